Source: an optimization exercise on an open RTL-to-GDS flow (aim: small area, a short achievable clock period and few clock cycles). Production flows keep margins and buffers that such runs may drop.
In this exercise RTL edits were held to simulation tests only and were not proved equivalent to the original.
Runs are listed by start time; runs that overlapped did not see each other's results, and the first one shown may already differ from the original design.
Not every run is shown, and edits may drop behaviour that the tests do not exercise.

==> flow/design.v <==
`timescale 1ns / 1ps
package lsga_pkg;
    localparam int IDX_W        = 4;
    localparam int BYTES_W      = 12;
    localparam int DEST_W       = 4;
    localparam int SERVED_W     = 24;
    localparam int OPCODE_W     = 2;
    localparam int S_TDATA_W    = 24;
    localparam int M_TDATA_W    = 24;
    localparam int MAX_SLAVES_DEF    = 14;
    localparam int ACTIVE_RESET      = 14;
    typedef enum logic [OPCODE_W-1:0] {
        OP_CLR_REQ = 2'd0,
        OP_RECORD  = 2'd1,
        OP_GRANT   = 2'd2,
        OP_CLR_ALL = 2'd3
    } t_opcode;
    typedef struct packed {
        logic                found;
        logic [SERVED_W-1:0] served;
        logic [IDX_W-1:0]    idx;      
        logic [BYTES_W-1:0]  size;
        logic [DEST_W-1:0]   dest;
    } t_cand;
    typedef struct packed {
        logic               clr_req;
        logic               clr_tot;
        logic               rec_en;
        logic               upd_en;
        logic [IDX_W-1:0]   sel;       
        logic [BYTES_W-1:0] bytes;
        logic [DEST_W-1:0]  dest;
    } t_cell_cmd;
endpackage
`timescale 1ns / 1ps
module lsga_cell #(
    parameter int CELL_ID = 0
) (
    input  logic      i_clk,
    input  logic      i_rst_n,
    input  lsga_pkg::t_cell_cmd i_cmd,
    input  logic      i_tok,
    input  lsga_pkg::t_cand     i_cand,
    output logic      o_tok,
    output lsga_pkg::t_cand     o_cand,
    output logic      o_pending
);
    logic                r_flag;
    logic [lsga_pkg::SERVED_W-1:0] r_served;
    logic [lsga_pkg::BYTES_W-1:0]  r_size;
    logic [lsga_pkg::DEST_W-1:0]   r_dest;
    logic                r_tok;
    lsga_pkg::t_cand               r_cand;
    logic                w_hit;
    logic [lsga_pkg::SERVED_W:0]   w_sum;
    logic                w_take_own;
    lsga_pkg::t_cand               w_own;
    assign w_hit = (i_cmd.sel == lsga_pkg::IDX_W'(CELL_ID));
    assign w_sum = {1'b0, r_served} + (lsga_pkg::SERVED_W + 1)'(r_size);
    always_ff @(posedge i_clk) begin
        if (!i_rst_n) begin
            r_flag   <= 1'b0;
            r_served <= '0;
        end else begin
            if (i_cmd.clr_req) begin
                r_flag <= 1'b0;
            end
            if (i_cmd.clr_tot) begin
                r_served <= '0;
            end
            if (i_cmd.rec_en && w_hit) begin
                r_flag <= 1'b1;
            end
            if (i_cmd.upd_en && w_hit) begin
                r_flag   <= 1'b0;
                r_served <= w_sum[lsga_pkg::SERVED_W] ? '1 : w_sum[lsga_pkg::SERVED_W-1:0];
            end
        end
    end
    always_ff @(posedge i_clk) begin
        if (i_cmd.rec_en && w_hit) begin
            r_size <= i_cmd.bytes;
            r_dest <= i_cmd.dest;
        end
    end
    always_comb begin
        w_own.found  = 1'b1;
        w_own.served = r_served;
        w_own.idx    = lsga_pkg::IDX_W'(CELL_ID);
        w_own.size   = r_size;
        w_own.dest   = r_dest;
    end
    assign w_take_own = r_flag && (!i_cand.found || (r_served < i_cand.served));
    always_ff @(posedge i_clk) begin
        if (!i_rst_n) begin
            r_tok <= 1'b0;
        end else begin
            r_tok <= i_tok;
        end
    end
    always_ff @(posedge i_clk) begin
        if (i_tok) begin
            r_cand <= w_take_own ? w_own : i_cand;
        end
    end
    assign o_tok     = r_tok;
    assign o_cand    = r_cand;
    assign o_pending = r_flag;
endmodule
`timescale 1ns / 1ps
module least_served_grant_arbiter_core #(
    parameter int MAX_SLAVES = lsga_pkg::MAX_SLAVES_DEF
) (
    input  logic                 i_clk,
    input  logic                 i_rst_n,
    input  logic                 i_cfg_we,
    input  logic [lsga_pkg::IDX_W-1:0]     i_cfg_wdata,       
    input  logic                 i_s_axis_tvalid,
    output logic                 o_s_axis_tready,
    input  logic [lsga_pkg::S_TDATA_W-1:0] i_s_axis_tdata,    
    input  logic [lsga_pkg::OPCODE_W-1:0]  i_s_axis_tuser,    
    output logic                 o_m_axis_tvalid,
    input  logic                 i_m_axis_tready,
    output logic [lsga_pkg::M_TDATA_W-1:0] o_m_axis_tdata     
);
    typedef enum logic [2:0] {
        ST_IDLE = 3'b001,
        ST_SCAN = 3'b010,
        ST_DONE = 3'b100
    } t_state;
    t_state             r_state, n_state;
    logic [lsga_pkg::IDX_W-1:0]   r_active;
    logic               r_out_valid;
    logic [lsga_pkg::M_TDATA_W-1:0] r_out_data, n_out_data;
    lsga_pkg::t_opcode            w_op;
    logic [lsga_pkg::IDX_W-1:0]   w_idx;
    logic [lsga_pkg::BYTES_W-1:0] w_bytes;
    logic [lsga_pkg::DEST_W-1:0]  w_dest;
    logic               w_out_free;
    logic               w_accept;
    logic               w_rec_ok;
    logic               w_bad;
    logic               w_load;
    logic               w_finish;
    lsga_pkg::t_cell_cmd          w_cmd;
    logic [MAX_SLAVES-1:0] w_tok;
    logic [MAX_SLAVES-1:0] w_pend;
    logic [MAX_SLAVES-1:0] w_pend_left;
    localparam int       CAND_W = 1 + lsga_pkg::SERVED_W + lsga_pkg::IDX_W + lsga_pkg::BYTES_W + lsga_pkg::DEST_W;
    logic [MAX_SLAVES*CAND_W-1:0] w_cand;
    lsga_pkg::t_cand                 w_cand_in0;
    lsga_pkg::t_cand                 w_win;
    assign w_op    = lsga_pkg::t_opcode'(i_s_axis_tuser);
    assign w_idx   = i_s_axis_tdata[lsga_pkg::IDX_W-1:0];
    assign w_bytes = i_s_axis_tdata[lsga_pkg::IDX_W +: lsga_pkg::BYTES_W];
    assign w_dest  = i_s_axis_tdata[lsga_pkg::IDX_W+lsga_pkg::BYTES_W +: lsga_pkg::DEST_W];
    assign w_out_free      = !r_out_valid || i_m_axis_tready;
    assign o_s_axis_tready = (r_state == ST_IDLE) && w_out_free;
    assign w_accept        = i_s_axis_tvalid && o_s_axis_tready;
    assign w_rec_ok = (w_idx != '0) && (w_idx <= r_active);
    assign w_bad    = !w_rec_ok;
    assign w_win    = w_cand[(MAX_SLAVES-1)*CAND_W +: CAND_W];
    assign w_finish = (r_state == ST_DONE) && w_out_free;
    always_comb begin
        w_cmd.clr_req = i_cfg_we;
        w_cmd.clr_tot = i_cfg_we;
        w_cmd.rec_en  = 1'b0;
        w_cmd.upd_en  = 1'b0;
        w_cmd.sel     = w_idx - lsga_pkg::IDX_W'(1);
        w_cmd.bytes   = w_bytes;
        w_cmd.dest    = w_dest;
        if (w_finish) begin
            w_cmd.upd_en = w_win.found;
            w_cmd.sel    = w_win.idx;
        end else if (w_accept) begin
            unique case (w_op)
                lsga_pkg::OP_CLR_REQ: w_cmd.clr_req = 1'b1;
                lsga_pkg::OP_CLR_ALL: begin
                    w_cmd.clr_req = 1'b1;
                    w_cmd.clr_tot = 1'b1;
                end
                lsga_pkg::OP_RECORD:  w_cmd.rec_en = w_rec_ok && (w_bytes != '0);
                lsga_pkg::OP_GRANT:   w_cmd.rec_en = 1'b0;
                default:    w_cmd.rec_en = 1'b0;
            endcase
        end
    end
    always_comb begin
        w_cand_in0        = '0;
        w_cand_in0.found  = 1'b0;
    end
    genvar gk;
    generate
        for (gk = 0; gk < MAX_SLAVES; gk++) begin : g_cell
            if (gk == 0) begin : g_first
                lsga_cell #(.CELL_ID(gk)) u_cell (
                    .i_clk     (i_clk),
                    .i_rst_n   (i_rst_n),
                    .i_cmd     (w_cmd),
                    .i_tok     (w_accept && (w_op == lsga_pkg::OP_GRANT)),
                    .i_cand    (w_cand_in0),
                    .o_tok     (w_tok[gk]),
                    .o_cand    (w_cand[gk*CAND_W +: CAND_W]),
                    .o_pending (w_pend[gk])
                );
            end else begin : g_next
                lsga_cell #(.CELL_ID(gk)) u_cell (
                    .i_clk     (i_clk),
                    .i_rst_n   (i_rst_n),
                    .i_cmd     (w_cmd),
                    .i_tok     (w_tok[gk-1]),
                    .i_cand    (w_cand[(gk-1)*CAND_W +: CAND_W]),
                    .o_tok     (w_tok[gk]),
                    .o_cand    (w_cand[gk*CAND_W +: CAND_W]),
                    .o_pending (w_pend[gk])
                );
            end
            assign w_pend_left[gk] = w_pend[gk] &&
                                     !(w_win.found && (w_win.idx == lsga_pkg::IDX_W'(gk)));
        end
    endgenerate
    always_comb begin
        n_state = r_state;
        unique case (r_state)
            ST_IDLE: if (w_accept && (w_op == lsga_pkg::OP_GRANT)) n_state = ST_SCAN;
            ST_SCAN: if (w_tok[MAX_SLAVES-1]) n_state = ST_DONE;
            ST_DONE: if (w_out_free) n_state = ST_IDLE;
            default: n_state = ST_IDLE;
        endcase
    end
    always_comb begin
        n_out_data = '0;
        w_load     = 1'b0;
        if (w_finish) begin
            w_load = 1'b1;
            if (w_win.found) begin
                n_out_data[0]     = 1'b1;
                n_out_data[4:1]   = w_win.idx + lsga_pkg::IDX_W'(1);
                n_out_data[16:5]  = w_win.size;
                n_out_data[20:17] = w_win.dest;
            end
            n_out_data[21] = |w_pend_left;
        end else if (w_accept) begin
            unique case (w_op)
                lsga_pkg::OP_CLR_REQ, lsga_pkg::OP_CLR_ALL: begin
                    w_load         = 1'b1;
                    n_out_data[21] = 1'b0;
                end
                lsga_pkg::OP_RECORD: begin
                    w_load         = 1'b1;
                    n_out_data[21] = (|w_pend) || (w_rec_ok && (w_bytes != '0));
                    n_out_data[22] = w_bad;
                end
                lsga_pkg::OP_GRANT:  w_load = 1'b0;
                default:   w_load = 1'b0;
            endcase
        end
    end
    always_ff @(posedge i_clk) begin
        if (!i_rst_n) begin
            r_state     <= ST_IDLE;
            r_out_valid <= 1'b0;
            r_active    <= (MAX_SLAVES < lsga_pkg::ACTIVE_RESET) ? lsga_pkg::IDX_W'(MAX_SLAVES)
                                                       : lsga_pkg::IDX_W'(lsga_pkg::ACTIVE_RESET);
        end else begin
            r_state <= n_state;
            if (w_load) begin
                r_out_valid <= 1'b1;
            end else if (i_m_axis_tready) begin
                r_out_valid <= 1'b0;
            end
            if (i_cfg_we) begin
                r_active <= (i_cfg_wdata > lsga_pkg::IDX_W'(MAX_SLAVES)) ? lsga_pkg::IDX_W'(MAX_SLAVES)
                                                               : i_cfg_wdata;
            end
        end
    end
    always_ff @(posedge i_clk) begin
        if (w_load) begin
            r_out_data <= n_out_data;
        end
    end
    assign o_m_axis_tvalid = r_out_valid;
    assign o_m_axis_tdata  = r_out_data;
endmodule
==> flow/run.sh <==
#!/bin/bash
# synth_recipe.tcl (not shown) runs the flow's synth.tcl, then flattens the netlist and writes it again
# the make line also repeats each setting of config.mk as NAME=value (left out here)
make -C /OpenROAD-flow-scripts/flow DESIGN_CONFIG=/design/flow/config.mk WORK_HOME=/design/flow/orfs CLKGATE_MAP_FILE= SYNTH_SCRIPT=/design/flow/synth_recipe.tcl finish
==> flow/config.mk <==
export PLATFORM = sky130hd
export DESIGN_NAME = least_served_grant_arbiter_core
export DESIGN_NICKNAME = least_served_grant_arbiter_core
export VERILOG_FILES = /design/flow/design.v
export SDC_FILE = /design/flow/constraint.sdc
export NUM_CORES = 4
export LEC_CHECK = 0
export CAP_MARGIN = 20
export CORE_MARGIN = 2
export CORE_UTILIZATION = 45
export SLEW_MARGIN = 20
==> flow/constraint.sdc <==
create_clock -name core_clock -period 5.0 [get_ports {i_clk}]
set_input_delay 1.0000 -clock core_clock [delete_from_list [all_inputs] [get_ports {i_clk}]]
set_output_delay 1.0000 -clock core_clock [all_outputs]
set_load 0.01 [all_outputs]
==> flow_metrics.py, run 1 <==
metrics = {
    "worst_setup_path": {
        "critPathBufInv": 0,
        "r2r_start": "g_cell[4].g_next.u_cell.r_size[0]$_DFFE_PP_",
        "cp_num_cells": 10,
        "endpoint": "g_cell[4].g_next.u_cell.r_served[6]$_SDFFE_PN0P_",
        "crit_fanout": 10,
        "reg2reg_slack_ns": 1.07,
        "r2r-end": "g_cell[4].g_next.u_cell.r_served[6]$_SDFFE_PN0P_",
        "crit_path_end_kind": "flop",
        "cpPeakStageDelay_ns": 0.59,
        "worstPathRequired_ns": 5.61,
        "cp-start-kind": "flop",
        "crit_path_start": "g_cell[4].g_next.u_cell.r_size[0]$_DFFE_PP_",
        "reg2reg_depth": 10,
        "crit_chain": "ha_1 -> fa_1 -> a211oi_1 -> o21bai_1 -> o41ai_1 -> o21ai_0 -> nand2_1 -> nor2_1 -> nor2_1 -> a211oi_1",
        "path_class": "reg -> reg",
        "crit_family": "compound AO/OA/AOI/OAI gates",
        "crit_arrival_ns": 4.54,
        "cp_slowest_cell": "o41ai_1",
    },
    "global_route": {
        "met1_usage_pct": 31.5,
        "antenna_found_initial": 13,
        "grt_max_degree": 88,
        "busiest_layer": "met2",
        "grt.total_usage_pct": 23.8,
        "grt_pass1_vias": 43600,
        "met2_usage_pct": 39.4,
        "overflow": 0,
        "grt_use_met3_pct": 2.79,
        "grt_first_pass_wirelength_mm": 265,
    },
    "die": {
        "rows": 138,
        "die_x_um": 380,
        "ios": 61,
        "dieArea_um2": 145000,
        "fp.dieH_um": 380,
        "core_area_um2": 141000,
        "start_util_pct": 45.2,
    },
    "layout": {
        "final_nets": 6286,
        "layout-drive-gt1-share_pct": 15.1,
        "final_common_cell": "edfxtp_1",
        "ff_latch_area_um2": 32600,
        "multi_input_area_um2": 29000,
        "fillerInstances": 12500,
        "area_growth_pct": 12.1,
        "final_cell_mix": "edfxtp_1, ha_1, mux2_2",
    },
    "worst_hold_path": {
        "hold_path_class": "reg -> reg",
    },
    "drt": {
        "routed_wirelength_mm": 174,
        "wire_per_inst_um": 22.4,
        "remaining_drc_errors": 0,
        "vias": 44800,
        "ant_nets": 0,
        "drt-vias-per-instance": 5.78,
        "drt-initial-drc-count": 4074,
        "dr.pass1.iters": 7,
    },
    "clock_tree": {
        "hold_buffers": 0,
        "cts.path.max_buffers": 3,
        "clock-sinks": 1210,
        "cts-root-buf": "clkbuf_16",
        "clock_latency_ns": 0.77,
        "post_cts_buffers": 0,
        "cts_tree": "built",
        "cts_made_buffers": 137,
        "clk_pin_slew_ns": 0.06,
        "cts_resized": 0,
        "htree_num_levels": 4,
    },
    "placed_design": {
        "post-dp-hpwl_mm": 127,
        "gp_congestion": 0.892,
        "io_buffer_count": 55,
        "post-place-ws_ns": 0.661,
    },
    "synthesis": {
        "yosysTopAreaCell": "edfxtp_1",
        "synth_edf_count": 838,
        "synth.area.top_cells": "edfxtp_1, dfxtp_1, ha_1, mux2_2, a21oi_1",
        "ys_warn_count": 15,
        "async_flop_share_pct": 0,
        "ys_ff_latch": 1210,
        "synth_top_area_share_pct": 39.5,
        "netlist_area_um2": 63700,
        "synthCells": 5645,
        "syn_area_per_cell_um2": 11.3,
        "synthFlopType": "edfxtp_1",
        "ys_types": 91,
        "ys_seq_area_share_pct": 51.2,
    },
    "timing": {
        "tightest_slew_ns": 1.15,
        "min_period_over_period_pct": 78.6,
        "slew_viol_final": 0,
        "holdWs_ns": 0.448,
        "skew_ns": 0.0316,
        "hold_viol_final": 0,
        "clock.fmax_mhz": 254,
        "rsz0062_at_grt": "no",
        "setup_ws_ns": 1.07,
        "setup-tns-final_ns": 0,
        "period_minus_slack_ns": 3.93,
        "relSlewSlack_pct": 23.5,
        "setup_viol_count_final": 0,
    },
    "run": {
        "drv_cap": 0,
    },
    "outcome": {
        "status": "finished clean",
    },
}
-- per-layer routing --
metal	wire length [um]	vias up	share of wire, %
met3	9130	310	5.2
met1	74600	21800	43
met2	82800	1271	48
li1	-	21500	-
met4	7700	2	4.4
met5	13	-	0.0075
-- logic make-up (layout without fill, tap and decap cells) --
family / count (synthesis) / in the layout / share of synthesized area [%]
other: 1 / 4 / 0.00589
multiplexers: 509 / 509 / 8.92
buffers and inverters: 587 / 811 / 3.59
AO/OA/AOI/OAI: 1399 / 1399 / 14.0
flip-flops: 1210 / 1210 / 51.2
AND/OR/NAND/NOR: 1307 / 1307 / 10.5
adder cells (fa/ha/maj): 494 / 494 / 9.87
XOR/XNOR: 138 / 138 / 1.90
-- final cells by class --
cell class / instances / area share (%)
Multi-Input combinational cell: 3848 / 40.6
Inverter: 391 / 2.07
Timing Repair Buffer: 169 / 2.14
Sequential cell: 1210 / 45.7
Antenna cell: 3 / 0.0105
Clock inverter: 60 / 0.876
Clock buffer: 191 / 5.33
Tap cell: 1890 / 3.31
-- cells in the mapped netlist, types with 76 or more instances --
| master | n |
|---|---|
| ha_1 | 480 |
| mux2_2 | 467 |
| nand2_1 | 266 |
| nor2_1 | 264 |
| nor3_1 | 158 |
| dfxtp_1 | 372 |
| nand4_1 | 82 |
| a211oi_1 | 76 |
| edfxtp_1 | 838 |
| a311oi_1 | 85 |
| a21o_1 | 167 |
| o21ai_0 | 306 |
| clkbuf_1 | 125 |
| inv_1 | 390 |
| nand3_1 | 142 |
| a21oi_1 | 424 |
| and2_1 | 81 |
-- sequential cells by signal, summed over array words and instances, names as in the netlist --
register,cells
g_cell.g_first.u_cell.r_dest,4
g_cell.g_first.u_cell.r_served,24
r_out_valid,1
g_cell.g_next.u_cell.r_size,156
g_cell.g_next.u_cell.r_tok,13
o_m_axis_tdata,23
g_cell.g_next.u_cell.r_flag,13
g_cell.g_first.u_cell.r_size,12
g_cell.g_next.u_cell.r_dest,52
g_cell.g_first.u_cell.r_tok,1
g_cell.g_next.u_cell.r_served,312
g_cell.g_first.u_cell.r_flag,1
r_state,3
g_cell.g_first.u_cell.r_cand,41
r_active,4
g_cell.g_next.u_cell.r_cand,550
-- worst register-to-register path, delay by kind of cell, from the launching register on --
kind / cells / cell delay [ns]
compound gates: 5 / 1.57
fa+ha+maj: 2 / 0.74
simple gates: 3 / 1.05
flops: 1 / 0.42
-- worst min-delay path by stage --
stage / startpoint / endpoint / slack (ns) / depth (start not counted)
global placement: g_cell[5].g_next.u_cell.r_tok$_SDFF_PN0_ / g_cell[6].g_next.u_cell.r_cand[41]$_DFFE_PP_ / 0.43 / 0
CTS: g_cell[5].g_next.u_cell.r_tok$_SDFF_PN0_ / g_cell[6].g_next.u_cell.r_cand[41]$_DFFE_PP_ / 0.45 / 0
floorplan: g_cell[13].g_next.u_cell.r_served[10]$_SDFFE_PN0P_ / g_cell[13].g_next.u_cell.r_served[10]$_SDFFE_PN0P_ / 0.44 / 2
global route: g_cell[5].g_next.u_cell.r_tok$_SDFF_PN0_ / g_cell[6].g_next.u_cell.r_cand[41]$_DFFE_PP_ / 0.46 / 0
finish: g_cell[5].g_next.u_cell.r_tok$_SDFF_PN0_ / g_cell[6].g_next.u_cell.r_cand[41]$_DFFE_PP_ / 0.45 / 0
detailed placement: g_cell[5].g_next.u_cell.r_tok$_SDFF_PN0_ / g_cell[6].g_next.u_cell.r_cand[41]$_DFFE_PP_ / 0.44 / 0
-- through the flow --
step	cell area, um^2	std cells	util, %
detailed placement	66900	7506	47.4
CTS	71400	7757	50.6
floorplan	63700	5645	-
global route	71400	7759	50.6
finish	71400	7762	50.6
global placement	66900	7506	47.4
Testbench counts, summed over its fixed seeds: cycles 80,753.
Power of run 1 is not shown: the default activity estimate is doubtful for this run.
==> run 2: changes to the inputs <==
==> flow/design.v (replaced) <==
`timescale 1ns / 1ps
package lsga_pkg;
    localparam int IDX_W        = 4;
    localparam int BYTES_W      = 12;
    localparam int DEST_W       = 4;
    localparam int SERVED_W     = 24;
    localparam int OPCODE_W     = 2;
    localparam int S_TDATA_W    = 24;
    localparam int M_TDATA_W    = 24;
    localparam int MAX_SLAVES_DEF    = 14;
    localparam int ACTIVE_RESET      = 14;
    localparam logic [OPCODE_W-1:0] OP_CLR_REQ = 2'd0;
    localparam logic [OPCODE_W-1:0] OP_RECORD  = 2'd1;
    localparam logic [OPCODE_W-1:0] OP_GRANT   = 2'd2;
    localparam logic [OPCODE_W-1:0] OP_CLR_ALL = 2'd3;
endpackage
`timescale 1ns / 1ps
module lsga_cell (
    input  logic                          i_clk,
    input  logic                          i_rst_n,
    input  logic                          i_clr_flag,   
    input  logic                          i_clr_tot,    
    input  logic                          i_rec,        
    input  logic                          i_win,        
    input  logic                          i_upd,        
    input  logic [lsga_pkg::BYTES_W-1:0]  i_bytes,
    input  logic [lsga_pkg::DEST_W-1:0]   i_dest,
    input  logic [lsga_pkg::SERVED_W-1:0] i_tot,        
    input  logic                          i_tie,        
    output logic                          o_flag,
    output logic [lsga_pkg::SERVED_W-1:0] o_served,
    output logic [lsga_pkg::BYTES_W-1:0]  o_size,
    output logic [lsga_pkg::DEST_W-1:0]   o_dest,
    output logic                          o_bc_wins     
);
    logic                          r_flag;
    logic [lsga_pkg::SERVED_W-1:0] r_served;
    logic [lsga_pkg::BYTES_W-1:0]  r_size;
    logic [lsga_pkg::DEST_W-1:0]   r_dest;
    always_ff @(posedge i_clk) begin
        if (!i_rst_n) begin
            r_flag <= 1'b0;
        end else if (i_clr_flag || i_win) begin
            r_flag <= 1'b0;
        end else if (i_rec) begin
            r_flag <= 1'b1;
        end
    end
    always_ff @(posedge i_clk) begin
        if (!i_rst_n) begin
            r_served <= '0;
        end else if (i_clr_tot) begin
            r_served <= '0;
        end else if (i_upd) begin
            r_served <= i_tot;
        end
    end
    always_ff @(posedge i_clk) begin
        if (i_rec) begin
            r_size <= i_bytes;
            r_dest <= i_dest;
        end
    end
    assign o_bc_wins = {i_tot, 1'b0} < {r_served, i_tie};
    assign o_flag   = r_flag;
    assign o_served = r_served;
    assign o_size   = r_size;
    assign o_dest   = r_dest;
endmodule
`timescale 1ns / 1ps
module least_served_grant_arbiter_core #(
    parameter int MAX_SLAVES = lsga_pkg::MAX_SLAVES_DEF
) (
    input  logic                 i_clk,
    input  logic                 i_rst_n,
    input  logic                 i_cfg_we,
    input  logic [lsga_pkg::IDX_W-1:0]     i_cfg_wdata,       
    input  logic                 i_s_axis_tvalid,
    output logic                 o_s_axis_tready,
    input  logic [lsga_pkg::S_TDATA_W-1:0] i_s_axis_tdata,    
    input  logic [lsga_pkg::OPCODE_W-1:0]  i_s_axis_tuser,    
    output logic                 o_m_axis_tvalid,
    input  logic                 i_m_axis_tready,
    output logic [lsga_pkg::M_TDATA_W-1:0] o_m_axis_tdata     
);
    localparam int N   = MAX_SLAVES;
    localparam int SW  = lsga_pkg::SERVED_W;
    localparam int BW  = lsga_pkg::BYTES_W;
    localparam int DW  = lsga_pkg::DEST_W;
    localparam int IW  = lsga_pkg::IDX_W;
    localparam logic [IW-1:0] ACT_RST = (N < lsga_pkg::ACTIVE_RESET) ? IW'(N) : IW'(lsga_pkg::ACTIVE_RESET);
    logic [1:0]    w_op;
    logic [IW-1:0] w_idx;
    logic [BW-1:0] w_bytes;
    logic [DW-1:0] w_dest;
    assign w_op    = i_s_axis_tuser;
    assign w_idx   = i_s_axis_tdata[IW-1:0];
    assign w_bytes = i_s_axis_tdata[IW +: BW];
    assign w_dest  = i_s_axis_tdata[IW+BW +: DW];
    logic          r_out_valid;
    logic [23:0]   r_out_data;
    logic [IW-1:0] r_active;
    logic w_accept;
    assign o_s_axis_tready = !r_out_valid || i_m_axis_tready;
    assign w_accept        = i_s_axis_tvalid && o_s_axis_tready;
    logic w_rec_ok, w_rec_set, w_clr_req, w_clr_all, w_grant;
    assign w_rec_ok  = (w_idx != '0) && (w_idx <= r_active);
    assign w_rec_set = w_accept && (w_op == lsga_pkg::OP_RECORD) && w_rec_ok && (w_bytes != '0);
    assign w_clr_req = i_cfg_we || (w_accept && (w_op == lsga_pkg::OP_CLR_REQ || w_op == lsga_pkg::OP_CLR_ALL));
    assign w_clr_all = i_cfg_we || (w_accept && (w_op == lsga_pkg::OP_CLR_ALL));
    assign w_grant   = w_accept && (w_op == lsga_pkg::OP_GRANT);
    logic [N-1:0]  w_flag;
    logic [SW-1:0] w_served [N];
    logic [BW-1:0] w_size [N];
    logic [DW-1:0] w_sdest [N];
    logic [N-1:0]  w_bc_wins;
    logic [N-1:0]  r_m [N];
    logic [N-1:0]  w_beats [N];
    logic          r_u_valid;
    logic [N-1:0]  r_u_oh;
    logic [N-1:0]  r_u_below;    
    logic [SW-1:0] r_u_tot;
    logic [N-1:0]  w_win;
    logic          w_any;
    always_comb begin
        for (int i = 0; i < N; i++) begin
            for (int j = 0; j < N; j++) begin
                if (i < j)       w_beats[i][j] = r_m[i][j];
                else if (i > j)  w_beats[i][j] = !r_m[j][i];
                else             w_beats[i][j] = 1'b1;
            end
        end
        for (int i = 0; i < N; i++) begin
            w_win[i] = w_flag[i] && (&(w_beats[i] | ~w_flag));
        end
    end
    assign w_any = |w_flag;
    genvar gk;
    generate
        for (gk = 0; gk < N; gk++) begin : g_cell
            lsga_cell u_cell (
                .i_clk      (i_clk),
                .i_rst_n    (i_rst_n),
                .i_clr_flag (w_clr_req),
                .i_clr_tot  (w_clr_all),
                .i_rec      (w_rec_set && (w_idx == IW'(gk + 1))),
                .i_win      (w_grant && w_win[gk]),
                .i_upd      (r_u_valid && r_u_oh[gk]),
                .i_bytes    (w_bytes),
                .i_dest     (w_dest),
                .i_tot      (r_u_tot),
                .i_tie      (r_u_below[gk]),
                .o_flag     (w_flag[gk]),
                .o_served   (w_served[gk]),
                .o_size     (w_size[gk]),
                .o_dest     (w_sdest[gk]),
                .o_bc_wins  (w_bc_wins[gk])
            );
        end
    endgenerate
    logic [SW-1:0] w_sel_served;
    logic [BW-1:0] w_sel_size;
    logic [DW-1:0] w_sel_dest;
    logic [IW-1:0] w_sel_idx;
    logic [SW:0]   w_sum;
    logic [SW-1:0] w_new_tot;
    logic [N-1:0]  w_below;
    always_comb begin
        w_sel_served = '0;
        w_sel_size   = '0;
        w_sel_dest   = '0;
        w_sel_idx    = '0;
        for (int i = 0; i < N; i++) begin
            w_sel_served |= {SW{w_win[i]}} & w_served[i];
            w_sel_size   |= {BW{w_win[i]}} & w_size[i];
            w_sel_dest   |= {DW{w_win[i]}} & w_sdest[i];
            w_sel_idx    |= {IW{w_win[i]}} & IW'(i + 1);
        end
        w_below[0] = 1'b0;
        for (int i = 1; i < N; i++) w_below[i] = w_below[i-1] | w_win[i-1];
    end
    assign w_sum     = {1'b0, w_sel_served} + (SW + 1)'(w_sel_size);
    assign w_new_tot = w_sum[SW] ? '1 : w_sum[SW-1:0];
    logic [23:0] w_res;
    always_comb begin
        w_res = '0;
        unique case (w_op)
            lsga_pkg::OP_RECORD: begin
                w_res[21] = w_any || (w_rec_ok && (w_bytes != '0));
                w_res[22] = !w_rec_ok;
            end
            lsga_pkg::OP_GRANT: begin
                w_res[0]     = w_any;
                w_res[4:1]   = w_sel_idx;
                w_res[16:5]  = w_sel_size;
                w_res[20:17] = w_sel_dest;
                w_res[21]    = |(w_flag & ~w_win);
            end
            default: w_res = '0;
        endcase
    end
    always_ff @(posedge i_clk) begin
        for (int i = 0; i < N; i++) begin
            for (int j = 0; j < N; j++) begin
                if (i < j) begin
                    if (!i_rst_n || w_clr_all) begin
                        r_m[i][j] <= 1'b1;
                    end else if (r_u_valid && r_u_oh[i]) begin
                        r_m[i][j] <= w_bc_wins[j];
                    end else if (r_u_valid && r_u_oh[j]) begin
                        r_m[i][j] <= !w_bc_wins[i];
                    end
                end else begin
                    r_m[i][j] <= 1'b0;
                end
            end
        end
    end
    always_ff @(posedge i_clk) begin
        if (!i_rst_n) begin
            r_u_valid   <= 1'b0;
            r_out_valid <= 1'b0;
            r_active    <= ACT_RST;
        end else begin
            r_u_valid <= w_grant && w_any && !w_clr_all;
            if (w_accept) begin
                r_out_valid <= 1'b1;
            end else if (i_m_axis_tready) begin
                r_out_valid <= 1'b0;
            end
            if (i_cfg_we) begin
                r_active <= (i_cfg_wdata > IW'(N)) ? IW'(N) : i_cfg_wdata;
            end
        end
    end
    always_ff @(posedge i_clk) begin
        if (w_grant) begin
            r_u_oh    <= w_win;
            r_u_below <= w_below;
            r_u_tot   <= w_new_tot;
        end
        if (w_accept) begin
            r_out_data <= w_res;
        end
    end
    assign o_m_axis_tvalid = r_out_valid;
    assign o_m_axis_tdata  = r_out_data;
endmodule
==> flow_metrics.py, run 2 <==
metrics = {
    "outcome": {
        "status": "finished clean",
    },
    "synthesis": {
        "ys_seq_area_share_pct": 45.6,
        "synth_edf_count": 297,
        "syn_area_per_cell_um2": 8.99,
        "synthCells": 4358,
        "synth_top_area_share_pct": 22.8,
        "yosysMostFrequentCell": "nand2_1",
        "ys_types": 74,
        "synthFlopType": "dfxtp_1",
        "netlist_area_um2": 39200,
        "ys_ff_latch": 744,
        "synth.area.top_cells": "dfxtp_1, edfxtp_1, ha_1, nand2_1, a21oi_1",
        "synth_commonest_cells": "nand2_1, dfxtp_1, a21oi_1",
        "async_flop_share_pct": 0,
        "ys_warn_count": 9,
        "yosysTopAreaCell": "dfxtp_1",
    },
    "worst_setup_path": {
        "crit_path_frequent_cell": "buf_4",
        "reg2reg_depth": 25,
        "crit_path_end_kind": "flop",
        "crit_family": "compound AO/OA/AOI/OAI gates",
        "cp_slowest_cell": "fa_2",
        "crit_fanout": 7,
        "worstPathRequired_ns": 5.53,
        "path_class": "reg -> reg",
        "cp-start-kind": "flop",
        "crit_arrival_ns": 5.32,
        "cp_num_cells": 25,
        "critPathBufInv": 6,
        "cpPeakStageDelay_ns": 0.40,
    },
    "layout": {
        "final_nets": 4862,
        "area_growth_pct": 16.1,
        "final_cell_mix": "nand2_1, a21oi_1, dfxtp_1",
        "top_register": "g_cell.u_cell.r_served",
        "num_antenna_cells": 0,
        "largest_reg_flops": 336,
        "stdcell_area_um2": 45500,
        "reg_top3": "g_cell.u_cell.r_served: 336 flops, g_cell.u_cell.r_size: 168 flops, r_m: 91 flops",
        "final_common_cell": "nand2_1",
        "layout-drive-gt1-share_pct": 10.9,
    },
    "placed_design": {
        "dpl_cell_area_um2": 42200,
        "io_buffer_count": 55,
        "post-dp-hpwl_mm": 98.0,
        "gp_congestion": 0.966,
    },
    "clock_tree": {
        "clock_latency_ns": 0.69,
        "cts.path.max_buffers": 3,
        "cts_tree": "built",
        "cts_made_buffers": 84,
        "clock-sinks": 744,
        "cts-root-buf": "clkbuf_16",
        "hold_buffers": 0,
        "clk_pin_slew_ns": 0.07,
        "htree_num_levels": 3,
    },
    "drt": {
        "dr.pass1.iters": 6,
        "drt-vias-per-instance": 6.02,
        "drt-initial-drc-count": 3952,
        "ant_nets": 0,
        "wire_per_inst_um": 25.7,
        "remaining_drc_errors": 0,
        "vias": 34300,
        "routed_wirelength_mm": 146,
    },
    "global_route": {
        "grt.total_usage_pct": 31.9,
        "grt_max_degree": 105,
        "antenna_found_initial": 0,
        "grt_first_pass_wirelength_mm": 214,
        "grt_pass1_vias": 32100,
        "overflow": 0,
    },
    "timing": {
        "hold_viol_final": 0,
        "min_period_over_period_pct": 95.9,
        "relSlewSlack_pct": 20.3,
        "setup_viol_count_final": 0,
        "holdWs_ns": 0.455,
        "tightest_slew_ns": 1.20,
        "slew_viol_final": 0,
        "rsz0062_at_grt": "no",
        "skew_ns": 0.0577,
        "period_minus_slack_ns": 4.79,
        "clock.fmax_mhz": 209,
    },
    "die": {
        "die_x_um": 299,
        "fp.dieH_um": 299,
        "core_area_um2": 86500,
        "rows": 108,
        "ios": 61,
        "start_util_pct": 45.3,
        "dieArea_um2": 89500,
    },
    "run": {
        "drv_cap": 0,
    },
    "worst_hold_path": {
        "hold_path_class": "reg -> reg",
        "hold_depth": 2,
    },
}
==> run 2: cell types whose count changed in the layout (fill, tap and decap cells not counted), moves of 71 or more <==
cell,before,now
nand2_1,266,861
edfxtp_1,838,297
mux2_2,467,0
o21ai_0,303,147
a22oi_1,13,165
ha_1,480,353
nor2_1,260,136
a21o_1,167,54
buf_4,105,214
nor3_1,155,49
nand3_1,141,41
a311oi_1,85,1
dfxtp_1,359,442
and3_1,73,2
==> run 2: what timing repair did <==
item / 4_1_cts / 5_1_grt
setup endpoints to repair: 23 / 24
setup buffers: 11 / 3
gates cloned: 1 / 1
resized for setup: 13 / 45
pin swaps: 6 / 13
hold endpoints to repair: 0 / 0
==> run 2: metrics by stage <==
| stage | TNS, ns | util, % | instances | setup slack, ns |
|---|---|---|---|---|
| finish | 0 | 52.6 | 5696 | 0.207 |
| global route | 0 | 52.6 | 5696 | 0.0000746 |
| CTS | 0 | 52.3 | 5691 | 0.0343 |
| detailed placement | -4.67 | 48.8 | 5524 | -0.222 |
| global placement | -4.91 | 48.8 | 5524 | -0.229 |
| floorplan | 0 | - | 4358 | 0.112 |
==> run 2: worst paths after layout <==
path                                                                 start  slack (ns)                                         end
worst max-delay path                 g_cell[11].u_cell.r_flag$_SDFFE_PP0P_        0.21                    r_u_tot[4]$_SDFFCE_PP1P_
worst min-delay path            g_cell[5].u_cell.r_served[10]$_SDFFE_PP0P_        0.45  g_cell[5].u_cell.r_served[10]$_SDFFE_PP0P_
worst max register to register       g_cell[11].u_cell.r_flag$_SDFFE_PP0P_        0.21                    r_u_tot[4]$_SDFFCE_PP1P_
worst min register to register  g_cell[5].u_cell.r_served[10]$_SDFFE_PP0P_        0.45  g_cell[5].u_cell.r_served[10]$_SDFFE_PP0P_
==> run 2: tightest hold or removal path: cells and delay by family (launching register included) <==
family,cells,cell delay [ns]
flops,1,0.31
simple gates,1,0.05
compound gates,1,0.05
==> run 2: metal layers <==
metal | GRT usage, % | share of wire [%] | up-vias
li1 | - | - | 15800
met1 | 43.4 | 42 | 16500
met2 | 51.1 | 45 | 1625
met3 | 5.36 | 8.9 | 323
met4 | 11.7 | 4.2 | 0
met5 | 0 | 0 | -
==> run 2: cell families (layout without fill, tap and decap cells) <==
group | Yosys count | after routing | share of synthesized area (%)
and+or+nand+nor | 1399 | 1399 | 16.2
AOI/OAI and AO/OA | 1207 | 1207 | 20.1
DFF | 744 | 744 | 45.6
buffers and inverters | 637 | 820 | 6.37
adders and majority gates | 355 | 355 | 11.4
xor gates and xnor gates | 13 | 13 | 0.291
muxes | 2 | 2 | 0.0511
other | 1 | 1 | 0.00957
==> run 2: area by class of cell <==
cell class                 instances  area [um^2]
fill                            7946        41000
multi-input combinational       2977        19200
sequential                       744        17900
timing repair buffer             303         2810
clock buffer                     120         2350
tap                             1155         1450
inverter                         362         1370
clock inverter                    35          493
Testbench counts for the RTL of run 2, summed over its fixed seeds: cycles 12,008.
Power of run 2 is not shown: the default activity estimate is doubtful for this run.
==> run 3: changes to the inputs <==
==> flow/design.v (replaced) <==
`timescale 1ns / 1ps
package lsga_pkg;
    localparam int IDX_W        = 4;
    localparam int BYTES_W      = 12;
    localparam int DEST_W       = 4;
    localparam int SERVED_W     = 24;
    localparam int OPCODE_W     = 2;
    localparam int S_TDATA_W    = 24;
    localparam int M_TDATA_W    = 24;
    localparam int MAX_SLAVES_DEF    = 14;
    localparam int ACTIVE_RESET      = 14;
    localparam logic [OPCODE_W-1:0] OP_CLR_REQ = 2'd0;
    localparam logic [OPCODE_W-1:0] OP_RECORD  = 2'd1;
    localparam logic [OPCODE_W-1:0] OP_GRANT   = 2'd2;
    localparam logic [OPCODE_W-1:0] OP_CLR_ALL = 2'd3;
endpackage
`timescale 1ns / 1ps
module lsga_cell (
    input  logic                          i_clk,
    input  logic                          i_rst_n,
    input  logic                          i_clr_flag,   
    input  logic                          i_rec,        
    input  logic                          i_win,        
    input  logic                          i_tot_we,     
    input  logic [lsga_pkg::BYTES_W-1:0]  i_bytes,
    input  logic [lsga_pkg::DEST_W-1:0]   i_dest,
    input  logic [lsga_pkg::SERVED_W-1:0] i_tot_wd,     
    input  logic [lsga_pkg::SERVED_W-1:0] i_tot,        
    input  logic                          i_tie,        
    output logic                          o_flag,
    output logic [lsga_pkg::SERVED_W-1:0] o_served,
    output logic [lsga_pkg::BYTES_W-1:0]  o_size,
    output logic [lsga_pkg::DEST_W-1:0]   o_dest,
    output logic                          o_bc_wins     
);
    logic                          r_flag;
    logic [lsga_pkg::SERVED_W-1:0] r_served;
    logic [lsga_pkg::BYTES_W-1:0]  r_size;
    logic [lsga_pkg::DEST_W-1:0]   r_dest;
    always_ff @(posedge i_clk) begin
        if (!i_rst_n) begin
            r_flag <= 1'b0;
        end else if (i_clr_flag || i_win) begin
            r_flag <= 1'b0;
        end else if (i_rec) begin
            r_flag <= 1'b1;
        end
    end
    always_ff @(posedge i_clk) begin
        if (i_tot_we) begin
            r_served <= i_tot_wd;
        end
    end
    always_ff @(posedge i_clk) begin
        if (i_rec) begin
            r_size <= i_bytes;
            r_dest <= i_dest;
        end
    end
    function automatic logic lt_fn(input logic [23:0] x, input logic [23:0] s, input logic tie);
        logic [23:0] g, l; logic [11:0] g1, l1; logic [5:0] g2, l2; logic [2:0] g3, l3;
        g = ~x & s;
        l = x & ~s;
        for (int k = 0; k < 12; k++) begin g1[k] = g[2*k+1] | (~l[2*k+1] & g[2*k]); l1[k] = l[2*k+1] | (~g[2*k+1] & l[2*k]); end
        for (int k = 0; k < 6; k++) begin g2[k] = g1[2*k+1] | (~l1[2*k+1] & g1[2*k]); l2[k] = l1[2*k+1] | (~g1[2*k+1] & l1[2*k]); end
        for (int k = 0; k < 3; k++) begin g3[k] = g2[2*k+1] | (~l2[2*k+1] & g2[2*k]); l3[k] = l2[2*k+1] | (~g2[2*k+1] & l2[2*k]); end
        lt_fn = g3[2] | (~l3[2] & (g3[1] | (~l3[1] & (g3[0] | (~l3[0] & tie)))));
    endfunction
    assign o_bc_wins = lt_fn(i_tot, r_served, i_tie);
    assign o_flag   = r_flag;
    assign o_served = r_served;
    assign o_size   = r_size;
    assign o_dest   = r_dest;
endmodule
`timescale 1ns / 1ps
module least_served_grant_arbiter_core #(
    parameter int MAX_SLAVES = lsga_pkg::MAX_SLAVES_DEF
) (
    input  logic                 i_clk,
    input  logic                 i_rst_n,
    input  logic                 i_cfg_we,
    input  logic [lsga_pkg::IDX_W-1:0]     i_cfg_wdata,       
    input  logic                 i_s_axis_tvalid,
    output logic                 o_s_axis_tready,
    input  logic [lsga_pkg::S_TDATA_W-1:0] i_s_axis_tdata,    
    input  logic [lsga_pkg::OPCODE_W-1:0]  i_s_axis_tuser,    
    output logic                 o_m_axis_tvalid,
    input  logic                 i_m_axis_tready,
    output logic [lsga_pkg::M_TDATA_W-1:0] o_m_axis_tdata     
);
    localparam int N   = MAX_SLAVES;
    localparam int SW  = lsga_pkg::SERVED_W;
    localparam int BW  = lsga_pkg::BYTES_W;
    localparam int DW  = lsga_pkg::DEST_W;
    localparam int IW  = lsga_pkg::IDX_W;
    localparam logic [IW-1:0] ACT_RST = (N < lsga_pkg::ACTIVE_RESET) ? IW'(N) : IW'(lsga_pkg::ACTIVE_RESET);
    logic [1:0]    w_op;
    logic [IW-1:0] w_idx;
    logic [BW-1:0] w_bytes;
    logic [DW-1:0] w_dest;
    assign w_op    = i_s_axis_tuser;
    assign w_idx   = i_s_axis_tdata[IW-1:0];
    assign w_bytes = i_s_axis_tdata[IW +: BW];
    assign w_dest  = i_s_axis_tdata[IW+BW +: DW];
    logic          r_out_valid, r_sk_valid, r_g_sk;
    logic [22:0]   r_out_data, r_sk_data;
    logic [N-1:0]  r_act;        
    logic [N-1:0]  w_flag;
    logic [SW-1:0] w_served [N];
    logic [BW-1:0] w_size [N];
    logic [DW-1:0] w_sdest [N];
    logic [N-1:0]  w_bc_wins;
    logic [N-1:0]  r_g_oh;       
    logic [N-1:0]  r_t_oh;       
    logic [SW-1:0] r_tot;
    logic w_hold, w_accept, w_out_free;
    assign w_hold          = |(r_t_oh & w_flag);
    assign o_s_axis_tready = !w_hold && !r_sk_valid;
    assign w_accept        = i_s_axis_tvalid && o_s_axis_tready;
    assign w_out_free      = !r_out_valid || i_m_axis_tready;
    logic [N-1:0] w_dec;
    always_comb begin
        for (int k = 0; k < N; k++) w_dec[k] = (w_idx == IW'(k + 1));
    end
    logic w_rec_ok, w_rec_set, w_clr_req, w_clr_all, w_grant;
    assign w_rec_ok  = |(w_dec & r_act);
    assign w_rec_set = w_accept && (w_op == lsga_pkg::OP_RECORD) && (w_bytes != '0);
    assign w_clr_req = i_cfg_we || (w_accept && (w_op == lsga_pkg::OP_CLR_REQ || w_op == lsga_pkg::OP_CLR_ALL));
    assign w_clr_all = !i_rst_n || i_cfg_we || (w_accept && (w_op == lsga_pkg::OP_CLR_ALL));
    assign w_grant   = w_accept && (w_op == lsga_pkg::OP_GRANT);
    logic [N-1:0]  r_m [N];
    logic [N-1:0]  w_beats [N];
    logic [N-1:0]  w_win;
    logic          w_any;
    always_comb begin
        for (int i = 0; i < N; i++) begin
            for (int j = 0; j < N; j++) begin
                if (i < j)       w_beats[i][j] = r_m[i][j];
                else if (i > j)  w_beats[i][j] = !r_m[j][i];
                else             w_beats[i][j] = 1'b1;
            end
        end
        for (int i = 0; i < N; i++) begin
            w_win[i] = w_flag[i] && (&(w_beats[i] | ~w_flag));
        end
    end
    assign w_any = |w_flag;
    logic [N-1:0]  w_g_above, r_t_above;
    logic [SW-1:0] w_tot_wd;
    always_comb begin
        w_g_above[0] = 1'b0;
        for (int i = 1; i < N; i++) w_g_above[i] = w_g_above[i-1] | r_g_oh[i-1];
    end
    assign w_tot_wd = w_clr_all ? '0 : r_tot;
    genvar gk;
    generate
        for (gk = 0; gk < N; gk++) begin : g_cell
            lsga_cell u_cell (
                .i_clk      (i_clk),
                .i_rst_n    (i_rst_n),
                .i_clr_flag (w_clr_req),
                .i_rec      (w_rec_set && w_dec[gk] && r_act[gk]),
                .i_win      (w_grant && w_win[gk]),
                .i_tot_we   (w_clr_all || r_t_oh[gk]),
                .i_bytes    (w_bytes),
                .i_dest     (w_dest),
                .i_tot_wd   (w_tot_wd),
                .i_tot      (r_tot),
                .i_tie      (r_t_above[gk]),
                .o_flag     (w_flag[gk]),
                .o_served   (w_served[gk]),
                .o_size     (w_size[gk]),
                .o_dest     (w_sdest[gk]),
                .o_bc_wins  (w_bc_wins[gk])
            );
        end
    endgenerate
    logic [BW-1:0] w_sel_size;
    logic [DW-1:0] w_sel_dest;
    logic [IW-1:0] w_sel_idx;
    always_comb begin
        w_sel_size = '0;
        w_sel_dest = '0;
        w_sel_idx  = '0;
        for (int i = 0; i < N; i++) begin
            w_sel_size |= {BW{w_win[i]}} & w_size[i];
            w_sel_dest |= {DW{w_win[i]}} & w_sdest[i];
            w_sel_idx  |= {IW{w_win[i]}} & IW'(i + 1);
        end
    end
    logic [SW-1:0] w_sel_served, r_g_served;
    always_comb begin
        w_sel_served = '0;
        for (int i = 0; i < N; i++) w_sel_served |= {SW{w_win[i]}} & w_served[i];
    end
    logic [BW-1:0] w_g_size;
    assign w_g_size = r_g_sk ? r_sk_data[16:5] : r_out_data[16:5];
    logic [BW-1:0] w_lo_g, w_lo_p, w_lo_cg, w_lo_cp;
    logic [BW:0]   w_lo_c;
    logic [BW-1:0] w_lo_sum;
    logic [SW-BW-1:0] w_hi, w_hi_t, w_hi_inc;
    logic [SW-1:0] w_new_tot;
    always_comb begin
        w_lo_g = r_g_served[BW-1:0] & w_g_size;
        w_lo_p = r_g_served[BW-1:0] ^ w_g_size;
        w_lo_cg = w_lo_g;
        w_lo_cp = w_lo_p;
        for (int d = 1; d < BW; d = d * 2) begin
            for (int i = BW - 1; i >= d; i--) begin
                w_lo_cg[i] = w_lo_cg[i] | (w_lo_cp[i] & w_lo_cg[i-d]);
                w_lo_cp[i] = w_lo_cp[i] & w_lo_cp[i-d];
            end
        end
        w_lo_c[0] = 1'b0;
        for (int i = 0; i < BW; i++) w_lo_c[i+1] = w_lo_cg[i];
        w_lo_sum = w_lo_p ^ w_lo_c[BW-1:0];
        w_hi = r_g_served[SW-1:BW];
        w_hi_t[0] = 1'b1;
        for (int i = 1; i < SW - BW; i++) w_hi_t[i] = w_hi_t[i-1] & w_hi[i-1];
        w_hi_inc = w_hi ^ w_hi_t;
        if (w_lo_c[BW] && (&w_hi)) w_new_tot = '1;
        else if (w_lo_c[BW])       w_new_tot = {w_hi_inc, w_lo_sum};
        else                       w_new_tot = {w_hi, w_lo_sum};
    end
    logic [22:0] w_res;
    always_comb begin
        w_res = '0;
        unique case (w_op)
            lsga_pkg::OP_RECORD: begin
                w_res[21] = w_any || (w_rec_ok && (w_bytes != '0));
                w_res[22] = !w_rec_ok;
            end
            lsga_pkg::OP_GRANT: begin
                w_res[0]     = w_any;
                w_res[4:1]   = w_sel_idx;
                w_res[16:5]  = w_sel_size;
                w_res[20:17] = w_sel_dest;
                w_res[21]    = |(w_flag & ~w_win);
            end
            default: w_res = '0;
        endcase
    end
    logic [N-1:0] w_mu, w_mv;
    always_comb begin
        for (int k = 0; k < N; k++) begin
            w_mu[k] = w_clr_all || r_t_oh[k];
            w_mv[k] = w_clr_all || (r_t_above[k] ? w_bc_wins[k] : !w_bc_wins[k]);
        end
    end
    always_ff @(posedge i_clk) begin
        for (int i = 0; i < N; i++) begin
            for (int j = i + 1; j < N; j++) begin
                if (w_mu[i] || w_mu[j]) begin
                    r_m[i][j] <= (w_mu[i] && w_mv[j]) || (w_mu[j] && w_mv[i]);
                end
            end
        end
    end
    always_ff @(posedge i_clk) begin
        if (!i_rst_n) begin
            r_out_valid <= 1'b0;
            r_sk_valid  <= 1'b0;
            for (int k = 0; k < N; k++) r_act[k] <= (k + 1 <= ACT_RST);
        end else begin
            if (w_accept) begin
                r_out_valid <= 1'b1;
                r_sk_valid  <= !w_out_free;
            end else if (i_m_axis_tready) begin
                r_out_valid <= r_sk_valid;
                r_sk_valid  <= 1'b0;
            end
            if (i_cfg_we) begin
                for (int k = 0; k < N; k++) r_act[k] <= (IW'(k + 1) <= i_cfg_wdata);
            end
        end
    end
    always_ff @(posedge i_clk) begin
        if (w_clr_all) begin
            r_g_oh <= '0;
            r_t_oh <= '0;
        end else begin
            r_g_oh <= w_grant ? w_win : '0;
            r_t_oh <= r_g_oh;
        end
        r_t_above <= w_g_above;
    end
    always_ff @(posedge i_clk) begin
        r_tot <= w_new_tot;
        if (w_grant) begin
            r_g_served <= w_sel_served;
        end
        if (w_accept && w_out_free) begin
            r_out_data <= w_res;
        end else if (r_sk_valid && i_m_axis_tready) begin
            r_out_data <= r_sk_data;
        end
        if (w_accept && !w_out_free) begin
            r_sk_data <= w_res;
        end
        r_g_sk <= !w_out_free;
    end
    assign o_m_axis_tvalid = r_out_valid;
    assign o_m_axis_tdata  = {1'b0, r_out_data};
endmodule
==> flow_metrics.py, run 3 <==
metrics = {
    "clock_tree": {
        "cts_made_buffers": 86,
        "cts_tree": "built",
        "clock_latency_ns": 0.70,
        "hold_buffers": 0,
        "post_cts_buffers": 0,
        "htree_num_levels": 3,
        "cts_resized": 0,
        "clock-sinks": 817,
        "cts.path.max_buffers": 3,
        "cts-root-buf": "clkbuf_16",
        "clk_pin_slew_ns": 0.06,
    },
    "layout": {
        "top_register": "g_cell.u_cell.r_served",
        "fillerInstances": 7437,
        "ff_latch_area_um2": 23600,
        "layout-drive-gt1-share_pct": 11.6,
        "largest_reg_flops": 336,
        "final_nets": 3290,
        "area_growth_pct": 12.9,
        "final_common_cell": "edfxtp_1",
        "reg_top3": "g_cell.u_cell.r_served: 336 flops, g_cell.u_cell.r_size: 168 flops, r_m: 91 flops",
        "final_cell_mix": "edfxtp_1, a22oi_1, nand2_1",
        "final_core_util_pct": 51.3,
        "multi_input_area_um2": 13700,
    },
    "drt": {
        "routed_wirelength_mm": 137,
        "dr.pass1.iters": 7,
        "vias": 29800,
        "drt-vias-per-instance": 6.71,
        "drt-initial-drc-count": 4232,
        "wire_per_inst_um": 30.9,
        "remaining_drc_errors": 0,
        "ant_nets": 0,
    },
    "timing": {
        "period_minus_slack_ns": 4.39,
        "setup-tns-final_ns": 0,
        "rsz0062_at_grt": "no",
        "skew_ns": 0.0724,
        "slew_viol_final": 0,
        "tightest_slew_ns": 1.14,
        "setup_viol_count_final": 0,
        "relSlewSlack_pct": 23.9,
        "hold_viol_final": 0,
        "min_period_over_period_pct": 87.8,
        "clock.fmax_mhz": 228,
    },
    "synthesis": {
        "yosysTopAreaCell": "edfxtp_1",
        "syn_area_per_cell_um2": 12.1,
        "synth_edf_count": 721,
        "synth_commonest_cells": "edfxtp_1, nor2_1, a22oi_1",
        "ys_seq_area_share_pct": 60.9,
        "synthFlopType": "edfxtp_1",
        "synthCells": 3208,
        "synth_top_area_share_pct": 55.9,
        "synth.area.top_cells": "edfxtp_1, dfxtp_1, a22oi_1, a221o_1, maj3_1",
        "ys_types": 84,
        "ys_warn_count": 9,
        "netlist_area_um2": 38700,
        "yosysMostFrequentCell": "edfxtp_1",
        "ys_ff_latch": 817,
        "async_flop_share_pct": 0,
    },
    "global_route": {
        "met1_usage_pct": 42.6,
        "grt_max_degree": 183,
        "antenna_found_initial": 2,
        "grt_use_met3_pct": 4.94,
        "grt_pass1_vias": 28500,
        "busiest_layer": "met2",
        "overflow": 0,
        "met2_usage_pct": 47.5,
        "grt_first_pass_wirelength_mm": 199,
        "grt.total_usage_pct": 30.3,
    },
    "placed_design": {
        "io_buffer_count": 55,
        "gp_congestion": 0.980,
        "post-dp-hpwl_mm": 87.6,
    },
    "worst_hold_path": {
        "hold_depth": 0,
        "hold_path_class": "reg -> reg",
        "min_from": "r_g_oh[0]$_SDFF_PP0_",
        "hold_end": "r_t_above[1]$_DFF_P_",
    },
    "worst_setup_path": {
        "r2r-end": "r_m[8][10]$_DFFE_PP_",
        "cp-start-kind": "flop",
        "path_class": "reg -> reg",
        "crit_fanout": 13,
        "crit_arrival_ns": 4.91,
        "r2r_start": "r_tot[2]$_SDFF_PP1_",
        "reg2reg_slack_ns": 0.61,
        "worstPathRequired_ns": 5.52,
        "reg2reg_depth": 10,
        "crit_path_end_kind": "flop",
    },
    "die": {
        "start_util_pct": 45.5,
        "dieArea_um2": 88400,
        "ios": 61,
        "die_x_um": 297,
        "core_area_um2": 85100,
        "rows": 107,
        "fp.dieH_um": 297,
    },
    "run": {
        "drv_cap": 0,
    },
    "outcome": {
        "status": "finished clean",
    },
}
==> run 3: cells by family after synthesis <==
family / synth area share, %
AO/OA/AOI/OAI: 19.7
other: 0.00969
flip-flops: 60.9
buffers and inverters: 3.90
adder cells (fa/ha/maj): 4.13
AND/OR/NAND/NOR: 9.96
multiplexers: 1.01
XOR/XNOR: 0.423
==> run 3: worst max path at each step <==
stage,startpoint,to,slack [ns],cells past startpoint
3_5_place_dp,r_tot[8]$_SDFF_PP1_,r_m[8][10]$_DFFE_PP_,0.80,10
2_1_floorplan,r_g_sk$_DFF_P_,r_tot[23]$_SDFF_PP1_,1.65,15
3_3_place_gp,r_tot[6]$_SDFF_PP1_,r_m[2][5]$_DFFE_PP_,0.79,10
6_report,r_tot[2]$_SDFF_PP1_,r_m[8][10]$_DFFE_PP_,0.61,10
5_1_grt,r_tot[2]$_SDFF_PP1_,r_m[8][10]$_DFFE_PP_,0.51,10
4_1_cts,r_tot[8]$_SDFF_PP1_,r_m[8][10]$_DFFE_PP_,0.79,10
==> run 3: layout make-up <==
type	instances	area share, %
flip-flops and latches	817	54.0
multi-input cells	2012	31.4
clock buffers	112	5.34
repair buffers	190	3.72
well taps	1144	3.28
clock inverters	49	1.23
inverters	122	1.05
diodes	1	0.00573
==> run 3: through the flow <==
stage               setup WS (ns)  instances  hold WS, ns  instance area, um^2
finish                      0.608       4447        0.383                43700
CTS                         0.789       4446        0.380                43700
global placement            0.788       4285        0.373                40800
floorplan                    1.65       3208        0.350                38700
detailed placement          0.795       4285        0.369                40800
global route                0.513       4447        0.414                43700
==> run 3: layer usage <==
metal,share of wire (%),up-vias
met3,9.6,354
met5,0,-
met1,41,14900
li1,-,12700
met4,4.3,0
met2,45,1894
==> run 3: critical path: stages, from the launching register on <==
cell and delay (ns):
dfxtp_1 0.65, clkinv_1 0.47, buf_4 0.30, o31a_1 0.29
a2111oi_0 0.44, nor3_1 0.19, a211oi_1 0.53, o21ai_1 0.20
a31oi_2 0.33, xor2_2 0.54, a221o_1 0.27
Testbench counts for the RTL of run 3, summed over its fixed seeds: cycles 12,129.
Power of run 3 is not shown: the default activity estimate is doubtful for this run.
==> run 4: changes to the inputs <==
--- a/flow/design.v
+++ b/flow/design.v
@@ -102,8 +102,8 @@
     assign w_idx   = i_s_axis_tdata[IW-1:0];
     assign w_bytes = i_s_axis_tdata[IW +: BW];
     assign w_dest  = i_s_axis_tdata[IW+BW +: DW];
-    logic          r_out_valid, r_sk_valid, r_g_sk;
-    logic [22:0]   r_out_data, r_sk_data;
+    logic          r_out_valid;
+    logic [22:0]   r_out_data;
     logic [N-1:0]  r_act;        
     logic [N-1:0]  w_flag;
     logic [SW-1:0] w_served [N];
@@ -113,11 +113,10 @@
     logic [N-1:0]  r_g_oh;       
     logic [N-1:0]  r_t_oh;       
     logic [SW-1:0] r_tot;
-    logic w_hold, w_accept, w_out_free;
+    logic w_hold, w_accept;
     assign w_hold          = |(r_t_oh & w_flag);
-    assign o_s_axis_tready = !w_hold && !r_sk_valid;
+    assign o_s_axis_tready = !w_hold && (!r_out_valid || i_m_axis_tready);
     assign w_accept        = i_s_axis_tvalid && o_s_axis_tready;
-    assign w_out_free      = !r_out_valid || i_m_axis_tready;
     logic [N-1:0] w_dec;
     always_comb begin
         for (int k = 0; k < N; k++) w_dec[k] = (w_idx == IW'(k + 1));
@@ -194,7 +193,7 @@
         for (int i = 0; i < N; i++) w_sel_served |= {SW{w_win[i]}} & w_served[i];
     end
     logic [BW-1:0] w_g_size;
-    assign w_g_size = r_g_sk ? r_sk_data[16:5] : r_out_data[16:5];
+    assign w_g_size = r_out_data[16:5];
     logic [BW-1:0] w_lo_g, w_lo_p, w_lo_cg, w_lo_cp;
     logic [BW:0]   w_lo_c;
     logic [BW-1:0] w_lo_sum;
@@ -240,18 +239,11 @@
             default: w_res = '0;
         endcase
     end
-    logic [N-1:0] w_mu, w_mv;
-    always_comb begin
-        for (int k = 0; k < N; k++) begin
-            w_mu[k] = w_clr_all || r_t_oh[k];
-            w_mv[k] = w_clr_all || (r_t_above[k] ? w_bc_wins[k] : !w_bc_wins[k]);
-        end
-    end
     always_ff @(posedge i_clk) begin
         for (int i = 0; i < N; i++) begin
             for (int j = i + 1; j < N; j++) begin
-                if (w_mu[i] || w_mu[j]) begin
-                    r_m[i][j] <= (w_mu[i] && w_mv[j]) || (w_mu[j] && w_mv[i]);
+                if (w_clr_all || r_t_oh[i] || r_t_oh[j]) begin
+                    r_m[i][j] <= w_clr_all || (r_t_oh[i] && w_bc_wins[j]) || (r_t_oh[j] && !w_bc_wins[i]);
                 end
             end
         end
@@ -259,15 +251,12 @@
     always_ff @(posedge i_clk) begin
         if (!i_rst_n) begin
             r_out_valid <= 1'b0;
-            r_sk_valid  <= 1'b0;
             for (int k = 0; k < N; k++) r_act[k] <= (k + 1 <= ACT_RST);
         end else begin
             if (w_accept) begin
                 r_out_valid <= 1'b1;
-                r_sk_valid  <= !w_out_free;
             end else if (i_m_axis_tready) begin
-                r_out_valid <= r_sk_valid;
-                r_sk_valid  <= 1'b0;
+                r_out_valid <= 1'b0;
             end
             if (i_cfg_we) begin
                 for (int k = 0; k < N; k++) r_act[k] <= (IW'(k + 1) <= i_cfg_wdata);
@@ -289,15 +278,9 @@
         if (w_grant) begin
             r_g_served <= w_sel_served;
         end
-        if (w_accept && w_out_free) begin
+        if (w_accept) begin
             r_out_data <= w_res;
-        end else if (r_sk_valid && i_m_axis_tready) begin
-            r_out_data <= r_sk_data;
-        end
-        if (w_accept && !w_out_free) begin
-            r_sk_data <= w_res;
-        end
-        r_g_sk <= !w_out_free;
+        end
     end
     assign o_m_axis_tvalid = r_out_valid;
     assign o_m_axis_tdata  = {1'b0, r_out_data};
--- a/flow/config.mk
+++ b/flow/config.mk
@@ -8,4 +8,5 @@
 export CAP_MARGIN = 20
 export CORE_MARGIN = 2
 export CORE_UTILIZATION = 45
+export SETUP_SLACK_MARGIN = 1.5
 export SLEW_MARGIN = 20
==> flow_metrics.py, run 4 <==
metrics = {
    "timing": {
        "rsz0062_at_grt": "yes",
        "min_period_over_period_pct": 69.3,
        "slew_viol_final": 0,
        "period_minus_slack_ns": 3.47,
        "relSlewSlack_pct": 31.5,
        "setup_viol_count_final": 0,
        "tightest_slew_ns": 1.02,
        "setup-tns-final_ns": 0,
        "clock.fmax_mhz": 289,
        "hold_viol_final": 0,
        "skew_ns": 0.0392,
        "holdWs_ns": 0.394,
    },
    "clock_tree": {
        "htree_num_levels": 3,
        "clock-sinks": 792,
        "clock_latency_ns": 0.68,
        "clk_pin_slew_ns": 0.06,
        "hold_buffers": 0,
        "cts_made_buffers": 85,
        "cts.path.max_buffers": 3,
        "cts_tree": "built",
        "cts-root-buf": "clkbuf_16",
    },
    "global_route": {
        "antenna_found_initial": 1,
        "grt.total_usage_pct": 32.6,
        "grt_pass1_vias": 28500,
        "grt_max_degree": 47,
        "grt_first_pass_wirelength_mm": 203,
        "overflow": 0,
    },
    "worst_hold_path": {
        "hold_path_class": "reg -> reg",
    },
    "layout": {
        "ff_latch_area_um2": 22900,
        "stdcell_area_um2": 43800,
        "top_register": "g_cell.u_cell.r_served",
        "layout-drive-gt1-share_pct": 14.2,
        "multi_input_area_um2": 13900,
        "largest_reg_flops": 336,
        "final_nets": 3381,
        "instances_no_fill": 4469,
        "fillerInstances": 7156,
        "final_common_cell": "edfxtp_1",
        "final_cell_mix": "edfxtp_1, nand2_1, a21oi_1",
        "reg_top3": "g_cell.u_cell.r_served: 336 flops, g_cell.u_cell.r_size: 168 flops, r_m: 91 flops",
        "area_growth_pct": 15.9,
        "num_antenna_cells": 0,
    },
    "drt": {
        "drt-vias-per-instance": 6.80,
        "met2_wirelength_mm": 62.9,
        "ant_nets": 0,
        "drt-met1-wl_mm": 59.0,
        "routed_wirelength_mm": 144,
        "drt-initial-drc-count": 4344,
        "wl_met3_mm": 15.4,
        "dr.pass1.iters": 7,
        "vias": 30400,
        "wire_per_inst_um": 32.3,
        "remaining_drc_errors": 0,
        "dr.max_layer_used": "met5",
    },
    "synthesis": {
        "ys_ff_latch": 792,
        "synth_commonest_cells": "edfxtp_1, nand2_1, a21oi_1",
        "yosysMostFrequentCell": "edfxtp_1",
        "ys_warn_count": 9,
        "syn_area_per_cell_um2": 11.7,
        "synthCells": 3229,
        "synthFlopType": "edfxtp_1",
        "netlist_area_um2": 37800,
        "synth_edf_count": 698,
        "synth_top_area_share_pct": 55.5,
        "ys_seq_area_share_pct": 60.5,
        "async_flop_share_pct": 0,
        "ys_types": 85,
        "yosysTopAreaCell": "edfxtp_1",
        "synth.area.top_cells": "edfxtp_1, dfxtp_1, a22oi_1, maj3_1, a21oi_1",
    },
    "worst_setup_path": {
        "crit_fanout": 17,
        "crit_path_end_kind": "flop",
        "crit_arrival_ns": 3.93,
        "cpPeakStageDelay_ns": 0.57,
        "path_class": "reg -> reg",
        "cp-start-kind": "flop",
        "worstPathRequired_ns": 5.47,
        "cp_slowest_cell": "or4_1",
        "r2r-end": "r_g_served[9]$_DFFE_PP_",
        "endpoint": "r_g_served[9]$_DFFE_PP_",
        "reg2reg_depth": 9,
        "r2r_start": "g_cell[3].u_cell.r_flag$_SDFFE_PP0P_",
        "reg2reg_slack_ns": 1.53,
        "crit_chain": "inv_1 -> o22ai_1 -> or4_1 -> nor4_2 -> and2_4 -> buf_4 -> a221o_1 -> a221oi_1 -> nand4_1",
        "crit_path_start": "g_cell[3].u_cell.r_flag$_SDFFE_PP0P_",
    },
    "placed_design": {
        "dpl_cell_area_um2": 40100,
        "io_buffer_count": 55,
        "gp_congestion": 0.965,
        "place_inst": 4272,
        "post-dp-hpwl_mm": 93.2,
    },
    "die": {
        "core_area_um2": 83400,
        "start_util_pct": 45.3,
        "rows": 106,
        "die_x_um": 294,
        "dieArea_um2": 86300,
        "fp.dieH_um": 294,
        "ios": 61,
    },
    "run": {
        "drv_cap": 0,
    },
    "outcome": {
        "status": "finished clean",
    },
}
run 4: per-layer routing:
layer | GRT usage [%] | up-vias
met5 | 0 | -
met4 | 13.9 | 2
met3 | 5.17 | 368
met2 | 48.8 | 2069
met1 | 47.1 | 15100
li1 | - | 12900
run 4: timing repair:
| item | CTS | global route |
|---|---|---|
| gates resized for setup | 75 | 54 |
| cloned | 0 | 4 |
| pin swaps | 7 | 15 |
| setup buffers | 16 | 21 |
| setup endpoints to repair | 200 | 235 |
run 4: logic make-up (layout without fill, tap and decap cells):
kind of cell	after synthesis	after routing	synth area share [%]
other cells	1	1	0.00992
mux	1	1	0.0265
simple gates	774	774	10.2
flops	792	792	60.5
buf+inv	391	550	4.04
fa+ha+maj	144	144	4.06
compound gates	1119	1120	21.1
xor+xnor	7	7	0.162
run 4: final cells by class:
class                      count  share of cell area [%]
clock inverter                47                    1.16
sequential                   792                    52.3
clock buffer                 109                    5.30
inverter                     155                    1.45
tap                         1080                    3.09
timing repair inverter         3                  0.0343
timing repair buffer         236                    4.88
multi-input combinational   2047                    31.8
run 4: worst min-delay path by stage:
stage                                      end            startpoint  cells past startpoint
after global routing      r_t_above[1]$_DFF_P_  r_g_oh[0]$_SDFF_PP0_                      0
after CTS                 r_t_above[1]$_DFF_P_  r_g_oh[0]$_SDFF_PP0_                      0
final                     r_t_above[1]$_DFF_P_  r_g_oh[0]$_SDFF_PP0_                      0
after detailed placement  r_t_above[1]$_DFF_P_  r_g_oh[0]$_SDFF_PP0_                      0
after global placement    r_t_above[1]$_DFF_P_  r_g_oh[0]$_SDFF_PP0_                      0
after floorplan           r_t_above[1]$_DFF_P_  r_g_oh[0]$_SDFF_PP0_                      0
run 4: worst max-delay path: cells and delay by family (launching register included):
kind	cells	cell delay, ns
buf+inv	2	0.71
flops	1	0.42
compound gates	3	0.43
simple gates	4	1.68
run 4: metrics by stage:
step / util [%] / worst slack (ns)
6_report: 52.5 / 1.53
3_3_place_gp: 48.1 / 0.858
3_5_place_dp: 48.1 / 0.732
2_1_floorplan: - / 1.45
5_1_grt: 52.5 / 1.45
4_1_cts: 52.0 / 1.50
Testbench counts for the RTL of run 4, summed over its fixed seeds: cycles 12,129.
Power of run 4 is not shown: the default activity estimate is doubtful for this run.
==> run 5: changes to the inputs <==
==> flow/flow/run.sh (new file) <==
#!/bin/bash
set -euo pipefail
MARGIN=1.5
bash standard.sh synth floorplan place > flow_1_synth_place.log 2>&1
bash standard.sh SETUP_SLACK_MARGIN=$MARGIN finish > flow_2_cts_route_finish.log 2>&1
==> flow/standard.sh (new file) <==
#!/bin/bash
# synth_recipe.tcl (not shown) runs the flow's synth.tcl, then flattens the netlist and writes it again
# the make line also repeats each setting of config.mk as NAME=value (left out here)
make -C /OpenROAD-flow-scripts/flow DESIGN_CONFIG=/design/flow/config.mk WORK_HOME=/design/flow/orfs CLKGATE_MAP_FILE= SYNTH_SCRIPT=/design/flow/synth_recipe.tcl "${@:-finish}"
--- a/flow/config.mk
+++ b/flow/config.mk
@@ -8,5 +8,4 @@
 export CAP_MARGIN = 20
 export CORE_MARGIN = 2
 export CORE_UTILIZATION = 45
-export SETUP_SLACK_MARGIN = 1.5
 export SLEW_MARGIN = 20
removed: flow/run.sh
==> flow_metrics.py, run 5 <==
metrics = {
    "timing": {
        "rsz0062_at_grt": "yes",
        "min_period_over_period_pct": 70.2,
        "skew_ns": 0.0517,
        "setup_viol_count_final": 0,
        "relSlewSlack_pct": 28.0,
        "clock.fmax_mhz": 285,
        "tightest_slew_ns": 1.08,
        "slew_viol_final": 0,
        "setup-tns-final_ns": 0,
        "hold_viol_final": 0,
        "period_minus_slack_ns": 3.51,
    },
    "synthesis": {
        "yosysTopAreaCell": "edfxtp_1",
        "synthCells": 3229,
        "synth_edf_count": 698,
        "ys_seq_area_share_pct": 60.5,
        "ys_ff_latch": 792,
        "syn_area_per_cell_um2": 11.7,
        "synthFlopType": "edfxtp_1",
        "yosysMostFrequentCell": "edfxtp_1",
        "synth_commonest_cells": "edfxtp_1, nand2_1, a21oi_1",
        "synth.area.top_cells": "edfxtp_1, dfxtp_1, a22oi_1, maj3_1, a21oi_1",
        "async_flop_share_pct": 0,
        "ys_types": 85,
        "ys_warn_count": 9,
        "netlist_area_um2": 37800,
        "synth_top_area_share_pct": 55.5,
    },
    "worst_setup_path": {
        "r2r-end": "r_m[1][5]$_DFFE_PP_",
        "crit_path_end_kind": "flop",
        "reg2reg_depth": 12,
        "path_class": "reg -> reg",
        "reg2reg_slack_ns": 1.49,
        "crit_family": "compound AO/OA/AOI/OAI gates",
        "endpoint": "r_m[1][5]$_DFFE_PP_",
        "crit_fanout": 14,
        "cp-start-kind": "flop",
        "worstPathRequired_ns": 5.40,
        "cp_slowest_cell": "maj3_1",
        "r2r_start": "r_tot[0]$_SDFF_PP1_",
        "cpPeakStageDelay_ns": 0.42,
        "critPathBufInv": 3,
        "crit_arrival_ns": 3.91,
        "crit_path_start": "r_tot[0]$_SDFF_PP1_",
        "crit_chain": "inv_4 -> maj3_1 -> a221oi_4 -> o41ai_2 -> buf_4 -> a21oi_1 -> o211ai_1 -> buf_4 -> a32oi_2 -> o32ai_4 -> or2_2 -> a221o_1",
        "cp_num_cells": 12,
        "crit_path_frequent_cell": "buf_4",
    },
    "global_route": {
        "overflow": 0,
        "grt_max_degree": 81,
        "antenna_found_initial": 0,
        "grt_pass1_vias": 28500,
        "grt_first_pass_wirelength_mm": 205,
        "grt.total_usage_pct": 32.8,
    },
    "clock_tree": {
        "hold_buffers": 0,
        "clock_latency_ns": 0.70,
        "cts-root-buf": "clkbuf_16",
        "clock-sinks": 792,
        "clk_pin_slew_ns": 0.07,
        "htree_num_levels": 3,
        "cts_tree": "built",
        "cts.path.max_buffers": 3,
        "cts_made_buffers": 87,
    },
    "drt": {
        "vias": 30400,
        "dr.max_layer_used": "met4",
        "remaining_drc_errors": 0,
        "drt-initial-drc-count": 4709,
        "dr.pass1.iters": 8,
        "drt-vias-per-instance": 6.73,
        "met2_wirelength_mm": 63.8,
        "ant_nets": 0,
        "drt-met1-wl_mm": 59.1,
        "wl_met3_mm": 15.7,
        "routed_wirelength_mm": 145,
        "wire_per_inst_um": 32.2,
    },
    "die": {
        "core_area_um2": 83400,
        "fp.dieH_um": 294,
        "ios": 61,
        "rows": 106,
        "start_util_pct": 45.3,
        "die_x_um": 294,
        "dieArea_um2": 86300,
    },
    "layout": {
        "stdcell_area_um2": 44600,
        "layout-drive-gt1-share_pct": 15.7,
        "instances_no_fill": 4510,
        "final_common_cell": "edfxtp_1",
        "area_growth_pct": 17.9,
        "final_cell_mix": "edfxtp_1, nand2_1, a21oi_1",
        "top_register": "g_cell.u_cell.r_served",
        "final_core_util_pct": 53.4,
        "final_nets": 3416,
        "reg_top3": "g_cell.u_cell.r_served: 336 flops, g_cell.u_cell.r_size: 168 flops, r_m: 91 flops",
        "largest_reg_flops": 336,
    },
    "worst_hold_path": {
        "hold_path_class": "reg -> reg",
    },
    "placed_design": {
        "gp_congestion": 0.969,
        "post-dp-hpwl_mm": 93.4,
        "io_buffer_count": 55,
        "place_inst": 4265,
        "dpl_cell_area_um2": 40000,
    },
    "outcome": {
        "status": "finished clean",
    },
    "run": {
        "drv_cap": 0,
    },
}
run 5: timing repair:
action                                  CTS  global route
gates resized for setup                  95            73
pin swaps                                11            20
endpoints found under the setup margin  491           548
setup buffers                            20            53
cloned                                    2             6
run 5: logic make-up (layout without fill, tap and decap cells):
| family | Yosys count | count (layout) | share of synthesized area [%] |
|---|---|---|---|
| buffers and inverters | 391 | 587 | 4.04 |
| flip-flops | 792 | 792 | 60.5 |
| multiplexers | 1 | 1 | 0.0265 |
| AND/OR/NAND/NOR | 774 | 776 | 10.2 |
| adder cells (fa/ha/maj) | 144 | 144 | 4.06 |
| other | 1 | 2 | 0.00992 |
| AO/OA/AOI/OAI | 1119 | 1121 | 21.1 |
| XOR/XNOR | 7 | 7 | 0.162 |
run 5: through the flow:
step	hold slack, ns	setup slack, ns
final	0.381	1.49
after global routing	0.397	1.45
after CTS	0.383	1.35
after detailed placement	0.373	0.692
after global placement	0.365	0.690
after floorplan	0.350	0.955
run 5: routing by layer:
metal,track usage (%),up-vias
met5,0,-
met4,13.2,0
met3,6.02,334
met2,49.3,1901
met1,47.0,15200
li1,-,13000
run 5: worst register-to-register path, stage by stage, from the launching register on:
cell and delay (ns):
dfxtp_4 0.40, inv_4 0.10, maj3_1 0.43, a221oi_4 0.33, o41ai_2 0.12, buf_4 0.15, a21oi_1 0.15, o211ai_1 0.24
buf_4 0.25, a32oi_2 0.19, o32ai_4 0.17, or2_2 0.39, a221o_1 0.32
run 5: final cells by class:
class	instances	area, um^2
flip-flops and latches	792	22900
clock inverters	45	622
diodes	1	2.50
multi-input cells	2050	14000
fillers	7065	38900
inverters	155	631
clock buffers	118	2520
well taps	1080	1350
repair inverters	3	15.0
repair buffers	266	2480
run 5: how the worst min path moves through the flow:
stage                              start  cells past startpoint              endpoint  slack (ns)
floorplan           r_g_oh[0]$_SDFF_PP0_                      0  r_t_above[1]$_DFF_P_        0.35
detailed placement  r_g_oh[0]$_SDFF_PP0_                      0  r_t_above[1]$_DFF_P_        0.37
global placement    r_g_oh[0]$_SDFF_PP0_                      0  r_t_above[1]$_DFF_P_        0.37
finish              r_g_oh[0]$_SDFF_PP0_                      0  r_t_above[1]$_DFF_P_        0.38
global route        r_g_oh[0]$_SDFF_PP0_                      0  r_t_above[1]$_DFF_P_        0.40
CTS                 r_g_oh[0]$_SDFF_PP0_                      0  r_t_above[1]$_DFF_P_        0.38
Power of run 5 is not shown: the default activity estimate is doubtful for this run.
==> run 6: changes to the inputs <==
==> flow/run.sh (new file) <==
#!/bin/bash
# synth_recipe.tcl (not shown) runs the flow's synth.tcl, then flattens the netlist and writes it again
# the make line also repeats each setting of config.mk as NAME=value (left out here)
make -C /OpenROAD-flow-scripts/flow DESIGN_CONFIG=/design/flow/config.mk WORK_HOME=/design/flow/orfs CLKGATE_MAP_FILE= SYNTH_SCRIPT=/design/flow/synth_recipe.tcl finish
--- a/flow/config.mk
+++ b/flow/config.mk
@@ -8,4 +8,5 @@
 export CAP_MARGIN = 20
 export CORE_MARGIN = 2
 export CORE_UTILIZATION = 45
+export SETUP_SLACK_MARGIN = 1.9
 export SLEW_MARGIN = 20
removed: flow/flow/run.sh
removed: flow/standard.sh
==> flow_metrics.py, run 6 <==
metrics = {
    "synthesis": {
        "ys_types": 85,
        "synth.area.top_cells": "edfxtp_1, dfxtp_1, a22oi_1, maj3_1, a21oi_1",
        "synthFlopType": "edfxtp_1",
        "ys_ff_latch": 792,
        "synthCells": 3229,
        "netlist_area_um2": 37800,
        "ys_warn_count": 9,
        "synth_top_area_share_pct": 55.5,
        "ys_seq_area_share_pct": 60.5,
        "synth_commonest_cells": "edfxtp_1, nand2_1, a21oi_1",
        "async_flop_share_pct": 0,
        "syn_area_per_cell_um2": 11.7,
        "yosysTopAreaCell": "edfxtp_1",
        "synth_edf_count": 698,
        "yosysMostFrequentCell": "edfxtp_1",
    },
    "layout": {
        "layout-drive-gt1-share_pct": 24.5,
        "largest_reg_flops": 336,
        "final_common_cell": "edfxtp_1",
        "final_core_util_pct": 57.0,
        "fillerInstances": 6714,
        "instances_no_fill": 4637,
        "area_growth_pct": 25.9,
        "final_nets": 3546,
        "num_antenna_cells": 0,
        "top_register": "g_cell.u_cell.r_served",
        "final_cell_mix": "edfxtp_1, buf_4, nand2_1",
        "reg_top3": "g_cell.u_cell.r_served: 336 flops, g_cell.u_cell.r_size: 168 flops, r_m: 91 flops",
    },
    "worst_setup_path": {
        "reg2reg_depth": 13,
        "crit_arrival_ns": 3.74,
        "worstPathRequired_ns": 5.42,
        "reg2reg_slack_ns": 1.67,
        "crit_path_end_kind": "flop",
        "r2r_start": "r_tot[1]$_SDFF_PP1_",
        "cp-start-kind": "flop",
        "path_class": "reg -> reg",
        "r2r-end": "r_m[11][13]$_DFFE_PP_",
        "crit_fanout": 4,
    },
    "die": {
        "ios": 61,
        "fp.dieH_um": 294,
        "start_util_pct": 45.3,
        "dieArea_um2": 86300,
        "rows": 106,
        "die_x_um": 294,
        "core_area_um2": 83400,
    },
    "timing": {
        "setup_viol_count_final": 0,
        "min_period_over_period_pct": 66.5,
        "hold_viol_final": 0,
        "period_minus_slack_ns": 3.33,
        "slew_viol_final": 0,
        "rsz0062_at_grt": "yes",
        "skew_ns": 0.0459,
        "clock.fmax_mhz": 301,
        "relSlewSlack_pct": 27.0,
        "tightest_slew_ns": 1.09,
        "setup-tns-final_ns": 0,
    },
    "global_route": {
        "grt_pass1_vias": 29400,
        "antenna_found_initial": 2,
        "grt.total_usage_pct": 33.4,
        "grt_max_degree": 77,
        "grt_first_pass_wirelength_mm": 209,
        "overflow": 0,
    },
    "clock_tree": {
        "clock_latency_ns": 0.69,
        "clk_pin_slew_ns": 0.06,
        "htree_num_levels": 3,
        "clock-sinks": 792,
        "cts-root-buf": "clkbuf_16",
        "cts_tree": "built",
        "cts_made_buffers": 85,
        "cts.path.max_buffers": 3,
    },
    "run": {
        "drv_cap": 0,
    },
    "worst_hold_path": {
        "hold_depth": 0,
        "hold_end": "r_t_above[1]$_DFF_P_",
        "min_from": "r_g_oh[0]$_SDFF_PP0_",
        "hold_path_class": "reg -> reg",
    },
    "outcome": {
        "status": "finished clean",
    },
    "placed_design": {
        "io_buffer_count": 55,
        "gp_congestion": 0.998,
        "place_inst": 4252,
        "post-dp-hpwl_mm": 91.2,
    },
    "drt": {
        "routed_wirelength_mm": 149,
        "ant_nets": 0,
        "dr.pass1.iters": 10,
        "drt-vias-per-instance": 6.84,
        "remaining_drc_errors": 0,
        "wire_per_inst_um": 32.1,
        "drt-initial-drc-count": 4867,
        "vias": 31700,
    },
}
==> run 6: area by class of cell <==
type | instances | area, um^2 | area share [%]
sequential | 792 | 22900 | 48.1
multi-input combinational | 2054 | 15400 | 32.3
tap | 1080 | 1350 | 2.84
inverter | 155 | 693 | 1.46
clock buffer | 108 | 2370 | 4.97
timing repair buffer | 392 | 4020 | 8.45
clock inverter | 51 | 845 | 1.77
timing repair inverter | 5 | 23.8 | 0.0500
==> run 6: through the flow <==
stage	hold slack (ns)	setup WS, ns	instance area [um^2]
final	0.396	1.67	47600
after global routing	0.408	1.64	47600
after CTS	0.393	1.66	46100
after detailed placement	0.376	0.792	40000
after global placement	0.375	0.808	40000
after floorplan	0.350	1.96	37900
==> run 6: what timing repair did <==
action	in CTS	in global routing
gates cloned	15	3
setup buffers	141	67
gates resized for setup	361	206
hold buffers	0	0
setup endpoints to repair	1115	695
pin swaps	108	104
==> run 6: metal layers <==
layer  up-vias  track usage [%]  share of wire, %
met5         -                0             0.013
met4         4             14.8               5.0
met3       457             6.05                12
met2      2258             50.9                44
met1     15800             46.8                39
li1      13200                -                 -
==> run 6: cell families after synthesis <==
logic type      Yosys count  share of synthesized area [%]
other cells               1                        0.00992
xor+xnor                  7                          0.162
buf+inv                 391                           4.04
simple gates            774                           10.2
compound gates         1119                           21.1
mux                       1                         0.0265
fa+ha+maj               144                           4.06
flops                   792                           60.5
==> run 6: worst max path at each step <==
stage                        startpoint                                     to  slack (ns)  depth (start not counted)
floorplan               i_m_axis_tready  g_cell[11].u_cell.r_dest[0]$_DFFE_PP_        1.96                         10
global placement    r_tot[1]$_SDFF_PP1_                   r_m[8][10]$_DFFE_PP_        0.81                         11
detailed placement  r_tot[1]$_SDFF_PP1_                   r_m[8][10]$_DFFE_PP_        0.79                         11
CTS                 r_tot[9]$_SDFF_PP1_                   r_m[0][13]$_DFFE_PP_        1.66                         14
global route        r_tot[1]$_SDFF_PP1_                  r_m[11][12]$_DFFE_PP_        1.64                         13
finish              r_tot[1]$_SDFF_PP1_                  r_m[11][13]$_DFFE_PP_        1.67                         13
==> run 6: worst max-delay path, stage by stage (launching register included) <==
cell,delay [ns]
dfxtp_4,0.36
buf_8,0.12
buf_6,0.13
o22ai_4,0.19
o211a_1,0.22
a211oi_4,0.05
maj3_2,0.40
o311ai_4,0.40
a31oi_2,0.16
nor4_2,0.27
buf_4,0.21
a21oi_4,0.08
buf_6,0.16
a221o_1,0.30
Power of run 6 is not shown: the default activity estimate is doubtful for this run.
==> run 7: changes to the inputs <==
--- a/flow/design.v
+++ b/flow/design.v
@@ -94,17 +94,24 @@
     localparam int DW  = lsga_pkg::DEST_W;
     localparam int IW  = lsga_pkg::IDX_W;
     localparam logic [IW-1:0] ACT_RST = (N < lsga_pkg::ACTIVE_RESET) ? IW'(N) : IW'(lsga_pkg::ACTIVE_RESET);
-    logic [1:0]    w_op;
-    logic [IW-1:0] w_idx;
-    logic [BW-1:0] w_bytes;
-    logic [DW-1:0] w_dest;
-    assign w_op    = i_s_axis_tuser;
-    assign w_idx   = i_s_axis_tdata[IW-1:0];
-    assign w_bytes = i_s_axis_tdata[IW +: BW];
-    assign w_dest  = i_s_axis_tdata[IW+BW +: DW];
-    logic          r_out_valid;
-    logic [22:0]   r_out_data;
     logic [N-1:0]  r_act;        
+    logic          r_a_valid;
+    logic [1:0]    r_a_op;
+    logic [IW-1:0] r_a_idx;
+    logic [BW-1:0] r_a_bytes;
+    logic [DW-1:0] r_a_dest;
+    logic          r_a_ok;       
+    logic          r_a_nz;       
+    logic [IW-1:0] w_in_idx;
+    logic [BW-1:0] w_in_bytes;
+    logic [N-1:0]  w_in_dec;
+    assign w_in_idx   = i_s_axis_tdata[IW-1:0];
+    assign w_in_bytes = i_s_axis_tdata[IW +: BW];
+    always_comb begin
+        for (int k = 0; k < N; k++) w_in_dec[k] = (w_in_idx == IW'(k + 1));
+    end
+    logic r_out_valid, r_sk_valid, r_g_sk;
+    logic [22:0] r_out_data, r_sk_data;
     logic [N-1:0]  w_flag;
     logic [SW-1:0] w_served [N];
     logic [BW-1:0] w_size [N];
@@ -112,21 +119,23 @@
     logic [N-1:0]  w_bc_wins;
     logic [N-1:0]  r_g_oh;       
     logic [N-1:0]  r_t_oh;       
+    logic [N-1:0]  r_t_above;    
     logic [SW-1:0] r_tot;
-    logic w_hold, w_accept;
+    logic w_hold, w_exec, w_take, w_out_free;
     assign w_hold          = |(r_t_oh & w_flag);
-    assign o_s_axis_tready = !w_hold && (!r_out_valid || i_m_axis_tready);
-    assign w_accept        = i_s_axis_tvalid && o_s_axis_tready;
+    assign w_exec          = r_a_valid && !w_hold && !r_sk_valid;
+    assign o_s_axis_tready = !r_a_valid || w_exec;
+    assign w_take          = i_s_axis_tvalid && o_s_axis_tready;
+    assign w_out_free      = !r_out_valid || i_m_axis_tready;
     logic [N-1:0] w_dec;
     always_comb begin
-        for (int k = 0; k < N; k++) w_dec[k] = (w_idx == IW'(k + 1));
+        for (int k = 0; k < N; k++) w_dec[k] = (r_a_idx == IW'(k + 1));
     end
-    logic w_rec_ok, w_rec_set, w_clr_req, w_clr_all, w_grant;
-    assign w_rec_ok  = |(w_dec & r_act);
-    assign w_rec_set = w_accept && (w_op == lsga_pkg::OP_RECORD) && (w_bytes != '0);
-    assign w_clr_req = i_cfg_we || (w_accept && (w_op == lsga_pkg::OP_CLR_REQ || w_op == lsga_pkg::OP_CLR_ALL));
-    assign w_clr_all = !i_rst_n || i_cfg_we || (w_accept && (w_op == lsga_pkg::OP_CLR_ALL));
-    assign w_grant   = w_accept && (w_op == lsga_pkg::OP_GRANT);
+    logic w_rec_set, w_clr_req, w_clr_all, w_grant;
+    assign w_rec_set = w_exec && (r_a_op == lsga_pkg::OP_RECORD) && r_a_ok && r_a_nz;
+    assign w_clr_req = i_cfg_we || (w_exec && (r_a_op == lsga_pkg::OP_CLR_REQ || r_a_op == lsga_pkg::OP_CLR_ALL));
+    assign w_clr_all = !i_rst_n || i_cfg_we || (w_exec && (r_a_op == lsga_pkg::OP_CLR_ALL));
+    assign w_grant   = w_exec && (r_a_op == lsga_pkg::OP_GRANT);
     logic [N-1:0]  r_m [N];
     logic [N-1:0]  w_beats [N];
     logic [N-1:0]  w_win;
@@ -144,7 +153,7 @@
         end
     end
     assign w_any = |w_flag;
-    logic [N-1:0]  w_g_above, r_t_above;
+    logic [N-1:0]  w_g_above;
     logic [SW-1:0] w_tot_wd;
     always_comb begin
         w_g_above[0] = 1'b0;
@@ -158,11 +167,11 @@
                 .i_clk      (i_clk),
                 .i_rst_n    (i_rst_n),
                 .i_clr_flag (w_clr_req),
-                .i_rec      (w_rec_set && w_dec[gk] && r_act[gk]),
+                .i_rec      (w_rec_set && w_dec[gk]),
                 .i_win      (w_grant && w_win[gk]),
                 .i_tot_we   (w_clr_all || r_t_oh[gk]),
-                .i_bytes    (w_bytes),
-                .i_dest     (w_dest),
+                .i_bytes    (r_a_bytes),
+                .i_dest     (r_a_dest),
                 .i_tot_wd   (w_tot_wd),
                 .i_tot      (r_tot),
                 .i_tie      (r_t_above[gk]),
@@ -174,26 +183,24 @@
             );
         end
     endgenerate
+    logic [SW-1:0] w_sel_served, r_g_served;
     logic [BW-1:0] w_sel_size;
     logic [DW-1:0] w_sel_dest;
     logic [IW-1:0] w_sel_idx;
     always_comb begin
-        w_sel_size = '0;
-        w_sel_dest = '0;
-        w_sel_idx  = '0;
+        w_sel_served = '0;
+        w_sel_size   = '0;
+        w_sel_dest   = '0;
+        w_sel_idx    = '0;
         for (int i = 0; i < N; i++) begin
-            w_sel_size |= {BW{w_win[i]}} & w_size[i];
-            w_sel_dest |= {DW{w_win[i]}} & w_sdest[i];
-            w_sel_idx  |= {IW{w_win[i]}} & IW'(i + 1);
+            w_sel_served |= {SW{w_win[i]}} & w_served[i];
+            w_sel_size   |= {BW{w_win[i]}} & w_size[i];
+            w_sel_dest   |= {DW{w_win[i]}} & w_sdest[i];
+            w_sel_idx    |= {IW{w_win[i]}} & IW'(i + 1);
         end
     end
-    logic [SW-1:0] w_sel_served, r_g_served;
-    always_comb begin
-        w_sel_served = '0;
-        for (int i = 0; i < N; i++) w_sel_served |= {SW{w_win[i]}} & w_served[i];
-    end
     logic [BW-1:0] w_g_size;
-    assign w_g_size = r_out_data[16:5];
+    assign w_g_size = r_g_sk ? r_sk_data[16:5] : r_out_data[16:5];
     logic [BW-1:0] w_lo_g, w_lo_p, w_lo_cg, w_lo_cp;
     logic [BW:0]   w_lo_c;
     logic [BW-1:0] w_lo_sum;
@@ -224,10 +231,10 @@
     logic [22:0] w_res;
     always_comb begin
         w_res = '0;
-        unique case (w_op)
+        unique case (r_a_op)
             lsga_pkg::OP_RECORD: begin
-                w_res[21] = w_any || (w_rec_ok && (w_bytes != '0));
-                w_res[22] = !w_rec_ok;
+                w_res[21] = w_any || (r_a_ok && r_a_nz);
+                w_res[22] = !r_a_ok;
             end
             lsga_pkg::OP_GRANT: begin
                 w_res[0]     = w_any;
@@ -250,13 +257,22 @@
     end
     always_ff @(posedge i_clk) begin
         if (!i_rst_n) begin
+            r_a_valid   <= 1'b0;
             r_out_valid <= 1'b0;
+            r_sk_valid  <= 1'b0;
             for (int k = 0; k < N; k++) r_act[k] <= (k + 1 <= ACT_RST);
         end else begin
-            if (w_accept) begin
+            if (w_take) begin
+                r_a_valid <= 1'b1;
+            end else if (w_exec) begin
+                r_a_valid <= 1'b0;
+            end
+            if (w_exec) begin
                 r_out_valid <= 1'b1;
+                r_sk_valid  <= !w_out_free;
             end else if (i_m_axis_tready) begin
-                r_out_valid <= 1'b0;
+                r_out_valid <= r_sk_valid;
+                r_sk_valid  <= 1'b0;
             end
             if (i_cfg_we) begin
                 for (int k = 0; k < N; k++) r_act[k] <= (IW'(k + 1) <= i_cfg_wdata);
@@ -264,6 +280,16 @@
         end
     end
     always_ff @(posedge i_clk) begin
+        if (w_take) begin
+            r_a_op    <= i_s_axis_tuser;
+            r_a_idx   <= w_in_idx;
+            r_a_bytes <= w_in_bytes;
+            r_a_dest  <= i_s_axis_tdata[IW+BW +: DW];
+            r_a_ok    <= |(w_in_dec & r_act);
+            r_a_nz    <= (w_in_bytes != '0);
+        end
+    end
+    always_ff @(posedge i_clk) begin
         if (w_clr_all) begin
             r_g_oh <= '0;
             r_t_oh <= '0;
@@ -278,9 +304,15 @@
         if (w_grant) begin
             r_g_served <= w_sel_served;
         end
-        if (w_accept) begin
+        if (w_exec && w_out_free) begin
             r_out_data <= w_res;
+        end else if (r_sk_valid && i_m_axis_tready) begin
+            r_out_data <= r_sk_data;
+        end
+        if (w_exec && !w_out_free) begin
+            r_sk_data <= w_res;
         end
+        r_g_sk <= !w_out_free;
     end
     assign o_m_axis_tvalid = r_out_valid;
     assign o_m_axis_tdata  = {1'b0, r_out_data};
--- a/flow/config.mk
+++ b/flow/config.mk
@@ -8,5 +8,5 @@
 export CAP_MARGIN = 20
 export CORE_MARGIN = 2
 export CORE_UTILIZATION = 45
-export SETUP_SLACK_MARGIN = 1.9
+export SETUP_SLACK_MARGIN = 2.0
 export SLEW_MARGIN = 20
==> flow_metrics.py, run 7 <==
metrics = {
    "drt": {
        "remaining_drc_errors": 0,
        "drt-vias-per-instance": 6.73,
        "dr.pass1.iters": 6,
        "ant_nets": 0,
        "routed_wirelength_mm": 150,
        "vias": 32100,
        "drt-initial-drc-count": 4701,
        "wire_per_inst_um": 31.5,
    },
    "synthesis": {
        "netlist_area_um2": 39200,
        "yosys.area_share.simple_pct": 9.29,
        "synth_xor_area_share_pct": 0.156,
        "ys_types": 85,
        "synth.area.top_cells": "edfxtp_1, dfxtp_1, a22oi_1, maj3_1, a221oi_1",
        "ys_seq_area_share_pct": 62.0,
        "async_flop_share_pct": 0,
        "ys_ff_latch": 842,
        "synth_compound_area_share_pct": 19.6,
        "synthMuxAreaShare_pct": 1.12,
        "synthCells": 3252,
        "synthAdderAreaFrac_pct": 3.91,
        "synth_top_area_share_pct": 57.1,
        "synth_commonest_cells": "edfxtp_1, nand2_1, clkbuf_1",
        "yosysMostFrequentCell": "edfxtp_1",
        "synth_edf_count": 745,
        "syn_area_per_cell_um2": 12.1,
        "ys_warn_count": 9,
        "synth_comb_area_leader": "compound AO/OA/AOI/OAI gates",
        "yosysTopAreaCell": "edfxtp_1",
        "synthFlopType": "edfxtp_1",
    },
    "global_route": {
        "antenna_found_initial": 3,
        "grt_first_pass_wirelength_mm": 211,
        "grt_max_degree": 54,
        "grt.total_usage_pct": 32.2,
        "grt_pass1_vias": 30000,
        "overflow": 0,
    },
    "worst_setup_path": {
        "crit_path_start": "r_tot[0]$_SDFF_PP1_",
        "endpoint": "r_m[2][5]$_DFFE_PP_",
        "r2r-end": "r_m[2][5]$_DFFE_PP_",
        "cp_slowest_cell": "o211ai_1",
        "r2r_start": "r_tot[0]$_SDFF_PP1_",
        "cpPeakStageDelay_ns": 0.46,
        "crit_path_frequent_cell": "maj3_2",
        "crit_family": "adder cells",
        "cp_num_cells": 11,
        "path_class": "reg -> reg",
        "crit_chain": "inv_8 -> maj3_2 -> maj3_2 -> maj3_2 -> maj3_2 -> o211ai_1 -> a41oi_2 -> o21ai_2 -> buf_6 -> nor2_2 -> a211o_1",
        "reg2reg_slack_ns": 1.65,
        "crit_path_end_kind": "flop",
        "worstPathRequired_ns": 5.44,
        "reg2reg_depth": 11,
        "crit_arrival_ns": 3.79,
        "crit_fanout": 7,
        "critPathBufInv": 2,
        "cp-start-kind": "flop",
    },
    "timing": {
        "skew_ns": 0.0582,
        "min_period_over_period_pct": 67.0,
        "period_minus_slack_ns": 3.35,
        "hold_viol_final": 0,
        "setup-tns-final_ns": 0,
        "slew_viol_final": 0,
        "holdWs_ns": 0.397,
        "relSlewSlack_pct": 33.6,
        "clock.fmax_mhz": 299,
        "setup_viol_count_final": 0,
        "tightest_slew_ns": 0.988,
        "rsz0062_at_grt": "yes",
    },
    "layout": {
        "final_common_cell": "edfxtp_1",
        "final_cell_mix": "edfxtp_1, buf_4, nand2_1",
        "fillerInstances": 6922,
        "num_antenna_cells": 0,
        "largest_reg_flops": 336,
        "layout-drive-gt1-share_pct": 27.9,
        "area_growth_pct": 26.9,
        "final_nets": 3604,
        "reg_top3": "g_cell.u_cell.r_served: 336 flops, g_cell.u_cell.r_size: 168 flops, r_m: 91 flops",
        "top_register": "g_cell.u_cell.r_served",
    },
    "die": {
        "start_util_pct": 45.3,
        "fp.dieH_um": 299,
        "rows": 108,
        "ios": 61,
        "dieArea_um2": 89500,
        "core_area_um2": 86500,
        "die_x_um": 299,
    },
    "clock_tree": {
        "hold_buffers": 0,
        "htree_num_levels": 3,
        "clock_latency_ns": 0.70,
        "cts.path.max_buffers": 3,
        "cts_made_buffers": 89,
        "clock-sinks": 842,
        "cts-root-buf": "clkbuf_16",
        "clk_pin_slew_ns": 0.06,
        "cts_tree": "built",
    },
    "outcome": {
        "status": "finished clean",
    },
    "run": {
        "drv_cap": 0,
    },
    "placed_design": {
        "io_buffer_count": 55,
        "gp_congestion": 0.987,
        "post-dp-hpwl_mm": 89.9,
    },
    "worst_hold_path": {
        "hold_path_class": "reg -> reg",
    },
}
-- run 7: changes by cell type after synthesis, moves of 16 or more --
cell / change
or3_1: -20
nor2_1: +19
nand3_1: +25
nand2_1: -16
edfxtp_1: +47
a21oi_1: -42
mux2_2: +36
-- run 7: worst min-delay path by stage --
stage / from / end / cells past startpoint
detailed placement: r_g_oh[0]$_SDFF_PP0_ / r_t_above[1]$_DFF_P_ / 0
floorplan: r_g_oh[0]$_SDFF_PP0_ / r_t_above[1]$_DFF_P_ / 0
finish: r_g_oh[0]$_SDFF_PP0_ / r_t_above[1]$_DFF_P_ / 0
global route: r_g_oh[0]$_SDFF_PP0_ / r_t_above[1]$_DFF_P_ / 0
CTS: r_g_oh[0]$_SDFF_PP0_ / r_t_above[1]$_DFF_P_ / 0
global placement: r_g_oh[0]$_SDFF_PP0_ / r_t_above[1]$_DFF_P_ / 0
-- run 7: final cells by class --
type / count / area [um^2] / area share, %
repair buffers: 427 / 4390 / 8.82
clock buffers: 115 / 2430 / 4.88
flip-flops and latches: 842 / 24400 / 49.1
clock inverters: 47 / 528 / 1.06
repair inverters: 4 / 35.0 / 0.0704
inverters: 154 / 736 / 1.48
well taps: 1155 / 1450 / 2.91
multi-input cells: 2025 / 15800 / 31.7
-- run 7: kinds of logic after synthesis --
kind of cell	count (synthesis)
simple gates	747
xor+xnor	7
buf+inv	395
other cells	1
fa+ha+maj	144
flops	842
mux	38
compound gates	1078
-- run 7: through the flow --
stage | worst slack [ns] | instances | instance area (um^2) | utilization (%)
after detailed placement | 0.873 | 4336 | 41300 | 47.8
after global placement | 0.859 | 4336 | 41300 | 47.8
final | 1.65 | 4769 | 49700 | 57.5
after CTS | 1.72 | 4660 | 47400 | 54.8
after global routing | 1.55 | 4769 | 49700 | 57.5
after floorplan | 1.80 | 3252 | 39200 | -
-- run 7: what timing repair did --
| item | 4_1_cts | 5_1_grt |
|---|---|---|
| setup buffers | 148 | 101 |
| pin swaps | 142 | 169 |
| resized for setup | 434 | 293 |
| gates cloned | 14 | 7 |
| endpoints found under the setup margin | 1233 | 710 |
-- run 7: routing by layer --
| layer | wire, um | vias to the layer above | GRT usage, % | share of wire, % |
|---|---|---|---|---|
| met3 | 17300 | 425 | 6.72 | 12 |
| li1 | - | 13400 | - | - |
| met1 | 60000 | 16100 | 45.4 | 40 |
| met5 | 13 | - | 0 | 0.0086 |
| met2 | 66100 | 2196 | 49.2 | 44 |
| met4 | 6920 | 2 | 11.9 | 4.6 |
Testbench counts for the RTL of run 7, summed over its fixed seeds: cycles 12,137.
Power of run 7 is not shown: the default activity estimate is doubtful for this run.
==> run 8: changes to the inputs <==
--- a/flow/design.v
+++ b/flow/design.v
@@ -94,24 +94,17 @@
     localparam int DW  = lsga_pkg::DEST_W;
     localparam int IW  = lsga_pkg::IDX_W;
     localparam logic [IW-1:0] ACT_RST = (N < lsga_pkg::ACTIVE_RESET) ? IW'(N) : IW'(lsga_pkg::ACTIVE_RESET);
+    logic [1:0]    w_op;
+    logic [IW-1:0] w_idx;
+    logic [BW-1:0] w_bytes;
+    logic [DW-1:0] w_dest;
+    assign w_op    = i_s_axis_tuser;
+    assign w_idx   = i_s_axis_tdata[IW-1:0];
+    assign w_bytes = i_s_axis_tdata[IW +: BW];
+    assign w_dest  = i_s_axis_tdata[IW+BW +: DW];
+    logic          r_out_valid;
+    logic [22:0]   r_out_data;
     logic [N-1:0]  r_act;        
-    logic          r_a_valid;
-    logic [1:0]    r_a_op;
-    logic [IW-1:0] r_a_idx;
-    logic [BW-1:0] r_a_bytes;
-    logic [DW-1:0] r_a_dest;
-    logic          r_a_ok;       
-    logic          r_a_nz;       
-    logic [IW-1:0] w_in_idx;
-    logic [BW-1:0] w_in_bytes;
-    logic [N-1:0]  w_in_dec;
-    assign w_in_idx   = i_s_axis_tdata[IW-1:0];
-    assign w_in_bytes = i_s_axis_tdata[IW +: BW];
-    always_comb begin
-        for (int k = 0; k < N; k++) w_in_dec[k] = (w_in_idx == IW'(k + 1));
-    end
-    logic r_out_valid, r_sk_valid, r_g_sk;
-    logic [22:0] r_out_data, r_sk_data;
     logic [N-1:0]  w_flag;
     logic [SW-1:0] w_served [N];
     logic [BW-1:0] w_size [N];
@@ -119,23 +112,21 @@
     logic [N-1:0]  w_bc_wins;
     logic [N-1:0]  r_g_oh;       
     logic [N-1:0]  r_t_oh;       
-    logic [N-1:0]  r_t_above;    
     logic [SW-1:0] r_tot;
-    logic w_hold, w_exec, w_take, w_out_free;
+    logic w_hold, w_accept;
     assign w_hold          = |(r_t_oh & w_flag);
-    assign w_exec          = r_a_valid && !w_hold && !r_sk_valid;
-    assign o_s_axis_tready = !r_a_valid || w_exec;
-    assign w_take          = i_s_axis_tvalid && o_s_axis_tready;
-    assign w_out_free      = !r_out_valid || i_m_axis_tready;
+    assign o_s_axis_tready = !w_hold && (!r_out_valid || i_m_axis_tready);
+    assign w_accept        = i_s_axis_tvalid && o_s_axis_tready;
     logic [N-1:0] w_dec;
     always_comb begin
-        for (int k = 0; k < N; k++) w_dec[k] = (r_a_idx == IW'(k + 1));
+        for (int k = 0; k < N; k++) w_dec[k] = (w_idx == IW'(k + 1));
     end
-    logic w_rec_set, w_clr_req, w_clr_all, w_grant;
-    assign w_rec_set = w_exec && (r_a_op == lsga_pkg::OP_RECORD) && r_a_ok && r_a_nz;
-    assign w_clr_req = i_cfg_we || (w_exec && (r_a_op == lsga_pkg::OP_CLR_REQ || r_a_op == lsga_pkg::OP_CLR_ALL));
-    assign w_clr_all = !i_rst_n || i_cfg_we || (w_exec && (r_a_op == lsga_pkg::OP_CLR_ALL));
-    assign w_grant   = w_exec && (r_a_op == lsga_pkg::OP_GRANT);
+    logic w_rec_ok, w_rec_set, w_clr_req, w_clr_all, w_grant;
+    assign w_rec_ok  = |(w_dec & r_act);
+    assign w_rec_set = w_accept && (w_op == lsga_pkg::OP_RECORD) && (w_bytes != '0);
+    assign w_clr_req = i_cfg_we || (w_accept && (w_op == lsga_pkg::OP_CLR_REQ || w_op == lsga_pkg::OP_CLR_ALL));
+    assign w_clr_all = !i_rst_n || i_cfg_we || (w_accept && (w_op == lsga_pkg::OP_CLR_ALL));
+    assign w_grant   = w_accept && (w_op == lsga_pkg::OP_GRANT);
     logic [N-1:0]  r_m [N];
     logic [N-1:0]  w_beats [N];
     logic [N-1:0]  w_win;
@@ -153,7 +144,7 @@
         end
     end
     assign w_any = |w_flag;
-    logic [N-1:0]  w_g_above;
+    logic [N-1:0]  w_g_above, r_t_above;
     logic [SW-1:0] w_tot_wd;
     always_comb begin
         w_g_above[0] = 1'b0;
@@ -167,11 +158,11 @@
                 .i_clk      (i_clk),
                 .i_rst_n    (i_rst_n),
                 .i_clr_flag (w_clr_req),
-                .i_rec      (w_rec_set && w_dec[gk]),
+                .i_rec      (w_rec_set && w_dec[gk] && r_act[gk]),
                 .i_win      (w_grant && w_win[gk]),
                 .i_tot_we   (w_clr_all || r_t_oh[gk]),
-                .i_bytes    (r_a_bytes),
-                .i_dest     (r_a_dest),
+                .i_bytes    (w_bytes),
+                .i_dest     (w_dest),
                 .i_tot_wd   (w_tot_wd),
                 .i_tot      (r_tot),
                 .i_tie      (r_t_above[gk]),
@@ -183,24 +174,26 @@
             );
         end
     endgenerate
-    logic [SW-1:0] w_sel_served, r_g_served;
     logic [BW-1:0] w_sel_size;
     logic [DW-1:0] w_sel_dest;
     logic [IW-1:0] w_sel_idx;
     always_comb begin
-        w_sel_served = '0;
-        w_sel_size   = '0;
-        w_sel_dest   = '0;
-        w_sel_idx    = '0;
+        w_sel_size = '0;
+        w_sel_dest = '0;
+        w_sel_idx  = '0;
         for (int i = 0; i < N; i++) begin
-            w_sel_served |= {SW{w_win[i]}} & w_served[i];
-            w_sel_size   |= {BW{w_win[i]}} & w_size[i];
-            w_sel_dest   |= {DW{w_win[i]}} & w_sdest[i];
-            w_sel_idx    |= {IW{w_win[i]}} & IW'(i + 1);
+            w_sel_size |= {BW{w_win[i]}} & w_size[i];
+            w_sel_dest |= {DW{w_win[i]}} & w_sdest[i];
+            w_sel_idx  |= {IW{w_win[i]}} & IW'(i + 1);
         end
     end
+    logic [SW-1:0] w_sel_served, r_g_served;
+    always_comb begin
+        w_sel_served = '0;
+        for (int i = 0; i < N; i++) w_sel_served |= {SW{w_win[i]}} & w_served[i];
+    end
     logic [BW-1:0] w_g_size;
-    assign w_g_size = r_g_sk ? r_sk_data[16:5] : r_out_data[16:5];
+    assign w_g_size = r_out_data[16:5];
     logic [BW-1:0] w_lo_g, w_lo_p, w_lo_cg, w_lo_cp;
     logic [BW:0]   w_lo_c;
     logic [BW-1:0] w_lo_sum;
@@ -231,10 +224,10 @@
     logic [22:0] w_res;
     always_comb begin
         w_res = '0;
-        unique case (r_a_op)
+        unique case (w_op)
             lsga_pkg::OP_RECORD: begin
-                w_res[21] = w_any || (r_a_ok && r_a_nz);
-                w_res[22] = !r_a_ok;
+                w_res[21] = w_any || (w_rec_ok && (w_bytes != '0));
+                w_res[22] = !w_rec_ok;
             end
             lsga_pkg::OP_GRANT: begin
                 w_res[0]     = w_any;
@@ -257,22 +250,13 @@
     end
     always_ff @(posedge i_clk) begin
         if (!i_rst_n) begin
-            r_a_valid   <= 1'b0;
             r_out_valid <= 1'b0;
-            r_sk_valid  <= 1'b0;
             for (int k = 0; k < N; k++) r_act[k] <= (k + 1 <= ACT_RST);
         end else begin
-            if (w_take) begin
-                r_a_valid <= 1'b1;
-            end else if (w_exec) begin
-                r_a_valid <= 1'b0;
-            end
-            if (w_exec) begin
+            if (w_accept) begin
                 r_out_valid <= 1'b1;
-                r_sk_valid  <= !w_out_free;
             end else if (i_m_axis_tready) begin
-                r_out_valid <= r_sk_valid;
-                r_sk_valid  <= 1'b0;
+                r_out_valid <= 1'b0;
             end
             if (i_cfg_we) begin
                 for (int k = 0; k < N; k++) r_act[k] <= (IW'(k + 1) <= i_cfg_wdata);
@@ -280,16 +264,6 @@
         end
     end
     always_ff @(posedge i_clk) begin
-        if (w_take) begin
-            r_a_op    <= i_s_axis_tuser;
-            r_a_idx   <= w_in_idx;
-            r_a_bytes <= w_in_bytes;
-            r_a_dest  <= i_s_axis_tdata[IW+BW +: DW];
-            r_a_ok    <= |(w_in_dec & r_act);
-            r_a_nz    <= (w_in_bytes != '0);
-        end
-    end
-    always_ff @(posedge i_clk) begin
         if (w_clr_all) begin
             r_g_oh <= '0;
             r_t_oh <= '0;
@@ -301,18 +275,10 @@
     end
     always_ff @(posedge i_clk) begin
         r_tot <= w_new_tot;
-        if (w_grant) begin
-            r_g_served <= w_sel_served;
-        end
-        if (w_exec && w_out_free) begin
+        r_g_served <= w_sel_served;      
+        if (w_accept) begin
             r_out_data <= w_res;
-        end else if (r_sk_valid && i_m_axis_tready) begin
-            r_out_data <= r_sk_data;
-        end
-        if (w_exec && !w_out_free) begin
-            r_sk_data <= w_res;
         end
-        r_g_sk <= !w_out_free;
     end
     assign o_m_axis_tvalid = r_out_valid;
     assign o_m_axis_tdata  = {1'b0, r_out_data};
--- a/flow/config.mk
+++ b/flow/config.mk
@@ -8,5 +8,7 @@
 export CAP_MARGIN = 20
 export CORE_MARGIN = 2
 export CORE_UTILIZATION = 45
-export SETUP_SLACK_MARGIN = 2.0
+export CTS_CLUSTER_DIAMETER = 80
+export CTS_CLUSTER_SIZE = 30
+export SETUP_SLACK_MARGIN = 1.5
 export SLEW_MARGIN = 20
==> flow_metrics.py, run 8 <==
metrics = {
    "drt": {
        "dr.pass1.iters": 6,
        "wl_met3_mm": 13.3,
        "wire_per_inst_um": 31.1,
        "drt-vias-per-instance": 6.74,
        "drt-met1-wl_mm": 53.7,
        "remaining_drc_errors": 0,
        "dr.max_layer_used": "met5",
        "met2_wirelength_mm": 60.3,
        "drt-initial-drc-count": 3928,
        "ant_nets": 0,
        "vias": 28900,
        "routed_wirelength_mm": 133,
    },
    "clock_tree": {
        "cts_tree": "built",
        "clk_pin_slew_ns": 0.11,
        "clock-sinks": 792,
        "hold_buffers": 0,
        "clock_latency_ns": 0.63,
        "htree_num_levels": 2,
        "cts.path.max_buffers": 3,
        "cts_made_buffers": 40,
        "cts-root-buf": "clkbuf_16",
    },
    "worst_setup_path": {
        "cp-start-kind": "flop",
        "crit_path_end_kind": "flop",
        "crit_family": "adder cells",
        "crit_chain": "inv_6 -> maj3_2 -> maj3_2 -> maj3_2 -> maj3_2 -> maj3_2 -> maj3_2 -> a21oi_4 -> o22ai_4 -> o21a_4 -> a221o_1",
        "cpPeakStageDelay_ns": 0.38,
        "crit_path_frequent_cell": "maj3_2",
        "worstPathRequired_ns": 5.39,
        "reg2reg_slack_ns": 1.49,
        "crit_fanout": 6,
        "critPathBufInv": 1,
        "path_class": "reg -> reg",
        "cp_slowest_cell": "dfxtp_4",
        "crit_arrival_ns": 3.90,
    },
    "die": {
        "dieArea_um2": 84600,
        "die_x_um": 291,
        "rows": 105,
        "ios": 61,
        "start_util_pct": 45.3,
        "core_area_um2": 81800,
        "fp.dieH_um": 291,
    },
    "synthesis": {
        "yosysMostFrequentCell": "edfxtp_1",
        "synthFlopType": "edfxtp_1",
        "synth_edf_count": 674,
        "ys_seq_area_share_pct": 61.0,
        "ys_ff_latch": 792,
        "ys_types": 82,
        "synth.area.top_cells": "edfxtp_1, dfxtp_1, a22oi_1, maj3_1, a21oi_1",
        "netlist_area_um2": 37000,
        "async_flop_share_pct": 0,
        "synth_commonest_cells": "edfxtp_1, a22oi_1, a21oi_1",
        "synth_top_area_share_pct": 54.6,
        "synthCells": 3198,
        "ys_warn_count": 9,
        "syn_area_per_cell_um2": 11.6,
        "yosysTopAreaCell": "edfxtp_1",
    },
    "timing": {
        "setup_viol_count_final": 0,
        "relSlewSlack_pct": 30.4,
        "hold_viol_final": 0,
        "rsz0062_at_grt": "yes",
        "period_minus_slack_ns": 3.51,
        "setup_ws_ns": 1.49,
        "slew_viol_final": 0,
        "setup-tns-final_ns": 0,
        "min_period_over_period_pct": 70.3,
        "clock.fmax_mhz": 285,
        "skew_ns": 0.0242,
        "tightest_slew_ns": 1.04,
    },
    "global_route": {
        "antenna_found_initial": 1,
        "grt_first_pass_wirelength_mm": 191,
        "grt.total_usage_pct": 30.7,
        "overflow": 0,
        "grt_pass1_vias": 27400,
        "grt_max_degree": 90,
    },
    "worst_hold_path": {
        "hold_path_class": "reg -> reg",
    },
    "layout": {
        "top_register": "g_cell.u_cell.r_served",
        "largest_reg_flops": 336,
        "final_common_cell": "edfxtp_1",
        "layout-drive-gt1-share_pct": 10.8,
        "final_nets": 3255,
        "reg_top3": "g_cell.u_cell.r_served: 336 flops, g_cell.u_cell.r_size: 168 flops, r_m: 91 flops",
        "area_growth_pct": 11.3,
        "num_antenna_cells": 0,
        "final_cell_mix": "edfxtp_1, a22oi_1, a21oi_1",
    },
    "placed_design": {
        "io_buffer_count": 55,
        "post-dp-hpwl_mm": 86.2,
        "gp_congestion": 1.01,
        "post-place-ws_ns": 0.638,
    },
    "outcome": {
        "status": "finished clean",
    },
    "run": {
        "drv_cap": 0,
    },
}
## run 8: final timing paths
check,startpoint,endpoint,cells past startpoint
setup / recovery,r_tot[0]$_SDFF_PP1_,r_m[1][2]$_DFFE_PP_,11
hold / removal,r_g_oh[0]$_SDFF_PP0_,r_t_above[1]$_DFF_P_,0
setup reg to reg,r_tot[0]$_SDFF_PP1_,r_m[1][2]$_DFFE_PP_,11
hold reg to reg,r_g_oh[0]$_SDFF_PP0_,r_t_above[1]$_DFF_P_,0
## run 8: repair_timing
item	4_1_cts	5_1_grt
setup buffers	14	14
resized for setup	67	56
setup endpoints to repair	187	120
pin swaps	17	15
cloned	4	0
## run 8: cells by family after synthesis
group                      synth area share (%)
other                                    0.0101
and+or+nand+nor                            9.91
muxes                                    0.0878
xor gates and xnor gates                  0.166
AOI/OAI and AO/OA                          20.2
buffers and inverters                      4.01
DFF                                        61.0
adders and majority gates                  4.57
## run 8: layout make-up
class / instances / area, um^2
timing repair buffer: 186 / 1690
tap: 1070 / 1340
timing repair inverter: 3 / 20.0
fill: 7153 / 40600
inverter: 154 / 612
clock buffer: 47 / 1100
clock inverter: 25 / 320
multi-input combinational: 2017 / 13500
sequential: 792 / 22600
## run 8: worst reg2reg max path, delay by kind of cell, from the launching register on
family / cells / cell delay, ns
compound gates: 4 / 0.86
fa+ha+maj: 6 / 1.99
buf+inv: 1 / 0.05
flops: 1 / 0.38
## run 8: routing by layer
layer	vias to the layer above	track usage (%)
met5	-	0
met1	14400	42.9
met3	333	4.76
li1	12400	-
met2	1826	47.8
met4	2	13.3
## run 8: through the flow
stage / util (%) / std cells / hold slack [ns] / area [um^2]
6_report: 50.4 / 4294 / 0.395 / 41200
2_1_floorplan: - / 3198 / 0.350 / 37100
3_5_place_dp: 47.7 / 4190 / 0.380 / 39100
3_3_place_gp: 47.7 / 4189 / 0.384 / 39000
4_1_cts: 49.9 / 4280 / 0.413 / 40900
5_1_grt: 50.4 / 4294 / 0.436 / 41200
Testbench counts for the RTL of run 8, summed over its fixed seeds: cycles 12,129.
Power of run 8 is not shown: the default activity estimate is doubtful for this run.
==> run 9: changes to the inputs <==
--- a/flow/design.v
+++ b/flow/design.v
@@ -242,9 +242,8 @@
     always_ff @(posedge i_clk) begin
         for (int i = 0; i < N; i++) begin
             for (int j = i + 1; j < N; j++) begin
-                if (w_clr_all || r_t_oh[i] || r_t_oh[j]) begin
-                    r_m[i][j] <= w_clr_all || (r_t_oh[i] && w_bc_wins[j]) || (r_t_oh[j] && !w_bc_wins[i]);
-                end
+                r_m[i][j] <= w_clr_all || (r_t_oh[i] && w_bc_wins[j]) || (r_t_oh[j] && !w_bc_wins[i])
+                             || (!r_t_oh[i] && !r_t_oh[j] && r_m[i][j]);
             end
         end
     end
--- a/flow/config.mk
+++ b/flow/config.mk
@@ -10,5 +10,6 @@
 export CORE_UTILIZATION = 45
 export CTS_CLUSTER_DIAMETER = 80
 export CTS_CLUSTER_SIZE = 30
-export SETUP_SLACK_MARGIN = 1.5
+export SETUP_SLACK_MARGIN = 1.7
 export SLEW_MARGIN = 20
+export TNS_END_PERCENT = 5
==> flow_metrics.py, run 9 <==
metrics = {
    "drt": {
        "wire_per_inst_um": 32.1,
        "drt-initial-drc-count": 4752,
        "routed_wirelength_mm": 141,
        "vias": 30200,
        "drt-vias-per-instance": 6.88,
        "ant_nets": 0,
        "remaining_drc_errors": 0,
        "dr.pass1.iters": 7,
    },
    "die": {
        "rows": 104,
        "die_x_um": 289,
        "core_area_um2": 80500,
        "start_util_pct": 45.4,
        "fp.dieH_um": 289,
        "dieArea_um2": 83600,
        "ios": 61,
    },
    "worst_hold_path": {
        "hold_path_class": "reg -> reg",
    },
    "worst_setup_path": {
        "reg2reg_slack_ns": 1.55,
        "crit_path_frequent_cell": "maj3_1",
        "crit_chain": "clkinv_1 -> buf_6 -> nand2_1 -> maj3_1 -> maj3_1 -> a31oi_1 -> o22ai_1 -> maj3_1 -> o221a_4 -> o21a_1 -> a2111o_1",
        "worstPathRequired_ns": 5.53,
        "crit_arrival_ns": 3.98,
        "critPathBufInv": 2,
        "path_class": "reg -> reg",
        "cpPeakStageDelay_ns": 0.49,
        "crit_fanout": 17,
        "cp-start-kind": "flop",
        "crit_path_end_kind": "flop",
        "cp_slowest_cell": "maj3_1",
        "crit_family": "compound AO/OA/AOI/OAI gates",
    },
    "layout": {
        "instances_no_fill": 4386,
        "layout-drive-gt1-share_pct": 13.3,
        "top_register": "g_cell.u_cell.r_served",
        "final_core_util_pct": 51.2,
        "final_nets": 3355,
        "final_cell_mix": "edfxtp_1, a22oi_1, nor2_1",
        "final_common_cell": "edfxtp_1",
        "area_growth_pct": 12.9,
        "largest_reg_flops": 336,
        "reg_top3": "g_cell.u_cell.r_served: 336 flops, g_cell.u_cell.r_size: 168 flops, r_m: 91 flops",
    },
    "timing": {
        "tightest_slew_ns": 0.953,
        "hold_viol_final": 0,
        "min_period_over_period_pct": 69.0,
        "setup-tns-final_ns": 0,
        "setup_ws_ns": 1.55,
        "skew_ns": 0.0317,
        "clock.fmax_mhz": 290,
        "slew_viol_final": 0,
        "period_minus_slack_ns": 3.45,
        "relSlewSlack_pct": 36.2,
        "setup_viol_count_final": 0,
        "rsz0062_at_grt": "yes",
    },
    "synthesis": {
        "async_flop_share_pct": 0,
        "synthAdderAreaFrac_pct": 3.74,
        "synth_comb_area_leader": "compound AO/OA/AOI/OAI gates",
        "yosys.area_share.simple_pct": 9.92,
        "synth_xor_area_share_pct": 0.192,
        "synth_edf_count": 583,
        "netlist_area_um2": 36600,
        "ys_warn_count": 9,
        "ys_ff_latch": 792,
        "synthMuxAreaShare_pct": 0.267,
        "yosysTopAreaCell": "edfxtp_1",
        "synth.area.top_cells": "edfxtp_1, dfxtp_1, a22oi_1, a221oi_1, maj3_1",
        "synth_commonest_cells": "edfxtp_1, nor2_1, a22oi_1",
        "syn_area_per_cell_um2": 11.3,
        "synth_compound_area_share_pct": 22.4,
        "ys_seq_area_share_pct": 59.3,
        "synth_top_area_share_pct": 47.9,
        "synthCells": 3236,
        "yosysMostFrequentCell": "edfxtp_1",
        "ys_types": 83,
        "synthFlopType": "edfxtp_1",
    },
    "global_route": {
        "met2_usage_pct": 49.3,
        "overflow": 0,
        "met1_usage_pct": 47.4,
        "grt_pass1_vias": 28500,
        "antenna_found_initial": 3,
        "grt_first_pass_wirelength_mm": 200,
        "grt_max_degree": 56,
        "busiest_layer": "met2",
        "grt.total_usage_pct": 32.9,
        "grt_use_met3_pct": 6.59,
    },
    "outcome": {
        "status": "finished clean",
    },
    "clock_tree": {
        "clock-sinks": 792,
        "hold_buffers": 0,
        "clk_pin_slew_ns": 0.12,
        "cts-root-buf": "clkbuf_16",
        "cts_made_buffers": 39,
        "clock_latency_ns": 0.64,
        "cts_tree": "built",
        "htree_num_levels": 2,
        "cts.path.max_buffers": 3,
    },
    "placed_design": {
        "place_inst": 4267,
        "post-dp-hpwl_mm": 91.3,
        "post-place-ws_ns": 0.831,
        "gp_congestion": 0.988,
        "io_buffer_count": 55,
    },
    "run": {
        "drv_cap": 0,
    },
}
-- run 9: changes by cell type in the layout (fill, tap and decap cells not counted), sizes merged, moves of 21 or more --
cell | previous run | this run
dfxtp | 118 | 209
edfxtp | 674 | 583
a21oi | 209 | 146
buf | 131 | 180
or3 | 57 | 12
a221oi | 69 | 112
nor2 | 190 | 224
maj3 | 135 | 102
nand2 | 176 | 206
nand3 | 94 | 70
o211ai | 6 | 27
-- run 9: timing repair --
action | in CTS | in global routing
resized for setup | 83 | 94
setup buffers | 10 | 28
setup endpoints to repair | 364 | 927
endpoints found under the hold margin | 0 | 0
pin swaps | 17 | 13
gates cloned | 6 | 2
-- run 9: logic make-up (layout without fill, tap and decap cells) --
logic type	Yosys count	count (layout)
XOR/XNOR	8	8
flip-flops	792	792
adder cells (fa/ha/maj)	128	128
buffers and inverters	393	479
other	1	2
AO/OA/AOI/OAI	1139	1141
AND/OR/NAND/NOR	768	769
multiplexers	7	7
-- run 9: final timing paths --
path,endpoint,start,depth (start not counted)
setup reg to reg,r_m[2][4]$_DFF_P_,r_tot[4]$_SDFF_PP1_,11
setup / recovery,r_m[2][4]$_DFF_P_,r_tot[4]$_SDFF_PP1_,11
hold / removal,r_t_above[1]$_DFF_P_,r_g_oh[0]$_SDFF_PP0_,0
hold reg to reg,r_t_above[1]$_DFF_P_,r_g_oh[0]$_SDFF_PP0_,0
-- run 9: metal layers --
layer	share of wire, %	wire length (um)	vias up
li1	-	-	12700
met1	41	57300	15000
met4	4.1	5770	6
met5	0.033	46	-
met3	12	16300	320
met2	44	61400	2109
-- run 9: area by class of cell --
cell class	instances	area, um^2
fillers	6925	39300
flip-flops and latches	792	21700
multi-input cells	2054	14000
repair buffers	236	2100
well taps	1060	1330
clock buffers	45	998
inverters	166	681
clock inverters	27	359
repair inverters	5	27.5
diodes	1	2.50
-- run 9: metrics by stage --
step / hold WS (ns) / instance area (um^2)
final: 0.437 / 41300
after global routing: 0.452 / 41300
after CTS: 0.443 / 40700
after detailed placement: 0.416 / 38900
after global placement: 0.410 / 38900
after floorplan: 0.350 / 36600
-- run 9: worst register-to-register path: stages (launching register included) --
cell and delay (ns):
dfxtp_4 0.42, clkinv_1 0.09, buf_6 0.20, nand2_1 0.09, maj3_1 0.36, maj3_1 0.37
a31oi_1 0.24, o22ai_1 0.19, maj3_1 0.49, o221a_4 0.37, o21a_1 0.19, a2111o_1 0.34
Testbench counts for the RTL of run 9, summed over its fixed seeds: cycles 12,129.
Power of run 9 is not shown: the default activity estimate is doubtful for this run.
==> run 10: changes to the inputs <==
--- a/flow/config.mk
+++ b/flow/config.mk
@@ -8,8 +8,8 @@
 export CAP_MARGIN = 20
 export CORE_MARGIN = 2
 export CORE_UTILIZATION = 45
-export CTS_CLUSTER_DIAMETER = 80
-export CTS_CLUSTER_SIZE = 30
-export SETUP_SLACK_MARGIN = 1.7
+export CTS_CLUSTER_DIAMETER = 70
+export CTS_CLUSTER_SIZE = 26
+export SETUP_SLACK_MARGIN = 2.6
 export SLEW_MARGIN = 20
-export TNS_END_PERCENT = 5
+export TNS_END_PERCENT = 0
==> flow_metrics.py, run 10 <==
metrics = {
    "layout": {
        "final_common_cell": "edfxtp_1",
        "top_register": "g_cell.u_cell.r_served",
        "layout-drive-gt1-share_pct": 13.3,
        "final_nets": 3342,
        "multi_input_area_um2": 14200,
        "ff_latch_area_um2": 21700,
        "instances_no_fill": 4384,
        "reg_top3": "g_cell.u_cell.r_served: 336 flops, g_cell.u_cell.r_size: 168 flops, r_m: 91 flops",
        "largest_reg_flops": 336,
        "area_growth_pct": 14.0,
        "final_cell_mix": "edfxtp_1, a22oi_1, nor2_1",
        "fillerInstances": 6934,
    },
    "synthesis": {
        "synth_edf_count": 583,
        "ys_warn_count": 9,
        "yosysTopAreaCell": "edfxtp_1",
        "ys_types": 83,
        "syn_area_per_cell_um2": 11.3,
        "ys_ff_latch": 792,
        "synth_top_area_share_pct": 47.9,
        "async_flop_share_pct": 0,
        "synthCells": 3236,
        "synthFlopType": "edfxtp_1",
        "synth.area.top_cells": "edfxtp_1, dfxtp_1, a22oi_1, a221oi_1, maj3_1",
        "yosysMostFrequentCell": "edfxtp_1",
        "synth_commonest_cells": "edfxtp_1, nor2_1, a22oi_1",
        "ys_seq_area_share_pct": 59.3,
        "netlist_area_um2": 36600,
    },
    "timing": {
        "min_period_over_period_pct": 66.8,
        "setup_viol_count_final": 0,
        "relSlewSlack_pct": 33.5,
        "tightest_slew_ns": 0.997,
        "slew_viol_final": 0,
        "setup-tns-final_ns": 0,
        "period_minus_slack_ns": 3.34,
        "skew_ns": 0.0325,
        "hold_viol_final": 0,
        "rsz0062_at_grt": "yes",
        "clock.fmax_mhz": 299,
    },
    "die": {
        "rows": 104,
        "dieArea_um2": 83600,
        "die_x_um": 289,
        "ios": 61,
        "fp.dieH_um": 289,
        "start_util_pct": 45.4,
        "core_area_um2": 80500,
    },
    "run": {
        "drv_cap": 0,
    },
    "worst_setup_path": {
        "path_class": "reg -> reg",
        "crit_arrival_ns": 3.84,
        "cp-start-kind": "flop",
        "reg2reg_slack_ns": 1.66,
        "r2r_start": "r_tot[4]$_SDFF_PP1_",
        "cp_slowest_cell": "dfxtp_4",
        "crit_path_start": "r_tot[4]$_SDFF_PP1_",
        "cpPeakStageDelay_ns": 0.42,
        "crit_path_frequent_cell": "maj3_2",
        "crit_fanout": 17,
        "worstPathRequired_ns": 5.50,
        "crit_path_end_kind": "flop",
        "crit_chain": "clkinv_1 -> buf_12 -> nand2_1 -> maj3_1 -> maj3_2 -> a31oi_2 -> o22ai_2 -> maj3_2 -> o221a_4 -> o21a_1 -> a2111o_1",
    },
    "clock_tree": {
        "cts_made_buffers": 48,
        "clock_latency_ns": 0.64,
        "cts_tree": "built",
        "cts-root-buf": "clkbuf_16",
        "cts.path.max_buffers": 3,
        "clk_pin_slew_ns": 0.10,
        "htree_num_levels": 2,
        "hold_buffers": 0,
        "clock-sinks": 792,
    },
    "placed_design": {
        "io_buffer_count": 55,
        "place_inst": 4227,
        "post-dp-hpwl_mm": 89.0,
        "gp_congestion": 0.987,
    },
    "drt": {
        "ant_nets": 0,
        "remaining_drc_errors": 0,
        "wire_per_inst_um": 32.0,
        "routed_wirelength_mm": 140,
        "vias": 30200,
        "drt-vias-per-instance": 6.89,
        "drt-initial-drc-count": 4986,
        "dr.pass1.iters": 6,
    },
    "global_route": {
        "overflow": 0,
        "grt.total_usage_pct": 32.7,
        "antenna_found_initial": 3,
        "grt_max_degree": 45,
        "grt_pass1_vias": 28300,
        "grt_first_pass_wirelength_mm": 199,
    },
    "outcome": {
        "status": "finished clean",
    },
    "worst_hold_path": {
        "min_from": "r_g_oh[0]$_SDFF_PP0_",
        "hold_path_class": "reg -> reg",
    },
}
==> run 10: cells by family (layout without fill, tap and decap cells) <==
group / Yosys count / count (layout) / synth area share, %
AO/OA/AOI/OAI: 1139 / 1140 / 22.4
flip-flops: 792 / 792 / 59.3
AND/OR/NAND/NOR: 768 / 769 / 9.92
buffers and inverters: 393 / 475 / 4.16
adder cells (fa/ha/maj): 128 / 128 / 3.74
XOR/XNOR: 8 / 8 / 0.192
multiplexers: 7 / 7 / 0.267
other: 1 / 5 / 0.0103
==> run 10: final cells by class <==
type	count	share of cell area, %
flip-flops and latches	792	52.2
inverters	166	1.60
multi-input cells	2053	34.0
repair inverters	4	0.0480
clock buffers	61	3.10
repair buffers	216	4.87
diodes	4	0.0240
clock inverters	28	0.979
well taps	1060	3.18
==> run 10: routing by layer <==
layer	vias up	track usage (%)	wire length, um
met2	2097	49.8	61900
met4	4	11.9	5740
met3	352	7.17	16100
met5	-	0	29
met1	15000	46.0	56700
li1	12700	-	-
==> run 10: worst paths after layout <==
check	endpoint	cells after the start
setup / recovery	r_m[2][4]$_DFF_P_	11
hold / removal	r_t_above[1]$_DFF_P_	0
setup reg to reg	r_m[2][4]$_DFF_P_	11
hold reg to reg	r_t_above[1]$_DFF_P_	0
==> run 10: critical path: cells and delay by family (launching register included) <==
kind	cells	cell delay, ns
fa+ha+maj	3	1.16
flops	1	0.42
buf+inv	2	0.29
compound gates	5	1.26
simple gates	1	0.07
==> run 10: what timing repair did <==
item,4_1_cts,5_1_grt
gates resized for setup,122,63
setup buffers,39,18
setup endpoints to repair,1140,1142
gates cloned,5,2
pin swaps,27,33
==> run 10: per-stage QoR <==
step	utilization, %	instance area [um^2]	hold WS, ns	setup WS [ns]
after floorplan	-	36800	0.350	2.08
after global placement	48.0	38600	0.370	0.864
after detailed placement	48.0	38700	0.372	0.763
after CTS	51.2	41200	0.389	1.67
after global routing	51.7	41700	0.408	1.59
final	51.7	41700	0.388	1.66
Power of run 10 is not shown: the default activity estimate is doubtful for this run.
==> run 11: changes to the inputs <==
--- a/flow/config.mk
+++ b/flow/config.mk
@@ -10,6 +10,6 @@
 export CORE_UTILIZATION = 45
 export CTS_CLUSTER_DIAMETER = 70
 export CTS_CLUSTER_SIZE = 26
-export SETUP_SLACK_MARGIN = 2.6
+export SETUP_SLACK_MARGIN = 3.0
 export SLEW_MARGIN = 20
 export TNS_END_PERCENT = 0
==> flow_metrics.py, run 11 <==
metrics = {
    "worst_setup_path": {
        "crit_path_frequent_cell": "maj3_2",
        "crit_path_end_kind": "flop",
        "path_class": "reg -> reg",
        "r2r_start": "r_tot[4]$_SDFF_PP1_",
        "r2r-end": "r_m[2][4]$_DFF_P_",
        "crit_fanout": 17,
        "cp-start-kind": "flop",
        "reg2reg_depth": 11,
        "worstPathRequired_ns": 5.50,
        "crit_arrival_ns": 3.84,
        "reg2reg_slack_ns": 1.66,
        "cp_slowest_cell": "dfxtp_4",
        "crit_chain": "clkinv_1 -> buf_12 -> nand2_1 -> maj3_1 -> maj3_2 -> a31oi_2 -> o22ai_2 -> maj3_2 -> o221a_4 -> o21a_1 -> a2111o_1",
        "cpPeakStageDelay_ns": 0.42,
    },
    "synthesis": {
        "netlist_area_um2": 36600,
        "ys_ff_latch": 792,
        "synth_top_area_share_pct": 47.9,
        "ys_types": 83,
        "ys_seq_area_share_pct": 59.3,
        "synth.area.top_cells": "edfxtp_1, dfxtp_1, a22oi_1, a221oi_1, maj3_1",
        "ys_warn_count": 9,
        "synthCells": 3236,
        "yosysMostFrequentCell": "edfxtp_1",
        "synthFlopType": "edfxtp_1",
        "async_flop_share_pct": 0,
        "yosysTopAreaCell": "edfxtp_1",
        "syn_area_per_cell_um2": 11.3,
        "synth_edf_count": 583,
        "synth_commonest_cells": "edfxtp_1, nor2_1, a22oi_1",
    },
    "layout": {
        "ff_latch_area_um2": 21700,
        "instances_no_fill": 4384,
        "fillerInstances": 6934,
        "largest_reg_flops": 336,
        "area_growth_pct": 14.0,
        "layout-drive-gt1-share_pct": 13.3,
        "stdcell_area_um2": 41700,
        "reg_top3": "g_cell.u_cell.r_served: 336 flops, g_cell.u_cell.r_size: 168 flops, r_m: 91 flops",
        "final_nets": 3342,
        "final_common_cell": "edfxtp_1",
        "multi_input_area_um2": 14200,
        "final_cell_mix": "edfxtp_1, a22oi_1, nor2_1",
        "top_register": "g_cell.u_cell.r_served",
    },
    "drt": {
        "routed_wirelength_mm": 140,
        "drt-met1-wl_mm": 56.7,
        "drt-vias-per-instance": 6.89,
        "drt-initial-drc-count": 4986,
        "dr.max_layer_used": "met5",
        "wl_met3_mm": 16.1,
        "vias": 30200,
        "dr.pass1.iters": 6,
        "remaining_drc_errors": 0,
        "met2_wirelength_mm": 61.9,
        "wire_per_inst_um": 32.0,
        "ant_nets": 0,
    },
    "outcome": {
        "status": "finished clean",
    },
    "global_route": {
        "grt.total_usage_pct": 32.7,
        "grt_pass1_vias": 28300,
        "antenna_found_initial": 3,
        "overflow": 0,
        "grt_max_degree": 45,
        "grt_first_pass_wirelength_mm": 199,
    },
    "timing": {
        "period_minus_slack_ns": 3.34,
        "skew_ns": 0.0325,
        "rsz0062_at_grt": "yes",
        "setup-tns-final_ns": 0,
        "min_period_over_period_pct": 66.8,
        "hold_viol_final": 0,
        "clock.fmax_mhz": 299,
        "tightest_slew_ns": 0.997,
        "setup_viol_count_final": 0,
        "slew_viol_final": 0,
        "relSlewSlack_pct": 33.5,
    },
    "clock_tree": {
        "clock_latency_ns": 0.64,
        "clk_pin_slew_ns": 0.10,
        "htree_num_levels": 2,
        "cts.path.max_buffers": 3,
        "hold_buffers": 0,
        "clock-sinks": 792,
        "cts_made_buffers": 48,
        "cts-root-buf": "clkbuf_16",
        "cts_tree": "built",
    },
    "die": {
        "fp.dieH_um": 289,
        "dieArea_um2": 83600,
        "rows": 104,
        "die_x_um": 289,
        "ios": 61,
        "core_area_um2": 80500,
        "start_util_pct": 45.4,
    },
    "placed_design": {
        "place_inst": 4227,
        "dpl_cell_area_um2": 38700,
        "post-dp-hpwl_mm": 89.0,
        "io_buffer_count": 55,
        "gp_congestion": 0.987,
    },
    "worst_hold_path": {
        "min_from": "r_g_oh[0]$_SDFF_PP0_",
        "hold_depth": 0,
        "hold_path_class": "reg -> reg",
        "hold_end": "r_t_above[1]$_DFF_P_",
    },
    "run": {
        "drv_cap": 0,
    },
}
[run 11: cell counts after synthesis]
No cell type changed its count.
[run 11: kinds of logic after synthesis]
logic type                 after synthesis  share of synthesized area, %
adders and majority gates              128                          3.74
AOI/OAI and AO/OA                     1139                          22.4
xor gates and xnor gates                 8                         0.192
other                                    1                        0.0103
muxes                                    7                         0.267
and+or+nand+nor                        768                          9.92
DFF                                    792                          59.3
buffers and inverters                  393                          4.16
[run 11: per-layer routing]
layer,track usage (%),vias up
met5,0,-
met1,46.0,15000
li1,-,12700
met3,7.17,352
met4,11.9,4
met2,49.8,2097
[run 11: repair_timing]
item | CTS | global route
resized for setup | 122 | 63
cloned | 5 | 2
pin swaps | 27 | 33
setup endpoints to repair | 1153 | 1153
setup buffers | 39 | 18
[run 11: stage by stage]
stage                     util, %  setup slack [ns]  hold WS, ns
after floorplan                 -              2.08        0.350
after global placement       48.0             0.864        0.370
after detailed placement     48.0             0.763        0.372
after CTS                    51.2              1.67        0.389
after global routing         51.7              1.59        0.408
final                        51.7              1.66        0.388
[run 11: area by class of cell]
class / instances / area share [%]
Sequential cell: 792 / 52.2
Multi-Input combinational cell: 2053 / 34.0
Timing Repair Buffer: 216 / 4.87
Tap cell: 1060 / 3.18
Clock buffer: 61 / 3.10
Inverter: 166 / 1.60
Clock inverter: 28 / 0.979
Timing Repair inverter: 4 / 0.0480
Antenna cell: 4 / 0.0240
[run 11: worst max-delay path: cells and delay by family (launching register included)]
family	cells	cell delay, ns
AOI/OAI and AO/OA	5	1.26
adders and majority gates	3	1.16
buffers and inverters	2	0.29
DFF	1	0.42
and+or+nand+nor	1	0.07
[run 11: how the worst max path moves through the flow]
stage | startpoint | to | slack, ns | depth (start not counted)
after floorplan | i_m_axis_tready | g_cell[4].u_cell.r_dest[0]$_DFFE_PP_ | 2.08 | 9
after global placement | i_s_axis_tdata[12] | g_cell[7].u_cell.r_size[6]$_DFFE_PP_ | 0.86 | 6
after detailed placement | i_s_axis_tdata[12] | g_cell[7].u_cell.r_size[6]$_DFFE_PP_ | 0.76 | 6
after CTS | r_tot[0]$_SDFF_PP1_ | r_m[1][11]$_DFF_P_ | 1.67 | 12
after global routing | r_tot[6]$_SDFF_PP1_ | r_m[6][9]$_DFF_P_ | 1.59 | 12
final | r_tot[4]$_SDFF_PP1_ | r_m[2][4]$_DFF_P_ | 1.66 | 11
Power of run 11 is not shown: the default activity estimate is doubtful for this run.
==> run 12: changes to the inputs <==
--- a/flow/config.mk
+++ b/flow/config.mk
@@ -10,6 +10,7 @@
 export CORE_UTILIZATION = 45
 export CTS_CLUSTER_DIAMETER = 70
 export CTS_CLUSTER_SIZE = 26
-export SETUP_SLACK_MARGIN = 3.0
+export PLACE_DENSITY = 0.75
+export SETUP_SLACK_MARGIN = 2.6
 export SLEW_MARGIN = 20
 export TNS_END_PERCENT = 0
==> flow_metrics.py, run 12 <==
metrics = {
    "worst_setup_path": {
        "crit_chain": "clkdlybuf4s50_1 -> nor4_1 -> a31oi_2 -> nand2_1 -> or3_4 -> nor2_4 -> buf_12 -> o21ai_0 -> nor2_1",
        "r2r_start": "g_cell[4].u_cell.r_flag$_SDFFE_PP0P_",
        "crit_family": "simple AND/OR/NAND/NOR gates",
        "critPathBufInv": 2,
        "crit_path_end_kind": "flop",
        "crit_arrival_ns": 3.80,
        "cp_num_cells": 9,
        "worstPathRequired_ns": 5.50,
        "path_class": "in -> reg",
        "reg2reg_slack_ns": 1.72,
        "crit_fanout": 17,
        "cp_slowest_cell": "nor4_1",
        "cp-start-kind": "primary input",
        "reg2reg_depth": 10,
        "r2r-end": "r_g_served[4]$_DFF_P_",
        "cpPeakStageDelay_ns": 0.91,
    },
    "drt": {
        "wire_per_inst_um": 30.0,
        "routed_wirelength_mm": 131,
        "drt-initial-drc-count": 5004,
        "dr.pass1.iters": 9,
        "drt-vias-per-instance": 6.93,
        "ant_nets": 0,
        "remaining_drc_errors": 0,
        "vias": 30400,
    },
    "timing": {
        "period_minus_slack_ns": 3.30,
        "relSlewSlack_pct": 30.9,
        "min_period_over_period_pct": 66.0,
        "setup_viol_count_final": 0,
        "skew_ns": 0.0580,
        "setup-tns-final_ns": 0,
        "rsz0062_at_grt": "yes",
        "clock.fmax_mhz": 303,
        "tightest_slew_ns": 1.03,
        "slew_viol_final": 0,
        "hold_viol_final": 0,
    },
    "layout": {
        "final_nets": 3347,
        "final_common_cell": "edfxtp_1",
        "layout-drive-gt1-share_pct": 13.7,
        "largest_reg_flops": 336,
        "final_cell_mix": "edfxtp_1, a22oi_1, nand2_1",
        "area_growth_pct": 14.1,
        "fillerInstances": 6711,
        "top_register": "g_cell.u_cell.r_served",
        "reg_top3": "g_cell.u_cell.r_served: 336 flops, g_cell.u_cell.r_size: 168 flops, r_m: 91 flops",
        "instances_no_fill": 4387,
    },
    "global_route": {
        "overflow": 0,
        "grt_first_pass_wirelength_mm": 189,
        "antenna_found_initial": 4,
        "grt.total_usage_pct": 30.6,
        "grt_max_degree": 59,
        "grt_pass1_vias": 28600,
    },
    "die": {
        "fp.dieH_um": 289,
        "rows": 104,
        "ios": 61,
        "core_area_um2": 80500,
        "die_x_um": 289,
        "start_util_pct": 45.4,
        "dieArea_um2": 83600,
    },
    "synthesis": {
        "synthCells": 3236,
        "ys_ff_latch": 792,
        "syn_area_per_cell_um2": 11.3,
        "yosysTopAreaCell": "edfxtp_1",
        "synth_edf_count": 583,
        "synthFlopType": "edfxtp_1",
        "synth_top_area_share_pct": 47.9,
        "ys_warn_count": 9,
        "netlist_area_um2": 36600,
        "ys_types": 83,
        "synth.area.top_cells": "edfxtp_1, dfxtp_1, a22oi_1, a221oi_1, maj3_1",
        "ys_seq_area_share_pct": 59.3,
        "yosysMostFrequentCell": "edfxtp_1",
        "async_flop_share_pct": 0,
        "synth_commonest_cells": "edfxtp_1, nor2_1, a22oi_1",
    },
    "clock_tree": {
        "htree_num_levels": 2,
        "cts_made_buffers": 47,
        "cts.path.max_buffers": 3,
        "clock_latency_ns": 0.67,
        "clk_pin_slew_ns": 0.09,
        "cts-root-buf": "clkbuf_16",
        "cts_tree": "built",
        "clock-sinks": 792,
        "hold_buffers": 0,
    },
    "worst_hold_path": {
        "hold_end": "r_t_above[1]$_DFF_P_",
        "min_from": "r_g_oh[0]$_SDFF_PP0_",
        "hold_depth": 0,
        "hold_path_class": "reg -> reg",
    },
    "outcome": {
        "status": "finished clean",
    },
    "placed_design": {
        "io_buffer_count": 55,
        "gp_congestion": 1.02,
        "place_inst": 4215,
        "post-dp-hpwl_mm": 81.8,
    },
    "run": {
        "drv_cap": 0,
    },
}
-- run 12: cell counts after synthesis --
Identical to the previous run, type by type.
-- run 12: through the flow --
| stage | utilization [%] | setup WS, ns | hold slack, ns | instance area, um^2 |
|---|---|---|---|---|
| 6_report | 51.8 | 1.70 | 0.419 | 41700 |
| 5_1_grt | 51.8 | 1.64 | 0.424 | 41700 |
| 4_1_cts | 51.1 | 1.77 | 0.412 | 41100 |
| 3_5_place_dp | 47.9 | 0.831 | 0.394 | 38600 |
| 3_3_place_gp | 47.9 | 0.871 | 0.388 | 38600 |
| 2_1_floorplan | - | 2.08 | 0.350 | 36800 |
-- run 12: worst max path at each step --
stage / startpoint / to
2_1_floorplan: i_m_axis_tready / g_cell[4].u_cell.r_dest[0]$_DFFE_PP_
3_3_place_gp: i_s_axis_tdata[15] / g_cell[9].u_cell.r_dest[3]$_DFFE_PP_
3_5_place_dp: i_s_axis_tdata[15] / g_cell[9].u_cell.r_dest[3]$_DFFE_PP_
4_1_cts: r_tot[0]$_SDFF_PP1_ / r_m[6][11]$_DFF_P_
5_1_grt: r_tot[13]$_SDFF_PP1_ / r_m[5][8]$_DFF_P_
6_report: i_s_axis_tdata[10] / g_cell[5].u_cell.r_flag$_SDFFE_PP0P_
-- run 12: final cells by class --
| cell class | count | area, um^2 | area share, % |
|---|---|---|---|
| antenna | 2 | 5.00 | 0.0120 |
| inverter | 166 | 678 | 1.63 |
| clock inverter | 28 | 422 | 1.01 |
| sequential | 792 | 21800 | 52.1 |
| multi-input combinational | 2056 | 14100 | 33.8 |
| clock buffer | 60 | 1280 | 3.06 |
| timing repair buffer | 220 | 2140 | 5.13 |
| tap | 1060 | 1330 | 3.18 |
| timing repair inverter | 3 | 20.0 | 0.0480 |
-- run 12: cell families after synthesis --
| family | after synthesis | synth area share, % |
|---|---|---|
| other | 1 | 0.0103 |
| DFF | 792 | 59.3 |
| buffers and inverters | 393 | 4.16 |
| AOI/OAI and AO/OA | 1139 | 22.4 |
| muxes | 7 | 0.267 |
| and+or+nand+nor | 768 | 9.92 |
| xor gates and xnor gates | 8 | 0.192 |
| adders and majority gates | 128 | 3.74 |
-- run 12: repair_timing --
item,in CTS,in global routing
gates cloned,7,1
pin swaps,37,27
setup buffers,40,34
endpoints found under the setup margin,1118,1147
gates resized for setup,109,80
-- run 12: metal layers --
layer / GRT usage (%) / vias to the layer above / part of all wire, %
met2: 47.3 / 2557 / 45
li1: - / 12700 / -
met5: 0 / - / 0
met3: 7.57 / 533 / 14
met1: 39.5 / 14600 / 35
met4: 17.2 / 0 / 6.6
Power of run 12 is not shown: the default activity estimate is doubtful for this run.
==> run 13: changes to the inputs <==
--- a/flow/design.v
+++ b/flow/design.v
@@ -113,8 +113,9 @@
     logic [N-1:0]  r_g_oh;       
     logic [N-1:0]  r_t_oh;       
     logic [SW-1:0] r_tot;
+    logic r_hold;
     logic w_hold, w_accept;
-    assign w_hold          = |(r_t_oh & w_flag);
+    assign w_hold          = r_hold;
     assign o_s_axis_tready = !w_hold && (!r_out_valid || i_m_axis_tready);
     assign w_accept        = i_s_axis_tvalid && o_s_axis_tready;
     logic [N-1:0] w_dec;
@@ -150,7 +151,8 @@
         w_g_above[0] = 1'b0;
         for (int i = 1; i < N; i++) w_g_above[i] = w_g_above[i-1] | r_g_oh[i-1];
     end
-    assign w_tot_wd = w_clr_all ? '0 : r_tot;
+    logic r_clr_pend;
+    assign w_tot_wd = r_clr_pend ? '0 : r_tot;
     genvar gk;
     generate
         for (gk = 0; gk < N; gk++) begin : g_cell
@@ -160,7 +162,7 @@
                 .i_clr_flag (w_clr_req),
                 .i_rec      (w_rec_set && w_dec[gk] && r_act[gk]),
                 .i_win      (w_grant && w_win[gk]),
-                .i_tot_we   (w_clr_all || r_t_oh[gk]),
+                .i_tot_we   (r_clr_pend || r_t_oh[gk]),
                 .i_bytes    (w_bytes),
                 .i_dest     (w_dest),
                 .i_tot_wd   (w_tot_wd),
@@ -242,7 +244,7 @@
     always_ff @(posedge i_clk) begin
         for (int i = 0; i < N; i++) begin
             for (int j = i + 1; j < N; j++) begin
-                r_m[i][j] <= w_clr_all || (r_t_oh[i] && w_bc_wins[j]) || (r_t_oh[j] && !w_bc_wins[i])
+                r_m[i][j] <= r_clr_pend || (r_t_oh[i] && w_bc_wins[j]) || (r_t_oh[j] && !w_bc_wins[i])
                              || (!r_t_oh[i] && !r_t_oh[j] && r_m[i][j]);
             end
         end
@@ -271,6 +273,8 @@
             r_t_oh <= r_g_oh;
         end
         r_t_above <= w_g_above;
+        r_clr_pend <= w_clr_all;
+        r_hold     <= i_rst_n && !i_cfg_we && w_rec_set && |(w_dec & r_act & r_g_oh);
     end
     always_ff @(posedge i_clk) begin
         r_tot <= w_new_tot;
==> flow_metrics.py, run 13 <==
metrics = {
    "global_route": {
        "grt_pass1_vias": 29100,
        "antenna_found_initial": 3,
        "overflow": 0,
        "grt.total_usage_pct": 31.2,
        "grt_max_degree": 57,
        "grt_first_pass_wirelength_mm": 197,
    },
    "worst_setup_path": {
        "crit_fanout": 41,
        "crit_path_end_kind": "flop",
        "r2r_start": "g_cell[12].u_cell.r_flag$_SDFFE_PP0P_",
        "crit_family": "compound AO/OA/AOI/OAI gates",
        "crit_chain": "clkinvlp_4 -> buf_6 -> buf_4 -> a2bb2oi_1 -> o2111ai_1 -> nor3_2 -> buf_12 -> a221o_1 -> a221oi_1 -> nand4_1",
        "r2r-end": "r_g_served[21]$_DFF_P_",
        "reg2reg_slack_ns": 2.04,
        "critPathBufInv": 4,
        "cp_slowest_cell": "dfxtp_4",
        "crit_path_start": "g_cell[12].u_cell.r_flag$_SDFFE_PP0P_",
        "cpPeakStageDelay_ns": 0.42,
        "cp-start-kind": "flop",
        "reg2reg_depth": 10,
        "cp_num_cells": 10,
        "endpoint": "r_g_served[21]$_DFF_P_",
        "worstPathRequired_ns": 5.37,
        "path_class": "reg -> reg",
        "crit_arrival_ns": 3.33,
    },
    "drt": {
        "dr.pass1.iters": 9,
        "routed_wirelength_mm": 140,
        "remaining_drc_errors": 0,
        "drt-vias-per-instance": 7.07,
        "ant_nets": 0,
        "vias": 31900,
        "wire_per_inst_um": 31.0,
        "drt-initial-drc-count": 5058,
    },
    "synthesis": {
        "synth.area.top_cells": "edfxtp_1, dfxtp_1, a22oi_1, maj3_1, nand2_1",
        "yosysMostFrequentCell": "edfxtp_1",
        "async_flop_share_pct": 0,
        "synth_top_area_share_pct": 46.9,
        "ys_warn_count": 9,
        "synthFlopType": "edfxtp_1",
        "synth_commonest_cells": "edfxtp_1, nand2_1, dfxtp_1",
        "synth_edf_count": 583,
        "netlist_area_um2": 37300,
        "syn_area_per_cell_um2": 11.3,
        "ys_types": 89,
        "ys_seq_area_share_pct": 58.2,
        "yosysTopAreaCell": "edfxtp_1",
        "ys_ff_latch": 794,
        "synthCells": 3302,
    },
    "timing": {
        "holdWs_ns": 0.356,
        "setup_ws_ns": 2.04,
        "period_minus_slack_ns": 2.96,
        "skew_ns": 0.0499,
        "slew_viol_final": 0,
        "rsz0062_at_grt": "yes",
        "setup-tns-final_ns": 0,
        "relSlewSlack_pct": 31.7,
        "clock.fmax_mhz": 338,
        "hold_viol_final": 0,
        "setup_viol_count_final": 0,
        "min_period_over_period_pct": 59.2,
        "tightest_slew_ns": 1.02,
    },
    "layout": {
        "final_cell_mix": "edfxtp_1, nand2_1, a22oi_1",
        "area_growth_pct": 15.3,
        "final_common_cell": "edfxtp_1",
        "multi_input_area_um2": 15100,
        "final_nets": 3459,
        "layout-drive-gt1-share_pct": 15.9,
        "final_core_util_pct": 52.4,
        "fillerInstances": 6901,
        "reg_top3": "g_cell.u_cell.r_served: 336 flops, g_cell.u_cell.r_size: 168 flops, r_m: 91 flops",
        "top_register": "g_cell.u_cell.r_served",
        "largest_reg_flops": 336,
        "ff_latch_area_um2": 21800,
    },
    "placed_design": {
        "gp_congestion": 0.996,
        "io_buffer_count": 55,
        "post-dp-hpwl_mm": 86.5,
        "post-place-ws_ns": 0.971,
    },
    "clock_tree": {
        "cts-root-buf": "clkbuf_16",
        "clk_pin_slew_ns": 0.10,
        "htree_num_levels": 2,
        "clock-sinks": 794,
        "cts_tree": "built",
        "cts_made_buffers": 44,
        "clock_latency_ns": 0.66,
        "cts.path.max_buffers": 3,
    },
    "die": {
        "die_x_um": 292,
        "fp.dieH_um": 292,
        "rows": 105,
        "start_util_pct": 45.4,
        "core_area_um2": 82100,
        "ios": 61,
        "dieArea_um2": 85200,
    },
    "outcome": {
        "status": "finished clean",
    },
    "worst_hold_path": {
        "hold_path_class": "reg -> reg",
    },
    "run": {
        "drv_cap": 0,
    },
}
==> run 13: worst min-delay path by stage <==
stage                          from                   end  slack, ns  cells after the start
2_1_floorplan  r_g_oh[0]$_SDFF_PP0_  r_t_above[1]$_DFF_P_       0.33                      0
5_1_grt        r_g_oh[0]$_SDFF_PP0_  r_t_above[1]$_DFF_P_       0.36                      0
3_3_place_gp   r_g_oh[0]$_SDFF_PP0_  r_t_above[1]$_DFF_P_       0.34                      0
6_report       r_g_oh[0]$_SDFF_PP0_  r_t_above[1]$_DFF_P_       0.36                      0
4_1_cts        r_g_oh[0]$_SDFF_PP0_  r_t_above[1]$_DFF_P_       0.36                      0
3_5_place_dp   r_g_oh[0]$_SDFF_PP0_  r_t_above[1]$_DFF_P_       0.34                      0
==> run 13: cell families after synthesis <==
family          Yosys count  share of synthesized area, %
compound gates         1167                          22.7
simple gates            822                          11.1
flops                   794                          58.2
buf+inv                 380                          3.99
fa+ha+maj               133                          3.83
xor+xnor                  5                         0.117
other cells               1                        0.0100
==> run 13: layout make-up <==
type | instances | area share [%]
diodes | 1 | 0.00582
well taps | 1070 | 3.11
clock inverters | 27 | 0.777
repair buffers | 264 | 5.94
inverters | 152 | 1.56
clock buffers | 55 | 2.70
multi-input cells | 2134 | 35.0
flip-flops and latches | 794 | 50.8
repair inverters | 8 | 0.131
==> run 13: per-layer routing <==
layer,global-route usage [%],vias to the layer above,wire (um)
met5,0,-,10
met1,41.3,15400,50200
li1,-,13200,-
met3,7.20,562,19200
met4,18.2,2,10000
met2,47.1,2669,60200
==> run 13: per-stage QoR <==
| step | instance area (um^2) | std cells |
|---|---|---|
| 2_1_floorplan | 37500 | 3302 |
| 3_3_place_gp | 39100 | 4273 |
| 3_5_place_dp | 39100 | 4273 |
| 4_1_cts | 42300 | 4454 |
| 5_1_grt | 43000 | 4504 |
| 6_report | 43000 | 4505 |
==> run 13: worst reg2reg max path: cells and delay by family (launching register included) <==
kind	cells	cell delay, ns
AO/OA/AOI/OAI	4	1.00
buffers and inverters	4	0.73
AND/OR/NAND/NOR	2	0.54
flip-flops	1	0.42
==> run 13: timing repair <==
action,CTS,global route
resized for setup,209,76
pin swaps,46,31
endpoints found under the setup margin,763,726
cloned,12,5
hold buffers,0,0
setup buffers,87,45
Testbench counts for the RTL of run 13, summed over its fixed seeds: cycles 12,129.
Power of run 13 is not shown: the default activity estimate is doubtful for this run.
==> run 14: changes to the inputs <==
--- a/flow/design.v
+++ b/flow/design.v
@@ -113,9 +113,8 @@
     logic [N-1:0]  r_g_oh;       
     logic [N-1:0]  r_t_oh;       
     logic [SW-1:0] r_tot;
-    logic r_hold;
     logic w_hold, w_accept;
-    assign w_hold          = r_hold;
+    assign w_hold          = |(r_t_oh & w_flag);
     assign o_s_axis_tready = !w_hold && (!r_out_valid || i_m_axis_tready);
     assign w_accept        = i_s_axis_tvalid && o_s_axis_tready;
     logic [N-1:0] w_dec;
@@ -151,8 +150,7 @@
         w_g_above[0] = 1'b0;
         for (int i = 1; i < N; i++) w_g_above[i] = w_g_above[i-1] | r_g_oh[i-1];
     end
-    logic r_clr_pend;
-    assign w_tot_wd = r_clr_pend ? '0 : r_tot;
+    assign w_tot_wd = w_clr_all ? '0 : r_tot;
     genvar gk;
     generate
         for (gk = 0; gk < N; gk++) begin : g_cell
@@ -162,7 +160,7 @@
                 .i_clr_flag (w_clr_req),
                 .i_rec      (w_rec_set && w_dec[gk] && r_act[gk]),
                 .i_win      (w_grant && w_win[gk]),
-                .i_tot_we   (r_clr_pend || r_t_oh[gk]),
+                .i_tot_we   (w_clr_all || r_t_oh[gk]),
                 .i_bytes    (w_bytes),
                 .i_dest     (w_dest),
                 .i_tot_wd   (w_tot_wd),
@@ -244,7 +242,7 @@
     always_ff @(posedge i_clk) begin
         for (int i = 0; i < N; i++) begin
             for (int j = i + 1; j < N; j++) begin
-                r_m[i][j] <= r_clr_pend || (r_t_oh[i] && w_bc_wins[j]) || (r_t_oh[j] && !w_bc_wins[i])
+                r_m[i][j] <= w_clr_all || (r_t_oh[i] && w_bc_wins[j]) || (r_t_oh[j] && !w_bc_wins[i])
                              || (!r_t_oh[i] && !r_t_oh[j] && r_m[i][j]);
             end
         end
@@ -273,8 +271,6 @@
             r_t_oh <= r_g_oh;
         end
         r_t_above <= w_g_above;
-        r_clr_pend <= w_clr_all;
-        r_hold     <= i_rst_n && !i_cfg_we && w_rec_set && |(w_dec & r_act & r_g_oh);
     end
     always_ff @(posedge i_clk) begin
         r_tot <= w_new_tot;
--- a/flow/config.mk
+++ b/flow/config.mk
@@ -7,10 +7,10 @@
 export LEC_CHECK = 0
 export CAP_MARGIN = 20
 export CORE_MARGIN = 2
-export CORE_UTILIZATION = 45
+export CORE_UTILIZATION = 55
 export CTS_CLUSTER_DIAMETER = 70
 export CTS_CLUSTER_SIZE = 26
-export PLACE_DENSITY = 0.75
+export PLACE_DENSITY = 0.8
 export SETUP_SLACK_MARGIN = 2.6
 export SLEW_MARGIN = 20
 export TNS_END_PERCENT = 0
==> flow_metrics.py, run 14 <==
metrics = {
    "outcome": {
        "status": "finished clean",
    },
    "worst_setup_path": {
        "critPathBufInv": 1,
        "cpPeakStageDelay_ns": 0.56,
        "reg2reg_depth": 8,
        "cp-start-kind": "flop",
        "crit_fanout": 7,
        "r2r_start": "g_cell[6].u_cell.r_flag$_SDFFE_PP0P_",
        "crit_family": "compound AO/OA/AOI/OAI gates",
        "cp_slowest_cell": "a221oi_2",
        "crit_path_frequent_cell": "nand3_1",
        "crit_chain": "inv_1 -> o22ai_1 -> a2111oi_1 -> nand3_1 -> a221oi_2 -> nand3_1 -> a222oi_1 -> nor2_1",
        "path_class": "reg -> reg",
        "worstPathRequired_ns": 5.40,
        "crit_arrival_ns": 3.79,
        "crit_path_start": "g_cell[6].u_cell.r_flag$_SDFFE_PP0P_",
        "r2r-end": "r_out_data[21]$_DFFE_PP_",
        "crit_path_end_kind": "flop",
        "reg2reg_slack_ns": 1.61,
    },
    "layout": {
        "num_antenna_cells": 0,
        "multi_input_area_um2": 14000,
        "final_common_cell": "edfxtp_1",
        "reg_top3": "g_cell.u_cell.r_served: 336 flops, g_cell.u_cell.r_size: 168 flops, r_m: 91 flops",
        "ff_latch_area_um2": 21700,
        "layout-drive-gt1-share_pct": 13.5,
        "largest_reg_flops": 336,
        "final_core_util_pct": 62.8,
        "fillerInstances": 4905,
        "top_register": "g_cell.u_cell.r_served",
        "final_nets": 3337,
        "final_cell_mix": "edfxtp_1, a22oi_1, nand2_1",
        "area_growth_pct": 12.9,
    },
    "timing": {
        "min_period_over_period_pct": 67.9,
        "rsz0062_at_grt": "yes",
        "period_minus_slack_ns": 3.39,
        "setup_viol_count_final": 0,
        "slew_viol_final": 0,
        "hold_viol_final": 0,
        "relSlewSlack_pct": 20.7,
        "skew_ns": 0.0412,
        "tightest_slew_ns": 1.19,
        "clock.fmax_mhz": 295,
        "setup-tns-final_ns": 0,
    },
    "synthesis": {
        "synth_edf_count": 583,
        "ys_types": 83,
        "async_flop_share_pct": 0,
        "yosysMostFrequentCell": "edfxtp_1",
        "synth.area.top_cells": "edfxtp_1, dfxtp_1, a22oi_1, a221oi_1, maj3_1",
        "synthCells": 3236,
        "yosysTopAreaCell": "edfxtp_1",
        "ys_warn_count": 9,
        "synth_top_area_share_pct": 47.9,
        "syn_area_per_cell_um2": 11.3,
        "netlist_area_um2": 36600,
        "synthFlopType": "edfxtp_1",
        "synth_commonest_cells": "edfxtp_1, nor2_1, a22oi_1",
        "ys_ff_latch": 792,
        "ys_seq_area_share_pct": 59.3,
    },
    "die": {
        "dieArea_um2": 68600,
        "ios": 61,
        "start_util_pct": 55.6,
        "die_x_um": 262,
        "fp.dieH_um": 262,
        "core_area_um2": 65700,
        "rows": 94,
    },
    "run": {
        "drv_cap": 0,
    },
    "worst_hold_path": {
        "min_from": "r_g_oh[0]$_SDFF_PP0_",
        "hold_end": "r_t_above[1]$_DFF_P_",
        "hold_path_class": "reg -> reg",
        "hold_depth": 0,
    },
    "drt": {
        "drt-initial-drc-count": 5253,
        "drt-vias-per-instance": 7.37,
        "wire_per_inst_um": 32.3,
        "vias": 30800,
        "dr.pass1.iters": 7,
        "ant_nets": 0,
        "routed_wirelength_mm": 135,
        "remaining_drc_errors": 0,
    },
    "clock_tree": {
        "clk_pin_slew_ns": 0.10,
        "cts_made_buffers": 47,
        "cts_tree": "built",
        "cts-root-buf": "clkbuf_16",
        "clock-sinks": 792,
        "cts.path.max_buffers": 3,
        "clock_latency_ns": 0.66,
        "htree_num_levels": 2,
    },
    "placed_design": {
        "io_buffer_count": 55,
        "gp_congestion": 0.996,
        "post-dp-hpwl_mm": 85.0,
    },
    "global_route": {
        "overflow": 0,
        "grt_pass1_vias": 29000,
        "grt_max_degree": 51,
        "grt.total_usage_pct": 38.7,
        "grt_first_pass_wirelength_mm": 193,
        "antenna_found_initial": 3,
    },
}
-- run 14: repair_timing --
action / in CTS / in global routing
setup buffers: 63 / 11
endpoints found under the setup margin: 1146 / 1146
gates resized for setup: 135 / 43
gates cloned: 11 / 2
hold buffers: 0 / 0
pin swaps: 36 / 14
-- run 14: stage by stage --
stage          hold WS [ns]  cell area, um^2  setup slack (ns)  cells
5_1_grt               0.382            41300              1.60   4179
2_1_floorplan         0.350            36800              2.08   3236
3_5_place_dp          0.363            38200             0.771   4004
3_3_place_gp          0.367            38200             0.836   4004
4_1_cts               0.372            41000              1.71   4166
6_report              0.372            41300              1.61   4179
-- run 14: per-layer routing --
layer | vias to the layer above | GRT usage, % | routed length [um]
met5 | - | 0.694 | 91
met4 | 6 | 20.3 | 8470
met3 | 584 | 10.3 | 19700
met2 | 2671 | 59.4 | 59700
met1 | 14800 | 50.4 | 47200
li1 | 12700 | - | -
-- run 14: worst reg2reg max path, stage by stage (launching register included) --
cell       delay [ns]
dfxtp_1          0.44
inv_1            0.38
o22ai_1          0.15
a2111oi_1        0.49
nand3_1          0.45
a221oi_2         0.56
nand3_1          0.18
a222oi_1         0.41
nor2_1           0.09
-- run 14: kinds of logic (layout without fill, tap and decap cells) --
kind of cell             Yosys count  after routing  synth area share, %
AND/OR/NAND/NOR                  768            771                 9.92
other                              1              1               0.0103
buffers and inverters            393            467                 4.16
adder cells (fa/ha/maj)          128            128                 3.74
multiplexers                       7              7                0.267
AO/OA/AOI/OAI                   1139           1141                 22.4
flip-flops                       792            792                 59.3
XOR/XNOR                           8              8                0.192
-- run 14: worst max path at each step --
stage | end | slack [ns] | cells after the start
final | r_out_data[21]$_DFFE_PP_ | 1.61 | 8
after CTS | r_m[4][11]$_DFF_P_ | 1.71 | 10
after global routing | r_m[0][5]$_DFF_P_ | 1.60 | 12
after global placement | g_cell[4].u_cell.r_size[8]$_DFFE_PP_ | 0.84 | 10
after floorplan | g_cell[4].u_cell.r_dest[0]$_DFFE_PP_ | 2.08 | 9
after detailed placement | g_cell[4].u_cell.r_size[8]$_DFFE_PP_ | 0.77 | 10
-- run 14: cell type report --
class | instances | area share (%)
multi-input cells | 2056 | 34.0
flip-flops and latches | 792 | 52.7
repair buffers | 205 | 4.88
repair inverters | 8 | 0.103
clock inverters | 29 | 0.958
clock buffers | 59 | 3.09
well taps | 864 | 2.62
inverters | 166 | 1.69
Testbench counts for the RTL of run 14, summed over its fixed seeds: cycles 12,129.
Power of run 14 is not shown: the default activity estimate is doubtful for this run.
==> run 15: changes to the inputs <==
--- a/flow/design.v
+++ b/flow/design.v
@@ -113,8 +113,9 @@
     logic [N-1:0]  r_g_oh;       
     logic [N-1:0]  r_t_oh;       
     logic [SW-1:0] r_tot;
+    logic r_hold;
     logic w_hold, w_accept;
-    assign w_hold          = |(r_t_oh & w_flag);
+    assign w_hold          = r_hold;
     assign o_s_axis_tready = !w_hold && (!r_out_valid || i_m_axis_tready);
     assign w_accept        = i_s_axis_tvalid && o_s_axis_tready;
     logic [N-1:0] w_dec;
@@ -150,7 +151,9 @@
         w_g_above[0] = 1'b0;
         for (int i = 1; i < N; i++) w_g_above[i] = w_g_above[i-1] | r_g_oh[i-1];
     end
-    assign w_tot_wd = w_clr_all ? '0 : r_tot;
+    logic r_clr_pend;
+    logic [N-1:0] r_tot_we;
+    assign w_tot_wd = r_tot;
     genvar gk;
     generate
         for (gk = 0; gk < N; gk++) begin : g_cell
@@ -160,7 +163,7 @@
                 .i_clr_flag (w_clr_req),
                 .i_rec      (w_rec_set && w_dec[gk] && r_act[gk]),
                 .i_win      (w_grant && w_win[gk]),
-                .i_tot_we   (w_clr_all || r_t_oh[gk]),
+                .i_tot_we   (r_tot_we[gk]),
                 .i_bytes    (w_bytes),
                 .i_dest     (w_dest),
                 .i_tot_wd   (w_tot_wd),
@@ -242,7 +245,7 @@
     always_ff @(posedge i_clk) begin
         for (int i = 0; i < N; i++) begin
             for (int j = i + 1; j < N; j++) begin
-                r_m[i][j] <= w_clr_all || (r_t_oh[i] && w_bc_wins[j]) || (r_t_oh[j] && !w_bc_wins[i])
+                r_m[i][j] <= r_clr_pend || (r_t_oh[i] && w_bc_wins[j]) || (r_t_oh[j] && !w_bc_wins[i])
                              || (!r_t_oh[i] && !r_t_oh[j] && r_m[i][j]);
             end
         end
@@ -271,9 +274,12 @@
             r_t_oh <= r_g_oh;
         end
         r_t_above <= w_g_above;
-    end
-    always_ff @(posedge i_clk) begin
-        r_tot <= w_new_tot;
+        r_clr_pend <= w_clr_all;
+        for (int k = 0; k < N; k++) r_tot_we[k] <= w_clr_all || r_g_oh[k];
+        r_hold     <= i_rst_n && !i_cfg_we && w_rec_set && |(w_dec & r_act & r_g_oh);
+    end
+    always_ff @(posedge i_clk) begin
+        r_tot <= w_clr_all ? '0 : w_new_tot;
         r_g_served <= w_sel_served;      
         if (w_accept) begin
             r_out_data <= w_res;
--- a/flow/config.mk
+++ b/flow/config.mk
@@ -7,10 +7,10 @@
 export LEC_CHECK = 0
 export CAP_MARGIN = 20
 export CORE_MARGIN = 2
-export CORE_UTILIZATION = 55
+export CORE_UTILIZATION = 45
 export CTS_CLUSTER_DIAMETER = 70
 export CTS_CLUSTER_SIZE = 26
-export PLACE_DENSITY = 0.8
+export PLACE_DENSITY = 0.75
 export SETUP_SLACK_MARGIN = 2.6
 export SLEW_MARGIN = 20
 export TNS_END_PERCENT = 0
==> flow_metrics.py, run 15 <==
metrics = {
    "worst_setup_path": {
        "crit_path_end_kind": "flop",
        "crit_arrival_ns": 3.96,
        "reg2reg_depth": 12,
        "reg2reg_slack_ns": 1.55,
        "crit_family": "compound AO/OA/AOI/OAI gates",
        "worstPathRequired_ns": 5.52,
        "r2r_start": "r_tot[3]$_SDFF_PP0_",
        "cp_slowest_cell": "dfxtp_1",
        "cp-start-kind": "flop",
        "crit_fanout": 20,
        "cpPeakStageDelay_ns": 0.45,
        "r2r-end": "r_m[1][4]$_DFF_P_",
        "path_class": "reg -> reg",
        "critPathBufInv": 3,
        "crit_chain": "buf_4 -> nor2b_1 -> a221o_1 -> o21ai_0 -> a221oi_1 -> o21ai_2 -> o22ai_2 -> and3_1 -> a21oi_1 -> buf_4 -> clkinvlp_4 -> a221o_1",
    },
    "drt": {
        "ant_nets": 0,
        "remaining_drc_errors": 0,
        "dr.pass1.iters": 10,
        "met2_wirelength_mm": 56.2,
        "drt-initial-drc-count": 5156,
        "vias": 29600,
        "routed_wirelength_mm": 125,
        "dr.max_layer_used": "met5",
        "wire_per_inst_um": 28.6,
        "drt-vias-per-instance": 6.79,
        "drt-met1-wl_mm": 46.2,
        "wl_met3_mm": 15.7,
    },
    "global_route": {
        "grt_pass1_vias": 27800,
        "grt.total_usage_pct": 29.2,
        "antenna_found_initial": 2,
        "grt_max_degree": 47,
        "overflow": 0,
        "grt_first_pass_wirelength_mm": 182,
    },
    "synthesis": {
        "syn_area_per_cell_um2": 11.4,
        "netlist_area_um2": 36600,
        "ys_types": 78,
        "synth_edf_count": 583,
        "synth_commonest_cells": "edfxtp_1, a22oi_1, dfxtp_1",
        "async_flop_share_pct": 0,
        "ys_warn_count": 9,
        "yosysTopAreaCell": "edfxtp_1",
        "synth.area.top_cells": "edfxtp_1, dfxtp_1, a22oi_1, a221oi_1, maj3_1",
        "ys_ff_latch": 808,
        "synthFlopType": "edfxtp_1",
        "ys_seq_area_share_pct": 60.2,
        "synthCells": 3213,
        "yosysMostFrequentCell": "edfxtp_1",
        "synth_top_area_share_pct": 47.9,
    },
    "timing": {
        "setup-tns-final_ns": 0,
        "min_period_over_period_pct": 68.9,
        "tightest_slew_ns": 1.03,
        "setup_viol_count_final": 0,
        "slew_viol_final": 0,
        "skew_ns": 0.0419,
        "rsz0062_at_grt": "yes",
        "clock.fmax_mhz": 290,
        "hold_viol_final": 0,
        "period_minus_slack_ns": 3.45,
        "relSlewSlack_pct": 31.0,
    },
    "layout": {
        "largest_reg_flops": 336,
        "num_antenna_cells": 0,
        "top_register": "g_cell.u_cell.r_served",
        "layout-drive-gt1-share_pct": 11.8,
        "reg_top3": "g_cell.u_cell.r_served: 336 flops, g_cell.u_cell.r_size: 168 flops, r_m: 91 flops",
        "final_common_cell": "edfxtp_1",
        "stdcell_area_um2": 41200,
        "area_growth_pct": 12.6,
        "fillerInstances": 6927,
        "final_nets": 3326,
        "final_cell_mix": "edfxtp_1, a22oi_1, dfxtp_1",
    },
    "clock_tree": {
        "cts.path.max_buffers": 3,
        "cts_made_buffers": 46,
        "cts-root-buf": "clkbuf_16",
        "clock-sinks": 808,
        "htree_num_levels": 2,
        "clock_latency_ns": 0.65,
        "hold_buffers": 0,
        "cts_tree": "built",
        "clk_pin_slew_ns": 0.10,
    },
    "die": {
        "die_x_um": 289,
        "rows": 104,
        "dieArea_um2": 83500,
        "core_area_um2": 80400,
        "start_util_pct": 45.5,
        "ios": 61,
        "fp.dieH_um": 289,
    },
    "placed_design": {
        "post-dp-hpwl_mm": 79.5,
        "io_buffer_count": 55,
        "dpl_cell_area_um2": 38800,
        "gp_congestion": 0.966,
    },
    "worst_hold_path": {
        "hold_end": "r_t_above[2]$_DFF_P_",
        "min_from": "r_g_oh[1]$_SDFF_PP0_",
        "hold_depth": 1,
        "hold_path_class": "reg -> reg",
    },
    "run": {
        "drv_cap": 0,
    },
    "outcome": {
        "status": "finished clean",
    },
}
[run 15: changes by cell type in the layout (fill, tap and decap cells not counted), sizes merged, moves of 10 or more]
cell and change:
a22oi +13, a311oi +11, a31oi +29, buf +19
clkinvlp -12, dfxtp +16, nand2 -26, nand3 -13
nand4 +14, nor2 -20, nor2b -10, nor4 +12
o2111ai -12
[run 15: timing repair]
action | in CTS | in global routing
setup buffers | 33 | 12
gates cloned | 3 | 0
resized for setup | 67 | 24
endpoints found under the hold margin | 0 | 0
setup endpoints to repair | 446 | 448
pin swaps | 21 | 3
[run 15: area by class of cell]
class                      count  area, um^2  area share [%]
clock buffer                  57        1190            2.90
clock inverter                27         367           0.890
inverter                     162         647            1.57
multi-input combinational   2019       13500            32.8
sequential                   808       22100            53.6
tap                         1060        1330            3.22
timing repair buffer         225        2060            5.00
timing repair inverter         3        17.5          0.0425
[run 15: metrics by stage]
step	worst slack (ns)	cells	util (%)	hold slack [ns]
after floorplan	2.13	3213	-	0.371
after global placement	0.935	4229	48.2	0.451
after detailed placement	0.867	4229	48.2	0.467
after CTS	1.67	4349	51.0	0.481
after global routing	1.58	4361	51.2	0.512
final	1.55	4361	51.2	0.495
[run 15: routing by layer]
metal / up-vias / GRT usage, %
li1: 12700 / -
met1: 14300 / 39.4
met2: 2224 / 45.9
met3: 433 / 5.28
met4: 4 / 13.5
met5: - / 0
[run 15: cell families (layout without fill, tap and decap cells)]
logic type,after synthesis,in the layout,share of synthesized area [%]
AOI/OAI and AO/OA,1151,1151,22.2
DFF,808,808,60.2
and+or+nand+nor,732,732,9.66
buffers and inverters,386,474,4.02
adders and majority gates,126,126,3.68
xor gates and xnor gates,9,9,0.216
other,1,1,0.0103
[run 15: how the worst max path moves through the flow]
stage	slack (ns)	from	cells after the start	endpoint
6_report	1.55	r_tot[3]$_SDFF_PP0_	12	r_m[1][4]$_DFF_P_
5_1_grt	1.58	r_tot[0]$_SDFF_PP0_	10	r_m[1][8]$_DFF_P_
4_1_cts	1.67	r_tot[0]$_SDFF_PP0_	10	r_m[1][8]$_DFF_P_
3_5_place_dp	0.87	i_s_axis_tdata[10]	8	g_cell[5].u_cell.r_flag$_SDFFE_PP0P_
3_3_place_gp	0.93	i_s_axis_tdata[10]	8	g_cell[5].u_cell.r_flag$_SDFFE_PP0P_
2_1_floorplan	2.13	r_tot[0]$_SDFF_PP0_	11	r_m[6][10]$_DFF_P_
Testbench counts for the RTL of run 15, summed over its fixed seeds: cycles 12,129.
Power of run 15 is not shown: the default activity estimate is doubtful for this run.
==> run 16: changes to the inputs <==
--- a/flow/design.v
+++ b/flow/design.v
@@ -152,8 +152,7 @@
         for (int i = 1; i < N; i++) w_g_above[i] = w_g_above[i-1] | r_g_oh[i-1];
     end
     logic r_clr_pend;
-    logic [N-1:0] r_tot_we;
-    assign w_tot_wd = r_tot;
+    assign w_tot_wd = r_clr_pend ? '0 : r_tot;
     genvar gk;
     generate
         for (gk = 0; gk < N; gk++) begin : g_cell
@@ -163,7 +162,7 @@
                 .i_clr_flag (w_clr_req),
                 .i_rec      (w_rec_set && w_dec[gk] && r_act[gk]),
                 .i_win      (w_grant && w_win[gk]),
-                .i_tot_we   (r_tot_we[gk]),
+                .i_tot_we   (r_clr_pend || r_t_oh[gk]),
                 .i_bytes    (w_bytes),
                 .i_dest     (w_dest),
                 .i_tot_wd   (w_tot_wd),
@@ -275,11 +274,10 @@
         end
         r_t_above <= w_g_above;
         r_clr_pend <= w_clr_all;
-        for (int k = 0; k < N; k++) r_tot_we[k] <= w_clr_all || r_g_oh[k];
         r_hold     <= i_rst_n && !i_cfg_we && w_rec_set && |(w_dec & r_act & r_g_oh);
     end
     always_ff @(posedge i_clk) begin
-        r_tot <= w_clr_all ? '0 : w_new_tot;
+        r_tot <= w_new_tot;
         r_g_served <= w_sel_served;      
         if (w_accept) begin
             r_out_data <= w_res;
--- a/flow/config.mk
+++ b/flow/config.mk
@@ -7,10 +7,10 @@
 export LEC_CHECK = 0
 export CAP_MARGIN = 20
 export CORE_MARGIN = 2
-export CORE_UTILIZATION = 45
+export CORE_UTILIZATION = 50
 export CTS_CLUSTER_DIAMETER = 70
 export CTS_CLUSTER_SIZE = 26
-export PLACE_DENSITY = 0.75
+export PLACE_DENSITY = 0.7
 export SETUP_SLACK_MARGIN = 2.6
 export SLEW_MARGIN = 20
 export TNS_END_PERCENT = 0
==> flow_metrics.py, run 16 <==
metrics = {
    "outcome": {
        "status": "finished clean",
    },
    "timing": {
        "relSlewSlack_pct": 26.5,
        "clock.fmax_mhz": 329,
        "setup-tns-final_ns": 0,
        "period_minus_slack_ns": 3.04,
        "slew_viol_final": 0,
        "rsz0062_at_grt": "yes",
        "tightest_slew_ns": 1.10,
        "setup_viol_count_final": 0,
        "hold_viol_final": 0,
        "skew_ns": 0.0402,
        "min_period_over_period_pct": 60.7,
    },
    "synthesis": {
        "syn_area_per_cell_um2": 11.3,
        "netlist_area_um2": 37300,
        "yosysTopAreaCell": "edfxtp_1",
        "synth_top_area_share_pct": 46.9,
        "synth_commonest_cells": "edfxtp_1, nand2_1, dfxtp_1",
        "ys_ff_latch": 794,
        "async_flop_share_pct": 0,
        "ys_seq_area_share_pct": 58.2,
        "ys_warn_count": 9,
        "synthCells": 3302,
        "ys_types": 89,
        "synth.area.top_cells": "edfxtp_1, dfxtp_1, a22oi_1, maj3_1, nand2_1",
        "synth_edf_count": 583,
        "synthFlopType": "edfxtp_1",
        "yosysMostFrequentCell": "edfxtp_1",
    },
    "worst_setup_path": {
        "worstPathRequired_ns": 5.54,
        "crit_arrival_ns": 3.58,
        "path_class": "reg -> reg",
        "cp-start-kind": "flop",
        "reg2reg_slack_ns": 1.96,
        "crit_path_end_kind": "flop",
        "crit_fanout": 17,
    },
    "die": {
        "ios": 61,
        "rows": 100,
        "core_area_um2": 74200,
        "dieArea_um2": 76800,
        "start_util_pct": 50.3,
        "die_x_um": 277,
        "fp.dieH_um": 277,
    },
    "clock_tree": {
        "cts.path.max_buffers": 3,
        "clock_latency_ns": 0.66,
        "cts-root-buf": "clkbuf_16",
        "clock-sinks": 794,
        "cts_made_buffers": 46,
        "cts_tree": "built",
        "htree_num_levels": 2,
        "clk_pin_slew_ns": 0.10,
    },
    "placed_design": {
        "post-dp-hpwl_mm": 91.9,
        "io_buffer_count": 55,
        "gp_congestion": 1.04,
        "place_inst": 4174,
    },
    "layout": {
        "largest_reg_flops": 336,
        "final_cell_mix": "edfxtp_1, nand2_1, a22oi_1",
        "layout-drive-gt1-share_pct": 14.6,
        "top_register": "g_cell.u_cell.r_served",
        "final_common_cell": "edfxtp_1",
        "instances_no_fill": 4374,
        "reg_top3": "g_cell.u_cell.r_served: 336 flops, g_cell.u_cell.r_size: 168 flops, r_m: 91 flops",
        "final_nets": 3428,
        "area_growth_pct": 14.2,
        "num_antenna_cells": 0,
    },
    "global_route": {
        "grt_max_degree": 83,
        "grt_first_pass_wirelength_mm": 210,
        "grt_pass1_vias": 29600,
        "antenna_found_initial": 3,
        "overflow": 0,
        "grt.total_usage_pct": 37.5,
    },
    "worst_hold_path": {
        "hold_path_class": "reg -> reg",
    },
    "drt": {
        "routed_wirelength_mm": 147,
        "dr.pass1.iters": 9,
        "drt-initial-drc-count": 5627,
        "vias": 31600,
        "ant_nets": 0,
        "wire_per_inst_um": 33.7,
        "remaining_drc_errors": 0,
        "drt-vias-per-instance": 7.22,
    },
    "run": {
        "drv_cap": 0,
    },
}
run 16: worst paths after layout:
kind | startpoint | endpoint | cells past startpoint
min | r_g_oh[0]$_SDFF_PP0_ | r_t_above[1]$_DFF_P_ | 0
max reg2reg | r_tot[20]$_SDFF_PP1_ | r_m[6][13]$_DFF_P_ | 10
min reg2reg | r_g_oh[0]$_SDFF_PP0_ | r_t_above[1]$_DFF_P_ | 0
max | r_tot[20]$_SDFF_PP1_ | r_m[6][13]$_DFF_P_ | 10
run 16: logic make-up after synthesis:
group / after synthesis / share of synthesized area [%]
buffers and inverters: 380 / 3.99
AND/OR/NAND/NOR: 822 / 11.1
other: 1 / 0.0100
flip-flops: 794 / 58.2
AO/OA/AOI/OAI: 1167 / 22.7
adder cells (fa/ha/maj): 133 / 3.83
XOR/XNOR: 5 / 0.117
run 16: metal layers:
layer | global-route usage, % | share of wire, % | vias to the layer above
met3 | 8.28 | 13 | 543
met2 | 57.3 | 44 | 2453
met4 | 19.1 | 6.5 | 0
met5 | 0 | 0 | -
li1 | - | - | 13200
met1 | 50.3 | 37 | 15400
run 16: metrics by stage:
step                      area, um^2  hold slack, ns  setup WS [ns]  utilization [%]
final                          42600           0.386           1.96             57.4
after global routing           42600           0.400           1.98             57.4
after CTS                      42500           0.392           2.14             57.3
after detailed placement       39100           0.372           1.02             52.7
after global placement         39100           0.370           1.08             52.7
after floorplan                37500           0.331           2.41                -
run 16: timing repair:
item / in CTS / in global routing
cloned: 13 / 0
endpoints found under the setup margin: 516 / 582
setup buffers: 92 / 7
hold buffers: 0 / 0
pin swaps: 39 / 3
gates resized for setup: 217 / 16
run 16: area by class of cell:
cell class                      count  area [um^2]
Fill cell                        6055        31600
Inverter                          152          642
Clock inverter                     29          350
Clock buffer                       57         1200
Timing Repair inverter              5         27.5
Timing Repair Buffer              236         2410
Multi-Input combinational cell   2132        15000
Sequential cell                   794        21800
Tap cell                          969         1210
run 16: worst max-delay path: stages, from the launching register on:
cell and delay (ns):
dfxtp_1 0.31, buf_4 0.20, nor2_2 0.34, a21o_1 0.18
a32oi_1 0.10, a21oi_2 0.41, a41oi_1 0.24, a311oi_2 0.55
buf_4 0.33, a221oi_1 0.12, o21ai_0 0.13
Testbench counts for the RTL of run 16, summed over its fixed seeds: cycles 12,129.
Power of run 16 is not shown: the default activity estimate is doubtful for this run.
==> run 17: changes to the inputs <==
--- a/flow/config.mk
+++ b/flow/config.mk
@@ -7,10 +7,11 @@
 export LEC_CHECK = 0
 export CAP_MARGIN = 20
 export CORE_MARGIN = 2
-export CORE_UTILIZATION = 50
+export CORE_UTILIZATION = 45
 export CTS_CLUSTER_DIAMETER = 70
 export CTS_CLUSTER_SIZE = 26
-export PLACE_DENSITY = 0.7
+export PLACE_DENSITY = 0.75
 export SETUP_SLACK_MARGIN = 2.6
 export SLEW_MARGIN = 20
+export SYNTH_HIERARCHICAL = 1
 export TNS_END_PERCENT = 0
==> flow_metrics.py, run 17 <==
metrics = {
    "outcome": {
        "status": "finished clean",
    },
    "drt": {
        "drt-initial-drc-count": 4415,
        "ant_nets": 0,
        "drt-vias-per-instance": 6.37,
        "vias": 29800,
        "remaining_drc_errors": 0,
        "dr.pass1.iters": 9,
        "routed_wirelength_mm": 123,
        "wire_per_inst_um": 26.3,
    },
    "timing": {
        "setup_ws_ns": 1.76,
        "rsz0062_at_grt": "yes",
        "setup-tns-final_ns": 0,
        "hold_viol_final": 0,
        "clock.fmax_mhz": 308,
        "holdWs_ns": 0.393,
        "setup_viol_count_final": 0,
        "relSlewSlack_pct": 21.8,
        "tightest_slew_ns": 1.17,
        "slew_viol_final": 0,
        "min_period_over_period_pct": 64.9,
        "period_minus_slack_ns": 3.24,
        "skew_ns": 0.0357,
    },
    "synthesis": {
        "ys_ff_latch": 794,
        "yosysMostFrequentCell": "edfxtp_1",
        "ys_seq_area_share_pct": 56.2,
        "synth.area.top_cells": "edfxtp_1, dfxtp_1, a22oi_1, inv_1, maj3_2",
        "ys_warn_count": 15,
        "ys_types": 69,
        "netlist_area_um2": 38600,
        "synth_commonest_cells": "edfxtp_1, inv_1, a22oi_1",
        "synthCells": 3463,
        "synthFlopType": "edfxtp_1",
        "yosysTopAreaCell": "edfxtp_1",
        "synth_top_area_share_pct": 45.3,
        "syn_area_per_cell_um2": 11.2,
        "async_flop_share_pct": 0,
        "synth_edf_count": 583,
    },
    "clock_tree": {
        "clk_pin_slew_ns": 0.10,
        "cts_made_buffers": 43,
        "htree_num_levels": 2,
        "cts-root-buf": "clkbuf_16",
        "cts_tree": "built",
        "clock_latency_ns": 0.64,
        "hold_buffers": 0,
        "clock-sinks": 794,
        "cts.path.max_buffers": 3,
    },
    "layout": {
        "largest_reg_flops": 336,
        "area_growth_pct": 11.1,
        "num_antenna_cells": 0,
        "final_cell_mix": "edfxtp_1, inv_1, a22oi_1",
        "top_register": "g_cell.u_cell.r_served",
        "final_common_cell": "edfxtp_1",
        "final_nets": 3553,
        "layout-drive-gt1-share_pct": 13.1,
        "reg_top3": "g_cell.u_cell.r_served: 336 flops, g_cell.u_cell.r_size: 168 flops, r_m: 91 flops",
    },
    "placed_design": {
        "post-place-ws_ns": 1.05,
        "gp_congestion": 0.971,
        "io_buffer_count": 55,
        "post-dp-hpwl_mm": 79.2,
    },
    "worst_setup_path": {
        "r2r_start": "r_tot[12]$_SDFF_PP1_",
        "r2r-end": "r_m[0][3]$_DFF_P_",
        "path_class": "reg -> reg",
        "reg2reg_depth": 11,
        "endpoint": "r_m[0][3]$_DFF_P_",
        "cp-start-kind": "flop",
        "crit_fanout": 9,
        "reg2reg_slack_ns": 1.76,
        "crit_arrival_ns": 3.76,
        "crit_path_start": "r_tot[12]$_SDFF_PP1_",
        "worstPathRequired_ns": 5.52,
        "crit_path_end_kind": "flop",
    },
    "global_route": {
        "grt.total_usage_pct": 26.9,
        "grt_max_degree": 53,
        "overflow": 0,
        "antenna_found_initial": 0,
        "grt_pass1_vias": 28000,
        "grt_first_pass_wirelength_mm": 180,
    },
    "die": {
        "die_x_um": 297,
        "fp.dieH_um": 297,
        "ios": 61,
        "rows": 107,
        "start_util_pct": 45.4,
        "dieArea_um2": 88200,
        "core_area_um2": 85100,
    },
    "worst_hold_path": {
        "hold_depth": 0,
        "hold_path_class": "reg -> reg",
    },
    "run": {
        "drv_cap": 0,
    },
}
## run 17: routing by layer
| metal | vias up | part of all wire (%) | track usage (%) |
|---|---|---|---|
| li1 | 13100 | - | - |
| met1 | 14500 | 39 | 36.4 |
| met2 | 1909 | 46 | 42.9 |
| met3 | 327 | 11 | 4.24 |
| met4 | 0 | 4.5 | 11.8 |
| met5 | - | 0 | 0 |
## run 17: cells by family (layout without fill, tap and decap cells)
logic type	after synthesis	in the layout	synth area share (%)
flip-flops	794	794	56.2
adder cells (fa/ha/maj)	222	225	6.26
other	1	2	0.00970
AO/OA/AOI/OAI	863	863	17.7
buffers and inverters	523	582	5.11
AND/OR/NAND/NOR	1053	1054	14.5
XOR/XNOR	7	7	0.159
## run 17: per-stage QoR
stage	cells	utilization, %	cell area [um^2]
6_report	4671	50.4	42900
5_1_grt	4671	50.4	42900
4_1_cts	4670	50.4	42900
3_5_place_dp	4549	47.6	40500
3_3_place_gp	4549	47.6	40500
2_1_floorplan	3464	-	38700
## run 17: per-module statistics from Yosys (local to each module, per instance)
module / copies in the design / cells inside / flip-flops and latches / area [um^2]
lsga_cell: 14 / 126 / 41 / 1810
least_served_grant_arbiter_core: 1 / 1699 / 220 / 13300
## run 17: area by class of cell
| type | instances | area [um^2] |
|---|---|---|
| fill | 7460 | 42200 |
| multi-input combinational | 2151 | 15600 |
| clock inverter | 26 | 313 |
| timing repair inverter | 2 | 15.0 |
| tap | 1144 | 1430 |
| inverter | 358 | 1360 |
| timing repair buffer | 142 | 1290 |
| clock buffer | 54 | 1130 |
| sequential | 794 | 21800 |
## run 17: worst min-delay path by stage
| stage | start | endpoint | slack [ns] |
|---|---|---|---|
| after floorplan | r_g_oh[0]$_SDFF_PP0_ | r_t_above[1]$_DFF_P_ | 0.36 |
| after global placement | r_g_oh[0]$_SDFF_PP0_ | r_t_above[1]$_DFF_P_ | 0.38 |
| after detailed placement | r_g_oh[0]$_SDFF_PP0_ | r_t_above[1]$_DFF_P_ | 0.38 |
| after CTS | r_g_oh[0]$_SDFF_PP0_ | r_t_above[1]$_DFF_P_ | 0.39 |
| after global routing | r_g_oh[0]$_SDFF_PP0_ | r_t_above[1]$_DFF_P_ | 0.42 |
| final | r_g_oh[0]$_SDFF_PP0_ | r_t_above[1]$_DFF_P_ | 0.39 |
## run 17: worst max-delay path, cell delays in order (launching register included)
cell	delay [ns]
dfxtp_4	0.44
buf_6	0.17
nor2b_1	0.06
maj3_2	0.31
maj3_2	0.31
maj3_2	0.36
a31oi_1	0.44
o41ai_2	0.17
maj3_2	0.39
buf_4	0.16
a221oi_1	0.23
nand2_1	0.09
## run 17: repair_timing
item / 4_1_cts / 5_1_grt
pin swaps: 42 / 3
gates resized for setup: 116 / 3
endpoints found under the setup margin: 465 / 474
setup buffers: 35 / 1
gates cloned: 6 / 0
Power of run 17 is not shown: the default activity estimate is doubtful for this run.
==> run 18: changes to the inputs <==
--- a/flow/config.mk
+++ b/flow/config.mk
@@ -11,7 +11,6 @@
 export CTS_CLUSTER_DIAMETER = 70
 export CTS_CLUSTER_SIZE = 26
 export PLACE_DENSITY = 0.75
-export SETUP_SLACK_MARGIN = 2.6
+export SETUP_SLACK_MARGIN = 2.3
 export SLEW_MARGIN = 20
-export SYNTH_HIERARCHICAL = 1
 export TNS_END_PERCENT = 0
==> flow_metrics.py, run 18 <==
metrics = {
    "worst_setup_path": {
        "r2r_start": "r_tot[20]$_SDFF_PP1_",
        "reg2reg_slack_ns": 1.93,
        "cpPeakStageDelay_ns": 0.62,
        "crit_path_end_kind": "flop",
        "crit_fanout": 17,
        "worstPathRequired_ns": 5.50,
        "crit_family": "compound AO/OA/AOI/OAI gates",
        "r2r-end": "r_m[5][11]$_DFF_P_",
        "cp_slowest_cell": "dfxtp_2",
        "reg2reg_depth": 8,
        "crit_chain": "nand2_2 -> o21ai_0 -> a31oi_1 -> nand3_1 -> o21ai_0 -> maj3_1 -> or2_2 -> a221o_1",
        "critPathBufInv": 0,
        "crit_path_frequent_cell": "o21ai_0",
        "crit_arrival_ns": 3.57,
        "path_class": "reg -> reg",
        "cp-start-kind": "flop",
    },
    "die": {
        "ios": 61,
        "fp.dieH_um": 292,
        "dieArea_um2": 85200,
        "rows": 105,
        "start_util_pct": 45.4,
        "core_area_um2": 82100,
        "die_x_um": 292,
    },
    "drt": {
        "wl_met3_mm": 18.5,
        "wire_per_inst_um": 30.3,
        "met2_wirelength_mm": 58.6,
        "drt-met1-wl_mm": 48.2,
        "drt-initial-drc-count": 5238,
        "routed_wirelength_mm": 135,
        "remaining_drc_errors": 0,
        "drt-vias-per-instance": 7.09,
        "ant_nets": 0,
        "dr.max_layer_used": "met4",
        "dr.pass1.iters": 10,
        "vias": 31600,
    },
    "placed_design": {
        "io_buffer_count": 55,
        "gp_congestion": 1.04,
        "post-dp-hpwl_mm": 85.6,
        "post-place-ws_ns": 0.930,
    },
    "synthesis": {
        "async_flop_share_pct": 0,
        "synth_top_area_share_pct": 46.9,
        "synthFlopType": "edfxtp_1",
        "netlist_area_um2": 37300,
        "synthCells": 3302,
        "ys_types": 89,
        "synth.area.top_cells": "edfxtp_1, dfxtp_1, a22oi_1, maj3_1, nand2_1",
        "ys_seq_area_share_pct": 58.2,
        "synth_commonest_cells": "edfxtp_1, nand2_1, dfxtp_1",
        "ys_warn_count": 9,
        "yosysTopAreaCell": "edfxtp_1",
        "ys_ff_latch": 794,
        "yosysMostFrequentCell": "edfxtp_1",
        "syn_area_per_cell_um2": 11.3,
        "synth_edf_count": 583,
    },
    "layout": {
        "fillerInstances": 6912,
        "largest_reg_flops": 336,
        "final_core_util_pct": 51.4,
        "reg_top3": "g_cell.u_cell.r_served: 336 flops, g_cell.u_cell.r_size: 168 flops, r_m: 91 flops",
        "final_nets": 3412,
        "layout-drive-gt1-share_pct": 13.7,
        "final_cell_mix": "edfxtp_1, nand2_1, a22oi_1",
        "final_common_cell": "edfxtp_1",
        "area_growth_pct": 13.2,
        "top_register": "g_cell.u_cell.r_served",
    },
    "global_route": {
        "grt_max_degree": 58,
        "grt.total_usage_pct": 30.2,
        "grt_first_pass_wirelength_mm": 192,
        "antenna_found_initial": 2,
        "grt_pass1_vias": 29200,
        "overflow": 0,
    },
    "clock_tree": {
        "clock-sinks": 794,
        "hold_buffers": 0,
        "clk_pin_slew_ns": 0.09,
        "cts_made_buffers": 43,
        "htree_num_levels": 2,
        "cts-root-buf": "clkbuf_16",
        "cts_tree": "built",
        "clock_latency_ns": 0.63,
        "cts.path.max_buffers": 3,
    },
    "timing": {
        "min_period_over_period_pct": 61.4,
        "tightest_slew_ns": 1.08,
        "hold_viol_final": 0,
        "relSlewSlack_pct": 27.4,
        "setup_ws_ns": 1.93,
        "rsz0062_at_grt": "yes",
        "slew_viol_final": 0,
        "setup-tns-final_ns": 0,
        "setup_viol_count_final": 0,
        "clock.fmax_mhz": 326,
        "period_minus_slack_ns": 3.07,
        "skew_ns": 0.0383,
    },
    "worst_hold_path": {
        "hold_end": "r_t_above[1]$_DFF_P_",
        "hold_depth": 0,
        "min_from": "r_g_oh[0]$_SDFF_PP0_",
        "hold_path_class": "reg -> reg",
    },
    "outcome": {
        "status": "finished clean",
    },
    "run": {
        "drv_cap": 0,
    },
}
[run 18: cell types whose count changed after synthesis, sizes merged, moves of 60 or more]
cell	change
inv	-215
a22oi	-66
maj3	-89
a31oi	+78
o21ai	+67
nor2	-60
[run 18: repair_timing]
action | CTS | global route
gates resized for setup | 158 | 72
cloned | 9 | 4
setup buffers | 54 | 27
endpoints found under the hold margin | 0 | 0
endpoints found under the setup margin | 480 | 469
pin swaps | 14 | 16
[run 18: worst max path at each step]
stage / start / slack, ns / cells past startpoint / endpoint
after global placement: i_s_axis_tdata[15] / 1.0 / 7 / g_cell[9].u_cell.r_flag$_SDFFE_PP0P_
final: r_tot[20]$_SDFF_PP1_ / 1.93 / 8 / r_m[5][11]$_DFF_P_
after floorplan: i_m_axis_tready / 2.30 / 9 / g_cell[10].u_cell.r_flag$_SDFFE_PP0P_
after global routing: r_tot[21]$_SDFF_PP1_ / 2.00 / 10 / r_m[0][11]$_DFF_P_
after CTS: r_clr_pend$_DFF_P_ / 2.09 / 3 / g_cell[3].u_cell.r_served[4]$_DFFE_PP_
after detailed placement: i_s_axis_tdata[10] / 0.93 / 8 / g_cell[2].u_cell.r_flag$_SDFFE_PP0P_
[run 18: cells by family after synthesis]
group,share of synthesized area [%]
AO/OA/AOI/OAI,22.7
AND/OR/NAND/NOR,11.1
flip-flops,58.2
buffers and inverters,3.99
adder cells (fa/ha/maj),3.83
XOR/XNOR,0.117
other,0.0100
[run 18: worst register-to-register path: cells and delay by family, from the launching register on]
family / cells / cell delay [ns]
AOI/OAI and AO/OA: 4 / 1.01
adders and majority gates: 1 / 0.48
DFF: 1 / 0.62
and+or+nand+nor: 3 / 0.84
[run 18: per-layer routing]
layer	track usage (%)	vias to the layer above
li1	-	13100
met1	39.5	15200
met5	0	-
met4	17.0	0
met2	46.0	2663
met3	7.21	636
[run 18: through the flow]
stage	hold slack (ns)	cells	cell area, um^2
2_1_floorplan	0.331	3302	37400
3_3_place_gp	0.338	4282	39100
3_5_place_dp	0.341	4282	39100
4_1_cts	0.379	4425	41700
5_1_grt	0.400	4456	42200
6_report	0.373	4458	42200
[run 18: layout make-up]
type                            count  area, um^2  area share, %
Antenna cell                        2        5.00         0.0119
Clock buffer                       58        1150           2.73
Clock inverter                     22         285          0.676
Inverter                          152         658           1.56
Multi-Input combinational cell   2133       14900           35.3
Sequential cell                   794       21800           51.7
Tap cell                         1070        1340           3.17
Timing Repair Buffer              219        2020           4.79
Timing Repair inverter              8        47.5          0.113
Power of run 18 is not shown: the default activity estimate is doubtful for this run.
==> run 19: changes to the inputs <==
--- a/flow/design.v
+++ b/flow/design.v
@@ -94,17 +94,24 @@
     localparam int DW  = lsga_pkg::DEST_W;
     localparam int IW  = lsga_pkg::IDX_W;
     localparam logic [IW-1:0] ACT_RST = (N < lsga_pkg::ACTIVE_RESET) ? IW'(N) : IW'(lsga_pkg::ACTIVE_RESET);
-    logic [1:0]    w_op;
-    logic [IW-1:0] w_idx;
-    logic [BW-1:0] w_bytes;
-    logic [DW-1:0] w_dest;
-    assign w_op    = i_s_axis_tuser;
-    assign w_idx   = i_s_axis_tdata[IW-1:0];
-    assign w_bytes = i_s_axis_tdata[IW +: BW];
-    assign w_dest  = i_s_axis_tdata[IW+BW +: DW];
-    logic          r_out_valid;
-    logic [22:0]   r_out_data;
     logic [N-1:0]  r_act;        
+    logic          r_a_valid;
+    logic [1:0]    r_a_op;
+    logic [IW-1:0] r_a_idx;
+    logic [BW-1:0] r_a_bytes;
+    logic [DW-1:0] r_a_dest;
+    logic          r_a_ok;       
+    logic          r_a_nz;       
+    logic [IW-1:0] w_in_idx;
+    logic [BW-1:0] w_in_bytes;
+    logic [N-1:0]  w_in_dec;
+    assign w_in_idx   = i_s_axis_tdata[IW-1:0];
+    assign w_in_bytes = i_s_axis_tdata[IW +: BW];
+    always_comb begin
+        for (int k = 0; k < N; k++) w_in_dec[k] = (w_in_idx == IW'(k + 1));
+    end
+    logic r_out_valid, r_sk_valid, r_g_sk;
+    logic [22:0] r_out_data, r_sk_data;
     logic [N-1:0]  w_flag;
     logic [SW-1:0] w_served [N];
     logic [BW-1:0] w_size [N];
@@ -112,22 +119,24 @@
     logic [N-1:0]  w_bc_wins;
     logic [N-1:0]  r_g_oh;       
     logic [N-1:0]  r_t_oh;       
+    logic [N-1:0]  r_t_above;    
     logic [SW-1:0] r_tot;
     logic r_hold;
-    logic w_hold, w_accept;
+    logic w_hold, w_exec, w_take, w_out_free;
     assign w_hold          = r_hold;
-    assign o_s_axis_tready = !w_hold && (!r_out_valid || i_m_axis_tready);
-    assign w_accept        = i_s_axis_tvalid && o_s_axis_tready;
+    assign w_exec          = r_a_valid && !w_hold && !r_sk_valid;
+    assign o_s_axis_tready = !r_a_valid || w_exec;
+    assign w_take          = i_s_axis_tvalid && o_s_axis_tready;
+    assign w_out_free      = !r_out_valid || i_m_axis_tready;
     logic [N-1:0] w_dec;
     always_comb begin
-        for (int k = 0; k < N; k++) w_dec[k] = (w_idx == IW'(k + 1));
+        for (int k = 0; k < N; k++) w_dec[k] = (r_a_idx == IW'(k + 1));
     end
-    logic w_rec_ok, w_rec_set, w_clr_req, w_clr_all, w_grant;
-    assign w_rec_ok  = |(w_dec & r_act);
-    assign w_rec_set = w_accept && (w_op == lsga_pkg::OP_RECORD) && (w_bytes != '0);
-    assign w_clr_req = i_cfg_we || (w_accept && (w_op == lsga_pkg::OP_CLR_REQ || w_op == lsga_pkg::OP_CLR_ALL));
-    assign w_clr_all = !i_rst_n || i_cfg_we || (w_accept && (w_op == lsga_pkg::OP_CLR_ALL));
-    assign w_grant   = w_accept && (w_op == lsga_pkg::OP_GRANT);
+    logic w_rec_set, w_clr_req, w_clr_all, w_grant;
+    assign w_rec_set = w_exec && (r_a_op == lsga_pkg::OP_RECORD) && r_a_ok && r_a_nz;
+    assign w_clr_req = i_cfg_we || (w_exec && (r_a_op == lsga_pkg::OP_CLR_REQ || r_a_op == lsga_pkg::OP_CLR_ALL));
+    assign w_clr_all = !i_rst_n || i_cfg_we || (w_exec && (r_a_op == lsga_pkg::OP_CLR_ALL));
+    assign w_grant   = w_exec && (r_a_op == lsga_pkg::OP_GRANT);
     logic [N-1:0]  r_m [N];
     logic [N-1:0]  w_beats [N];
     logic [N-1:0]  w_win;
@@ -145,7 +154,7 @@
         end
     end
     assign w_any = |w_flag;
-    logic [N-1:0]  w_g_above, r_t_above;
+    logic [N-1:0]  w_g_above;
     logic [SW-1:0] w_tot_wd;
     always_comb begin
         w_g_above[0] = 1'b0;
@@ -160,11 +169,11 @@
                 .i_clk      (i_clk),
                 .i_rst_n    (i_rst_n),
                 .i_clr_flag (w_clr_req),
-                .i_rec      (w_rec_set && w_dec[gk] && r_act[gk]),
+                .i_rec      (w_rec_set && w_dec[gk]),
                 .i_win      (w_grant && w_win[gk]),
                 .i_tot_we   (r_clr_pend || r_t_oh[gk]),
-                .i_bytes    (w_bytes),
-                .i_dest     (w_dest),
+                .i_bytes    (r_a_bytes),
+                .i_dest     (r_a_dest),
                 .i_tot_wd   (w_tot_wd),
                 .i_tot      (r_tot),
                 .i_tie      (r_t_above[gk]),
@@ -176,26 +185,24 @@
             );
         end
     endgenerate
+    logic [SW-1:0] w_sel_served, r_g_served;
     logic [BW-1:0] w_sel_size;
     logic [DW-1:0] w_sel_dest;
     logic [IW-1:0] w_sel_idx;
     always_comb begin
-        w_sel_size = '0;
-        w_sel_dest = '0;
-        w_sel_idx  = '0;
+        w_sel_served = '0;
+        w_sel_size   = '0;
+        w_sel_dest   = '0;
+        w_sel_idx    = '0;
         for (int i = 0; i < N; i++) begin
-            w_sel_size |= {BW{w_win[i]}} & w_size[i];
-            w_sel_dest |= {DW{w_win[i]}} & w_sdest[i];
-            w_sel_idx  |= {IW{w_win[i]}} & IW'(i + 1);
+            w_sel_served |= {SW{w_win[i]}} & w_served[i];
+            w_sel_size   |= {BW{w_win[i]}} & w_size[i];
+            w_sel_dest   |= {DW{w_win[i]}} & w_sdest[i];
+            w_sel_idx    |= {IW{w_win[i]}} & IW'(i + 1);
         end
     end
-    logic [SW-1:0] w_sel_served, r_g_served;
-    always_comb begin
-        w_sel_served = '0;
-        for (int i = 0; i < N; i++) w_sel_served |= {SW{w_win[i]}} & w_served[i];
-    end
     logic [BW-1:0] w_g_size;
-    assign w_g_size = r_out_data[16:5];
+    assign w_g_size = r_g_sk ? r_sk_data[16:5] : r_out_data[16:5];
     logic [BW-1:0] w_lo_g, w_lo_p, w_lo_cg, w_lo_cp;
     logic [BW:0]   w_lo_c;
     logic [BW-1:0] w_lo_sum;
@@ -226,10 +233,10 @@
     logic [22:0] w_res;
     always_comb begin
         w_res = '0;
-        unique case (w_op)
+        unique case (r_a_op)
             lsga_pkg::OP_RECORD: begin
-                w_res[21] = w_any || (w_rec_ok && (w_bytes != '0));
-                w_res[22] = !w_rec_ok;
+                w_res[21] = w_any || (r_a_ok && r_a_nz);
+                w_res[22] = !r_a_ok;
             end
             lsga_pkg::OP_GRANT: begin
                 w_res[0]     = w_any;
@@ -251,13 +258,22 @@
     end
     always_ff @(posedge i_clk) begin
         if (!i_rst_n) begin
+            r_a_valid   <= 1'b0;
             r_out_valid <= 1'b0;
+            r_sk_valid  <= 1'b0;
             for (int k = 0; k < N; k++) r_act[k] <= (k + 1 <= ACT_RST);
         end else begin
-            if (w_accept) begin
+            if (w_take) begin
+                r_a_valid <= 1'b1;
+            end else if (w_exec) begin
+                r_a_valid <= 1'b0;
+            end
+            if (w_exec) begin
                 r_out_valid <= 1'b1;
+                r_sk_valid  <= !w_out_free;
             end else if (i_m_axis_tready) begin
-                r_out_valid <= 1'b0;
+                r_out_valid <= r_sk_valid;
+                r_sk_valid  <= 1'b0;
             end
             if (i_cfg_we) begin
                 for (int k = 0; k < N; k++) r_act[k] <= (IW'(k + 1) <= i_cfg_wdata);
@@ -265,6 +281,16 @@
         end
     end
     always_ff @(posedge i_clk) begin
+        if (w_take) begin
+            r_a_op    <= i_s_axis_tuser;
+            r_a_idx   <= w_in_idx;
+            r_a_bytes <= w_in_bytes;
+            r_a_dest  <= i_s_axis_tdata[IW+BW +: DW];
+            r_a_ok    <= |(w_in_dec & r_act);
+            r_a_nz    <= (w_in_bytes != '0);
+        end
+    end
+    always_ff @(posedge i_clk) begin
         if (w_clr_all) begin
             r_g_oh <= '0;
             r_t_oh <= '0;
@@ -274,14 +300,20 @@
         end
         r_t_above <= w_g_above;
         r_clr_pend <= w_clr_all;
-        r_hold     <= i_rst_n && !i_cfg_we && w_rec_set && |(w_dec & r_act & r_g_oh);
+        r_hold    <= !w_clr_all && w_rec_set && |(w_dec & r_g_oh);
     end
     always_ff @(posedge i_clk) begin
         r_tot <= w_new_tot;
         r_g_served <= w_sel_served;      
-        if (w_accept) begin
+        if (w_exec && w_out_free) begin
             r_out_data <= w_res;
+        end else if (r_sk_valid && i_m_axis_tready) begin
+            r_out_data <= r_sk_data;
+        end
+        if (w_exec && !w_out_free) begin
+            r_sk_data <= w_res;
         end
+        r_g_sk <= !w_out_free;
     end
     assign o_m_axis_tvalid = r_out_valid;
     assign o_m_axis_tdata  = {1'b0, r_out_data};
--- a/flow/config.mk
+++ b/flow/config.mk
@@ -11,6 +11,6 @@
 export CTS_CLUSTER_DIAMETER = 70
 export CTS_CLUSTER_SIZE = 26
 export PLACE_DENSITY = 0.75
-export SETUP_SLACK_MARGIN = 2.3
+export SETUP_SLACK_MARGIN = 2.6
 export SLEW_MARGIN = 20
 export TNS_END_PERCENT = 0
==> flow_metrics.py, run 19 <==
metrics = {
    "timing": {
        "setup_viol_count_final": 0,
        "min_period_over_period_pct": 68.4,
        "slew_viol_final": 0,
        "tightest_slew_ns": 1.15,
        "rsz0062_at_grt": "yes",
        "setup_ws_ns": 1.58,
        "setup-tns-final_ns": 0,
        "skew_ns": 0.0344,
        "relSlewSlack_pct": 23.0,
        "clock.fmax_mhz": 292,
        "hold_viol_final": 0,
        "period_minus_slack_ns": 3.42,
    },
    "synthesis": {
        "synth_commonest_cells": "edfxtp_1, nor2_1, o21ai_0",
        "yosysTopAreaCell": "edfxtp_1",
        "netlist_area_um2": 38500,
        "ys_warn_count": 9,
        "synth_edf_count": 630,
        "synthFlopType": "edfxtp_1",
        "synth_top_area_share_pct": 49.2,
        "synth.area.top_cells": "edfxtp_1, dfxtp_1, a22oi_1, maj3_1, a221oi_1",
        "ys_ff_latch": 844,
        "ys_seq_area_share_pct": 60.3,
        "syn_area_per_cell_um2": 11.5,
        "async_flop_share_pct": 0,
        "yosysMostFrequentCell": "edfxtp_1",
        "synthCells": 3334,
        "ys_types": 78,
    },
    "layout": {
        "layout-drive-gt1-share_pct": 12.5,
        "final_nets": 3415,
        "largest_reg_flops": 336,
        "final_common_cell": "edfxtp_1",
        "fillerInstances": 7267,
        "final_cell_mix": "edfxtp_1, nor2_1, nand2_1, o21ai_0, dfxtp_1",
        "top_register": "g_cell.u_cell.r_served",
        "final_core_util_pct": 50.6,
        "reg_top3": "g_cell.u_cell.r_served: 336 flops, g_cell.u_cell.r_size: 168 flops, r_m: 91 flops",
        "stdcell_area_um2": 42900,
        "area_growth_pct": 11.6,
    },
    "worst_hold_path": {
        "hold_end": "r_t_above[1]$_DFF_P_",
        "min_from": "r_g_oh[0]$_SDFF_PP0_",
        "hold_path_class": "reg -> reg",
        "hold_depth": 0,
    },
    "worst_setup_path": {
        "cp-start-kind": "flop",
        "r2r_start": "g_cell[0].u_cell.r_flag$_SDFFE_PP0P_",
        "crit_chain": "buf_4 -> a222oi_1 -> nand3_1 -> nor4_4 -> and2_4 -> buf_6 -> a221oi_1 -> a31oi_1 -> mux2_2",
        "crit_path_end_kind": "flop",
        "r2r-end": "r_out_data[13]$_DFFE_PP_",
        "crit_family": "simple AND/OR/NAND/NOR gates",
        "path_class": "reg -> reg",
        "critPathBufInv": 2,
        "cp_slowest_cell": "nor4_4",
        "worstPathRequired_ns": 5.53,
        "cpPeakStageDelay_ns": 0.59,
        "reg2reg_depth": 9,
        "crit_arrival_ns": 3.95,
        "reg2reg_slack_ns": 1.58,
        "crit_fanout": 21,
    },
    "global_route": {
        "grt_first_pass_wirelength_mm": 191,
        "grt.total_usage_pct": 29.3,
        "grt_max_degree": 83,
        "overflow": 0,
        "grt_pass1_vias": 28900,
        "antenna_found_initial": 2,
    },
    "placed_design": {
        "dpl_cell_area_um2": 40400,
        "post-place-ws_ns": 0.900,
        "io_buffer_count": 55,
        "gp_congestion": 1.00,
        "post-dp-hpwl_mm": 83.3,
    },
    "drt": {
        "drt-initial-drc-count": 5240,
        "routed_wirelength_mm": 132,
        "drt-vias-per-instance": 6.84,
        "ant_nets": 0,
        "dr.pass1.iters": 8,
        "remaining_drc_errors": 0,
        "vias": 31000,
        "wire_per_inst_um": 29.1,
    },
    "run": {
        "drv_cap": 0,
    },
    "clock_tree": {
        "clock_latency_ns": 0.66,
        "clk_pin_slew_ns": 0.10,
        "htree_num_levels": 2,
        "cts.path.max_buffers": 3,
        "cts_made_buffers": 44,
        "cts-root-buf": "clkbuf_16",
        "clock-sinks": 844,
        "hold_buffers": 0,
        "cts_tree": "built",
    },
    "die": {
        "die_x_um": 296,
        "ios": 61,
        "core_area_um2": 84900,
        "fp.dieH_um": 296,
        "dieArea_um2": 87800,
        "start_util_pct": 45.3,
        "rows": 107,
    },
    "outcome": {
        "status": "finished clean",
    },
}
-- run 19: worst max path at each step --
| stage | start | end | slack, ns | cells past startpoint |
|---|---|---|---|---|
| 2_1_floorplan | r_g_sk$_DFF_P_ | r_tot[23]$_SDFF_PP1_ | 2.05 | 15 |
| 3_3_place_gp | r_tot[1]$_SDFF_PP1_ | r_m[6][9]$_DFF_P_ | 1.03 | 10 |
| 3_5_place_dp | r_tot[1]$_SDFF_PP1_ | r_m[6][9]$_DFF_P_ | 0.90 | 10 |
| 4_1_cts | r_tot[0]$_SDFF_PP1_ | r_m[1][2]$_DFF_P_ | 1.72 | 10 |
| 5_1_grt | r_tot[0]$_SDFF_PP1_ | r_m[1][2]$_DFF_P_ | 1.56 | 10 |
| 6_report | g_cell[0].u_cell.r_flag$_SDFFE_PP0P_ | r_out_data[13]$_DFFE_PP_ | 1.58 | 9 |
-- run 19: logic make-up after synthesis --
| group | after synthesis | synth area share, % |
|---|---|---|
| compound gates | 1172 | 21.3 |
| xor+xnor | 5 | 0.114 |
| fa+ha+maj | 151 | 4.14 |
| buf+inv | 381 | 3.81 |
| flops | 844 | 60.3 |
| mux | 51 | 1.44 |
| other cells | 1 | 0.00975 |
| simple gates | 729 | 8.86 |
-- run 19: area by class of cell --
| class | instances | area [um^2] | area share, % |
|---|---|---|---|
| diodes | 2 | 5.00 | 0.0117 |
| clock buffers | 57 | 1160 | 2.70 |
| multi-input cells | 2111 | 14300 | 33.4 |
| repair buffers | 200 | 1770 | 4.12 |
| inverters | 146 | 609 | 1.42 |
| well taps | 1144 | 1430 | 3.33 |
| repair inverters | 7 | 40.0 | 0.0933 |
| clock inverters | 25 | 329 | 0.767 |
| flip-flops and latches | 844 | 23200 | 54.2 |
-- run 19: through the flow --
| step | hold slack, ns | cells |
|---|---|---|
| final | 0.435 | 4536 |
| after detailed placement | 0.424 | 4391 |
| after global routing | 0.460 | 4534 |
| after global placement | 0.425 | 4391 |
| after CTS | 0.453 | 4521 |
| after floorplan | 0.362 | 3334 |
-- run 19: per-layer routing --
layer,up-vias,routed length (um),global-route usage [%]
li1,13000,-,-
met1,14800,47800,38.7
met2,2548,57300,44.3
met3,602,18200,7.31
met4,2,8690,16.4
met5,-,15,0
-- run 19: timing repair --
| action | 4_1_cts | 5_1_grt |
|---|---|---|
| gates cloned | 10 | 0 |
| setup buffers | 38 | 13 |
| pin swaps | 16 | 8 |
| setup endpoints to repair | 412 | 691 |
| resized for setup | 133 | 23 |
Testbench counts for the RTL of run 19, summed over its fixed seeds: cycles 12,137.
Power of run 19 is not shown: the default activity estimate is doubtful for this run.
==> run 20: changes to the inputs <==
==> flow/design.v: back to that of run 13 <==
--- a/flow/config.mk
+++ b/flow/config.mk
@@ -7,7 +7,7 @@
 export LEC_CHECK = 0
 export CAP_MARGIN = 20
 export CORE_MARGIN = 2
-export CORE_UTILIZATION = 45
+export CORE_UTILIZATION = 40
 export CTS_CLUSTER_DIAMETER = 70
 export CTS_CLUSTER_SIZE = 26
 export PLACE_DENSITY = 0.75
==> flow_metrics.py, run 20 <==
metrics = {
    "die": {
        "fp.dieH_um": 309,
        "dieArea_um2": 95800,
        "core_area_um2": 92900,
        "rows": 112,
        "die_x_um": 309,
        "start_util_pct": 40.2,
        "ios": 61,
    },
    "global_route": {
        "grt_pass1_vias": 29600,
        "overflow": 0,
        "grt_first_pass_wirelength_mm": 197,
        "grt_max_degree": 64,
        "antenna_found_initial": 4,
        "grt.total_usage_pct": 27.9,
    },
    "clock_tree": {
        "cts_tree": "built",
        "hold_buffers": 0,
        "cts_made_buffers": 44,
        "cts-root-buf": "clkbuf_16",
        "clk_pin_slew_ns": 0.10,
        "cts.path.max_buffers": 3,
        "clock_latency_ns": 0.65,
        "htree_num_levels": 2,
        "clock-sinks": 794,
    },
    "synthesis": {
        "syn_area_per_cell_um2": 11.3,
        "synth_edf_count": 583,
        "ys_seq_area_share_pct": 58.2,
        "yosysTopAreaCell": "edfxtp_1",
        "synth_commonest_cells": "edfxtp_1, nand2_1, dfxtp_1",
        "synthFlopType": "edfxtp_1",
        "async_flop_share_pct": 0,
        "ys_types": 89,
        "synthCells": 3302,
        "netlist_area_um2": 37300,
        "synth_top_area_share_pct": 46.9,
        "ys_warn_count": 9,
        "ys_ff_latch": 794,
        "synth.area.top_cells": "edfxtp_1, dfxtp_1, a22oi_1, maj3_1, nand2_1",
        "yosysMostFrequentCell": "edfxtp_1",
    },
    "timing": {
        "rsz0062_at_grt": "yes",
        "setup-tns-final_ns": 0,
        "skew_ns": 0.0348,
        "hold_viol_final": 0,
        "relSlewSlack_pct": 17.6,
        "clock.fmax_mhz": 335,
        "period_minus_slack_ns": 2.99,
        "tightest_slew_ns": 1.23,
        "min_period_over_period_pct": 59.8,
        "slew_viol_final": 0,
        "setup_viol_count_final": 0,
    },
    "layout": {
        "largest_reg_flops": 336,
        "final_nets": 3430,
        "fillerInstances": 8118,
        "layout-drive-gt1-share_pct": 14.1,
        "area_growth_pct": 14.9,
        "final_cell_mix": "edfxtp_1, nand2_1, a22oi_1",
        "reg_top3": "g_cell.u_cell.r_served: 336 flops, g_cell.u_cell.r_size: 168 flops, r_m: 91 flops",
        "top_register": "g_cell.u_cell.r_served",
        "final_common_cell": "edfxtp_1",
    },
    "worst_setup_path": {
        "crit_path_end_kind": "flop",
        "crit_fanout": 15,
        "worstPathRequired_ns": 5.43,
        "crit_arrival_ns": 3.42,
        "cp-start-kind": "flop",
        "path_class": "reg -> reg",
    },
    "drt": {
        "drt-vias-per-instance": 6.82,
        "remaining_drc_errors": 0,
        "drt-initial-drc-count": 5075,
        "wire_per_inst_um": 29.5,
        "routed_wirelength_mm": 137,
        "vias": 31800,
        "ant_nets": 0,
        "dr.pass1.iters": 9,
    },
    "placed_design": {
        "post-dp-hpwl_mm": 87.5,
        "io_buffer_count": 55,
        "gp_congestion": 1.02,
    },
    "worst_hold_path": {
        "hold_path_class": "reg -> reg",
    },
    "run": {
        "drv_cap": 0,
    },
    "outcome": {
        "status": "finished clean",
    },
}
-- run 20: critical path: stages, from the launching register on --
cell and delay, ns:
dfxtp_1 0.55, inv_2 0.19, o21ai_0 0.30, nor3_1 0.10
and2_1 0.24, and2_4 0.29, buf_4 0.27, a221o_1 0.36
a221oi_1 0.22, nand3_1 0.26
-- run 20: cells by family after synthesis --
logic type / synth area share (%)
buffers and inverters: 3.99
AND/OR/NAND/NOR: 11.1
other: 0.0100
adder cells (fa/ha/maj): 3.83
AO/OA/AOI/OAI: 22.7
XOR/XNOR: 0.117
flip-flops: 58.2
-- run 20: stage by stage --
step	util (%)	hold slack, ns	setup WS [ns]	area [um^2]	instances
finish	46.1	0.367	2.01	42900	4660
detailed placement	42.4	0.355	0.949	39400	4460
global placement	42.4	0.355	1.05	39400	4460
floorplan	-	0.331	2.41	37500	3302
global route	46.1	0.382	2.02	42900	4659
CTS	46.0	0.368	2.16	42700	4651
-- run 20: final cells by class --
class	instances	area (um^2)	share of cell area (%)
clock buffers	59	1190	2.77
diodes	1	2.50	0.00584
repair buffers	241	2420	5.65
multi-input cells	2130	14900	34.8
well taps	1254	1570	3.66
clock inverters	23	249	0.581
flip-flops and latches	794	21800	50.9
repair inverters	6	37.5	0.0876
inverters	152	662	1.54
-- run 20: what timing repair did --
item,in CTS,in global routing
cloned,10,1
endpoints found under the setup margin,527,524
hold endpoints to repair,0,0
pin swaps,35,5
setup buffers,99,7
gates resized for setup,200,19
-- run 20: final timing paths --
| kind | start | to | slack [ns] | cells after the start |
|---|---|---|---|---|
| max | g_cell[6].u_cell.r_flag$_SDFFE_PP0P_ | r_g_served[22]$_DFF_P_ | 2.01 | 9 |
| min | r_g_oh[0]$_SDFF_PP0_ | r_t_above[1]$_DFF_P_ | 0.37 | 0 |
| max reg2reg | g_cell[6].u_cell.r_flag$_SDFFE_PP0P_ | r_g_served[22]$_DFF_P_ | 2.01 | 9 |
| min reg2reg | r_g_oh[0]$_SDFF_PP0_ | r_t_above[1]$_DFF_P_ | 0.37 | 0 |
-- run 20: layer usage --
metal	vias up	global-route usage [%]	wire, um
met5	-	0	18
met4	4	16.4	9930
met3	654	7.21	19300
met2	2684	42.9	60100
met1	15300	35.6	48000
li1	13200	-	-
Testbench counts for the RTL of run 20, summed over its fixed seeds: cycles 12,129.
Power of run 20 is not shown: the default activity estimate is doubtful for this run.

[afterwards: timing with drivers on the ports]
How much do the figures lean on ideal ports? The routed layouts below were timed once more, with nothing changed but the port constraints.
Step 1 sets driving cells, clkbuf_16 on the clock port and buf_2 on the other inputs (assumed; they add their load-dependent delay and slew).
Step 2 adds t to the input delays and takes it off the output delays; t is the mean of the earliest and latest rising clock arrival at the registers after step 1. Input paths then give back, and output paths get back, about the clock's delay inside the block.
Slacks: ideal ports / drivers / drivers and shift; pairs: ideal ports / drivers.
| run | t, ns | slack for setup (ns) | worst setup path at the end | cell pins on the clock port's net |
|---|---|---|---|---|
| run 1 | 0.833 | 1.070 / 1.070 / 0.624 | input to register | 1 |
| run 2 | 0.727 | 0.207 / 0.207 / 0.207 | register to register | 1 |
| run 3 | 0.728 | 0.608 / 0.608 / 0.608 | register to register | 1 |
| run 4 | 0.732 | 1.534 / 1.534 / 0.870 | input to register | 1 |
| run 5 | 0.746 | 1.489 / 1.489 / 0.899 | input to register | 1 |
| run 6 | 0.734 | 1.674 / 1.674 / 1.334 | input to register | 1 |
| run 7 | 0.741 | 1.651 / 1.651 / 1.379 | input to register | 1 |
| run 8 | 0.685 | 1.486 / 1.486 / 0.942 | input to register | 1 |
| run 9 | 0.691 | 1.552 / 1.552 / 1.072 | input to register | 1 |
| run 10 | 0.698 | 1.661 / 1.661 / 1.141 | input to register | 1 |
| run 11 | 0.698 | 1.661 / 1.661 / 1.141 | input to register | 1 |
| run 12 | 0.699 | 1.700 / 1.715 / 1.035 | input to register | 1 |
| run 13 | 0.702 | 2.038 / 2.038 / 1.549 | input to register | 1 |
| run 14 | 0.706 | 1.607 / 1.607 / 0.958 | input to register | 1 |
| run 15 | 0.705 | 1.554 / 1.554 / 1.104 | input to register | 1 |
| run 16 | 0.708 | 1.963 / 1.963 / 1.390 | input to register | 1 |
| run 17 | 0.690 | 1.756 / 1.756 / 1.277 | input to register | 1 |
| run 18 | 0.681 | 1.931 / 1.931 / 1.505 | input to register | 1 |
| run 19 | 0.706 | 1.581 / 1.581 / 1.581 | register to register | 1 |
| run 20 | 0.693 | 2.011 / 2.011 / 1.485 | input to register | 1 |
After both steps setup and hold are still met in every run listed. The setup slack of run 12, which loses most, moves by +0.015 ns with the drivers and by -0.665 ns with both steps.
